Context: an optimization exercise on an open-source flow, tuned for small area, a short achievable clock period and few clock cycles. The choices shown serve that exercise and are no tape-out recipe.
Where RTL was checked, it was by simulation tests only, not by an equivalence proof against the original.
Runs are listed by start time; runs that overlapped did not see each other's results, and the first one shown may already differ from the original design.
The series may have gaps, and a smaller design here may also do less where the tests do not look.
No functional check of the RTL was part of runs 8 to 10, 25, 27 and 28.

==> flow/config.mk <==
export PLATFORM = sky130hd
export DESIGN_NAME = md_unit
export DESIGN_NICKNAME = md_unit
export VERILOG_FILES = /design/flow/design.v
export SDC_FILE = /design/flow/constraint.sdc
export NUM_CORES = 4
export LEC_CHECK = 0
export CAP_MARGIN = 20
export CORE_MARGIN = 2
export CORE_UTILIZATION = 40
export SLEW_MARGIN = 20
==> flow/constraint.sdc <==
create_clock -name core_clock -period 100.0 [get_ports {clk}]
set_input_delay 20.0000 -clock core_clock [delete_from_list [all_inputs] [get_ports {clk}]]
set_output_delay 20.0000 -clock core_clock [all_outputs]
set_load 0.01 [all_outputs]
==> flow/design.v <==
package mips_defs;
    typedef enum logic [2:0] {
        MD_NONE  = 3'd0,
        MD_MULT  = 3'd1,
        MD_MULTU = 3'd2,
        MD_DIV   = 3'd3,
        MD_DIVU  = 3'd4,
        MD_MTHI  = 3'd5,
        MD_MTLO  = 3'd6
    } md_op_e;
    typedef enum logic {
        MD_IDLE = 1'b0,
        MD_RUN  = 1'b1
    } md_state_e;
endpackage
module md_core
(
    input  logic [2:0]  op,
    input  logic [31:0] a,
    input  logic [31:0] b,
    output logic [63:0] product,
    output logic [31:0] quotient,
    output logic [31:0] remainder,
    output logic        div_zero
);
    logic        signed_op;
    logic        a_neg;
    logic        b_neg;
    logic [63:0] a_ext;
    logic [63:0] b_ext;
    logic [31:0] a_mag;
    logic [31:0] b_mag;
    logic [31:0] divisor;
    logic [31:0] q_mag;
    logic [31:0] r_mag;
    assign signed_op = (op == mips_defs::MD_MULT) || (op == mips_defs::MD_DIV);
    assign a_ext   = {{32{signed_op & a[31]}}, a};
    assign b_ext   = {{32{signed_op & b[31]}}, b};
    assign product = a_ext * b_ext;
    assign a_neg    = signed_op & a[31];
    assign b_neg    = signed_op & b[31];
    assign a_mag    = a_neg ? (~a + 32'd1) : a;
    assign b_mag    = b_neg ? (~b + 32'd1) : b;
    assign div_zero = (b == 32'd0);
    assign divisor  = div_zero ? 32'd1 : b_mag;
    assign q_mag    = a_mag / divisor;
    assign r_mag    = a_mag % divisor;
    assign quotient  = (a_neg ^ b_neg) ? (~q_mag + 32'd1) : q_mag;
    assign remainder = a_neg ? (~r_mag + 32'd1) : r_mag;
endmodule
module md_unit
#(
    parameter int MULT_CYCLES = 5,
    parameter int DIV_CYCLES  = 10
) (
    input  logic        clk,
    input  logic        reset,
    input  logic        start,
    input  logic        cancel,
    input  logic [2:0]  op,
    input  logic [31:0] a,
    input  logic [31:0] b,
    output logic        busy,
    output logic [31:0] hi,
    output logic [31:0] lo
);
    localparam int MAX_CYCLES = (MULT_CYCLES > DIV_CYCLES) ? MULT_CYCLES : DIV_CYCLES;
    localparam int CNT_W      = $clog2(MAX_CYCLES + 1);
    localparam logic [CNT_W-1:0] MULT_CNT = CNT_W'(MULT_CYCLES);
    localparam logic [CNT_W-1:0] DIV_CNT  = CNT_W'(DIV_CYCLES);
    localparam logic [CNT_W-1:0] CNT_ONE  = CNT_W'(1);
    mips_defs::md_state_e        state;
    mips_defs::md_state_e        state_n;
    logic [CNT_W-1:0] cnt;
    logic [CNT_W-1:0] cnt_n;
    logic [31:0]      phi;
    logic [31:0]      phi_n;
    logic [31:0]      plo;
    logic [31:0]      plo_n;
    logic             pcommit;
    logic             pcommit_n;
    logic [31:0]      hi_n;
    logic [31:0]      lo_n;
    logic             accept;
    mips_defs::md_op_e           op_e;
    logic [63:0] product;
    logic [31:0] quotient;
    logic [31:0] remainder;
    logic        div_zero;
    md_core u_core (
        .op        (op),
        .a         (a),
        .b         (b),
        .product   (product),
        .quotient  (quotient),
        .remainder (remainder),
        .div_zero  (div_zero)
    );
    assign op_e   = mips_defs::md_op_e'(op);
    assign busy   = (state == mips_defs::MD_RUN);
    assign accept = start && !cancel && (state == mips_defs::MD_IDLE);
    always_ff @(posedge clk) begin
        if (reset) begin
            state   <= mips_defs::MD_IDLE;
            cnt     <= '0;
            phi     <= '0;
            plo     <= '0;
            pcommit <= 1'b0;
            hi      <= '0;
            lo      <= '0;
        end else begin
            state   <= state_n;
            cnt     <= cnt_n;
            phi     <= phi_n;
            plo     <= plo_n;
            pcommit <= pcommit_n;
            hi      <= hi_n;
            lo      <= lo_n;
        end
    end
    always_comb begin
        state_n   = state;
        cnt_n     = cnt;
        phi_n     = phi;
        plo_n     = plo;
        pcommit_n = pcommit;
        hi_n      = hi;
        lo_n      = lo;
        case (state)
            mips_defs::MD_IDLE: begin
                if (accept) begin
                    case (op_e)
                        mips_defs::MD_MULT, mips_defs::MD_MULTU: begin
                            phi_n     = product[63:32];
                            plo_n     = product[31:0];
                            pcommit_n = 1'b1;
                            cnt_n     = MULT_CNT;
                            state_n   = mips_defs::MD_RUN;
                        end
                        mips_defs::MD_DIV, mips_defs::MD_DIVU: begin
                            phi_n     = remainder;
                            plo_n     = quotient;
                            pcommit_n = !div_zero;
                            cnt_n     = DIV_CNT;
                            state_n   = mips_defs::MD_RUN;
                        end
                        mips_defs::MD_MTHI: hi_n = a;
                        mips_defs::MD_MTLO: lo_n = a;
                        default: ;
                    endcase
                end
            end
            mips_defs::MD_RUN: begin
                if (cnt == CNT_ONE) begin
                    state_n = mips_defs::MD_IDLE;
                    cnt_n   = '0;
                    if (pcommit) begin
                        hi_n = phi;
                        lo_n = plo;
                    end
                end else begin
                    cnt_n = cnt - CNT_ONE;
                end
            end
            default: state_n = mips_defs::MD_IDLE;
        endcase
    end
endmodule
==> flow/run.sh <==
#!/bin/bash
# synth_recipe.tcl (not shown) runs the flow's synth.tcl, then flattens the netlist and writes it again
# the make line also repeats each setting of config.mk as NAME=value (left out here)
make -C /OpenROAD-flow-scripts/flow DESIGN_CONFIG=/design/flow/config.mk WORK_HOME=/design/flow/orfs CLKGATE_MAP_FILE= SYNTH_SCRIPT=/design/flow/synth_recipe.tcl finish
==> results of run 1 <==
[flip-flops by register name (all words and copies together) (netlist names)]
name     flops
state        1
hi          32
phi         32
plo         32
lo          32
cnt          4
pcommit      1
[what timing repair did]
| action | CTS | global route |
|---|---|---|
| gates resized for setup | 43 | 155 |
| pin swaps | 2 | 24 |
| setup buffers | 7 | 23 |
| hold buffers | 0 | 0 |
| endpoints found under the setup margin | 64 | 64 |
| gates cloned | 0 | 0 |
[layout by cell type (no fill, tap or decap), types with 52 or more instances in the layout]
cell / count
nand2_1: 1403
inv_1: 1249
fa_1: 1126
buf_4: 969
nor2_1: 776
ha_1: 746
a21oi_1: 610
xnor2_1: 340
o21ai_0: 309
and2_1: 294
xor2_1: 213
a21o_1: 204
nor3_1: 175
nand3_1: 174
a211oi_1: 154
dfxtp_1: 133
o21a_1: 115
a31oi_1: 107
nand2b_1: 92
or3_1: 88
o211ai_1: 78
nor2b_1: 73
clkdlybuf4s50_1: 72
nand4_1: 64
buf_2: 59
and3_1: 52
[metrics by stage]
step	hold WS, ns	instances	worst slack, ns	utilization (%)	setup TNS (ns)
after floorplan	0.4367	10060	0.6766	-	0
after global placement	0.4420	13160	-3.849	45.31	-174.58
after detailed placement	0.4467	13160	-3.833	45.32	-176.65
after CTS	0.4566	13200	0.06507	45.75	0
after global routing	0.4781	13230	-0.06725	46.22	-0.08038
final	0.4577	13230	3.340	46.22	0
[worst paths after layout]
check        cells past startpoint     from  slack (ns)      end
min                              2  plo[25]        0.46  plo[25]
max reg2reg                      7    state       96.54  phi[25]
min reg2reg                      2  plo[25]        0.46  plo[25]
max                            340     a[1]        3.34  plo[28]
[cells by family (layout without fill, tap and decap cells)]
logic type               count (synthesis)  after routing  synth area share (%)
flip-flops                             134            134                 3.455
multiplexers                            77             77                 1.056
AO/OA/AOI/OAI                         2166           2166                 18.46
AND/OR/NAND/NOR                       3473           3473                 20.82
XOR/XNOR                               574            574                 6.475
buffers and inverters                 1761           2401                 8.668
other                                    0              8                     0
adder cells (fa/ha/maj)               1873           1873                 41.07
[worst min-delay path, stage by stage (launching register included)]
cell and delay, ns:
dfxtp_1 0.31, nand2_1 0.05, a21oi_1 0.05
[area by class of cell]
cell class / instances / area, um^2 / area share, %
multi-input combinational: 8163 / 69400 / 77.89
antenna: 8 / 20.02 / 0.02247
timing repair buffer: 1114 / 8504 / 9.545
inverter: 1255 / 4713 / 5.290
sequential: 134 / 2686 / 3.015
clock buffer: 17 / 425.4 / 0.4774
clock inverter: 15 / 191.4 / 0.2148
tap: 2526 / 3161 / 3.547
[per-layer routing]
layer  vias to the layer above  global-route usage (%)  wire (um)
li1                      34880                       -          -
met1                     39530                   47.58     147500
met2                      3829                   60.80     170000
met3                      1122                   5.532      30270
met4                        16                   26.84      33880
met5                         -                       0        105
==> summary.md, run 1 <==
| Metric | Value |
|---|---|
| Status | `complete, no violations` |
| Async SR Flop Fraction | `0%` |
| Crit path top cell by count | `buf_4` |
| Minimum clock period | `96.66 ns` |
| Main synth FF type | `dfxtp_1` |
| Vias in the first global route | `80,570` |
| Period utilisation layout | `96.66%` |
| CORE AREA | `192,800 um^2` |
| Clk sinks | `134` |
| Synth top area share | `29.03%` |
| Slowest CP cell | `nor3_1` |
| # Max-Cap Violations | `0` |
| Max-slew violation count | `0` |
| Largest net degree at the start of global routing | `78` |
| Overall routed net length | `381,700 um` |
| Synthesized area | `77,640 um^2` |
| WP data required | `100.33 ns` |
| Worst slew pin tran | `1.375 ns` |
| Startpoint Class | `input pin` |
| CTS buffer count | `17` |
| PortBufs | `135` |
| Buf+Inv Stages, Crit Path | `41` |
| Syn-to-layout area delta | `14.76%` |
| Number of routed nets with antenna violations | `0` |
| Clock latency (worst-skew pair) | `0.50 ns` |
| Post-Syn Nets | `12,000` |
| Drt wl/cell | `28.85 um` |
| Layout cell share with drive strength beyond 1 | `13.61%` |
| Synth area leaders | `fa_1 (29%), ha_1 (12%), nand2_1 (6.8%)` |
| Design Area, Final | `89,100 um^2` |
| Initial core utilization | `40.28%` |
| Clock Tree Buf Depth | `2` |
| Yosys top cell by area | `fa_1` |
| Vias/cell | `5.998` |
| Mapped Cells | `10,060` |
| Initial antenna violation count | `30` |
| Htree depth | `4` |
| Die Y | `444.6 um` |
| Chip width | `444.6 um` |
| Sequential share of the synthesized area | `3.455%` |
| Yosys warns | `1` |
| Row cnt | `161` |
| DRC viols | `0` |
| Nets | `12,630` |
| Drt pass-1 iters | `6` |
| EDFF count, synth | `0` |
| Max Clk Rate | `10.35 MHz` |
| Crit Path Max Fanout | `23` |
| Final hold vios | `0` |
| Hpwl dp | `306,700 um` |
| Slew HR | `8.171%` |
| Clock transition at path regs | `0.08 ns` |
| Delay-heaviest family, CP | `compound AO/OA/AOI/OAI gates` |
| Initial DRC Count | `7,857` |
| Worst min path class | `reg2reg` |
| WP data arrival | `96.99 ns` |
| Area after DPL | `87,360 um^2` |
| CTS root buf | `clkbuf_16` |
| Die area | `197,600 um^2` |
| Total congestion overflow | `0` |
| Via Count | `79,370` |
| Avg Inst Size Synth | `7.720 um^2` |
| Total track usage | `38.16%` |
| First-pass GRT wire length | `554,300 um` |
| CTS tree | `done` |
| Slowest cell delay on critical path | `0.86 ns` |
| Filler instances | `19,410` |
| Most common cell in the netlist | `nand2_1` |
| #FFs+latches synth | `134` |
| Synth top cells by count | `nand2_1 (1,409), inv_1 (1,251), fa_1 (1,126), nor2_1 (794), ha_1 (747)` |
| Routability cong. | `1.060` |
| Fin Clk Skew | `0.01487 ns` |
| Ports | `136` |
| Critical path capture point type | `flop` |
| Setup-failing EPs final | `0` |
| Post-synth cell types | `119` |
| CP Class | `in2reg` |
Testbench counts, summed over its fixed seeds: cycles 166,781.
Power of run 1 is not shown: default switching activity piles up to over one toggle a cycle in this logic, so the estimate is an artifact.
==> inputs of run 2 (changes only) <==
==> flow/design.v (replaced) <==
package mips_defs;
    typedef enum logic [2:0] {
        MD_NONE  = 3'd0,
        MD_MULT  = 3'd1,
        MD_MULTU = 3'd2,
        MD_DIV   = 3'd3,
        MD_DIVU  = 3'd4,
        MD_MTHI  = 3'd5,
        MD_MTLO  = 3'd6
    } md_op_e;
    typedef enum logic {
        MD_IDLE = 1'b0,
        MD_RUN  = 1'b1
    } md_state_e;
endpackage
module md_clz32 (
    input  logic [31:0] x,
    output logic [5:0]  n
);
    always_comb begin
        n = 6'd32;
        for (int i = 0; i < 32; i++)
            if (x[i]) n = 6'(31 - i);
    end
endmodule
module md_div4 (
    input  logic [31:0] r_in,
    input  logic [31:0] q_in,
    input  logic [31:0] d,
    output logic [31:0] r_out,
    output logic [31:0] q_out
);
    always_comb begin
        logic [31:0] r, q;
        logic [32:0] t;
        r = r_in;
        q = q_in;
        for (int i = 0; i < 4; i++) begin
            t = {r, q[31]} - {1'b0, d};
            if (!t[32]) r = t[31:0];
            else        r = {r[30:0], q[31]};
            q = {q[30:0], !t[32]};
        end
        r_out = r;
        q_out = q;
    end
endmodule
module md_unit
#(
    parameter int MULT_CYCLES = 5,
    parameter int DIV_CYCLES  = 10
) (
    input  logic        clk,
    input  logic        reset,
    input  logic        start,
    input  logic        cancel,
    input  logic [2:0]  op,
    input  logic [31:0] a,
    input  logic [31:0] b,
    output logic        busy,
    output logic [31:0] hi,
    output logic [31:0] lo
);
    logic [31:0] ra, rb;         
    logic        first;          
    logic        isdiv;
    logic        sg;             
    logic        an, bn;         
    logic [2:0]  cnt;            
    logic accept, mul_op, div_op;
    assign accept = start && !cancel && !busy;
    assign mul_op = (op == 3'd1) || (op == 3'd2);
    assign div_op = (op == 3'd3) || (op == 3'd4);
    function automatic logic [2:0] nchunks(input logic [31:0] x, input logic s);
        logic [32:0] e;
        e = {s & x[31], x};
        if ((&e[32:7]) | !(|e[32:7]))        nchunks = 3'd1;
        else if ((&e[32:15]) | !(|e[32:15])) nchunks = 3'd2;
        else if ((&e[32:23]) | !(|e[32:23])) nchunks = 3'd3;
        else if (e[32] == e[31])             nchunks = 3'd4;
        else                                 nchunks = 3'd5;
    endfunction
    logic [2:0]  na, nb, nm;
    logic        swap;
    assign na   = nchunks(ra, sg);
    assign nb   = nchunks(rb, sg);
    assign swap = na < nb;
    assign nm   = swap ? na : nb;
    logic        a_neg, b_neg;
    logic [31:0] a_mag, b_mag;
    assign a_neg = sg & ra[31];
    assign b_neg = sg & rb[31];
    assign a_mag = a_neg ? -ra : ra;
    assign b_mag = b_neg ? -rb : rb;
    logic [5:0] lza, lzb;
    md_clz32 u_lza (.x(a_mag), .n(lza));
    md_clz32 u_lzb (.x(b_mag), .n(lzb));
    logic signed [7:0] need;
    assign need = 8'(lzb) - 8'(lza) + 8'd1;
    logic       dquick;      
    logic [2:0] dbytes;      
    assign dquick = need <= 8'sd0;
    assign dbytes = 3'((need + 8'sd7) >>> 3);
    logic [31:0] sh_in;
    logic [1:0]  sh;
    logic [63:0] sh_out;
    assign sh_in  = isdiv ? a_mag : (swap ? ra : rb);
    assign sh     = isdiv ? 2'(3'd4 - dbytes) : 2'(3'd4 - nm);
    assign sh_out = {32'd0, sh_in} << {sh, 3'b000};
    logic [31:0] xm;             
    logic [31:0] ycur;           
    logic        n5;             
    logic signed [8:0]  bch;     
    logic [63:0] acc_in, acc_out;
    logic signed [32:0] xe;
    logic signed [41:0] prod;
    assign n5     = first & (nm == 3'd5);
    assign xm     = first ? (swap ? rb : ra) : ra;
    assign ycur   = first ? (n5 ? (swap ? ra : rb) : sh_out[31:0]) : rb;
    assign bch    = n5 ? 9'sd1 : ({ycur[31], ycur[31:24]} + {8'd0, ycur[23]});
    assign xe     = {sg & xm[31], xm};
    assign prod   = xe * bch;
    assign acc_in = first ? 64'd0 : {hi, lo};
    assign acc_out = {acc_in[55:0], 8'd0} + {{22{prod[41]}}, prod};
    logic [31:0] dr_in, dq_in, dd, dr_out, dq_out;
    assign dr_in = first ? sh_out[63:32] : hi;
    assign dq_in = first ? sh_out[31:0]  : rb;
    assign dd    = first ? b_mag : ra;
    md_div4 u_div (.r_in(dr_in), .q_in(dq_in), .d(dd), .r_out(dr_out), .q_out(dq_out));
    logic [31:0] rem_f, quo_f;
    assign rem_f = an ? -dr_out : dr_out;
    assign quo_f = (an ^ bn) ? -dq_out : dq_out;
    always_ff @(posedge clk) begin
        if (reset) begin
            busy <= 1'b0;
            hi   <= '0;
            lo   <= '0;
        end else if (!busy) begin
            if (accept) begin
                if (op == 3'd5) hi <= a;
                if (op == 3'd6) lo <= a;
                if (mul_op || (div_op && b != 32'd0)) busy <= 1'b1;
            end
        end else if (!isdiv) begin
            {hi, lo} <= acc_out;
            if (first ? (nm == 3'd1) : (cnt == 3'd0)) busy <= 1'b0;
        end else if (first && dquick) begin
            hi   <= ra;
            lo   <= '0;
            busy <= 1'b0;
        end else if (!first && cnt == 3'd0) begin
            hi   <= rem_f;
            lo   <= quo_f;
            busy <= 1'b0;
        end else begin
            hi <= dr_out;
        end
    end
    always_ff @(posedge clk) begin
        if (!busy) begin
            ra    <= a;
            rb    <= b;
            first <= 1'b1;
            isdiv <= div_op;
            sg    <= (op == 3'd1) || (op == 3'd3);
        end else begin
            first <= 1'b0;
            if (!isdiv) begin
                ra  <= xm;
                rb  <= n5 ? ycur : {ycur[23:0], 8'd0};
                cnt <= first ? (n5 ? 3'd3 : 3'(nm - 3'd2)) : 3'(cnt - 3'd1);
            end else begin
                if (first) begin
                    ra  <= b_mag;
                    an  <= a_neg;
                    bn  <= b_neg;
                    cnt <= 3'({dbytes, 1'b0} - 4'd2);
                end else begin
                    cnt <= cnt - 3'd1;
                end
                rb <= dq_out;
            end
        end
    end
endmodule
==> run 2 against run 1 <==
Compared with the run above:
- first-iteration DRC count is 31% lower
- via count is 50% lower
- sequential cell count is 3 higher
- synthesized cell count is 51% lower
- synthesized area is 54% lower
- hold slack better by 0.020 ns
- maximum frequency grew to 3.5 times the previous value
- die area is 54% lower
- sequential share of layout area is 4.2 points higher
- worst setup slack better by 69 ns
- core utilization is 2.0 points lower
- critical path depth is 244 lower
==> summary.md, run 2 <==
| Metric | Value |
|---|---|
| Final hold vios | `0` |
| Async SR Flop Fraction | `0%` |
| CORE AREA | `87,970 um^2` |
| Htree depth | `4` |
| Post-Syn Nets | `5,489` |
| Unrepaired setup endpoints after global routing | `no` |
| Yosys warns | `3` |
| Drt wl/cell | `31.65 um` |
| Design Area, Final | `38,890 um^2` |
| Dpl ws | `73.50 ns` |
| FF/Latch Area | `2820 um^2` |
| Die Y | `301.3 um` |
| CTS tree | `done` |
| Syn-to-layout area delta | `10.03%` |
| Number of routed nets with antenna violations | `0` |
| Gr busiest metal | `met2` |
| Max Clk Rate | `36.16 MHz` |
| Max-slew violation count | `0` |
| Layout cell share with drive strength beyond 1 | `7.131%` |
| Clock latency (worst-skew pair) | `0.51 ns` |
| #FFs+latches synth | `137` |
| Worst slew pin tran | `1.225 ns` |
| Critical path capture point type | `flop` |
| CP Class | `reg2reg` |
| Slew HR | `17.43%` |
| First-pass GRT wire length | `270,700 um` |
| Post_cts resized | `0` |
| Fin Clk Skew | `0.01454 ns` |
| CTS root buf | `clkbuf_16` |
| Filler instances | `9,152` |
| Xor/xnor share of the synthesized area | `8.389%` |
| Startpoint Class | `flop` |
| Routability cong. | `1.050` |
| WP data arrival | `27.99 ns` |
| # Max-Cap Violations | `0` |
| Vias/cell | `6.515` |
| Main synth FF type | `dfxtp_1` |
| Minimum clock period | `27.66 ns` |
| Met2 Use GR | `56.75%` |
| Total congestion overflow | `0` |
| Synth top area share | `13.88%` |
| Min setup slack post-route | `72.34 ns` |
| Worst min path class | `reg2reg` |
| Post-synthesis mux area share | `5.416%` |
| Synthesized area | `35,350 um^2` |
| Row cnt | `109` |
| DRC viols | `0` |
| Crit Path Max Fanout | `52` |
| Period utilisation layout | `27.66%` |
| Area after DPL | `38,280 um^2` |
| Avg Inst Size Synth | `7.236 um^2` |
| Post-synth cell types | `101` |
| Main combinational cell family by area after synthesis | `compound AO/OA/AOI/OAI gates` |
| M3 GR Usage | `15.41%` |
| Initial antenna violation count | `15` |
| Largest net degree at the start of global routing | `73` |
| Nets | `5,513` |
| Setup-failing EPs final | `0` |
| Synth top cells by count | `nand2_1 (645), nor2_1 (529), a21oi_1 (414), inv_1 (324), ha_1 (288)` |
| Mapped Cells | `4,885` |
| Most common cell after layout, fill and taps aside | `nand2_1` |
| Die area | `90,760 um^2` |
| Complex-gate fraction of the synthesized area | `25.10%` |
| Overall routed net length | `192,800 um` |
| Chip width | `301.3 um` |
| Slowest cell delay on critical path | `0.83 ns` |
| Worst hold path cell count | `2` |
| Fin Setup TNS | `0 ns` |
| Multi-input gate area in the final layout | `30,400 um^2` |
| Slowest CP cell | `edfxtp_1` |
| Status | `complete, no violations` |
| Initial DRC Count | `5,436` |
| Total track usage | `41.59%` |
| Number of cells on the worst reg-to-reg path | `96` |
| Initial core utilization | `40.18%` |
| Yosys top cell by area | `fa_1` |
| Simple-Gate Fraction of Synth Area | `22.55%` |
| Synth area leaders | `fa_1 (14%), ha_1 (10%), dfxtp_1 (7.4%)` |
| WP data required | `100.34 ns` |
| EDFF count, synth | `7` |
| Sequential share of the synthesized area | `7.958%` |
| Cts hold-fix bufs | `0` |
| Via Count | `39,700` |
| Drt pass-1 iters | `8` |
| CTS buffer count | `17` |
| PortBufs | `135` |
| Clock Tree Buf Depth | `2` |
| Vias in the first global route | `37,130` |
| Ports | `136` |
| Hpwl dp | `154,400 um` |
| Clock transition at path regs | `0.08 ns` |
| Post-CTS Setup Bufs | `0` |
| R2r setup slk | `72.34 ns` |
| Post-synthesis adder-cell area fraction | `24.07%` |
| Most frequent cells in the layout | `nand2_1 (642), nor2_1 (524), a21oi_1 (402)` |
| GR met1 Demand/Resource | `56.04%` |
| Clk sinks | `137` |
| Most common cell in the netlist | `nand2_1` |
-- run 2: cell types whose count changed after synthesis, sizes merged, moves of 100 or more --
cell	delta
fa	-881
and2	-256
xor2	-100
xnor2	-138
nand2	-764
ha	-459
nor2	-271
inv	-927
clkbuf	-139
a21oi	-221
-- run 2: path summary, 6_finish.rpt --
check / startpoint / endpoint
worst max-delay path: sg / hi[30]
worst min-delay path: lo[19] / lo[19]
worst max register to register: sg / hi[30]
worst min register to register: lo[19] / lo[19]
-- run 2: worst max-delay path: cells and delay by family (launching register included) --
kind	cells	cell delay, ns
xor gates and xnor gates	3	0.51
AOI/OAI and AO/OA	53	13.56
muxes	3	0.87
and+or+nand+nor	17	4.77
buffers and inverters	11	3.92
DFF	1	0.83
adders and majority gates	9	2.89
-- run 2: cells by family (layout without fill, tap and decap cells) --
logic type                 Yosys count  in the layout
xor gates and xnor gates           337            337
buffers and inverters              597            634
and+or+nand+nor                   1757           1757
adders and majority gates          533            533
DFF                                137            137
other                                0              7
AOI/OAI and AO/OA                 1364           1364
muxes                              160            160
-- run 2: cell type report --
cell class,instances,share of cell area (%)
Multi-Input combinational cell,4151,78.17
Sequential cell,137,7.251
Timing Repair Buffer,274,6.145
Tap cell,1165,3.748
Inverter,328,3.166
Clock buffer,18,1.129
Clock inverter,14,0.3507
Antenna cell,7,0.04504
-- run 2: through the flow --
step	hold WS [ns]	std cells	util, %
floorplan	0.4840	4885	-
global placement	0.4631	6053	43.51
detailed placement	0.4707	6053	43.52
CTS	0.4831	6085	44.18
global route	0.5092	6087	44.19
finish	0.4777	6094	44.21
-- run 2: routing by layer --
metal  wire, um  up-vias
li1           -    17260
met1      78040    19280
met2      74750     2639
met3      27260      527
met4      12740        6
met5         52        -
Testbench counts for the RTL of run 2, summed over its fixed seeds: cycles 71,343.
Power of run 2 is left out for the same reason.
==> inputs of run 3 (changes only) <==
--- a/flow/config.mk
+++ b/flow/config.mk
@@ -5,7 +5,7 @@
 export SDC_FILE = /design/flow/constraint.sdc
 export NUM_CORES = 4
 export LEC_CHECK = 0
-export CAP_MARGIN = 20
+export CAP_MARGIN = 50
 export CORE_MARGIN = 2
 export CORE_UTILIZATION = 40
-export SLEW_MARGIN = 20
+export SLEW_MARGIN = 85
==> run 3 against run 2 <==
Compared with the run above:
- still clean on timing, DRC and antenna
- sequential cell count is the same
- synthesized area did not move
- cell area up 54%
- synthesized cell count did not move
- critical endpoint is now lo[0]
- largest cell class unchanged
- highest routed layer unchanged
==> summary.md, run 3 <==
| Metric | Value |
|---|---|
| Crit path top cell by count | `clkdlybuf4s50_1` |
| Initial core utilization | `40.18%` |
| Fin Clk Skew | `0.03951 ns` |
| Most common cell after layout, fill and taps aside | `nand2_1` |
| Yosys top cell by area | `fa_1` |
| Die area | `90,760 um^2` |
| Mapped Cells | `4,885` |
| Unrepaired setup endpoints after global routing | `no` |
| Critical path capture point type | `flop` |
| Worst min path class | `reg2reg` |
| DRC viols | `0` |
| Slew HR | `74.65%` |
| CP Class | `reg2reg` |
| Initial antenna violation count | `16` |
| Worst r2r dst | `lo[0]` |
| Overall routed net length | `217,800 um` |
| Most common cell in the netlist | `nand2_1` |
| Number of cells on the worst reg-to-reg path | `141` |
| Worst hold path cell count | `2` |
| Main synth FF type | `dfxtp_1` |
| First-pass GRT wire length | `302,000 um` |
| Area after DPL | `55,610 um^2` |
| Initial DRC Count | `6,276` |
| Post-synth cell types | `101` |
| Final hold vios | `0` |
| Total track usage | `45.63%` |
| Die Y | `301.3 um` |
| Vias in the first global route | `44,360` |
| Startpoint Class | `flop` |
| Syn-to-layout area delta | `69.63%` |
| Sequential share of the synthesized area | `7.958%` |
| Max-slew violation count | `0` |
| Crit Path Max Fanout | `20` |
| Vias/cell | `6.463` |
| Min-Delay Endpoint | `lo[19]` |
| Drt pass-1 iters | `13` |
| Clk sinks | `137` |
| #FFs+latches synth | `137` |
| Nets | `6,636` |
| Synth area leaders | `fa_1 (14%), ha_1 (10%), dfxtp_1 (7.4%)` |
| Worst hold slack | `0.4732 ns` |
| Post-CTS Setup Bufs | `0` |
| Design Area, Final | `59,960 um^2` |
| Status | `complete, no violations` |
| WP data arrival | `39.70 ns` |
| Drt wl/cell | `30.19 um` |
| Total congestion overflow | `0` |
| Chip width | `301.3 um` |
| Post-Syn Nets | `5,489` |
| Largest net degree at the start of global routing | `27` |
| PortBufs | `135` |
| Layout cell share with drive strength beyond 1 | `38.97%` |
| Hpwl dp | `175,300 um` |
| R2r setup slk | `60.69 ns` |
| Yosys warns | `3` |
| Slowest CP cell | `fa_2` |
| Period utilisation layout | `39.31%` |
| CTS root buf | `clkbuf_16` |
| CTS tree | `done` |
| Synthesized area | `35,350 um^2` |
| Clock latency (worst-skew pair) | `0.54 ns` |
| Filler instances | `6,657` |
| Cts hold-fix bufs | `0` |
| Synth top cells by count | `nand2_1 (645), nor2_1 (529), a21oi_1 (414), inv_1 (324), ha_1 (288)` |
| Avg Inst Size Synth | `7.236 um^2` |
| WP data required | `100.39 ns` |
| Most frequent cells in the layout | `nand2_1 (573), clkdlybuf4s50_1 (421), nor2_1 (367)` |
| Reg2reg start | `ra[3]` |
| Ports | `136` |
| Minimum clock period | `39.31 ns` |
| Setup-failing EPs final | `0` |
| CTS buffer count | `17` |
| Htree depth | `4` |
| Slowest cell delay on critical path | `0.62 ns` |
| Worst slew pin tran | `0.3802 ns` |
| CORE AREA | `87,970 um^2` |
| Async SR Flop Fraction | `0%` |
| Fin Setup TNS | `0 ns` |
| EDFF count, synth | `7` |
| Clock transition at path regs | `0.08 ns` |
| Synth top area share | `13.88%` |
| Row cnt | `109` |
| Post_cts resized | `0` |
| # Max-Cap Violations | `0` |
| Routability cong. | `1.050` |
| Hold Crit Start | `lo[19]` |
| Number of routed nets with antenna violations | `0` |
| Clock Tree Buf Depth | `2` |
| Via Count | `46,640` |
| Max Clk Rate | `25.44 MHz` |
-- run 3: cell counts after synthesis --
Identical to the previous run, type by type.
-- run 3: how the worst max path moves through the flow --
| stage | startpoint | end | slack, ns |
|---|---|---|---|
| after floorplan | rb[4] | hi[30] | 78.04 |
| after global placement | sg | hi[30] | 74.22 |
| after detailed placement | ra[5] | hi[30] | 66.85 |
| after CTS | ra[5] | hi[30] | 66.71 |
| after global routing | ra[5] | lo[0] | 59.59 |
| final | ra[3] | lo[0] | 60.69 |
-- run 3: final cells by class --
| cell class | instances | area [um^2] | share of cell area [%] |
|---|---|---|---|
| Tap cell | 1165 | 1458 | 2.431 |
| Clock buffer | 19 | 464.2 | 0.7742 |
| Multi-Input combinational cell | 4151 | 41880 | 69.84 |
| Inverter | 328 | 1285 | 2.143 |
| Antenna cell | 6 | 15.01 | 0.02504 |
| Clock inverter | 13 | 123.9 | 0.2066 |
| Timing Repair Buffer | 1397 | 11710 | 19.53 |
| Sequential cell | 137 | 3025 | 5.046 |
-- run 3: metal layers --
| layer | track usage [%] | routed length, um | part of all wire (%) |
|---|---|---|---|
| met1 | 58.07 | 79560 | 37 |
| met2 | 62.49 | 85550 | 39 |
| met3 | 19.18 | 33730 | 15 |
| met4 | 30.00 | 18810 | 8.6 |
| met5 | 0.4233 | 176 | 0.081 |
-- run 3: kinds of logic after synthesis --
| group | after synthesis | share of synthesized area (%) |
|---|---|---|
| simple gates | 1757 | 22.55 |
| compound gates | 1364 | 25.10 |
| buf+inv | 597 | 6.517 |
| fa+ha+maj | 533 | 24.07 |
| xor+xnor | 337 | 8.389 |
| mux | 160 | 5.416 |
| flops | 137 | 7.958 |
-- run 3: worst max-delay path: cells and delay by family (launching register included) --
family | cells | cell delay [ns]
AO/OA/AOI/OAI | 36 | 6.70
XOR/XNOR | 3 | 0.86
adder cells (fa/ha/maj) | 7 | 2.54
buffers and inverters | 76 | 25.60
flip-flops | 1 | 0.42
multiplexers | 1 | 0.19
AND/OR/NAND/NOR | 18 | 2.77
-- run 3: through the flow --
| step | setup slack [ns] | utilization [%] | cells |
|---|---|---|---|
| floorplan | 78.04 | - | 4885 |
| global placement | 74.22 | 43.51 | 6053 |
| detailed placement | 66.85 | 63.21 | 7067 |
| CTS | 66.71 | 63.88 | 7099 |
| global route | 59.59 | 68.14 | 7210 |
| finish | 60.69 | 68.16 | 7216 |
Power of run 3 is left out for the same reason.
==> inputs of run 4 (changes only) <==
--- a/flow/config.mk
+++ b/flow/config.mk
@@ -8,4 +8,4 @@
 export CAP_MARGIN = 50
 export CORE_MARGIN = 2
 export CORE_UTILIZATION = 40
-export SLEW_MARGIN = 85
+export SLEW_MARGIN = 70
==> run 4 against run 3 <==
Compared with the run above:
- critical path depth decreased by 45
- core utilization decreased by 21 points
- sequential share of layout area increased by 1.8 points
- count of clock-buffer cells in the layout increased by 1
- final cell count decreased by 15%
- routed wire length decreased by 11%
- critical path type unchanged
- sequential cell count unchanged
- register-to-register slack improved by 15 ns
- critical endpoint is now hi[29]
- die area unchanged
- maximum frequency increased by 61%
- non-clock buffer count decreased by 1063
- synthesized cell count unchanged
==> summary.md, run 4 <==
| Metric | Value |
|---|---|
| Initial core utilization | `40.18%` |
| Slowest cell delay on critical path | `0.63 ns` |
| Main combinational cell family by area after synthesis | `compound AO/OA/AOI/OAI gates` |
| Minimum clock period | `24.40 ns` |
| Synth top area share | `13.88%` |
| Drt pass-1 iters | `9` |
| Critical path capture point type | `flop` |
| Ports | `136` |
| Max Clk Rate | `40.99 MHz` |
| WP data required | `100.38 ns` |
| Synth top cells by count | `nand2_1 (645), nor2_1 (529), a21oi_1 (414), inv_1 (324), ha_1 (288)` |
| Buf+Inv Stages, Crit Path | `14` |
| #FFs+latches synth | `137` |
| Status | `complete, no violations` |
| Min setup slack post-route | `75.60 ns` |
| Chip width | `301.3 um` |
| Hpwl dp | `156,800 um` |
| Layout cell share with drive strength beyond 1 | `14.53%` |
| Post-synthesis mux area share | `5.416%` |
| First-pass GRT wire length | `274,800 um` |
| Total congestion overflow | `0` |
| Routability cong. | `1.050` |
| Worst slew pin tran | `0.5275 ns` |
| Cts hold-fix bufs | `0` |
| Clock Tree Buf Depth | `2` |
| Slew HR | `64.83%` |
| Met2 Use GR | `57.62%` |
| Filler instances | `8,972` |
| Crit Path Max Fanout | `52` |
| CORE AREA | `87,970 um^2` |
| Nets | `5,573` |
| CTS tree | `done` |
| Synthesized area | `35,350 um^2` |
| Complex-gate fraction of the synthesized area | `25.10%` |
| Crit path top cell by count | `o21ai_0` |
| Overall routed net length | `194,800 um` |
| Mapped Cells | `4,885` |
| Synth area leaders | `fa_1 (14%), ha_1 (10%), dfxtp_1 (7.4%)` |
| Htree depth | `4` |
| Vias/cell | `6.539` |
| GR met1 Demand/Resource | `56.69%` |
| Simple-Gate Fraction of Synth Area | `22.55%` |
| Most common cell after layout, fill and taps aside | `nand2_1` |
| Largest net degree at the start of global routing | `73` |
| Via Count | `40,220` |
| Async SR Flop Fraction | `0%` |
| Period utilisation layout | `24.40%` |
| Yosys top cell by area | `fa_1` |
| Total track usage | `42.11%` |
| Worst min path class | `reg2reg` |
| Die area | `90,760 um^2` |
| Yosys warns | `3` |
| Syn-to-layout area delta | `18.02%` |
| Vias in the first global route | `37,570` |
| Row cnt | `109` |
| Post-synthesis adder-cell area fraction | `24.07%` |
| CP Class | `reg2reg` |
| PortBufs | `135` |
| Slowest CP cell | `mux4_2` |
| Clock latency (worst-skew pair) | `0.52 ns` |
| DRC viols | `0` |
| EDFF count, synth | `7` |
| Fin Setup TNS | `0 ns` |
| Post-synth cell types | `101` |
| Clock transition at path regs | `0.07 ns` |
| M3 GR Usage | `16.12%` |
| Setup-failing EPs final | `0` |
| Number of routed nets with antenna violations | `0` |
| CTS root buf | `clkbuf_16` |
| Startpoint Class | `flop` |
| Die Y | `301.3 um` |
| Sequential share of the synthesized area | `7.958%` |
| Initial DRC Count | `5,542` |
| Post_cts resized | `0` |
| Post-Syn Nets | `5,489` |
| WP data arrival | `24.78 ns` |
| Unrepaired setup endpoints after global routing | `no` |
| Main synth FF type | `dfxtp_1` |
| Initial antenna violation count | `17` |
| Most common cell in the netlist | `nand2_1` |
| Most frequent cells in the layout | `nand2_1 (637), nor2_1 (502), a21oi_1 (369)` |
| Post-CTS Setup Bufs | `0` |
| Delay-heaviest family, CP | `compound AO/OA/AOI/OAI gates` |
| Gr busiest metal | `met2` |
| Final hold vios | `0` |
| Clk sinks | `137` |
| Dpl ws | `76.13 ns` |
| Avg Inst Size Synth | `7.236 um^2` |
| Drt wl/cell | `31.67 um` |
| Max-slew violation count | `0` |
| CTS buffer count | `17` |
| Xor/xnor share of the synthesized area | `8.389%` |
| Fin Clk Skew | `0.03474 ns` |
| # Max-Cap Violations | `0` |
## run 4: cell counts after synthesis
Identical to the previous run, type by type.
## run 4: worst paths after layout
check | slack, ns | from | cells past startpoint | end
worst min-delay path | 0.48 | lo[19] | 2 | lo[19]
worst max-delay path | 75.60 | ra[1] | 96 | hi[29]
worst max register to register | 75.60 | ra[1] | 96 | hi[29]
worst min register to register | 0.48 | lo[19] | 2 | lo[19]
## run 4: worst min-delay path: cells and delay by family (launching register included)
kind | cells | cell delay (ns)
AND/OR/NAND/NOR | 1 | 0.06
AO/OA/AOI/OAI | 1 | 0.05
flip-flops | 1 | 0.33
## run 4: metrics by stage
step,hold WS [ns],cells,cell area [um^2],util [%]
2_1_floorplan,0.4840,4885,35350,-
3_3_place_gp,0.4631,6053,38280,43.51
3_5_place_dp,0.4680,6107,40510,46.05
4_1_cts,0.4803,6139,41130,46.75
5_1_grt,0.5083,6147,41710,47.41
6_report,0.4763,6151,41720,47.42
## run 4: cell families (layout without fill, tap and decap cells)
group / Yosys count / in the layout
DFF: 137 / 137
other: 0 / 4
muxes: 160 / 160
adders and majority gates: 533 / 533
xor gates and xnor gates: 337 / 337
buffers and inverters: 597 / 694
AOI/OAI and AO/OA: 1364 / 1364
and+or+nand+nor: 1757 / 1757
## run 4: per-layer routing
layer  share of wire [%]  wire length [um]  up-vias
met1                  40             77130    19500
met5                0.14               280        -
met4                 6.5             12720       20
li1                    -                 -    17380
met3                  15             29090      565
met2                  39             75610     2762
## run 4: final cells by class
cell class,instances,area [um^2],share of cell area [%]
inverters,328,1240,2.972
clock buffers,20,457.9,1.098
diodes,4,10.01,0.02399
well taps,1165,1458,3.494
multi-input cells,4151,32430,77.74
flip-flops and latches,137,2865,6.868
repair buffers,334,3092,7.411
clock inverters,12,162.7,0.3899
Power of run 4 is left out for the same reason.
==> inputs of run 5 (changes only) <==
==> flow/design.v (replaced) <==
package mips_defs;
    typedef enum logic [2:0] {
        MD_NONE  = 3'd0,
        MD_MULT  = 3'd1,
        MD_MULTU = 3'd2,
        MD_DIV   = 3'd3,
        MD_DIVU  = 3'd4,
        MD_MTHI  = 3'd5,
        MD_MTLO  = 3'd6
    } md_op_e;
    typedef enum logic {
        MD_IDLE = 1'b0,
        MD_RUN  = 1'b1
    } md_state_e;
endpackage
module md_clz32 (
    input  logic [31:0] x,
    output logic [5:0]  n
);
    always_comb begin
        n = 6'd32;
        for (int i = 0; i < 32; i++)
            if (x[i]) n = 6'(31 - i);
    end
endmodule
module md_div4 (
    input  logic [31:0] r_in,
    input  logic [31:0] q_in,
    input  logic [31:0] dx,
    input  logic        cin,
    output logic [31:0] r_out,
    output logic [31:0] q_out
);
    always_comb begin
        logic [31:0] r, q;
        logic [33:0] t;
        r = r_in;
        q = q_in;
        for (int i = 0; i < 4; i++) begin
            t = {r, q[31], 1'b1} + {1'b1, dx, cin};
            if (!t[33]) r = t[32:1];
            else        r = {r[30:0], q[31]};
            q = {q[30:0], !t[33]};
        end
        r_out = r;
        q_out = q;
    end
endmodule
module md_mac8 (
    input  logic [32:0] x,
    input  logic [8:0]  y,
    input  logic [63:0] acc,
    output logic [63:0] o
);
    function automatic logic [83:0] csa(input logic [41:0] p, input logic [41:0] q, input logic [41:0] r);
        logic [41:0] s, c;
        s   = p ^ q ^ r;
        c   = (p & q) | (p & r) | (q & r);
        csa = {c[40:0], 1'b0, s};
    endfunction
    logic [41:0] rw [6];
    logic [83:0] t0, t1, t2, t3;
    logic [41:0] sm;
    logic [22:0] top, topx, topy;
    logic        inc, dec;
    always_comb begin
        logic [41:0] negs;
        negs = '0;
        for (int i = 0; i < 4; i++) begin
            logic yl, ym, yh, one, two;
            logic [33:0] m, pp;
            yl = y[2*i]; ym = y[2*i+1]; yh = y[2*i+2];
            one = ym ^ yl;
            two = (yh & ~ym & ~yl) | (~yh & ym & yl);
            m  = one ? {x[32], x} : (two ? {x, 1'b0} : 34'd0);
            pp = yh ? ~m : m;
            rw[i+1] = 42'({~pp[33], pp[32:0]}) << (2*i);
            negs[2*i] = yh;
        end
        rw[0] = {1'b0, acc[32:0], 8'd0} | negs;
        rw[5] = 42'd0 - (42'd1 << 33) - (42'd1 << 35) - (42'd1 << 37) - (42'd1 << 39);
    end
    assign t0 = csa(rw[0], rw[1], rw[2]);
    assign t1 = csa(rw[3], rw[4], rw[5]);
    assign t2 = csa(t0[41:0], t0[83:42], t1[41:0]);
    assign t3 = csa(t2[41:0], t2[83:42], t1[83:42]);
    assign sm = t3[41:0] + t3[83:42];
    assign inc  = sm[41] & ~sm[40];
    assign dec  = sm[41] & sm[40];
    assign top  = acc[55:33];
    assign topx = top ^ {23{dec}};
    assign topy = topx + 23'(inc | dec);
    assign o    = {topy ^ {23{dec}}, sm[40:0]};
endmodule
module md_unit
#(
    parameter int MULT_CYCLES = 5,
    parameter int DIV_CYCLES  = 10
) (
    input  logic        clk,
    input  logic        reset,
    input  logic        start,
    input  logic        cancel,
    input  logic [2:0]  op,
    input  logic [31:0] a,
    input  logic [31:0] b,
    output logic        busy,
    output logic [31:0] hi,
    output logic [31:0] lo
);
    logic [31:0] ra;             
    logic [31:0] rb;             
    logic        first;          
    logic        fix;            
    logic        isdiv;
    logic        sg;             
    logic        an;             
    logic [2:0]  cnt;            
    logic        swap;           
    logic [2:0]  nm;             
    logic [5:0]  lza, lzb;       
    logic accept, mul_op, div_op, sg_op;
    assign accept = start && !cancel && !busy;
    assign mul_op = (op == 3'd1) || (op == 3'd2);
    assign div_op = (op == 3'd3) || (op == 3'd4);
    assign sg_op  = (op == 3'd1) || (op == 3'd3);
    function automatic logic [2:0] nchunks(input logic [31:0] x, input logic s);
        logic [32:0] e;
        e = {s & x[31], x};
        if ((&e[32:7]) | !(|e[32:7]))        nchunks = 3'd1;
        else if ((&e[32:15]) | !(|e[32:15])) nchunks = 3'd2;
        else if ((&e[32:23]) | !(|e[32:23])) nchunks = 3'd3;
        else if (e[32] == e[31])             nchunks = 3'd4;
        else                                 nchunks = 3'd5;
    endfunction
    logic [2:0] na_i, nb_i;
    logic [5:0] lza_i, lzb_i;
    assign na_i = nchunks(b, sg_op);
    assign nb_i = nchunks(a, sg_op);
    md_clz32 u_lza (.x(a ^ {32{sg_op & a[31]}}), .n(lza_i));
    md_clz32 u_lzb (.x(b ^ {32{sg_op & b[31]}}), .n(lzb_i));
    logic        a_neg, b_neg;
    assign a_neg = sg & rb[31];
    assign b_neg = sg & ra[31];
    logic signed [7:0] need;         
    logic       dquick;              
    logic [2:0] dbytes;              
    assign need   = 8'(lzb) - 8'(lza) + 8'(a_neg) + 8'd1;
    assign dquick = need <= 8'sd0;
    assign dbytes = (need > 8'sd24) ? 3'd4 : 3'((need + 8'sd7) >>> 3);
    logic [31:0] a_mag;
    assign a_mag = a_neg ? -rb : rb;
    logic [31:0] sh_in;
    logic [1:0]  sh;
    logic [63:0] sh_out;
    assign sh_in  = isdiv ? a_mag : (swap ? ra : rb);
    assign sh     = isdiv ? 2'(3'd4 - dbytes) : 2'(3'd4 - nm);
    assign sh_out = {32'd0, sh_in} << {sh, 3'b000};
    logic [31:0] xm;             
    logic [31:0] ycur;           
    logic        n5;             
    logic [8:0]  ych;
    logic [63:0] acc_in, acc_out;
    assign n5     = first & (nm == 3'd5);
    assign xm     = (first & swap) ? rb : ra;
    assign ycur   = first ? (n5 ? (swap ? ra : rb) : sh_out[31:0]) : rb;
    assign ych    = n5 ? 9'b000000010 : ycur[31:23];
    assign acc_in = first ? 64'd0 : {hi, lo};
    md_mac8 u_mac (.x({sg & xm[31], xm}), .y(ych), .acc(acc_in), .o(acc_out));
    logic [31:0] dr_in, dq_in, dr_out, dq_out;
    assign dr_in = first ? sh_out[63:32] : hi;
    assign dq_in = first ? sh_out[31:0]  : rb;
    md_div4 u_div (.r_in(dr_in), .q_in(dq_in), .dx(b_neg ? ra : ~ra), .cin(!b_neg),
                   .r_out(dr_out), .q_out(dq_out));
    logic        dfix;           
    assign dfix = an | b_neg;
    logic [31:0] hi_neg, lo_neg;
    assign hi_neg = an ? -hi : hi;
    assign lo_neg = (an ^ b_neg) ? -lo : lo;
    always_ff @(posedge clk) begin
        if (reset) begin
            busy <= 1'b0;
            hi   <= '0;
            lo   <= '0;
        end else if (!busy) begin
            if (accept) begin
                if (op == 3'd5) hi <= a;
                if (op == 3'd6) lo <= a;
                if (mul_op || (div_op && b != 32'd0)) busy <= 1'b1;
            end
        end else if (!isdiv) begin
            {hi, lo} <= acc_out;
            if (first ? (nm == 3'd1) : (cnt == 3'd0)) busy <= 1'b0;
        end else if (fix) begin
            hi   <= hi_neg;
            lo   <= lo_neg;
            busy <= 1'b0;
        end else if (first && dquick) begin
            hi   <= rb;
            lo   <= '0;
            busy <= 1'b0;
        end else begin
            hi <= dr_out;
            lo <= dq_out;
            if (!first && cnt == 3'd0 && !dfix) busy <= 1'b0;
        end
    end
    always_ff @(posedge clk) begin
        if (!busy) begin
            ra    <= b;
            rb    <= a;
            first <= 1'b1;
            fix   <= 1'b0;
            isdiv <= div_op;
            sg    <= sg_op;
            swap  <= na_i < nb_i;
            nm    <= (na_i < nb_i) ? na_i : nb_i;
            lza   <= lza_i;
            lzb   <= lzb_i;
        end else begin
            first <= 1'b0;
            if (!isdiv) begin
                ra  <= xm;
                rb  <= n5 ? ycur : {ycur[23:0], 8'd0};
                cnt <= first ? (n5 ? 3'd3 : 3'(nm - 3'd2)) : 3'(cnt - 3'd1);
            end else begin
                if (first) begin
                    an  <= a_neg;
                    cnt <= 3'({dbytes, 1'b0} - 4'd2);
                end else begin
                    cnt <= cnt - 3'd1;
                    if (cnt == 3'd0) fix <= 1'b1;
                end
                rb <= dq_out;
            end
        end
    end
endmodule
==> flow/flow/run.sh (new file) <==
#!/bin/bash
# The standard layout, with the resizer's repair_timing asked for a large setup margin so
# that it shortens the register-to-register paths well below the clock period.
set -euo pipefail
bash standard.sh SETUP_SLACK_MARGIN=75 finish > standard_flow.log 2>&1
==> flow/standard.sh (new file) <==
#!/bin/bash
# synth_recipe.tcl (not shown) runs the flow's synth.tcl, then flattens the netlist and writes it again
# the make line also repeats each setting of config.mk as NAME=value (left out here)
make -C /OpenROAD-flow-scripts/flow DESIGN_CONFIG=/design/flow/config.mk WORK_HOME=/design/flow/orfs CLKGATE_MAP_FILE= SYNTH_SCRIPT=/design/flow/synth_recipe.tcl "${@:-finish}"
--- a/flow/config.mk
+++ b/flow/config.mk
@@ -5,7 +5,7 @@
 export SDC_FILE = /design/flow/constraint.sdc
 export NUM_CORES = 4
 export LEC_CHECK = 0
-export CAP_MARGIN = 50
+export CAP_MARGIN = 20
 export CORE_MARGIN = 2
 export CORE_UTILIZATION = 40
-export SLEW_MARGIN = 70
+export SLEW_MARGIN = 20
removed: flow/run.sh
==> run 5 against run 4 <==
Compared with the run above:
- final cell count is 10% lower
- synthesized area shrank 9.5%
- non-clock buffer count shrank 99
- global-route usage is 5.1 points lower
- count of clock-buffer cells in the layout increased by 5
- hold slack better by 0.022 ns
- still clean
- register-to-register slack better by 0.60 ns
- synthesized cell count is 7.7% lower
- maximum frequency is 0.60% higher
- core utilization fell by 3.2 points
- sequential share of layout area up 3.5 points
==> summary.md, run 5 <==
| Metric | Value |
|---|---|
| Clock latency (worst-skew pair) | `0.48 ns` |
| Fin Clk Skew | `0.01509 ns` |
| First-pass GRT wire length | `226,700 um` |
| Fin Setup TNS | `0 ns` |
| # Max-Cap Violations | `0` |
| Synth top area share | `9.033%` |
| Most common cell in the netlist | `nand2_1` |
| Number of routed nets with antenna violations | `0` |
| CP Class | `in2reg` |
| Ports | `136` |
| Buf+Inv Stages, Crit Path | `1` |
| Synthesized area | `32,000 um^2` |
| Worst min path class | `reg2reg` |
| Vias in the first global route | `33,400` |
| Most common cell after layout, fill and taps aside | `nand2_1` |
| Syn-to-layout area delta | `9.365%` |
| WP data required | `100.33 ns` |
| Final hold vios | `0` |
| Setup-failing EPs final | `0` |
| Routability cong. | `1.081` |
| Crit path top cell by count | `nand2_1` |
| Yosys warns | `5` |
| Post-Syn Nets | `4,904` |
| Total congestion overflow | `0` |
| Max-slew violation count | `0` |
| Post-CTS Setup Bufs | `0` |
| Mapped Cells | `4,507` |
| Avg Inst Size Synth | `7.100 um^2` |
| Die area | `82,270 um^2` |
| Initial DRC Count | `4,572` |
| Htree depth | `4` |
| Slew HR | `16.25%` |
| Status | `complete, no violations` |
| Period utilisation layout | `24.25%` |
| Unrepaired setup endpoints after global routing | `no` |
| Vias/cell | `6.464` |
| Max Clk Rate | `41.23 MHz` |
| Async SR Flop Fraction | `0%` |
| Startpoint Class | `input pin` |
| Overall routed net length | `154,800 um` |
| Nets | `4,849` |
| CTS tree | `done` |
| WP data arrival | `24.58 ns` |
| Cts hold-fix bufs | `0` |
| Design Area, Final | `34,990 um^2` |
| Sequential share of the synthesized area | `11.26%` |
| CTS buffer count | `17` |
| EDFF count, synth | `54` |
| Synth area leaders | `ha_1 (9.0%), xnor2_1 (7.8%), dfxtp_1 (6.2%)` |
| Most frequent cells in the layout | `nand2_1 (502), nor2_1 (374), a21oi_1 (369)` |
| Slowest CP cell | `and3b_1` |
| Synth top cells by count | `nand2_1 (505), nor2_1 (384), a21oi_1 (372), xnor2_1 (285), o21ai_0 (282)` |
| CTS root buf | `clkbuf_16` |
| Slowest cell delay on critical path | `0.95 ns` |
| Via Count | `35,690` |
| Chip width | `286.8 um` |
| Layout cell share with drive strength beyond 1 | `5.644%` |
| Crit Path Max Fanout | `32` |
| Drt pass-1 iters | `6` |
| Die Y | `286.8 um` |
| Clock Tree Buf Depth | `2` |
| Worst slew pin tran | `1.237 ns` |
| #FFs+latches synth | `153` |
| Total track usage | `37.00%` |
| PortBufs | `135` |
| Critical path capture point type | `flop` |
| Minimum clock period | `24.25 ns` |
| Drt wl/cell | `28.05 um` |
| DRC viols | `0` |
| CORE AREA | `79,130 um^2` |
| Post_cts resized | `0` |
| Hpwl dp | `121,500 um` |
| Clk sinks | `153` |
| Delay-heaviest family, CP | `compound AO/OA/AOI/OAI gates` |
| Yosys top cell by area | `ha_1` |
| Filler instances | `8,343` |
| Initial core utilization | `40.44%` |
| Row cnt | `103` |
| Post-synth cell types | `111` |
| Main synth FF type | `dfxtp_1` |
| Clock transition at path regs | `0.07 ns` |
| Initial antenna violation count | `11` |
| Finished Core Util | `44.23%` |
| Area after DPL | `34,330 um^2` |
| Worst path cell trace | `clkdlybuf4s50_1, and3b_1, nor2_1, a221oi_1, o21ai_0, a221oi_1, o21ai_0, a221o_1, a21boi_0, a2bb2oi_1, nand2_1, a21boi_0, o22a_1, nand2_1, nand2_1, a21oi_1, nand2_1, o221ai_1, nand3_1, o21ai_0, o211ai_1` |
| Largest net degree at the start of global routing | `71` |
run 5: per-stage QoR:
step                      hold WS, ns  instances  worst slack (ns)
after floorplan                0.5078       4507             76.88
after global placement         0.4743       5483             75.31
after detailed placement       0.4785       5483             75.33
after CTS                      0.4985       5515             75.81
after global routing           0.5024       5515             75.31
final                          0.4981       5521             75.75
run 5: cells by family after synthesis:
logic type | synth area share (%)
AND/OR/NAND/NOR | 20.98
AO/OA/AOI/OAI | 29.58
buffers and inverters | 6.733
XOR/XNOR | 11.70
adder cells (fa/ha/maj) | 14.98
flip-flops | 11.26
multiplexers | 4.770
run 5: final cells by class:
class / instances / area [um^2] / area share (%)
tap: 1050 / 1314 / 3.754
clock buffer: 25 / 561.8 / 1.605
sequential: 153 / 3611 / 10.32
clock inverter: 7 / 71.32 / 0.2038
multi-input combinational: 3787 / 26360 / 75.32
timing repair buffer: 235 / 2097 / 5.992
inverter: 258 / 968.4 / 2.767
antenna: 6 / 15.01 / 0.04290
run 5: worst paths after layout:
kind	startpoint	to	slack [ns]	cells after the start
min reg2reg	busy	first	0.50	1
max	a[31]	lza[0]	75.75	21
min	busy	first	0.50	1
max reg2reg	sg	hi[6]	76.20	78
run 5: layer usage:
metal | GRT usage (%) | up-vias | wire length, um
met2 | 55.45 | 1949 | 64960
met1 | 47.39 | 17070 | 61850
met4 | 26.03 | 10 | 12870
met5 | 0 | - | 67
met3 | 7.659 | 478 | 15100
li1 | - | 16190 | -
Testbench counts for the RTL of run 5, summed over its fixed seeds: cycles 73,166.
Power of run 5 is left out for the same reason.
==> inputs of run 6 (changes only) <==
==> flow/run.sh (new file) <==
#!/bin/bash
# synth_recipe.tcl (not shown) runs the flow's synth.tcl, then flattens the netlist and writes it again
# the make line also repeats each setting of config.mk as NAME=value (left out here)
make -C /OpenROAD-flow-scripts/flow DESIGN_CONFIG=/design/flow/config.mk WORK_HOME=/design/flow/orfs CLKGATE_MAP_FILE= SYNTH_SCRIPT=/design/flow/synth_recipe.tcl finish
removed: flow/flow/run.sh
removed: flow/standard.sh
==> run 6 against run 5 <==
Compared with the run above:
- cell area stayed put
- sequential cell count stayed put
- register-to-register slack hardly changed
- sequential share of layout area stayed put
- count of clock-buffer cells in the layout stayed put
- synthesized cell count stayed put
- critical path depth stayed put
- largest cell class unchanged
- still clean
- highest routed layer unchanged
- routed wire length stayed put
==> summary.md, run 6 <==
| Metric | Value |
|---|---|
| Status | `complete, no violations` |
| Worst path cell trace | `clkdlybuf4s50_1, and3b_1, nor2_1, a221oi_1, o21ai_0, a221oi_1, o21ai_0, a221o_1, a21boi_0, a2bb2oi_1, nand2_1, a21boi_0, o22a_1, nand2_1, nand2_1, a21oi_1, nand2_1, o221ai_1, nand3_1, o21ai_0, o211ai_1` |
| Post-CTS Setup Bufs | `0` |
| Via Count | `35,690` |
| Initial antenna violation count | `11` |
| Post-Syn Nets | `4,904` |
| Post-synth cell types | `111` |
| Most frequent cells in the layout | `nand2_1 (502), nor2_1 (374), a21oi_1 (369)` |
| Worst hold slack | `0.4981 ns` |
| Hpwl dp | `121,500 um` |
| Crit path top cell by count | `nand2_1` |
| WP data required | `100.33 ns` |
| Htree depth | `4` |
| Vias in the first global route | `33,400` |
| Async SR Flop Fraction | `0%` |
| Avg Inst Size Synth | `7.100 um^2` |
| EDFF count, synth | `54` |
| Clock latency (worst-skew pair) | `0.48 ns` |
| Max Clk Rate | `41.23 MHz` |
| Yosys top cell by area | `ha_1` |
| Delay-heaviest family, CP | `compound AO/OA/AOI/OAI gates` |
| CP Class | `in2reg` |
| Clock Tree Buf Depth | `2` |
| Clk sinks | `153` |
| WP data arrival | `24.58 ns` |
| Final hold vios | `0` |
| Total track usage | `37.00%` |
| CORE AREA | `79,130 um^2` |
| Largest net degree at the start of global routing | `71` |
| Unrepaired setup endpoints after global routing | `no` |
| Die Y | `286.8 um` |
| First-pass GRT wire length | `226,700 um` |
| Synth top area share | `9.033%` |
| Mapped Cells | `4,507` |
| Slowest cell delay on critical path | `0.95 ns` |
| Slew HR | `16.25%` |
| Die area | `82,270 um^2` |
| Routability cong. | `1.081` |
| Synthesized area | `32,000 um^2` |
| Layout cell share with drive strength beyond 1 | `5.644%` |
| Synth area leaders | `ha_1 (9.0%), xnor2_1 (7.8%), dfxtp_1 (6.2%)` |
| Initial core utilization | `40.44%` |
| Startpoint Class | `input pin` |
| Chip width | `286.8 um` |
| Buf+Inv Stages, Crit Path | `1` |
| Row cnt | `103` |
| Drt pass-1 iters | `6` |
| Ports | `136` |
| Crit Path Max Fanout | `32` |
| Fin Setup TNS | `0 ns` |
| Dpl ws | `75.33 ns` |
| Number of routed nets with antenna violations | `0` |
| Fin Clk Skew | `0.01509 ns` |
| Most common cell in the netlist | `nand2_1` |
| Drt wl/cell | `28.05 um` |
| Nets | `4,849` |
| Slowest CP cell | `and3b_1` |
| DRC viols | `0` |
| Worst min path class | `reg2reg` |
| Filler instances | `8,343` |
| Setup-failing EPs final | `0` |
| Clock transition at path regs | `0.07 ns` |
| Period utilisation layout | `24.25%` |
| CTS root buf | `clkbuf_16` |
| Synth top cells by count | `nand2_1 (505), nor2_1 (384), a21oi_1 (372), xnor2_1 (285), o21ai_0 (282)` |
| CTS buffer count | `17` |
| #FFs+latches synth | `153` |
| CTS tree | `done` |
| Minimum clock period | `24.25 ns` |
| Vias/cell | `6.464` |
| Worst slew pin tran | `1.237 ns` |
| Max-slew violation count | `0` |
| PortBufs | `135` |
| Main synth FF type | `dfxtp_1` |
| Total congestion overflow | `0` |
| Critical path capture point type | `flop` |
| Initial DRC Count | `4,572` |
| Sequential share of the synthesized area | `11.26%` |
| Min setup slack post-route | `75.75 ns` |
| Cts hold-fix bufs | `0` |
| Overall routed net length | `154,800 um` |
| # Max-Cap Violations | `0` |
| Syn-to-layout area delta | `9.365%` |
| Most common cell after layout, fill and taps aside | `nand2_1` |
| Yosys warns | `5` |
| Post_cts resized | `0` |
run 6: path summary, 6_finish.rpt:
| check | from | cells past startpoint | end | slack [ns] |
|---|---|---|---|---|
| worst min-delay path | busy | 1 | first | 0.50 |
| worst max register to register | sg | 78 | hi[6] | 76.20 |
| worst max-delay path | a[31] | 21 | lza[0] | 75.75 |
| worst min register to register | busy | 1 | first | 0.50 |
run 6: layout make-up:
class	count	area, um^2	area share (%)
clock inverters	7	71.32	0.2038
diodes	6	15.01	0.04290
clock buffers	25	561.8	1.605
multi-input cells	3787	26360	75.32
well taps	1050	1314	3.754
flip-flops and latches	153	3611	10.32
inverters	258	968.4	2.767
repair buffers	235	2097	5.992
run 6: worst register-to-register path: cells and delay by family (launching register included):
family                     cells  cell delay, ns
adders and majority gates      6            2.21
muxes                          3            1.10
xor gates and xnor gates       3            1.07
and+or+nand+nor               20            6.30
DFF                            1            0.32
buffers and inverters         11            3.53
AOI/OAI and AO/OA             35            9.20
run 6: stage by stage:
step                util [%]  instances  cell area (um^2)
global placement       43.39       5483             34330
CTS                    44.19       5515             34960
detailed placement     43.39       5483             34330
global route           44.21       5515             34980
finish                 44.23       5521             34990
floorplan                  -       4507             32000
run 6: per-layer routing:
layer | up-vias | part of all wire [%] | wire length (um) | track usage, %
li1 | 16190 | - | - | -
met3 | 478 | 9.8 | 15100 | 7.659
met4 | 10 | 8.3 | 12870 | 26.03
met5 | - | 0.043 | 67 | 0
met1 | 17070 | 40 | 61850 | 47.39
met2 | 1949 | 42 | 64960 | 55.45
run 6: cell families (layout without fill, tap and decap cells):
group | count (synthesis) | in the layout | share of synthesized area (%)
buffers and inverters | 567 | 525 | 6.733
and+or+nand+nor | 1449 | 1449 | 20.98
other | 0 | 6 | 0
muxes | 145 | 145 | 4.770
adders and majority gates | 326 | 326 | 14.98
xor gates and xnor gates | 424 | 424 | 11.70
DFF | 153 | 153 | 11.26
AOI/OAI and AO/OA | 1443 | 1443 | 29.58
Power of run 6 is left out for the same reason.
==> inputs of run 7 (changes only) <==
==> flow/flow/run.sh (new file) <==
#!/bin/bash
# The standard layout, with the resizer's repair_timing asked for a large setup margin so
# that it shortens the register-to-register paths well below the clock period.
set -euo pipefail
bash standard.sh SETUP_SLACK_MARGIN=77 finish > standard_flow.log 2>&1
==> flow/standard.sh (new file) <==
#!/bin/bash
# synth_recipe.tcl (not shown) runs the flow's synth.tcl, then flattens the netlist and writes it again
# the make line also repeats each setting of config.mk as NAME=value (left out here)
make -C /OpenROAD-flow-scripts/flow DESIGN_CONFIG=/design/flow/config.mk WORK_HOME=/design/flow/orfs CLKGATE_MAP_FILE= SYNTH_SCRIPT=/design/flow/synth_recipe.tcl "${@:-finish}"
removed: flow/run.sh
==> run 7 against run 6 <==
Compared with the run above:
- still clean
- register-to-register slack gained 1.7 ns
- die area did not move
- worst setup slack better by 1.2 ns
- maximum frequency rose by 5.3%
- via count grew 0.75%
- critical path type unchanged
- critical endpoint is now lzb[0]
==> summary.md, run 7 <==
| Metric | Value |
|---|---|
| Worst min path class | `reg2reg` |
| Chip width | `286.8 um` |
| Clk sinks | `153` |
| CP Class | `in2reg` |
| Async SR Flop Fraction | `0%` |
| Nets | `4,860` |
| WP data required | `100.32 ns` |
| Worst hold slack | `0.5709 ns` |
| Clock Tree Buf Depth | `2` |
| Avg Inst Size Synth | `7.100 um^2` |
| Fin cells | `5,535` |
| Post-synth cell types | `111` |
| Htree depth | `4` |
| Via Count | `35,950` |
| Vias in the first global route | `33,630` |
| Worst slew pin tran | `1.241 ns` |
| Initial DRC Count | `4,367` |
| Clock transition at path regs | `0.07 ns` |
| Sequential share of the synthesized area | `11.26%` |
| Drt pass-1 iters | `6` |
| CTS tree | `done` |
| Crit Path Max Fanout | `4` |
| Total track usage | `37.21%` |
| WP data arrival | `23.35 ns` |
| Gr busiest metal | `met2` |
| Clock latency (worst-skew pair) | `0.49 ns` |
| Status | `complete, no violations` |
| Vias/cell | `6.496` |
| Ports | `136` |
| Main synth FF type | `dfxtp_1` |
| M3 GR Usage | `8.302%` |
| Fin Clk Skew | `0.02014 ns` |
| Drt wl/cell | `28.15 um` |
| Max-slew violation count | `0` |
| #FFs+latches synth | `153` |
| GR met1 Demand/Resource | `47.26%` |
| Layout cell share with drive strength beyond 1 | `6.725%` |
| Hpwl dp | `122,300 um` |
| Period utilisation layout | `23.03%` |
| Yosys warns | `5` |
| Total congestion overflow | `0` |
| Design Area, Final | `35,310 um^2` |
| Overall routed net length | `155,800 um` |
| First-pass GRT wire length | `228,100 um` |
| Routability cong. | `1.069` |
| Yosys top cell by area | `ha_1` |
| Most frequent cells in the layout | `nand2_1 (500), nor2_1 (372), a21oi_1 (367)` |
| Mapped Cells | `4,507` |
| EDFF count, synth | `54` |
| Slew HR | `15.93%` |
| Die Y | `286.8 um` |
| CORE AREA | `79,130 um^2` |
| Most common cell in the netlist | `nand2_1` |
| Synth top area share | `9.033%` |
| Most common cell after layout, fill and taps aside | `nand2_1` |
| Minimum clock period | `23.03 ns` |
| PortBufs | `135` |
| Max Clk Rate | `43.43 MHz` |
| Fin Setup TNS | `0 ns` |
| Largest net degree at the start of global routing | `74` |
| Placed cells | `5,481` |
| Synth area leaders | `ha_1 (9.0%), xnor2_1 (7.8%), dfxtp_1 (6.2%)` |
| Initial antenna violation count | `15` |
| Syn-to-layout area delta | `10.34%` |
| Post-Syn Nets | `4,904` |
| DRC viols | `0` |
| Unrepaired setup endpoints after global routing | `yes` |
| Setup-failing EPs final | `0` |
| Area after DPL | `34,320 um^2` |
| Critical path capture point type | `flop` |
| Synth top cells by count | `nand2_1 (505), nor2_1 (384), a21oi_1 (372), xnor2_1 (285), o21ai_0 (282)` |
| Initial core utilization | `40.44%` |
| Number of routed nets with antenna violations | `0` |
| Startpoint Class | `input pin` |
| R2r setup slk | `77.89 ns` |
| Final hold vios | `0` |
| Die area | `82,270 um^2` |
| CTS buffer count | `17` |
| CTS root buf | `clkbuf_16` |
| Met2 Use GR | `55.22%` |
| Row cnt | `103` |
| Synthesized area | `32,000 um^2` |
| # Max-Cap Violations | `0` |
-- run 7: cell count changes in the layout (fill, tap and decap cells not counted), moves of 5 or more --
cell             delta
buf_4               +6
clkdlybuf4s50_1    -18
o21ai_1             +8
a221oi_2            +5
o21ai_0            -12
a221oi_1            -8
dlymetal6s2s_1      +8
-- run 7: final timing paths --
check,from,end,depth (start not counted)
hold reg to reg,lo[26],lo[26],2
setup / recovery,op[0],lzb[0],22
hold / removal,lo[26],lo[26],2
setup reg to reg,sg,hi[10],83
-- run 7: metrics by stage --
stage / util (%) / setup WS (ns)
floorplan: - / 77.00
global placement: 43.37 / 75.75
detailed placement: 43.37 / 75.73
CTS: 44.28 / 76.83
global route: 44.60 / 76.67
finish: 44.62 / 76.97
-- run 7: what timing repair did --
action / in CTS / in global routing
pin swaps: 23 / 21
resized for setup: 50 / 52
hold buffers: 0 / 0
endpoints found under the setup margin: 5 / 38
setup buffers: 4 / 7
cloned: 2 / 0
-- run 7: cell families after synthesis --
family                   count (synthesis)  synth area share [%]
XOR/XNOR                               424                 11.70
buffers and inverters                  567                 6.733
AO/OA/AOI/OAI                         1443                 29.58
flip-flops                             153                 11.26
multiplexers                           145                 4.770
adder cells (fa/ha/maj)                326                 14.98
AND/OR/NAND/NOR                       1449                 20.98
-- run 7: per-layer routing --
metal / wire [um] / share of wire, %
met4: 13350 / 8.6
met1: 61290 / 39
met2: 65450 / 42
met5: 74 / 0.047
met3: 15650 / 10
-- run 7: worst max-delay path, stage by stage --
cell and delay (ns):
buf_8 0.10, and3b_2 0.23, buf_12 0.13, and2_4 0.17, a221oi_4 0.30, o21ai_2 0.10
a221oi_2 0.27, o21ai_1 0.11, a221o_1 0.34, a21boi_2 0.14, a2bb2oi_2 0.17, a21oi_1 0.08
o21ai_1 0.14, o22a_1 0.17, nand2_1 0.06, nand2_1 0.08, a21oi_1 0.08, a21oi_2 0.19
a21oi_1 0.08, o211ai_1 0.17, o221ai_1 0.13, o211ai_1 0.10
-- run 7: final cells by class --
type / count / area [um^2]
clock buffer: 21 / 493.0
inverter: 258 / 968.4
sequential: 153 / 3611
clock inverter: 11 / 80.08
tap: 1050 / 1314
timing repair buffer: 245 / 2248
fill: 8285 / 43820
multi-input combinational: 3788 / 26570
antenna: 9 / 22.52
Power of run 7 is left out for the same reason.
==> inputs of run 8 (changes only) <==
--- a/flow/design.v
+++ b/flow/design.v
@@ -17,11 +17,29 @@
     input  logic [31:0] x,
     output logic [5:0]  n
 );
-    always_comb begin
-        n = 6'd32;
-        for (int i = 0; i < 32; i++)
-            if (x[i]) n = 6'(31 - i);
-    end
+    logic [7:0]  z4;             
+    logic [1:0]  c4 [8];
+    logic [3:0]  z8;
+    logic [2:0]  c8 [4];
+    logic [1:0]  z16;
+    logic [3:0]  c16 [2];
+    logic [4:0]  c32;
+    for (genvar j = 0; j < 8; j++) begin : g_nib
+        logic [3:0] v;
+        assign v     = x[4*j +: 4];
+        assign z4[j] = ~|v;
+        assign c4[j] = v[3] ? 2'd0 : v[2] ? 2'd1 : v[1] ? 2'd2 : 2'd3;
+    end
+    for (genvar j = 0; j < 4; j++) begin : g_byte
+        assign z8[j] = z4[2*j+1] & z4[2*j];
+        assign c8[j] = z4[2*j+1] ? {1'b1, c4[2*j]} : {1'b0, c4[2*j+1]};
+    end
+    for (genvar j = 0; j < 2; j++) begin : g_half
+        assign z16[j] = z8[2*j+1] & z8[2*j];
+        assign c16[j] = z8[2*j+1] ? {1'b1, c8[2*j]} : {1'b0, c8[2*j+1]};
+    end
+    assign c32 = z16[1] ? {1'b1, c16[0]} : {1'b0, c16[1]};
+    assign n   = (z16[1] & z16[0]) ? 6'd32 : {1'b0, c32};
 endmodule
 module md_div4 (
     input  logic [31:0] r_in,
@@ -116,8 +134,7 @@
     logic        sg;             
     logic        an;             
     logic [2:0]  cnt;            
-    logic        swap;           
-    logic [2:0]  nm;             
+    logic [2:0]  na, nb;         
     logic [5:0]  lza, lzb;       
     logic accept, mul_op, div_op, sg_op;
     assign accept = start && !cancel && !busy;
@@ -125,13 +142,15 @@
     assign div_op = (op == 3'd3) || (op == 3'd4);
     assign sg_op  = (op == 3'd1) || (op == 3'd3);
     function automatic logic [2:0] nchunks(input logic [31:0] x, input logic s);
-        logic [32:0] e;
-        e = {s & x[31], x};
-        if ((&e[32:7]) | !(|e[32:7]))        nchunks = 3'd1;
-        else if ((&e[32:15]) | !(|e[32:15])) nchunks = 3'd2;
-        else if ((&e[32:23]) | !(|e[32:23])) nchunks = 3'd3;
-        else if (e[32] == e[31])             nchunks = 3'd4;
-        else                                 nchunks = 3'd5;
+        logic f1, f2, f3;
+        f1 = !(|x[31:7])  | (s & (&x[31:7]));
+        f2 = !(|x[31:15]) | (s & (&x[31:15]));
+        f3 = !(|x[31:23]) | (s & (&x[31:23]));
+        if (f1)                nchunks = 3'd1;
+        else if (f2)           nchunks = 3'd2;
+        else if (f3)           nchunks = 3'd3;
+        else if (s | !x[31])   nchunks = 3'd4;
+        else                   nchunks = 3'd5;
     endfunction
     logic [2:0] na_i, nb_i;
     logic [5:0] lza_i, lzb_i;
@@ -139,6 +158,10 @@
     assign nb_i = nchunks(a, sg_op);
     md_clz32 u_lza (.x(a ^ {32{sg_op & a[31]}}), .n(lza_i));
     md_clz32 u_lzb (.x(b ^ {32{sg_op & b[31]}}), .n(lzb_i));
+    logic       swap;            
+    logic [2:0] nm;              
+    assign swap = na < nb;
+    assign nm   = swap ? na : nb;
     logic        a_neg, b_neg;
     assign a_neg = sg & rb[31];
     assign b_neg = sg & ra[31];
@@ -213,8 +236,8 @@
             fix   <= 1'b0;
             isdiv <= div_op;
             sg    <= sg_op;
-            swap  <= na_i < nb_i;
-            nm    <= (na_i < nb_i) ? na_i : nb_i;
+            na    <= na_i;
+            nb    <= nb_i;
             lza   <= lza_i;
             lzb   <= lzb_i;
         end else begin
==> run 8 against run 7 <==
Compared with the run above:
- maximum frequency grew 0.81%
- via count fell by 2.3%
- clock skew shrank 0.0035 ns
- routed wire length is 4.2% lower
- register-to-register slack improved by 0.45 ns
- hold slack got worse by 0.025 ns
- synthesized cell count decreased by 3.0%
- final cell count decreased by 2.2%
- critical endpoint is now lza[0]
==> summary.md, run 8 <==
| Metric | Value |
|---|---|
| Status | `complete, no violations` |
| Startpoint Class | `input pin` |
| Critical path capture point type | `flop` |
| Hpwl dp | `112,700 um` |
| Clock Tree Buf Depth | `2` |
| Drt pass-1 iters | `6` |
| Clock transition at path regs | `0.08 ns` |
| Yosys warns | `8` |
| Slew HR | `19.75%` |
| Most common cell after layout, fill and taps aside | `nor2_1` |
| Most frequent cells in the layout | `nor2_1 (472), a21oi_1 (425), nand2_1 (348)` |
| # Max-Cap Violations | `0` |
| Chip width | `282.7 um` |
| Clk sinks | `155` |
| Yosys top cell by area | `ha_1` |
| WP data required | `100.20 ns` |
| Syn-to-layout area delta | `10.27%` |
| PortBufs | `135` |
| Fin Clk Skew | `0.01660 ns` |
| Via Count | `35,120` |
| EDFF count, synth | `56` |
| Mapped Cells | `4,370` |
| Number of routed nets with antenna violations | `0` |
| CTS root buf | `clkbuf_16` |
| Max-slew violation count | `0` |
| Ports | `136` |
| Initial DRC Count | `4,301` |
| Max Clk Rate | `43.78 MHz` |
| Most common cell in the netlist | `nor2_1` |
| #FFs+latches synth | `155` |
| WP data arrival | `23.04 ns` |
| CTS tree | `done` |
| DRC viols | `0` |
| Vias in the first global route | `32,720` |
| Avg Inst Size Synth | `7.111 um^2` |
| Drt wl/cell | `27.58 um` |
| Async SR Flop Fraction | `0%` |
| Nets | `4,755` |
| Worst slew pin tran | `1.180 ns` |
| Worst min path class | `reg2reg` |
| CORE AREA | `77,210 um^2` |
| Setup-failing EPs final | `0` |
| Final hold vios | `0` |
| Unrepaired setup endpoints after global routing | `no` |
| Layout cell share with drive strength beyond 1 | `6.110%` |
| Largest net degree at the start of global routing | `83` |
| Crit Path Max Fanout | `15` |
| Synth top cells by count | `nor2_1 (480), a21oi_1 (427), nand2_1 (352), inv_1 (275), o21ai_0 (258)` |
| CTS buffer count | `17` |
| Vias/cell | `6.489` |
| Sequential share of the synthesized area | `11.79%` |
| Total congestion overflow | `0` |
| Main synth FF type | `dfxtp_1` |
| Die area | `79,940 um^2` |
| Period utilisation layout | `22.84%` |
| Minimum clock period | `22.84 ns` |
| Htree depth | `4` |
| Die Y | `282.7 um` |
| Routability cong. | `1.119` |
| Row cnt | `102` |
| Clock latency (worst-skew pair) | `0.48 ns` |
| Cts hold-fix bufs | `0` |
| Fin Setup TNS | `0 ns` |
| First-pass GRT wire length | `216,700 um` |
| Synthesized area | `31,080 um^2` |
| Initial antenna violation count | `14` |
| Synth top area share | `9.341%` |
| Post-synth cell types | `92` |
| Post-Syn Nets | `4,768` |
| Total track usage | `36.49%` |
| CP Class | `in2reg` |
| Overall routed net length | `149,200 um` |
| Synth area leaders | `ha_1 (9.3%), a21oi_1 (6.9%), dfxtp_1 (6.4%)` |
| Initial core utilization | `40.25%` |
run 8: cell families after synthesis:
| logic type | Yosys count | synth area share, % |
|---|---|---|
| AO/OA/AOI/OAI | 1426 | 29.13 |
| AND/OR/NAND/NOR | 1347 | 19.96 |
| buffers and inverters | 550 | 6.752 |
| XOR/XNOR | 414 | 11.74 |
| adder cells (fa/ha/maj) | 327 | 15.46 |
| flip-flops | 155 | 11.79 |
| multiplexers | 151 | 5.162 |
run 8: final timing paths:
path	from	end	slack (ns)	depth (start not counted)
worst max-delay path	op[0]	lza[0]	77.16	10
worst max register to register	sg	hi[3]	78.34	80
worst min-delay path	hi[31]	hi[31]	0.55	2
worst min register to register	hi[31]	hi[31]	0.55	2
run 8: repair_timing:
item                                   4_1_cts  5_1_grt
setup buffers                                0        7
gates resized for setup                      3       12
endpoints found under the hold margin        0        0
setup endpoints to repair                    9       43
run 8: layout make-up:
type,instances,area [um^2]
flip-flops and latches,155,3671
fillers,8086,42940
multi-input cells,3665,25510
clock inverters,15,162.7
well taps,1040,1301
clock buffers,17,425.4
repair buffers,241,2158
diodes,2,5.005
inverters,277,1040
run 8: routing by layer:
metal	routed length, um	vias to the layer above	track usage, %
li1	-	15780	-
met1	57260	16760	45.54
met2	63330	2033	55.48
met3	16420	524	8.933
met4	12090	24	24.85
met5	146	-	0
run 8: per-stage QoR:
stage	hold slack, ns	utilization, %	std cells	cell area, um^2	setup slack, ns
after CTS	0.5440	44.22	5402	34140	77.07
after global routing	0.5860	44.38	5410	34260	77.01
after floorplan	0.5189	-	4370	31080	77.81
after global placement	0.5355	43.45	5370	33550	76.31
after detailed placement	0.5317	43.45	5370	33550	76.22
final	0.5460	44.38	5412	34270	77.16
run 8: critical path: stages:
cell and delay (ns):
clkdlybuf4s50_1 0.56, nand2b_1 0.18, inv_1 0.41, nand2_2 0.31, o21ai_1 0.40, o21ai_0 0.30, nor3_2 0.47, nand2_1 0.14
nor2_1 0.19, a211oi_1 0.07
Power of run 8 is left out for the same reason.
==> inputs of run 9 (changes only) <==
==> flow/flow/run.sh (replaced) <==
#!/bin/bash
# The standard layout, with the resizer's repair_timing asked for a large setup margin so
# that it shortens the register-to-register paths well below the clock period.
set -euo pipefail
bash standard.sh SETUP_SLACK_MARGIN=78 finish > standard_flow.log 2>&1
==> run 9 against run 8 <==
Compared with the run above:
- clock skew barely moved
- highest routed layer unchanged
- via count shrank 0.24%
- synthesized cell count is the same
- cell area grew 0.87%
- count of clock-buffer cells in the layout grew 2
- final cell count rose by 0.17%
- global-route usage is 0.061 points higher
==> summary.md, run 9 <==
| Metric | Value |
|---|---|
| Async SR Flop Fraction | `0%` |
| Nets | `4,764` |
| Number of routed nets with antenna violations | `0` |
| Clock latency (worst-skew pair) | `0.48 ns` |
| Slowest cell delay on critical path | `0.80 ns` |
| Synth area leaders | `ha_1 (9.3%), a21oi_1 (6.9%), dfxtp_1 (6.4%)` |
| Row cnt | `102` |
| Filler instances | `8,088` |
| Worst slew pin tran | `1.155 ns` |
| Crit Path Max Fanout | `45` |
| Status | `complete, no violations` |
| Synth top area share | `9.341%` |
| Delay-heaviest family, CP | `flip-flops` |
| WP data required | `80.00 ns` |
| Setup-failing EPs final | `0` |
| Finished Core Util | `44.77%` |
| Final hold vios | `0` |
| Drt pass-1 iters | `8` |
| Unrepaired setup endpoints after global routing | `no` |
| Max-slew violation count | `0` |
| Sequential share of the synthesized area | `11.79%` |
| Initial DRC Count | `4,153` |
| Cts hold-fix bufs | `0` |
| Worst path cell trace | `clkdlybuf4s50_1` |
| Overall routed net length | `149,300 um` |
| Via Count | `35,030` |
| Clk sinks | `155` |
| Chip width | `282.7 um` |
| Synth top cells by count | `nor2_1 (480), a21oi_1 (427), nand2_1 (352), inv_1 (275), o21ai_0 (258)` |
| CP Class | `reg2out` |
| Fin Setup TNS | `0 ns` |
| Startpoint Class | `flop` |
| Vias/cell | `6.462` |
| Avg Inst Size Synth | `7.111 um^2` |
| Routability cong. | `1.079` |
| Syn-to-layout area delta | `11.23%` |
| Hpwl dp | `113,500 um` |
| WP data arrival | `1.96 ns` |
| Mapped Cells | `4,370` |
| Most common cell in the netlist | `nor2_1` |
| Yosys warns | `8` |
| CTS tree | `done` |
| #FFs+latches synth | `155` |
| Total congestion overflow | `0` |
| Largest net degree at the start of global routing | `116` |
| Vias in the first global route | `32,780` |
| Total track usage | `36.55%` |
| Layout cell share with drive strength beyond 1 | `6.965%` |
| Slew HR | `22.71%` |
| Htree depth | `4` |
| Most frequent cells in the layout | `nor2_1 (469), a21oi_1 (424), nand2_1 (345)` |
| Die Y | `282.7 um` |
| Slowest CP cell | `dfxtp_4` |
| Clock Tree Buf Depth | `2` |
| Synthesized area | `31,080 um^2` |
| Period utilisation layout | `21.96%` |
| CORE AREA | `77,210 um^2` |
| DRC viols | `0` |
| Buf+Inv Stages, Crit Path | `1` |
| Minimum clock period | `21.96 ns` |
| Main synth FF type | `dfxtp_1` |
| PortBufs | `135` |
| Initial core utilization | `40.25%` |
| Worst min path class | `reg2reg` |
| Critical path capture point type | `primary output` |
| CTS root buf | `clkbuf_16` |
| Drt wl/cell | `27.54 um` |
| Die area | `79,940 um^2` |
| Fin Clk Skew | `0.01657 ns` |
| Post-Syn Nets | `4,768` |
| First-pass GRT wire length | `216,800 um` |
| Post-synth cell types | `92` |
| EDFF count, synth | `56` |
| Initial antenna violation count | `14` |
| Most common cell after layout, fill and taps aside | `nor2_1` |
| Yosys top cell by area | `ha_1` |
| Max Clk Rate | `45.53 MHz` |
| Clock transition at path regs | `0.07 ns` |
| # Max-Cap Violations | `0` |
| Ports | `136` |
| Worst hold slack | `0.5583 ns` |
| CTS buffer count | `17` |
==> run 9: cell types whose count changed in the layout (fill, tap and decap cells not counted), moves of 4 or more <==
| cell | before | now |
|---|---|---|
| clkdlybuf4s50_1 | 134 | 111 |
| dlymetal6s2s_1 | 0 | 18 |
| inv_8 | 5 | 0 |
| nor4_1 | 39 | 34 |
| buf_12 | 1 | 5 |
| mux2i_1 | 85 | 81 |
| mux2i_2 | 7 | 11 |
==> run 9: cell type report <==
type | instances | area (um^2) | share of cell area [%]
Clock buffer | 19 | 432.9 | 1.252
Inverter | 277 | 1044 | 3.019
Sequential cell | 155 | 3671 | 10.62
Tap cell | 1040 | 1301 | 3.764
Timing Repair Buffer | 249 | 2306 | 6.671
Antenna cell | 2 | 5.005 | 0.01448
Multi-Input combinational cell | 3666 | 25690 | 74.32
Clock inverter | 13 | 117.6 | 0.3402
==> run 9: tightest hold or removal path: stages, from the launching register on <==
cell and delay, ns:
dfxtp_1 0.38, nand2_1 0.08, a21oi_1 0.05
==> run 9: what timing repair did <==
item | 4_1_cts | 5_1_grt
resized for setup | 33 | 59
gates cloned | 0 | 1
setup buffers | 14 | 1
pin swaps | 2 | 0
endpoints found under the setup margin | 35 | 45
==> run 9: final timing paths <==
check	slack (ns)	start	cells after the start	to
setup / recovery	78.04	busy	1	busy
hold / removal	0.56	lo[30]	2	lo[30]
setup reg to reg	79.01	lza[0]	80	hi[6]
hold reg to reg	0.56	lo[30]	2	lo[30]
==> run 9: per-layer routing <==
layer	global-route usage [%]	part of all wire, %	vias to the layer above
met2	56.43	43	1968
li1	-	-	15800
met3	9.081	11	507
met4	24.04	7.9	18
met1	45.17	39	16740
met5	0	0.072	-
==> run 9: cells by family after synthesis <==
family,after synthesis,synth area share (%)
adders and majority gates,327,15.46
buffers and inverters,550,6.752
DFF,155,11.79
xor gates and xnor gates,414,11.74
AOI/OAI and AO/OA,1426,29.13
and+or+nand+nor,1347,19.96
muxes,151,5.162
==> run 9: stage by stage <==
stage          instances  cell area (um^2)  worst slack [ns]
3_5_place_dp        5369             33570             76.62
3_3_place_gp        5369             33560             76.61
4_1_cts             5415             34340             78.00
6_report            5421             34570             78.04
2_1_floorplan       4370             31090             77.98
5_1_grt             5419             34560             77.99
Power of run 9 is left out for the same reason.
==> inputs of run 10 (changes only) <==
--- a/flow/design.v
+++ b/flow/design.v
@@ -156,8 +156,11 @@
     logic [5:0] lza_i, lzb_i;
     assign na_i = nchunks(b, sg_op);
     assign nb_i = nchunks(a, sg_op);
-    md_clz32 u_lza (.x(a ^ {32{sg_op & a[31]}}), .n(lza_i));
-    md_clz32 u_lzb (.x(b ^ {32{sg_op & b[31]}}), .n(lzb_i));
+    logic [5:0] lsa, lsb;
+    md_clz32 u_lza (.x(a ^ {32{a[31]}}), .n(lsa));
+    md_clz32 u_lzb (.x(b ^ {32{b[31]}}), .n(lsb));
+    assign lza_i = (sg_op | !a[31]) ? lsa : 6'd0;
+    assign lzb_i = (sg_op | !b[31]) ? lsb : 6'd0;
     logic       swap;            
     logic [2:0] nm;              
     assign swap = na < nb;
==> flow/flow/run.sh (replaced) <==
#!/bin/bash
# The standard layout, with the resizer's repair_timing asked for a large setup margin so
# that it shortens the register-to-register paths well below the clock period.
set -euo pipefail
bash standard.sh SETUP_SLACK_MARGIN=79 finish > standard_flow.log 2>&1
==> run 10 against run 9 <==
Compared with the run above:
- still clean on timing, DRC and antenna
- clock skew shrank 0.0037 ns
- largest cell class unchanged
- global-route usage grew 5.0 points
- sequential share of layout area shrank 0.14 points
- synthesized cell count grew 1.0%
- maximum frequency grew 1.6%
- routed wire length grew 15%
- cell area grew 7.5%
- die area grew 1.2%
- critical path depth grew 8
- final cell count grew 3.5%
- synthesized area grew 1.3%
- hold slack gained 0.021 ns
==> summary.md, run 10 <==
| Metric | Value |
|---|---|
| Die Y | `284.5 um` |
| Fin Setup TNS | `0 ns` |
| DRC viols | `0` |
| Nets | `4,945` |
| Fin Clk Skew | `0.01288 ns` |
| Largest net degree at the start of global routing | `58` |
| #FFs+latches synth | `155` |
| Status | `complete, no violations` |
| Overall routed net length | `172,000 um` |
| Vias/cell | `6.637` |
| Cts hold-fix bufs | `0` |
| Chip width | `284.5 um` |
| Syn-to-layout area delta | `18.12%` |
| Main synth FF type | `dfxtp_1` |
| Synth area leaders | `ha_1 (9.3%), a21oi_1 (6.6%), dfxtp_1 (6.3%)` |
| Slowest cell delay on critical path | `0.59 ns` |
| Total congestion overflow | `0` |
| Worst min path class | `reg2reg` |
| Minimum clock period | `21.62 ns` |
| WP data required | `100.22 ns` |
| Clock Tree Buf Depth | `2` |
| Htree depth | `4` |
| Die area | `80,920 um^2` |
| Vias in the first global route | `35,030` |
| Filler instances | `7,882` |
| Unrepaired setup endpoints after global routing | `yes` |
| Startpoint Class | `input pin` |
| Drt wl/cell | `30.66 um` |
| Stages on the worst setup path | `9` |
| Worst slew pin tran | `1.316 ns` |
| Post-Syn Nets | `4,814` |
| Total track usage | `41.53%` |
| Buf+Inv Stages, Crit Path | `1` |
| Avg Inst Size Synth | `7.127 um^2` |
| Delay-heaviest family, CP | `simple AND/OR/NAND/NOR gates` |
| Setup-failing EPs final | `0` |
| CTS tree | `done` |
| Reg2reg start | `lza[0]` |
| Number of cells on the worst reg-to-reg path | `71` |
| Mapped Cells | `4,415` |
| # Max-Cap Violations | `0` |
| PortBufs | `135` |
| Yosys top cell by area | `ha_1` |
| Design Area, Final | `37,170 um^2` |
| Clock latency (worst-skew pair) | `0.48 ns` |
| Number of routed nets with antenna violations | `0` |
| Synthesized area | `31,470 um^2` |
| Clk sinks | `155` |
| Critical path capture point type | `flop` |
| R2r setup slk | `79.84 ns` |
| Crit Path Max Fanout | `5` |
| Slew HR | `11.36%` |
| Final hold vios | `0` |
| Max Clk Rate | `46.26 MHz` |
| Via Count | `37,230` |
| EDFF count, synth | `56` |
| Slowest CP cell | `or4_4` |
| Most common cell in the netlist | `nor2_1` |
| Initial antenna violation count | `14` |
| Async SR Flop Fraction | `0%` |
| Ports | `136` |
| CTS root buf | `clkbuf_16` |
| Yosys warns | `8` |
| CP Class | `in2reg` |
| Most common cell after layout, fill and taps aside | `nand2_1` |
| CTS buffer count | `17` |
| Layout cell share with drive strength beyond 1 | `16.71%` |
| Max-slew violation count | `0` |
| Period utilisation layout | `21.62%` |
| WP data arrival | `21.83 ns` |
| Routability cong. | `1.088` |
| Most frequent cells in the layout | `nand2_1 (384), nor2_1 (383), a21oi_1 (378)` |
| Synth top area share | `9.265%` |
| Worst path cell trace | `buf_8, or4_4, nor2_4, a21oi_4, nor2_4, nand3_2, or4_4, nand2_8, a221oi_2` |
| Row cnt | `102` |
| Hpwl dp | `126,500 um` |
| Finished Core Util | `47.82%` |
| Drt pass-1 iters | `9` |
| Critical Path End | `lza[2]` |
| Sequential share of the synthesized area | `11.64%` |
| Initial DRC Count | `4,499` |
| Post-synth cell types | `111` |
| Crit path from | `a[19]` |
| Worst r2r dst | `hi[8]` |
| Area after DPL | `34,380 um^2` |
| CORE AREA | `77,720 um^2` |
| First-pass GRT wire length | `247,200 um` |
| Initial core utilization | `40.48%` |
| Clock transition at path regs | `0.07 ns` |
| Synth top cells by count | `nor2_1 (422), a21oi_1 (414), nand2_1 (398), o21ai_0 (273), inv_1 (270)` |
==> run 10: changes by cell type after synthesis, moves of 19 or more <==
cell      delta
nor4_1      -22
a21o_1      +19
mux2_2      -24
o211ai_1    +23
o21bai_1    -24
nor2_1      -58
nand2_1     +46
==> run 10: kinds of logic (layout without fill, tap and decap cells) <==
logic type                 after synthesis  in the layout  synth area share (%)
AOI/OAI and AO/OA                     1538           1538                 31.89
xor gates and xnor gates               400            400                 11.18
adders and majority gates              328            328                 15.31
buffers and inverters                  547            691                 6.700
DFF                                    155            155                 11.64
muxes                                  107            107                 3.595
other                                    0             11                     0
and+or+nand+nor                       1340           1340                 19.68
==> run 10: timing repair <==
action                     CTS  global route
setup endpoints to repair  152            82
pin swaps                   54            51
setup buffers              101            22
cloned                       7             1
gates resized for setup    723           163
==> run 10: worst register-to-register path: cells and delay by family, from the launching register on <==
| kind | cells | cell delay (ns) |
|---|---|---|
| and+or+nand+nor | 8 | 2.26 |
| DFF | 1 | 0.38 |
| muxes | 1 | 0.41 |
| AOI/OAI and AO/OA | 47 | 12.61 |
| xor gates and xnor gates | 3 | 0.67 |
| buffers and inverters | 6 | 1.54 |
| adders and majority gates | 6 | 2.17 |
==> run 10: how the worst min path moves through the flow <==
stage,cells after the start,to,startpoint
after floorplan,2,lo[0],lo[0]
after global placement,2,lo[19],lo[19]
after detailed placement,2,lo[19],lo[19]
after CTS,2,lo[10],lo[10]
after global routing,2,lo[10],lo[10]
final,2,lo[10],lo[10]
==> run 10: per-stage QoR <==
stage	instances	hold slack (ns)	worst slack, ns
finish	5610	0.5796	78.38
global route	5599	0.5904	78.34
CTS	5574	0.5840	78.42
detailed placement	5434	0.5581	77.13
global placement	5432	0.5436	77.08
floorplan	4415	0.5047	78.11
==> run 10: area by class of cell <==
cell class                      instances  area, um^2  area share, %
Inverter                              274        1035          2.784
Sequential cell                       155        3896          10.48
Timing Repair Buffer                  385        3392          9.126
Tap cell                             1040        1301          3.501
Multi-Input combinational cell       3713       26940          72.49
Antenna cell                           11       27.53        0.07406
Clock inverter                         15       148.9         0.4006
Clock buffer                           17       425.4          1.145
==> run 10: routing by layer <==
metal  wire (um)  GRT usage (%)  up-vias
met2       72260          61.50     2434
met4       16930          34.03        4
met1       63110          48.45    17750
li1            -              -    16390
met3       19690          14.18      662
met5          27              0        -
Power of run 10 is left out for the same reason.
==> inputs of run 11 (changes only) <==
--- a/flow/design.v
+++ b/flow/design.v
@@ -170,18 +170,18 @@
     assign b_neg = sg & ra[31];
     logic signed [7:0] need;         
     logic       dquick;              
-    logic [2:0] dbytes;              
+    logic [3:0] dnib;                
     assign need   = 8'(lzb) - 8'(lza) + 8'(a_neg) + 8'd1;
     assign dquick = need <= 8'sd0;
-    assign dbytes = (need > 8'sd24) ? 3'd4 : 3'((need + 8'sd7) >>> 3);
+    assign dnib   = (need > 8'sd28) ? 4'd8 : 4'((need + 8'sd3) >>> 2);
     logic [31:0] a_mag;
     assign a_mag = a_neg ? -rb : rb;
     logic [31:0] sh_in;
-    logic [1:0]  sh;
+    logic [2:0]  sh;
     logic [63:0] sh_out;
     assign sh_in  = isdiv ? a_mag : (swap ? ra : rb);
-    assign sh     = isdiv ? 2'(3'd4 - dbytes) : 2'(3'd4 - nm);
-    assign sh_out = {32'd0, sh_in} << {sh, 3'b000};
+    assign sh     = isdiv ? 3'(4'd8 - dnib) : {2'(3'd4 - nm), 1'b0};
+    assign sh_out = {32'd0, sh_in} << {sh, 2'b00};
     logic [31:0] xm;             
     logic [31:0] ycur;           
     logic        n5;             
@@ -199,7 +199,9 @@
     md_div4 u_div (.r_in(dr_in), .q_in(dq_in), .dx(b_neg ? ra : ~ra), .cin(!b_neg),
                    .r_out(dr_out), .q_out(dq_out));
     logic        dfix;           
-    assign dfix = an | b_neg;
+    logic        dlast;          
+    assign dfix  = (first ? a_neg : an) | b_neg;
+    assign dlast = first ? (dnib == 4'd1) : (cnt == 3'd0);
     logic [31:0] hi_neg, lo_neg;
     assign hi_neg = an ? -hi : hi;
     assign lo_neg = (an ^ b_neg) ? -lo : lo;
@@ -228,7 +230,7 @@
         end else begin
             hi <= dr_out;
             lo <= dq_out;
-            if (!first && cnt == 3'd0 && !dfix) busy <= 1'b0;
+            if (dlast && !dfix) busy <= 1'b0;
         end
     end
     always_ff @(posedge clk) begin
@@ -252,11 +254,11 @@
             end else begin
                 if (first) begin
                     an  <= a_neg;
-                    cnt <= 3'({dbytes, 1'b0} - 4'd2);
+                    cnt <= 3'(dnib - 4'd2);
                 end else begin
                     cnt <= cnt - 3'd1;
-                    if (cnt == 3'd0) fix <= 1'b1;
                 end
+                if (dlast) fix <= 1'b1;
                 rb <= dq_out;
             end
         end
==> flow/flow/run.sh (replaced) <==
#!/bin/bash
# The standard layout, with the resizer's repair_timing asked for a large setup margin so
# that it shortens the register-to-register paths well below the clock period.
set -euo pipefail
bash standard.sh SETUP_SLACK_MARGIN=78 finish > standard_flow.log 2>&1
==> run 11 against run 10 <==
Compared with the run above:
- hold slack worse by 0.019 ns
- critical path depth stayed put
- count of clock-buffer cells in the layout is 1 higher
- register-to-register slack worse by 0.88 ns
- via count is 0.45% lower
- maximum frequency is 1.9% lower
- critical path type unchanged
==> summary.md, run 11 <==
| Metric | Value |
|---|---|
| Status | `complete, no violations` |
| Final hold vios | `0` |
| Worst path cell trace | `clkdlybuf4s50_1, and3b_2, a31oi_4, or2_4, buf_4, nor3_4, nand2_1, a2111oi_0, a211o_1` |
| Critical path capture point type | `flop` |
| Most common cell after layout, fill and taps aside | `a21oi_1` |
| CTS buffer count | `17` |
| Unrepaired setup endpoints after global routing | `yes` |
| Die Y | `287.5 um` |
| Ports | `136` |
| Total congestion overflow | `0` |
| Row cnt | `103` |
| Initial DRC Count | `5,258` |
| Most common cell in the netlist | `a21oi_1` |
| Die area | `82,650 um^2` |
| Fin Setup TNS | `0 ns` |
| Yosys warns | `8` |
| Initial antenna violation count | `16` |
| Avg Inst Size Synth | `7.111 um^2` |
| Yosys top cell by area | `ha_1` |
| DRC viols | `0` |
| Worst r2r dst | `hi[10]` |
| Clock transition at path regs | `0.07 ns` |
| First-pass GRT wire length | `233,000 um` |
| Main synth FF type | `dfxtp_1` |
| Overall routed net length | `161,500 um` |
| Min-Delay Endpoint | `lo[13]` |
| Slowest CP cell | `clkdlybuf4s50_1` |
| Syn-to-layout area delta | `11.15%` |
| Post-synth cell types | `102` |
| Drt pass-1 iters | `8` |
| Htree depth | `4` |
| Crit path from | `op[2]` |
| CORE AREA | `79,260 um^2` |
| WP data required | `100.41 ns` |
| Number of cells on the worst reg-to-reg path | `78` |
| Hold Crit Start | `lo[13]` |
| Period utilisation layout | `22.04%` |
| Chip width | `287.5 um` |
| PortBufs | `135` |
| Area after DPL | `34,530 um^2` |
| Nets | `4,902` |
| Synth top cells by count | `a21oi_1 (426), nand2_1 (421), nor2_1 (421), inv_1 (264), o21ai_0 (264)` |
| Drt wl/cell | `28.98 um` |
| Sequential share of the synthesized area | `11.40%` |
| Synth area leaders | `ha_1 (9.1%), a21oi_1 (6.6%), dfxtp_1 (6.2%)` |
| Worst hold path cell count | `2` |
| EDFF count, synth | `56` |
| Synthesized area | `32,150 um^2` |
| Finished Core Util | `45.08%` |
| Max Clk Rate | `45.37 MHz` |
| Max-slew violation count | `0` |
| Crit Path Max Fanout | `5` |
| Filler instances | `8,230` |
| Async SR Flop Fraction | `0%` |
| Synth top area share | `9.146%` |
| Slowest cell delay on critical path | `0.51 ns` |
| CP Class | `in2reg` |
| Clk sinks | `155` |
| Fin Clk Skew | `0.01247 ns` |
| Setup-failing EPs final | `0` |
| Slew HR | `19.89%` |
| Via Count | `37,060` |
| Design Area, Final | `35,730 um^2` |
| Clock Tree Buf Depth | `2` |
| #FFs+latches synth | `155` |
| Worst slew pin tran | `1.202 ns` |
| Reg2reg start | `sg` |
| Largest net degree at the start of global routing | `74` |
| # Max-Cap Violations | `0` |
| Mapped Cells | `4,521` |
| Layout cell share with drive strength beyond 1 | `7.842%` |
| Hpwl dp | `122,300 um` |
| Initial core utilization | `40.56%` |
| WP data arrival | `22.46 ns` |
| Worst min path class | `reg2reg` |
| Startpoint Class | `input pin` |
| Clock latency (worst-skew pair) | `0.47 ns` |
| Vias in the first global route | `34,510` |
| Buf+Inv Stages, Crit Path | `2` |
| R2r setup slk | `78.96 ns` |
| Routability cong. | `1.105` |
| Most frequent cells in the layout | `a21oi_1 (424), nand2_1 (415), nor2_1 (409)` |
| Vias/cell | `6.651` |
| Number of routed nets with antenna violations | `0` |
| Delay-heaviest family, CP | `simple AND/OR/NAND/NOR gates` |
| CTS tree | `done` |
| Total track usage | `37.78%` |
| Minimum clock period | `22.04 ns` |
| Post-Syn Nets | `4,922` |
| CTS root buf | `clkbuf_16` |
run 11: worst max path at each step:
stage             end  depth (start not counted)
2_1_floorplan  lzb[2]                          7
3_3_place_gp    hi[7]                         11
3_5_place_dp    hi[7]                         11
4_1_cts         hi[7]                         11
5_1_grt        hi[10]                         85
6_report       hi[24]                          9
run 11: cell families (layout without fill, tap and decap cells):
group	after synthesis	in the layout	synth area share [%]
other cells	0	9	0
buf+inv	563	552	6.613
fa+ha+maj	331	331	15.10
flops	155	155	11.40
compound gates	1461	1461	29.09
xor+xnor	437	437	12.03
simple gates	1405	1409	20.19
mux	169	169	5.581
run 11: metrics by stage:
| stage | cells | setup slack, ns | hold slack [ns] |
|---|---|---|---|
| floorplan | 4521 | 78.02 | 0.5076 |
| global placement | 5506 | 76.13 | 0.5451 |
| detailed placement | 5507 | 76.18 | 0.5471 |
| CTS | 5554 | 77.81 | 0.5596 |
| global route | 5566 | 77.88 | 0.6021 |
| finish | 5573 | 77.96 | 0.5606 |
run 11: layout make-up:
| cell class | instances | area (um^2) | area share (%) |
|---|---|---|---|
| multi-input cells | 3807 | 26820 | 75.07 |
| diodes | 9 | 22.52 | 0.06303 |
| repair buffers | 250 | 2290 | 6.408 |
| inverters | 269 | 1017 | 2.847 |
| well taps | 1050 | 1314 | 3.677 |
| flip-flops and latches | 155 | 3671 | 10.27 |
| repair inverters | 1 | 5.005 | 0.01401 |
| clock buffers | 18 | 429.2 | 1.201 |
| clock inverters | 14 | 158.9 | 0.4447 |
run 11: per-layer routing:
metal	wire, um	GRT usage, %	part of all wire [%]
met1	60110	45.89	37
met2	67770	57.10	42
met3	19220	10.93	12
met4	14310	26.90	8.9
met5	81	0	0.050
run 11: what timing repair did:
item / 4_1_cts / 5_1_grt
setup buffers: 10 / 7
pin swaps: 13 / 26
gates cloned: 5 / 3
endpoints found under the setup margin: 80 / 47
gates resized for setup: 81 / 78
hold buffers: 0 / 0
run 11: tightest hold or removal path, stage by stage, from the launching register on:
cell     delay [ns]
dfxtp_1        0.38
nand2_1        0.08
a21oi_1        0.05
Testbench counts for the RTL of run 11, summed over its fixed seeds: cycles 69,983.
Power of run 11 is left out for the same reason.
==> inputs of run 12 (changes only) <==
--- a/flow/config.mk
+++ b/flow/config.mk
@@ -5,6 +5,7 @@
 export SDC_FILE = /design/flow/constraint.sdc
 export NUM_CORES = 4
 export LEC_CHECK = 0
+export ABC_AREA = 1
 export CAP_MARGIN = 20
 export CORE_MARGIN = 2
 export CORE_UTILIZATION = 40
==> run 12 against run 11 <==
Compared with the run above:
- die area rose by 0.29%
- maximum frequency is 0.74% higher
- critical path type unchanged
- global-route usage fell by 0.95 points
- register-to-register slack better by 0.25 ns
- still clean on timing, DRC and antenna
- largest cell class unchanged
- synthesized area increased by 0.29%
- hold slack better by 0.034 ns
- critical path depth down 2
==> summary.md, run 12 <==
| Metric | Value |
|---|---|
| Crit path from | `b[14]` |
| Total track usage | `36.83%` |
| Delay-heaviest family, CP | `simple AND/OR/NAND/NOR gates` |
| EDFF count, synth | `56` |
| Avg Inst Size Synth | `6.050 um^2` |
| Initial DRC Count | `4,951` |
| First-pass GRT wire length | `227,000 um` |
| Sequential share of the synthesized area | `11.36%` |
| Post-Syn Nets | `5,730` |
| Largest net degree at the start of global routing | `109` |
| Syn-to-layout area delta | `9.756%` |
| Critical path capture point type | `flop` |
| Final hold vios | `0` |
| CTS root buf | `clkbuf_16` |
| Number of routed nets with antenna violations | `0` |
| Initial core utilization | `40.22%` |
| CP Class | `in2reg` |
| Synth area leaders | `nand2_1 (14%), o21ai_0 (9.8%), ha_1 (9.1%)` |
| # Max-Cap Violations | `0` |
| Slowest CP cell | `or4_1` |
| Crit Path Max Fanout | `4` |
| PortBufs | `135` |
| Minimum clock period | `21.88 ns` |
| Drt wl/cell | `24.39 um` |
| Post-synth cell types | `67` |
| Reg2reg start | `lza[0]` |
| Startpoint Class | `input pin` |
| Fin Clk Skew | `0.02317 ns` |
| Synthesized area | `32,240 um^2` |
| Slowest cell delay on critical path | `0.54 ns` |
| Finished Core Util | `44.15%` |
| Most common cell in the netlist | `nand2_1` |
| Fin Setup TNS | `0 ns` |
| Unrepaired setup endpoints after global routing | `no` |
| Area after DPL | `34,550 um^2` |
| Initial antenna violation count | `10` |
| Design Area, Final | `35,390 um^2` |
| Cts hold-fix bufs | `0` |
| Clock transition at path regs | `0.07 ns` |
| Worst path cell trace | `clkdlybuf4s50_1, or4_1, nor4_1, nand2_1, o41a_1, o21ai_0, a221oi_1` |
| #FFs+latches synth | `155` |
| Worst min path class | `reg2reg` |
| Nets | `5,740` |
| Most frequent cells in the layout | `nand2_1 (1,241), inv_1 (693), o21ai_0 (625)` |
| Drt pass-1 iters | `8` |
| Yosys warns | `8` |
| WP data arrival | `22.25 ns` |
| Total congestion overflow | `0` |
| Vias in the first global route | `34,490` |
| Vias/cell | `5.898` |
| Htree depth | `4` |
| Die area | `82,890 um^2` |
| Yosys top cell by area | `nand2_1` |
| Routability cong. | `1.062` |
| Most common cell after layout, fill and taps aside | `nand2_1` |
| Overall routed net length | `156,500 um` |
| Max Clk Rate | `45.70 MHz` |
| CTS tree | `done` |
| Chip width | `287.9 um` |
| Buf+Inv Stages, Crit Path | `1` |
| Ports | `136` |
| Hpwl dp | `123,200 um` |
| Clock latency (worst-skew pair) | `0.52 ns` |
| CORE AREA | `80,160 um^2` |
| Via Count | `37,840` |
| Row cnt | `104` |
| Slew HR | `21.01%` |
| CTS buffer count | `17` |
| Async SR Flop Fraction | `0%` |
| Clock Tree Buf Depth | `2` |
| Clk sinks | `155` |
| Status | `complete, no violations` |
| Setup-failing EPs final | `0` |
| Hold Crit Start | `lo[31]` |
| Synth top area share | `14.48%` |
| Die Y | `287.9 um` |
| Main synth FF type | `dfxtp_1` |
| Mapped Cells | `5,329` |
| Period utilisation layout | `21.88%` |
| Max-slew violation count | `0` |
| Placed cells | `6,367` |
| WP data required | `100.37 ns` |
| Worst slew pin tran | `1.172 ns` |
| Fin cells | `6,416` |
| Layout cell share with drive strength beyond 1 | `4.466%` |
| Synth top cells by count | `nand2_1 (1,244), inv_1 (697), o21ai_0 (633), nor2_1 (420), a21oi_1 (357)` |
| DRC viols | `0` |
run 12: metal layers:
metal	global-route usage (%)	share of wire (%)	up-vias
met4	27.56	8.7	8
met2	55.29	42	2164
met1	46.35	39	17470
met5	0	0.035	-
li1	-	-	17720
met3	7.686	10	478
run 12: layout make-up:
type	count	area (um^2)
fillers	8847	44770
clock inverters	9	85.08
well taps	1060	1326
multi-input cells	4239	25060
inverters	708	2669
repair buffers	216	2054
clock buffers	23	500.5
diodes	4	10.01
repair inverters	2	12.51
flip-flops and latches	155	3669
run 12: worst paths after layout:
kind	to	slack [ns]	depth (start not counted)
worst max-delay path	busy	78.12	7
worst min-delay path	lo[31]	0.59	2
worst max register to register	hi[1]	79.21	110
worst min register to register	lo[31]	0.59	2
run 12: through the flow:
stage                     setup WS [ns]  hold slack (ns)
after CTS                         78.01           0.5843
final                             78.12           0.5949
after global placement            77.30           0.5645
after floorplan                   78.01           0.5410
after detailed placement          77.28           0.5693
after global routing              77.97           0.6116
run 12: cell families (layout without fill, tap and decap cells):
group / count (synthesis) / after routing / share of synthesized area (%)
other: 0 / 4 / 0
XOR/XNOR: 404 / 404 / 10.97
AND/OR/NAND/NOR: 2145 / 2145 / 27.74
AO/OA/AOI/OAI: 1356 / 1356 / 23.58
adder cells (fa/ha/maj): 330 / 330 / 15.02
flip-flops: 155 / 155 / 11.36
multiplexers: 4 / 4 / 0.1242
buffers and inverters: 935 / 958 / 11.20
run 12: worst min-delay path, stage by stage, from the launching register on:
cell and delay (ns):
dfxtp_1 0.33, o21ai_0 0.16, a31oi_1 0.05
run 12: what timing repair did:
action                                  in CTS  in global routing
endpoints found under the setup margin      11                 45
pin swaps                                    2                  3
cloned                                       1                  2
setup buffers                                1                  8
resized for setup                            5                 20
Power of run 12 is left out for the same reason.
==> inputs of run 13 (changes only) <==
--- a/flow/config.mk
+++ b/flow/config.mk
@@ -8,5 +8,5 @@
 export ABC_AREA = 1
 export CAP_MARGIN = 20
 export CORE_MARGIN = 2
-export CORE_UTILIZATION = 40
+export CORE_UTILIZATION = 52
 export SLEW_MARGIN = 20
==> run 13 against run 12 <==
Compared with the run above:
- critical path type unchanged
- via count is 0.23% lower
- register-to-register slack better by 0.31 ns
- highest routed layer is now met4
- first-iteration DRC count is 4.1% higher
- still clean on timing, DRC and antenna
- critical endpoint is now hi[26]
==> summary.md, run 13 <==
| Metric | Value |
|---|---|
| Syn-to-layout area delta | `8.464%` |
| Main combinational cell family by area after synthesis | `simple AND/OR/NAND/NOR gates` |
| Post-synthesis adder-cell area fraction | `15.02%` |
| Reg2reg start | `lzb[0]` |
| Overall routed net length | `148,600 um` |
| Chip width | `253 um` |
| Max-slew violation count | `0` |
| Synth area leaders | `nand2_1 (14%), o21ai_0 (9.8%), ha_1 (9.1%)` |
| WP data arrival | `22.26 ns` |
| Nets | `5,736` |
| Yosys top cell by area | `nand2_1` |
| Stages on the worst setup path | `9` |
| Critical Path End | `hi[26]` |
| Hpwl dp | `118,300 um` |
| Synthesized area | `32,240 um^2` |
| Main synth FF type | `dfxtp_1` |
| CTS buffer count | `17` |
| Most common cell after layout, fill and taps aside | `nand2_1` |
| Number of routed nets with antenna violations | `0` |
| Layout cell share with drive strength beyond 1 | `4.544%` |
| Total congestion overflow | `0` |
| Worst slew pin tran | `1.233 ns` |
| Most common cell in the netlist | `nand2_1` |
| Slew HR | `16.96%` |
| Dpl ws | `77.30 ns` |
| Fin Clk Skew | `0.02835 ns` |
| Crit path top cell by count | `o21ai_0` |
| Setup-failing EPs final | `0` |
| Post-Syn Nets | `5,730` |
| CTS tree | `done` |
| Via Count | `37,750` |
| Largest net degree at the start of global routing | `70` |
| Simple-Gate Fraction of Synth Area | `27.74%` |
| First-pass GRT wire length | `217,100 um` |
| R2r setup slk | `79.52 ns` |
| Sequential share of the synthesized area | `11.36%` |
| Row cnt | `91` |
| Avg Inst Size Synth | `6.050 um^2` |
| Ports | `136` |
| Synth top area share | `14.48%` |
| PortBufs | `135` |
| Max Clk Rate | `45.69 MHz` |
| Clock latency (worst-skew pair) | `0.52 ns` |
| Min setup slack post-route | `78.11 ns` |
| Slowest cell delay on critical path | `0.52 ns` |
| Minimum clock period | `21.89 ns` |
| Clk sinks | `155` |
| Initial antenna violation count | `0` |
| EDFF count, synth | `56` |
| # Max-Cap Violations | `0` |
| Post-synthesis mux area share | `0.1242%` |
| Crit path from | `op[1]` |
| CTS root buf | `clkbuf_16` |
| Unrepaired setup endpoints after global routing | `yes` |
| Vias/cell | `6.151` |
| Die Y | `253 um` |
| Filler instances | `6,444` |
| Vias in the first global route | `34,500` |
| Clock Tree Buf Depth | `2` |
| Initial core utilization | `52.44%` |
| Slowest CP cell | `clkdlybuf4s50_1` |
| #FFs+latches synth | `155` |
| DRC viols | `0` |
| Antenna diode instance count | `0` |
| Clock transition at path regs | `0.07 ns` |
| Routability cong. | `1.088` |
| Most frequent cells in the layout | `nand2_1 (1,240), inv_1 (694), o21ai_0 (629)` |
| Number of cells on the worst reg-to-reg path | `114` |
| Design Area, Final | `34,970 um^2` |
| Drt wl/cell | `24.22 um` |
| Initial DRC Count | `5,153` |
| Area after DPL | `34,220 um^2` |
| CORE AREA | `61,480 um^2` |
| Crit Path Max Fanout | `34` |
| Mapped Cells | `5,329` |
| Htree depth | `4` |
| Critical path capture point type | `flop` |
| Period utilisation layout | `21.89%` |
| Xor/xnor share of the synthesized area | `10.97%` |
| CP Class | `in2reg` |
| Worst path cell trace | `clkdlybuf4s50_1, nor2_1, inv_1, o21ai_0, o211ai_1, buf_4, clkinvlp_4, o21ai_0, a21oi_2` |
| Yosys warns | `8` |
| Synth top cells by count | `nand2_1 (1,244), inv_1 (697), o21ai_0 (633), nor2_1 (420), a21oi_1 (357)` |
| WP data required | `100.37 ns` |
| Post-synth cell types | `67` |
| Buf+Inv Stages, Crit Path | `4` |
| Delay-heaviest family, CP | `buffers and inverters` |
| Async SR Flop Fraction | `0%` |
| Final hold vios | `0` |
| Fin Setup TNS | `0 ns` |
| Total track usage | `45.68%` |
| Drt pass-1 iters | `9` |
| Worst min path class | `reg2reg` |
| Startpoint Class | `input pin` |
| Die area | `64,010 um^2` |
| Status | `complete, no violations` |
| Worst r2r dst | `hi[1]` |
| Complex-gate fraction of the synthesized area | `23.58%` |
## run 13: cell counts after synthesis
Identical to the previous run, type by type.
## run 13: worst reg2reg max path, delay by kind of cell, from the launching register on
family / cells / cell delay, ns
AOI/OAI and AO/OA: 38 / 7.89
and+or+nand+nor: 50 / 6.45
buffers and inverters: 18 / 3.22
DFF: 1 / 0.37
adders and majority gates: 8 / 2.43
## run 13: cells by family after synthesis
kind of cell / Yosys count
XOR/XNOR: 404
flip-flops: 155
AND/OR/NAND/NOR: 2145
adder cells (fa/ha/maj): 330
buffers and inverters: 935
AO/OA/AOI/OAI: 1356
multiplexers: 4
## run 13: worst min path at each step
stage	from	end	slack [ns]	cells past startpoint
CTS	hi[12]	hi[12]	0.60	2
global route	cnt[0]	cnt[0]	0.62	1
finish	cnt[0]	cnt[0]	0.61	1
global placement	hi[1]	hi[1]	0.58	2
floorplan	busy	cnt[0]	0.54	0
detailed placement	hi[17]	hi[17]	0.59	2
## run 13: final cells by class
| cell class | instances | area [um^2] | share of cell area (%) |
|---|---|---|---|
| Tap cell | 790 | 988.4 | 2.827 |
| Clock buffer | 17 | 425.4 | 1.217 |
| Sequential cell | 155 | 3669 | 10.49 |
| Clock inverter | 15 | 148.9 | 0.4258 |
| Inverter | 708 | 2664 | 7.617 |
| Timing Repair Buffer | 213 | 1964 | 5.617 |
| Timing Repair inverter | 1 | 7.507 | 0.02147 |
| Multi-Input combinational cell | 4239 | 25100 | 71.78 |
## run 13: routing by layer
metal,GRT usage (%),share of wire (%)
met5,0,0
met2,67.43,41
met1,55.36,37
met3,11.33,11
met4,39.64,11
## run 13: repair_timing
action,4_1_cts,5_1_grt
pin swaps,0,1
hold buffers,0,0
gates resized for setup,3,28
setup endpoints to repair,5,45
setup buffers,0,4
cloned,0,1
## run 13: per-stage QoR
stage	std cells	util, %	hold WS, ns
2_1_floorplan	5329	-	0.5410
6_report	6138	56.88	0.6065
5_1_grt	6138	56.88	0.6159
4_1_cts	6132	56.59	0.6021
3_5_place_dp	6100	55.66	0.5906
3_3_place_gp	6100	55.66	0.5803
Power of run 13 is left out for the same reason.
==> inputs of run 14 (changes only) <==
--- a/flow/design.v
+++ b/flow/design.v
@@ -179,23 +179,33 @@
     logic [31:0] sh_in;
     logic [2:0]  sh;
     logic [63:0] sh_out;
-    assign sh_in  = isdiv ? a_mag : (swap ? ra : rb);
-    assign sh     = isdiv ? 3'(4'd8 - dnib) : {2'(3'd4 - nm), 1'b0};
+    assign sh_in  = a_mag;
+    assign sh     = 3'(4'd8 - dnib);
     assign sh_out = {32'd0, sh_in} << {sh, 2'b00};
     logic [31:0] xm;             
-    logic [31:0] ycur;           
-    logic        n5;             
-    logic [8:0]  ych;
+    logic [31:0] ym;             
+    logic [2:0]  mj;             
+    logic [39:0] ye;
+    logic [8:0]  ych;            
     logic [63:0] acc_in, acc_out;
-    assign n5     = first & (nm == 3'd5);
     assign xm     = (first & swap) ? rb : ra;
-    assign ycur   = first ? (n5 ? (swap ? ra : rb) : sh_out[31:0]) : rb;
-    assign ych    = n5 ? 9'b000000010 : ycur[31:23];
+    assign ym     = (first & swap) ? ra : rb;
+    assign mj     = first ? 3'(nm - 3'd1) : cnt;
+    assign ye     = {{8{sg & ym[31]}}, ym};
+    always_comb begin
+        case (mj)
+            3'd0:    ych = {ye[7:0], 1'b0};
+            3'd1:    ych = ye[15:7];
+            3'd2:    ych = ye[23:15];
+            3'd3:    ych = ye[31:23];
+            default: ych = ye[39:31];
+        endcase
+    end
     assign acc_in = first ? 64'd0 : {hi, lo};
     md_mac8 u_mac (.x({sg & xm[31], xm}), .y(ych), .acc(acc_in), .o(acc_out));
     logic [31:0] dr_in, dq_in, dr_out, dq_out;
     assign dr_in = first ? sh_out[63:32] : hi;
-    assign dq_in = first ? sh_out[31:0]  : rb;
+    assign dq_in = first ? sh_out[31:0]  : lo;
     md_div4 u_div (.r_in(dr_in), .q_in(dq_in), .dx(b_neg ? ra : ~ra), .cin(!b_neg),
                    .r_out(dr_out), .q_out(dq_out));
     logic        dfix;           
@@ -218,7 +228,7 @@
             end
         end else if (!isdiv) begin
             {hi, lo} <= acc_out;
-            if (first ? (nm == 3'd1) : (cnt == 3'd0)) busy <= 1'b0;
+            if (mj == 3'd0) busy <= 1'b0;
         end else if (fix) begin
             hi   <= hi_neg;
             lo   <= lo_neg;
@@ -249,8 +259,8 @@
             first <= 1'b0;
             if (!isdiv) begin
                 ra  <= xm;
-                rb  <= n5 ? ycur : {ycur[23:0], 8'd0};
-                cnt <= first ? (n5 ? 3'd3 : 3'(nm - 3'd2)) : 3'(cnt - 3'd1);
+                rb  <= ym;
+                cnt <= mj - 3'd1;
             end else begin
                 if (first) begin
                     an  <= a_neg;
@@ -259,7 +269,6 @@
                     cnt <= cnt - 3'd1;
                 end
                 if (dlast) fix <= 1'b1;
-                rb <= dq_out;
             end
         end
     end
--- a/flow/config.mk
+++ b/flow/config.mk
@@ -8,5 +8,5 @@
 export ABC_AREA = 1
 export CAP_MARGIN = 20
 export CORE_MARGIN = 2
-export CORE_UTILIZATION = 52
+export CORE_UTILIZATION = 40
 export SLEW_MARGIN = 20
==> run 14 against run 13 <==
Compared with the run above:
- hold slack got worse by 0.0066 ns
- core utilization decreased by 12 points
- final cell count increased by 1.2%
- register-to-register slack got worse by 0.35 ns
- first-iteration DRC count decreased by 26%
- non-clock buffer count increased by 6
- maximum frequency about the same
- sequential share of layout area increased by 0.98 points
- via count decreased by 4.5%
- clock skew decreased by 0.013 ns
- largest cell class unchanged
==> summary.md, run 14 <==
| Metric | Value |
|---|---|
| Unrepaired setup endpoints after global routing | `no` |
| Overall routed net length | `147,600 um` |
| Synthesized area | `31,520 um^2` |
| Delay-heaviest family, CP | `simple AND/OR/NAND/NOR gates` |
| Synth top cells by count | `nand2_1 (1,156), inv_1 (708), o21ai_0 (638), nor2_1 (385), a21oi_1 (336)` |
| Gr busiest metal | `met2` |
| Met2 Use GR | `55.77%` |
| Antenna diode instance count | `0` |
| Avg Inst Size Synth | `6.159 um^2` |
| Async SR Flop Fraction | `0%` |
| Row cnt | `102` |
| Startpoint Class | `input pin` |
| CTS buffer count | `17` |
| Clock latency (worst-skew pair) | `0.49 ns` |
| Critical path capture point type | `flop` |
| DRC viols | `0` |
| Crit Path Max Fanout | `4` |
| Mapped Cells | `5,117` |
| EDFF count, synth | `88` |
| WP data arrival | `22.12 ns` |
| Htree depth | `4` |
| Largest net degree at the start of global routing | `71` |
| Total track usage | `35.52%` |
| Drt pass-1 iters | `8` |
| GR met1 Demand/Resource | `43.51%` |
| CTS root buf | `clkbuf_16` |
| Worst min path class | `reg2reg` |
| Chip width | `284.7 um` |
| CORE AREA | `77,720 um^2` |
| First-pass GRT wire length | `215,800 um` |
| Total congestion overflow | `0` |
| Routability cong. | `1.034` |
| Post-Syn Nets | `5,523` |
| Yosys warns | `8` |
| Most frequent cells in the layout | `nand2_1 (1,152), inv_1 (703), o21ai_0 (632)` |
| Syn-to-layout area delta | `10.33%` |
| CP Class | `in2reg` |
| Worst path cell trace | `clkdlybuf4s50_1, xnor2_1, inv_1, nor2_1, nand2_1, inv_1, nand3_1, nor3_4, o21ai_0, nor2_1, a21oi_1, nor2_1, o21ai_0, a21oi_1, nor3_1` |
| M3 GR Usage | `5.754%` |
| Yosys top cell by area | `nand2_1` |
| PortBufs | `135` |
| Setup-failing EPs final | `0` |
| Layout cell share with drive strength beyond 1 | `4.525%` |
| Worst slew pin tran | `1.049 ns` |
| Multi-input gate area in the final layout | `24,150 um^2` |
| Minimum clock period | `21.89 ns` |
| Initial core utilization | `40.55%` |
| WP data required | `100.23 ns` |
| Finished Core Util | `44.74%` |
| Number of routed nets with antenna violations | `0` |
| Clk sinks | `155` |
| Clock Tree Buf Depth | `2` |
| Initial DRC Count | `3,799` |
| Most common cell after layout, fill and taps aside | `nand2_1` |
| Fin Clk Skew | `0.01502 ns` |
| Synth area leaders | `nand2_1 (14%), o21ai_0 (10%), ha_1 (9.5%)` |
| Most common cell in the netlist | `nand2_1` |
| Slowest cell delay on critical path | `0.55 ns` |
| FF/Latch Area | `3989 um^2` |
| Slowest CP cell | `clkdlybuf4s50_1` |
| Initial antenna violation count | `1` |
| Nets | `5,564` |
| Vias/cell | `5.803` |
| Ports | `136` |
| Cts hold-fix bufs | `0` |
| Hpwl dp | `120,700 um` |
| # Max-Cap Violations | `0` |
| Die area | `81,050 um^2` |
| Buf+Inv Stages, Crit Path | `3` |
| Synth top area share | `13.77%` |
| Fin Setup TNS | `0 ns` |
| Main synth FF type | `edfxtp_1` |
| Vias in the first global route | `33,640` |
| CTS tree | `done` |
| Slew HR | `29.31%` |
| Max-slew violation count | `0` |
| Drt wl/cell | `23.76 um` |
| Post-synth cell types | `63` |
| Die Y | `284.7 um` |
| Filler instances | `8,417` |
| Sequential share of the synthesized area | `12.64%` |
| Status | `complete, no violations` |
| Period utilisation layout | `21.89%` |
| Crit path top cell by count | `nor2_1` |
| #FFs+latches synth | `155` |
| Max Clk Rate | `45.69 MHz` |
| Clock transition at path regs | `0.07 ns` |
| Final hold vios | `0` |
| Via Count | `36,050` |
run 14: cell types whose count changed after synthesis, sizes merged, moves of 25 or more:
cell	change
nand2	-92
a31oi	+25
clkbuf	-27
o22ai	+26
dfxtp	-32
edfxtp	+32
nor2	-40
o211ai	-53
run 14: tightest hold or removal path, delay by kind of cell, from the launching register on:
family,cells,cell delay (ns)
AOI/OAI and AO/OA,2,0.22
DFF,1,0.34
run 14: path summary, 6_finish.rpt:
kind         slack (ns)  depth (start not counted)  endpoint   start
min reg2reg        0.60                          2    lo[31]  lo[31]
min                0.60                          2    lo[31]  lo[31]
max               78.11                         15    lza[1]   a[14]
max reg2reg       79.17                         91    hi[17]  lza[0]
run 14: final cells by class:
| cell class | count | share of cell area (%) |
|---|---|---|
| multi-input combinational | 4047 | 69.46 |
| sequential | 155 | 11.47 |
| inverter | 716 | 7.758 |
| timing repair buffer | 219 | 5.894 |
| tap | 1040 | 3.742 |
| clock buffer | 18 | 1.234 |
| clock inverter | 14 | 0.3922 |
| timing repair inverter | 2 | 0.04318 |
run 14: what timing repair did:
item | CTS | global route
setup endpoints to repair | 38 | 47
gates resized for setup | 5 | 35
cloned | 1 | 1
pin swaps | 2 | 5
setup buffers | 6 | 5
run 14: logic make-up after synthesis:
logic type                 Yosys count  synth area share (%)
AOI/OAI and AO/OA                 1321                 23.05
xor gates and xnor gates           383                 10.64
adders and majority gates          335                 15.56
buffers and inverters              915                 11.22
DFF                                155                 12.64
muxes                                3               0.09529
and+or+nand+nor                   2005                 26.78
run 14: metrics by stage:
step                cell area [um^2]  cells  hold WS [ns]  setup WS (ns)
floorplan                      31520   5117        0.5682          77.95
global placement               33920   6165        0.5896          77.16
detailed placement             33950   6166        0.5834          77.16
CTS                            34610   6205        0.6002          77.99
global route                   34770   6211        0.6353          77.99
finish                         34770   6211        0.5998          78.11
run 14: routing by layer:
metal | share of wire, % | vias to the layer above
met2 | 43 | 1820
li1 | - | 17070
met4 | 9.0 | 2
met3 | 8.4 | 415
met5 | 0.0088 | -
met1 | 39 | 16740
Testbench counts for the RTL of run 14, summed over its fixed seeds: cycles 69,983.
Power of run 14 is left out for the same reason.
==> inputs of run 15 (changes only) <==
==> flow/flow/run.sh (replaced) <==
#!/bin/bash
# The standard layout, with the resizer's repair_timing asked for a large setup margin so
# that it shortens the register-to-register paths well below the clock period.
set -euo pipefail
bash standard.sh SETUP_SLACK_MARGIN=78.5 finish > standard_flow.log 2>&1
==> run 15 against run 14 <==
Compared with the run above:
- global-route usage rose by 0.51 points
- core utilization rose by 0.84 points
- final cell count rose by 0.39%
- critical path depth fell by 14
- synthesized cell count did not move
- still clean on timing, DRC and antenna
- synthesized area did not move
- largest cell class unchanged
- register-to-register slack improved by 0.55 ns
- first-iteration DRC count fell by 0.92%
- routed wire length rose by 1.4%
- worst setup slack improved by 0.41 ns
==> summary.md, run 15 <==
| Metric | Value |
|---|---|
| Total track usage | `36.03%` |
| Synth top cells by count | `nand2_1 (1,156), inv_1 (708), o21ai_0 (638), nor2_1 (385), a21oi_1 (336)` |
| #FFs+latches synth | `155` |
| Avg Inst Size Synth | `6.159 um^2` |
| Mapped Cells | `5,117` |
| Synthesized area | `31,520 um^2` |
| First-pass GRT wire length | `218,600 um` |
| Post-Syn Nets | `5,523` |
| Worst hold path cell count | `2` |
| CTS buffer count | `17` |
| Clock latency (worst-skew pair) | `0.49 ns` |
| Minimum clock period | `21.48 ns` |
| Layout cell share with drive strength beyond 1 | `7.168%` |
| Die area | `81,050 um^2` |
| Delay-heaviest family, CP | `buffers and inverters` |
| EDFF count, synth | `88` |
| Initial antenna violation count | `4` |
| Via Count | `36,130` |
| Stages on the worst setup path | `1` |
| Clk sinks | `155` |
| Post-synthesis mux area share | `0.09528%` |
| # Max-Cap Violations | `0` |
| Die Y | `284.7 um` |
| Status | `complete, no violations` |
| Main combinational cell family by area after synthesis | `simple AND/OR/NAND/NOR gates` |
| Vias in the first global route | `33,930` |
| WP data required | `80.00 ns` |
| Worst slew pin tran | `1.117 ns` |
| CTS tree | `done` |
| Slowest cell delay on critical path | `0.57 ns` |
| Initial DRC Count | `3,764` |
| Simple-Gate Fraction of Synth Area | `26.78%` |
| Fin Setup TNS | `0 ns` |
| Worst path cell trace | `clkdlybuf4s50_1` |
| Max-slew violation count | `0` |
| Xor/xnor share of the synthesized area | `10.64%` |
| Most common cell in the netlist | `nand2_1` |
| Buf+Inv Stages, Crit Path | `1` |
| Hpwl dp | `122,200 um` |
| Syn-to-layout area delta | `12.39%` |
| Slew HR | `24.78%` |
| Min setup slack post-route | `78.52 ns` |
| Async SR Flop Fraction | `0%` |
| Worst min path class | `reg2reg` |
| Post-synthesis adder-cell area fraction | `15.56%` |
| Multi-input gate area in the final layout | `24,490 um^2` |
| Slowest CP cell | `clkdlybuf4s50_1` |
| Clock transition at path regs | `0.07 ns` |
| Period utilisation layout | `21.48%` |
| Drt pass-1 iters | `6` |
| PortBufs | `135` |
| DRC viols | `0` |
| Design Area, Final | `35,420 um^2` |
| Yosys warns | `8` |
| CORE AREA | `77,720 um^2` |
| Filler instances | `8,377` |
| Total congestion overflow | `0` |
| Fin Clk Skew | `0.01048 ns` |
| Main synth FF type | `edfxtp_1` |
| Nets | `5,583` |
| Complex-gate fraction of the synthesized area | `23.05%` |
| Routability cong. | `1.039` |
| Htree depth | `4` |
| Synth top area share | `13.77%` |
| WP data arrival | `1.48 ns` |
| Ports | `136` |
| Sequential share of the synthesized area | `12.64%` |
| Crit Path Max Fanout | `5` |
| Number of cells on the worst reg-to-reg path | `87` |
| FF/Latch Area | `4051 um^2` |
| Max Clk Rate | `46.55 MHz` |
| CP Class | `reg2out` |
| Clock Tree Buf Depth | `2` |
| Most frequent cells in the layout | `nand2_1 (1,147), inv_1 (696), o21ai_0 (628)` |
| Synth area leaders | `nand2_1 (14%), o21ai_0 (10%), ha_1 (9.5%)` |
| Row cnt | `102` |
| Dpl ws | `77.17 ns` |
| Drt wl/cell | `23.99 um` |
| Post-synth cell types | `63` |
| Overall routed net length | `149,600 um` |
| Chip width | `284.7 um` |
| Vias/cell | `5.795` |
| Number of routed nets with antenna violations | `0` |
| Critical path capture point type | `primary output` |
| Unrepaired setup endpoints after global routing | `yes` |
| Most common cell after layout, fill and taps aside | `nand2_1` |
| Initial core utilization | `40.55%` |
| Area after DPL | `33,940 um^2` |
| Yosys top cell by area | `nand2_1` |
| Setup-failing EPs final | `0` |
| Final hold vios | `0` |
| Largest net degree at the start of global routing | `76` |
| CTS root buf | `clkbuf_16` |
| Startpoint Class | `flop` |
[run 15: cell counts after synthesis]
No cell type changed its count.
[run 15: layout make-up]
cell class	count	share of cell area (%)
diodes	5	0.03533
clock buffers	20	1.321
clock inverters	12	0.3568
inverters	716	7.620
multi-input cells	4047	69.16
flip-flops and latches	155	11.44
well taps	1040	3.674
repair buffers	239	6.376
repair inverters	1	0.02120
[run 15: worst paths after layout]
kind,start,end,slack (ns)
min,hi[31],hi[31],0.58
min reg2reg,hi[31],hi[31],0.58
max reg2reg,lza[0],hi[17],79.72
max,hi[26],hi[26],78.52
[run 15: logic make-up after synthesis]
group                      after synthesis
and+or+nand+nor                       2005
AOI/OAI and AO/OA                     1321
buffers and inverters                  915
xor gates and xnor gates               383
adders and majority gates              335
DFF                                    155
muxes                                    3
[run 15: through the flow]
stage	utilization, %	std cells	hold slack, ns
after floorplan	-	5117	0.5682
after global placement	43.66	6161	0.5754
after detailed placement	43.66	6161	0.5733
after CTS	44.79	6208	0.5786
after global routing	45.56	6230	0.6029
final	45.57	6235	0.5793
[run 15: timing repair]
| item | CTS | global route |
|---|---|---|
| pin swaps | 10 | 34 |
| resized for setup | 126 | 157 |
| hold buffers | 0 | 0 |
| hold endpoints to repair | 0 | 0 |
| setup buffers | 14 | 19 |
| setup endpoints to repair | 134 | 91 |
| gates cloned | 1 | 3 |
[run 15: per-layer routing]
layer  vias up  wire [um]  track usage, %
li1      17140          -               -
met1     16910      57720           43.35
met2      1672      65950           56.53
met3       413      11380           5.321
met4         0      14560           30.58
met5         -          0               0
Power of run 15 is left out for the same reason.
==> inputs of run 16 (changes only) <==
==> flow/flow/run.sh (replaced) <==
#!/bin/bash
# The standard layout, with the resizer's repair_timing asked for a large setup margin so
# that it shortens the register-to-register paths well below the clock period.
set -euo pipefail
bash standard.sh SETUP_SLACK_MARGIN=79 finish > standard_flow.log 2>&1
==> run 16 against run 15 <==
Compared with the run above:
- still clean on timing, DRC and antenna
- hold slack worse by 0.012 ns
- die area unchanged
- count of clock-buffer cells in the layout down 3
- maximum frequency up 0.64%
- clock skew up 0.011 ns
- first-iteration DRC count up 6.5%
- critical path depth up 9
- register-to-register slack better by 0.62 ns
- synthesized area unchanged
- synthesized cell count unchanged
- sequential share of layout area about the same
- critical endpoint is now lza[1]
- largest cell class unchanged
==> summary.md, run 16 <==
| Metric | Value |
|---|---|
| Mapped Cells | `5,117` |
| Cts hold-fix bufs | `0` |
| Status | `complete, no violations` |
| Synth top cells by count | `nand2_1 (1,156), inv_1 (708), o21ai_0 (638), nor2_1 (385), a21oi_1 (336)` |
| Syn-to-layout area delta | `16.84%` |
| Slew HR | `25.94%` |
| Sequential share of the synthesized area | `12.64%` |
| CP Class | `in2reg` |
| Crit Path Max Fanout | `5` |
| Yosys warns | `8` |
| Synth top area share | `13.77%` |
| Routability cong. | `1.026` |
| Hpwl dp | `120,200 um` |
| Initial DRC Count | `4,009` |
| Drt wl/cell | `23.71 um` |
| Vias in the first global route | `34,750` |
| Number of routed nets with antenna violations | `0` |
| Clk sinks | `155` |
| Overall routed net length | `150,600 um` |
| Filler instances | `8,278` |
| Design Area, Final | `36,820 um^2` |
| Fin cells | `6,350` |
| Clock Tree Buf Depth | `2` |
| Layout cell share with drive strength beyond 1 | `12.60%` |
| CTS tree | `done` |
| Area after DPL | `34,010 um^2` |
| Main synth FF type | `edfxtp_1` |
| Synth area leaders | `nand2_1 (14%), o21ai_0 (10%), ha_1 (9.5%)` |
| Clock transition at path regs | `0.07 ns` |
| Largest net degree at the start of global routing | `70` |
| Post-Syn Nets | `5,523` |
| Critical path capture point type | `flop` |
| Fin Clk Skew | `0.02115 ns` |
| Unrepaired setup endpoints after global routing | `yes` |
| CTS root buf | `clkbuf_16` |
| CTS buffer count | `17` |
| Most common cell after layout, fill and taps aside | `nand2_1` |
| Multi-input gate area in the final layout | `24,890 um^2` |
| Drt pass-1 iters | `6` |
| Minimum clock period | `21.34 ns` |
| Most common cell in the netlist | `nand2_1` |
| PortBufs | `135` |
| Die area | `81,050 um^2` |
| Total congestion overflow | `0` |
| Avg Inst Size Synth | `6.159 um^2` |
| Placed cells | `6,166` |
| # Max-Cap Violations | `0` |
| Post-synth cell types | `63` |
| Period utilisation layout | `21.34%` |
| Vias/cell | `5.786` |
| #FFs+latches synth | `155` |
| Row cnt | `102` |
| DRC viols | `0` |
| Nets | `5,702` |
| Initial core utilization | `40.55%` |
| Ports | `136` |
| Synthesized area | `31,520 um^2` |
| Startpoint Class | `input pin` |
| Total track usage | `36.39%` |
| Clock latency (worst-skew pair) | `0.50 ns` |
| Max-slew violation count | `0` |
| Most frequent cells in the layout | `nand2_1 (1,147), inv_1 (686), o21ai_0 (618)` |
| Die Y | `284.7 um` |
| Chip width | `284.7 um` |
| Final hold vios | `0` |
| Async SR Flop Fraction | `0%` |
| Via Count | `36,740` |
| CORE AREA | `77,720 um^2` |
| Setup-failing EPs final | `0` |
| First-pass GRT wire length | `221,700 um` |
| Initial antenna violation count | `1` |
| FF/Latch Area | `4204 um^2` |
| Worst slew pin tran | `1.104 ns` |
| WP data required | `100.23 ns` |
| Worst hold slack | `0.5670 ns` |
| Yosys top cell by area | `nand2_1` |
| Fin Setup TNS | `0 ns` |
| Htree depth | `4` |
| Worst min path class | `reg2reg` |
| WP data arrival | `21.57 ns` |
| EDFF count, synth | `88` |
| Max Clk Rate | `46.85 MHz` |
-- run 16: layout make-up --
type | count | share of cell area [%]
Antenna cell | 1 | 0.006796
Inverter | 716 | 7.377
Timing Repair inverter | 1 | 0.02039
Tap cell | 1040 | 3.534
Sequential cell | 155 | 11.42
Timing Repair Buffer | 358 | 8.424
Multi-Input combinational cell | 4047 | 67.59
Clock inverter | 15 | 0.4791
Clock buffer | 17 | 1.155
-- run 16: worst paths after layout --
check                            start     end  slack [ns]  cells past startpoint
worst min register to register  hi[31]  hi[31]        0.57                      2
worst max-delay path              a[9]  lza[1]       78.66                     10
worst min-delay path            hi[31]  hi[31]        0.57                      2
worst max register to register  lza[0]  hi[10]       80.34                     91
-- run 16: worst max-delay path, stage by stage --
cell	delay, ns
dlygate4sd2_1	0.45
xor2_1	0.21
nor3_4	0.24
o21ai_1	0.09
nor2_1	0.11
a21oi_1	0.05
nor2_1	0.11
o21ai_1	0.08
a21oi_1	0.17
nor3_1	0.06
-- run 16: metal layers --
| layer | wire [um] | track usage (%) |
|---|---|---|
| met5 | 13 | 0 |
| met4 | 14010 | 28.45 |
| met3 | 12580 | 5.064 |
| met2 | 66170 | 57.79 |
| met1 | 57790 | 44.30 |
-- run 16: logic make-up after synthesis --
kind of cell,count (synthesis),synth area share (%)
buffers and inverters,915,11.22
multiplexers,3,0.09529
flip-flops,155,12.64
XOR/XNOR,383,10.64
AO/OA/AOI/OAI,1321,23.05
AND/OR/NAND/NOR,2005,26.78
adder cells (fa/ha/maj),335,15.56
-- run 16: metrics by stage --
stage,util [%],setup WS (ns)
detailed placement,43.76,77.11
global placement,43.76,77.18
finish,47.38,78.66
floorplan,-,78.19
global route,47.37,78.60
CTS,46.73,78.76
-- run 16: timing repair --
action                                  in CTS  in global routing
cloned                                       7                  2
setup buffers                              126                 16
pin swaps                                   71                 42
hold endpoints to repair                     0                  0
resized for setup                          775                106
endpoints found under the setup margin     155                 64
Power of run 16 is left out for the same reason.
==> inputs of run 17 (changes only) <==
--- a/flow/design.v
+++ b/flow/design.v
@@ -134,8 +134,6 @@
     logic        sg;             
     logic        an;             
     logic [2:0]  cnt;            
-    logic [2:0]  na, nb;         
-    logic [5:0]  lza, lzb;       
     logic accept, mul_op, div_op, sg_op;
     assign accept = start && !cancel && !busy;
     assign mul_op = (op == 3'd1) || (op == 3'd2);
@@ -152,15 +150,15 @@
         else if (s | !x[31])   nchunks = 3'd4;
         else                   nchunks = 3'd5;
     endfunction
-    logic [2:0] na_i, nb_i;
-    logic [5:0] lza_i, lzb_i;
-    assign na_i = nchunks(b, sg_op);
-    assign nb_i = nchunks(a, sg_op);
+    logic [2:0] na, nb;          
+    logic [5:0] lza, lzb;        
+    assign na = nchunks(ra, sg);
+    assign nb = nchunks(rb, sg);
     logic [5:0] lsa, lsb;
-    md_clz32 u_lza (.x(a ^ {32{a[31]}}), .n(lsa));
-    md_clz32 u_lzb (.x(b ^ {32{b[31]}}), .n(lsb));
-    assign lza_i = (sg_op | !a[31]) ? lsa : 6'd0;
-    assign lzb_i = (sg_op | !b[31]) ? lsb : 6'd0;
+    md_clz32 u_lza (.x(rb ^ {32{rb[31]}}), .n(lsa));
+    md_clz32 u_lzb (.x(ra ^ {32{ra[31]}}), .n(lsb));
+    assign lza = (sg | !rb[31]) ? lsa : 6'd0;
+    assign lzb = (sg | !ra[31]) ? lsb : 6'd0;
     logic       swap;            
     logic [2:0] nm;              
     assign swap = na < nb;
@@ -251,10 +249,6 @@
             fix   <= 1'b0;
             isdiv <= div_op;
             sg    <= sg_op;
-            na    <= na_i;
-            nb    <= nb_i;
-            lza   <= lza_i;
-            lzb   <= lzb_i;
         end else begin
             first <= 1'b0;
             if (!isdiv) begin
==> run 17 against run 16 <==
Compared with the run above:
- routed wire length rose by 3.2%
- core utilization is 2.0 points lower
- via count up 2.3%
- die area shrank 0.62%
- highest routed layer unchanged
- clock skew up 0.0052 ns
- cell area shrank 4.5%
- hold slack worse by 0.026 ns
- count of clock-buffer cells in the layout stayed put
- critical path type is now reg2out
==> summary.md, run 17 <==
| Metric | Value |
|---|---|
| Slowest CP cell | `dfxtp_4` |
| First-pass GRT wire length | `226,300 um` |
| Worst min path class | `reg2reg` |
| Routed length on met2 | `64,150 um` |
| Period utilisation layout | `21.04%` |
| Ports | `136` |
| Worst slew pin tran | `1.170 ns` |
| Fin Setup TNS | `0 ns` |
| Syn-to-layout area delta | `12.26%` |
| Delay-heaviest family, CP | `flip-flops` |
| CTS root buf | `clkbuf_16` |
| Chip width | `283.8 um` |
| Setup-failing EPs final | `0` |
| Clock Tree Buf Depth | `2` |
| Cts hold-fix bufs | `0` |
| Drt wl/cell | `24.66 um` |
| Htree depth | `4` |
| Min setup slack post-route | `78.96 ns` |
| Largest net degree at the start of global routing | `120` |
| Mapped Cells | `5,167` |
| CTS tree | `done` |
| EDFF count, synth | `70` |
| Synth top area share | `15.10%` |
| DRC viols | `0` |
| #FFs+latches synth | `137` |
| # Max-Cap Violations | `0` |
| CP Class | `reg2out` |
| Met1 Wirelength | `61,590 um` |
| Initial antenna violation count | `10` |
| Fin Clk Skew | `0.02637 ns` |
| CORE AREA | `77,470 um^2` |
| Vias in the first global route | `34,800` |
| Yosys top cell by area | `nand2_1` |
| Total congestion overflow | `0` |
| WP data required | `80.00 ns` |
| Crit Path Max Fanout | `4` |
| Synthesized area | `31,320 um^2` |
| Number of routed nets with antenna violations | `0` |
| Row cnt | `102` |
| Sequential share of the synthesized area | `11.00%` |
| Startpoint Class | `flop` |
| Hpwl dp | `123,200 um` |
| Buf+Inv Stages, Crit Path | `1` |
| Yosys warns | `8` |
| Die Y | `283.8 um` |
| Final hold vios | `0` |
| Post-Syn Nets | `5,572` |
| Dpl ws | `77.56 ns` |
| Max-slew violation count | `0` |
| Most common cell in the netlist | `nand2_1` |
| WP data arrival | `1.04 ns` |
| Synth top cells by count | `nand2_1 (1,260), inv_1 (693), o21ai_0 (591), nor2_1 (346), a21oi_1 (329)` |
| CTS buffer count | `17` |
| Vias/cell | `5.965` |
| Worst path cell trace | `buf_6` |
| Critical path capture point type | `primary output` |
| Overall routed net length | `155,300 um` |
| Max Clk Rate | `47.52 MHz` |
| Slew HR | `21.17%` |
| Via Count | `37,570` |
| Unrepaired setup endpoints after global routing | `yes` |
| Post-synth cell types | `69` |
| Clock latency (worst-skew pair) | `0.48 ns` |
| Total track usage | `37.23%` |
| Most common cell after layout, fill and taps aside | `nand2_1` |
| Slowest cell delay on critical path | `0.44 ns` |
| Drt pass-1 iters | `12` |
| Async SR Flop Fraction | `0%` |
| Clk sinks | `137` |
| Max Used Layer | `met5` |
| Routability cong. | `1.092` |
| Die area | `80,550 um^2` |
| Main synth FF type | `edfxtp_1` |
| Most frequent cells in the layout | `nand2_1 (1,254), inv_1 (686), o21ai_0 (555)` |
| PortBufs | `135` |
| Clock transition at path regs | `0.08 ns` |
| Met3 Wirelength | `16,460 um` |
| Status | `complete, no violations` |
| Initial core utilization | `40.43%` |
| Layout cell share with drive strength beyond 1 | `9.463%` |
| Minimum clock period | `21.04 ns` |
| Avg Inst Size Synth | `6.061 um^2` |
| Initial DRC Count | `5,086` |
| Nets | `5,644` |
| Synth area leaders | `nand2_1 (15%), ha_1 (9.5%), o21ai_0 (9.4%)` |
-- run 17: final timing paths --
| kind | to | slack [ns] | cells after the start | startpoint |
|---|---|---|---|---|
| hold reg to reg | hi[3] | 0.54 | 2 | hi[3] |
| setup / recovery | hi[1] | 78.96 | 1 | hi[1] |
| setup reg to reg | hi[3] | 80.36 | 117 | rb[31] |
| hold / removal | hi[3] | 0.54 | 2 | hi[3] |
-- run 17: logic make-up after synthesis --
logic type	count (synthesis)	share of synthesized area, %
DFF	137	11.00
buffers and inverters	933	11.68
and+or+nand+nor	2115	28.54
AOI/OAI and AO/OA	1275	22.67
muxes	3	0.09589
adders and majority gates	334	15.62
xor gates and xnor gates	370	10.40
-- run 17: area by class of cell --
cell class / count / area, um^2
fill: 8422 / 42310
multi-input combinational: 4097 / 24570
sequential: 137 / 3669
inverter: 709 / 2679
timing repair buffer: 276 / 2298
tap: 1040 / 1301
clock buffer: 17 / 425.4
clock inverter: 15 / 185.2
antenna: 6 / 15.01
timing repair inverter: 1 / 7.507
-- run 17: worst reg2reg max path: cells and delay by family (launching register included) --
family / cells / cell delay, ns
DFF: 1 / 0.40
AOI/OAI and AO/OA: 21 / 4.92
xor gates and xnor gates: 2 / 0.38
adders and majority gates: 8 / 2.76
and+or+nand+nor: 66 / 8.10
buffers and inverters: 20 / 2.99
-- run 17: metal layers --
layer	global-route usage [%]	vias up
met5	0.5952	-
met4	25.77	14
met3	7.098	530
met2	55.37	2318
met1	48.42	17420
li1	-	17290
-- run 17: what timing repair did --
action | in CTS | in global routing
pin swaps | 17 | 18
setup buffers | 69 | 8
gates resized for setup | 493 | 113
setup endpoints to repair | 130 | 77
cloned | 3 | 2
-- run 17: metrics by stage --
step                instances  hold slack (ns)  cell area (um^2)  utilization, %
CTS                      6280           0.5605             34690           44.79
global placement         6176           0.5789             33460           43.19
finish                   6298           0.5413             35160           45.38
floorplan                5167           0.5410             31320               -
global route             6292           0.5774             35140           45.36
detailed placement       6176           0.5774             33460           43.19
Testbench counts for the RTL of run 17, summed over its fixed seeds: cycles 69,983.
Power of run 17 is left out for the same reason.
==> inputs of run 18 (changes only) <==
==> flow/flow/run.sh (replaced) <==
#!/bin/bash
# The standard layout, with the resizer's repair_timing asked for a large setup margin so
# that it shortens the register-to-register paths well below the clock period.
set -euo pipefail
bash standard.sh SETUP_SLACK_MARGIN=79.5 finish > standard_flow.log 2>&1
==> run 18 against run 17 <==
Compared with the run above:
- largest cell class unchanged
- synthesized cell count stayed put
- count of clock-buffer cells in the layout is 3 higher
- hold slack better by 0.11 ns
- still clean on timing, DRC and antenna
- final cell count is 0.27% higher
- die area stayed put
- synthesized area stayed put
- first-iteration DRC count is 11% lower
==> summary.md, run 18 <==
| Metric | Value |
|---|---|
| Status | `complete, no violations` |
| Die Y | `283.8 um` |
| Worst min path class | `reg2reg` |
| Clk sinks | `137` |
| Htree depth | `4` |
| CTS root buf | `clkbuf_16` |
| R2r setup slk | `80.43 ns` |
| Async SR Flop Fraction | `0%` |
| Via Count | `37,110` |
| Buf+Inv Stages, Crit Path | `1` |
| Largest net degree at the start of global routing | `109` |
| Fin Setup TNS | `0 ns` |
| Yosys warns | `8` |
| Routability cong. | `1.069` |
| Hold Crit Start | `hi[26]` |
| Crit Path Max Fanout | `2` |
| Row cnt | `102` |
| WP data required | `100.32 ns` |
| Clock transition at path regs | `0.07 ns` |
| Yosys top cell by area | `nand2_1` |
| Vias/cell | `5.876` |
| Ports | `136` |
| Initial DRC Count | `4,534` |
| Synth area leaders | `nand2_1 (15%), ha_1 (9.5%), o21ai_0 (9.4%)` |
| Startpoint Class | `input pin` |
| Overall routed net length | `156,300 um` |
| Main combinational cell family by area after synthesis | `simple AND/OR/NAND/NOR gates` |
| Vias in the first global route | `35,000` |
| Initial core utilization | `40.43%` |
| Worst hold path cell count | `3` |
| Chip width | `283.8 um` |
| Fin Clk Skew | `0.02018 ns` |
| Drt pass-1 iters | `7` |
| Area after DPL | `33,510 um^2` |
| Slowest cell delay on critical path | `0.39 ns` |
| Number of cells on the worst reg-to-reg path | `118` |
| Avg Inst Size Synth | `6.061 um^2` |
| Sequential share of the synthesized area | `11.00%` |
| WP data arrival | `21.33 ns` |
| Layout cell share with drive strength beyond 1 | `12.09%` |
| Post-Syn Nets | `5,572` |
| Design Area, Final | `36,220 um^2` |
| Hpwl dp | `124,200 um` |
| Post-synthesis mux area share | `0.09589%` |
| Complex-gate fraction of the synthesized area | `22.67%` |
| CTS tree | `done` |
| Unrepaired setup endpoints after global routing | `yes` |
| Slew HR | `24.56%` |
| DRC viols | `0` |
| Syn-to-layout area delta | `15.67%` |
| Final hold vios | `0` |
| PortBufs | `135` |
| #FFs+latches synth | `137` |
| First-pass GRT wire length | `227,300 um` |
| # Max-Cap Violations | `0` |
| Mapped Cells | `5,167` |
| Most frequent cells in the layout | `nand2_1 (1,215), inv_1 (686), o21ai_0 (519)` |
| Worst slew pin tran | `1.132 ns` |
| Min-Delay Endpoint | `hi[26]` |
| Worst path cell trace | `buf_6, nor4_4, nand4_1, o21ai_4, nand2_1, a21oi_2, a211oi_2` |
| Post-synth cell types | `69` |
| Die area | `80,550 um^2` |
| Setup-failing EPs final | `0` |
| Most common cell in the netlist | `nand2_1` |
| Synth top area share | `15.10%` |
| CTS buffer count | `17` |
| Most common cell after layout, fill and taps aside | `nand2_1` |
| Critical path capture point type | `flop` |
| Number of routed nets with antenna violations | `0` |
| CORE AREA | `77,470 um^2` |
| Reg2reg start | `rb[31]` |
| Xor/xnor share of the synthesized area | `10.40%` |
| Simple-Gate Fraction of Synth Area | `28.54%` |
| Main synth FF type | `edfxtp_1` |
| Clock Tree Buf Depth | `2` |
| Synthesized area | `31,320 um^2` |
| Slowest CP cell | `o21ai_4` |
| Max-slew violation count | `0` |
| Clock latency (worst-skew pair) | `0.48 ns` |
| Cts hold-fix bufs | `0` |
| Total track usage | `37.55%` |
| Minimum clock period | `21.01 ns` |
| EDFF count, synth | `70` |
| CP Class | `in2reg` |
| Drt wl/cell | `24.76 um` |
| Nets | `5,663` |
| Initial antenna violation count | `2` |
| Delay-heaviest family, CP | `simple AND/OR/NAND/NOR gates` |
| Period utilisation layout | `21.01%` |
| Total congestion overflow | `0` |
| Max Clk Rate | `47.60 MHz` |
| Post-synthesis adder-cell area fraction | `15.62%` |
| Worst r2r dst | `hi[9]` |
| Synth top cells by count | `nand2_1 (1,260), inv_1 (693), o21ai_0 (591), nor2_1 (346), a21oi_1 (329)` |
[run 18: final cells by class]
cell class              instances  area, um^2
multi-input cells            4101       25190
clock buffers                  20       456.7
repair buffers                284        2649
fillers                      8414       41240
clock inverters                11       110.1
repair inverters                8       130.1
well taps                    1040        1301
inverters                     709        2711
flip-flops and latches        137        3664
diodes                          5       12.51
[run 18: worst max path at each step]
stage	end	startpoint	cells past startpoint
CTS	hi[0]	hi[0]	1
detailed placement	hi[11]	op[0]	10
global route	hi[9]	rb[31]	122
global placement	hi[11]	start	10
finish	busy	b[8]	7
floorplan	hi[6]	start	9
[run 18: logic make-up (layout without fill, tap and decap cells)]
kind of cell               count (synthesis)  count (layout)
AOI/OAI and AO/OA                       1275            1275
xor gates and xnor gates                 370             370
adders and majority gates                334             334
buffers and inverters                    933            1032
DFF                                      137             137
muxes                                      3               3
other                                      0               5
and+or+nand+nor                         2115            2119
[run 18: tightest hold or removal path, stage by stage, from the launching register on]
cell and delay (ns):
dfxtp_2 0.34, buf_4 0.13, o21ai_2 0.05, a21oi_1 0.10
[run 18: layer usage]
layer  GRT usage [%]  part of all wire (%)  vias up  wire [um]
met5               0                0.0077        -         12
met4           24.26                   8.0        2      12550
met3           6.881                   9.3      470      14600
met2           58.95                    43     1979      67740
met1           47.21                    39    17330      61450
li1                -                     -    17320          -
[run 18: stage by stage]
stage                     hold slack (ns)  setup WS, ns  utilization, %  instances
final                              0.6537         78.99           46.76       6315
after global routing               0.6676         78.98           46.75       6310
after CTS                          0.6389         79.04           45.98       6299
after detailed placement           0.5578         77.50           43.26       6174
after global placement             0.5470         77.50           43.26       6174
after floorplan                    0.5410         79.03               -       5167
[run 18: repair_timing]
item	CTS	global route
cloned	12	4
setup endpoints to repair	177	131
setup buffers	82	7
pin swaps	31	27
gates resized for setup	798	116
Power of run 18 is left out for the same reason.
==> inputs of run 19 (changes only) <==
==> flow/flow/run.sh (replaced) <==
#!/bin/bash
# The standard layout, with the resizer's repair_timing asked for a large setup margin so
# that it shortens the register-to-register paths well below the clock period.
set -euo pipefail
bash standard.sh SETUP_SLACK_MARGIN=78.5 finish > standard_flow.log 2>&1
==> run 19 against run 18 <==
Compared with the run above:
- still clean
- clock skew grew 0.0063 ns
- count of clock-buffer cells in the layout is 1 lower
- sequential cell count stayed put
- worst setup slack got worse by 0.47 ns
- synthesized cell count stayed put
- register-to-register slack got worse by 0.40 ns
- routed wire length is 4.5% lower
- critical path depth is 6 lower
- first-iteration DRC count grew 6.1%
- via count decreased by 0.64%
- final cell count is 1.5% lower
- global-route usage fell by 1.6 points
==> summary.md, run 19 <==
| Metric | Value |
|---|---|
| Synth area leaders | `nand2_1 (15%), ha_1 (9.5%), o21ai_0 (9.4%)` |
| #FFs+latches synth | `137` |
| Minimum clock period | `21.48 ns` |
| Buf+Inv Stages, Crit Path | `1` |
| Hold Crit Start | `hi[15]` |
| Initial DRC Count | `4,809` |
| Sequential share of the synthesized area | `11.00%` |
| Max-slew violation count | `0` |
| # Max-Cap Violations | `0` |
| Avg Inst Size Synth | `6.061 um^2` |
| Slowest cell delay on critical path | `0.58 ns` |
| WP data arrival | `1.48 ns` |
| Layout cell share with drive strength beyond 1 | `5.486%` |
| Total congestion overflow | `0` |
| PortBufs | `135` |
| Async SR Flop Fraction | `0%` |
| Clock Tree Buf Depth | `2` |
| Ports | `136` |
| Post-synth cell types | `69` |
| CTS root buf | `clkbuf_16` |
| Main synth FF type | `edfxtp_1` |
| Setup-failing EPs final | `0` |
| Met2 Use GR | `53.45%` |
| Initial core utilization | `40.43%` |
| Period utilisation layout | `21.48%` |
| Drt pass-1 iters | `9` |
| Clock transition at path regs | `0.08 ns` |
| Clock latency (worst-skew pair) | `0.48 ns` |
| Vias/cell | `5.929` |
| Fin cells | `6,219` |
| First-pass GRT wire length | `218,800 um` |
| Die Y | `283.8 um` |
| Slew HR | `16.84%` |
| Largest net degree at the start of global routing | `120` |
| Initial antenna violation count | `12` |
| Row cnt | `102` |
| Most common cell in the netlist | `nand2_1` |
| Synth top cells by count | `nand2_1 (1,260), inv_1 (693), o21ai_0 (591), nor2_1 (346), a21oi_1 (329)` |
| CTS buffer count | `17` |
| DRC viols | `0` |
| CTS tree | `done` |
| Clk sinks | `137` |
| Reg2reg start | `rb[31]` |
| Drt wl/cell | `24.00 um` |
| Slowest CP cell | `clkdlybuf4s50_1` |
| Worst path cell trace | `clkdlybuf4s50_1` |
| Synth top area share | `15.10%` |
| CP Class | `reg2out` |
| Nets | `5,569` |
| Cts hold-fix bufs | `0` |
| Syn-to-layout area delta | `9.737%` |
| Gr busiest metal | `met2` |
| Htree depth | `4` |
| Fin Clk Skew | `0.02651 ns` |
| Yosys warns | `8` |
| Total track usage | `35.94%` |
| Filler instances | `8,475` |
| Post-Syn Nets | `5,572` |
| Overall routed net length | `149,300 um` |
| CORE AREA | `77,470 um^2` |
| Yosys top cell by area | `nand2_1` |
| Startpoint Class | `flop` |
| Via Count | `36,870` |
| EDFF count, synth | `70` |
| Fin Setup TNS | `0 ns` |
| Chip width | `283.8 um` |
| Critical path capture point type | `primary output` |
| Mapped Cells | `5,167` |
| Most common cell after layout, fill and taps aside | `nand2_1` |
| Max Clk Rate | `46.56 MHz` |
| Vias in the first global route | `33,810` |
| Unrepaired setup endpoints after global routing | `no` |
| Die area | `80,550 um^2` |
| Routability cong. | `1.064` |
| Final hold vios | `0` |
| WP data required | `80.00 ns` |
| Delay-heaviest family, CP | `buffers and inverters` |
| M3 GR Usage | `6.415%` |
| Worst min path class | `reg2reg` |
| Worst slew pin tran | `1.234 ns` |
| Synthesized area | `31,320 um^2` |
| Number of routed nets with antenna violations | `0` |
| GR met1 Demand/Resource | `46.96%` |
| Placed cells | `6,173` |
| Crit Path Max Fanout | `7` |
| Crit path from | `lo[18]` |
| Most frequent cells in the layout | `nand2_1 (1,259), inv_1 (691), o21ai_0 (582)` |
| Status | `complete, no violations` |
| Hpwl dp | `120,800 um` |
[run 19: cell counts after synthesis]
No cell type changed its count.
[run 19: path summary, 6_finish.rpt]
check           end  slack (ns)  cells past startpoint
max reg2reg   hi[6]       80.03                    115
max          lo[18]       78.52                      1
min reg2reg  hi[15]        0.59                      2
min          hi[15]        0.59                      2
[run 19: kinds of logic (layout without fill, tap and decap cells)]
| family | count (synthesis) | after routing | share of synthesized area [%] |
|---|---|---|---|
| xor gates and xnor gates | 370 | 370 | 10.40 |
| other | 0 | 2 | 0 |
| AOI/OAI and AO/OA | 1275 | 1275 | 22.67 |
| and+or+nand+nor | 2115 | 2115 | 28.54 |
| muxes | 3 | 3 | 0.09589 |
| buffers and inverters | 933 | 943 | 11.68 |
| DFF | 137 | 137 | 11.00 |
| adders and majority gates | 334 | 334 | 15.62 |
[run 19: stage by stage]
stage	utilization, %	setup WS (ns)	hold slack (ns)	cell area (um^2)
after CTS	44.02	78.36	0.5894	34100
after detailed placement	43.17	77.75	0.5811	33450
after global placement	43.16	77.69	0.5737	33430
after floorplan	-	78.96	0.5410	31320
final	44.36	78.52	0.5886	34370
after global routing	44.36	78.50	0.6164	34360
[run 19: layout make-up]
cell class	count	area, um^2	share of cell area, %
multi-input cells	4097	24410	71.02
flip-flops and latches	137	3510	10.21
inverters	709	2674	7.781
repair buffers	201	1901	5.530
well taps	1040	1301	3.787
clock buffers	19	454.2	1.322
clock inverters	13	106.4	0.3095
repair inverters	1	7.507	0.02185
diodes	2	5.005	0.01456
[run 19: timing repair]
action,4_1_cts,5_1_grt
pin swaps,1,3
cloned,1,1
setup buffers,5,5
endpoints found under the hold margin,0,0
setup endpoints to repair,73,88
gates resized for setup,44,62
[run 19: per-layer routing]
layer	part of all wire [%]	wire length (um)
met2	42	62070
met4	8.2	12190
met1	40	60140
met5	0.030	45
met3	9.9	14810
Power of run 19 is left out for the same reason.
==> inputs of run 20 (changes only) <==
--- a/flow/design.v
+++ b/flow/design.v
@@ -186,8 +186,8 @@
     logic [39:0] ye;
     logic [8:0]  ych;            
     logic [63:0] acc_in, acc_out;
-    assign xm     = (first & swap) ? rb : ra;
-    assign ym     = (first & swap) ? ra : rb;
+    assign xm     = swap ? rb : ra;
+    assign ym     = swap ? ra : rb;
     assign mj     = first ? 3'(nm - 3'd1) : cnt;
     assign ye     = {{8{sg & ym[31]}}, ym};
     always_comb begin
@@ -252,8 +252,6 @@
         end else begin
             first <= 1'b0;
             if (!isdiv) begin
-                ra  <= xm;
-                rb  <= ym;
                 cnt <= mj - 3'd1;
             end else begin
                 if (first) begin
==> run 20 against run 19 <==
Compared with the run above:
- sequential share of layout area up 0.27 points
- count of clock-buffer cells in the layout down 1
- global-route usage is 1.6 points lower
- synthesized cell count is 4.4% lower
- maximum frequency about the same
- clock skew decreased by 0.0094 ns
- critical path depth unchanged
- die area fell by 2.6%
- synthesized area fell by 2.6%
- non-clock buffer count down 7
==> summary.md, run 20 <==
| Metric | Value |
|---|---|
| Status | `complete, no violations` |
| Avg Inst Size Synth | `6.176 um^2` |
| Routability cong. | `1.039` |
| Slew HR | `29.80%` |
| Unrepaired setup endpoints after global routing | `yes` |
| Drt pass-1 iters | `7` |
| Hpwl dp | `109,800 um` |
| Most common cell after layout, fill and taps aside | `nand2_1` |
| Initial antenna violation count | `1` |
| Clk sinks | `137` |
| Initial core utilization | `40.29%` |
| Chip width | `280.1 um` |
| Critical path capture point type | `primary output` |
| Ports | `136` |
| Largest net degree at the start of global routing | `81` |
| Htree depth | `4` |
| Setup-failing EPs final | `0` |
| EDFF count, synth | `70` |
| Yosys warns | `8` |
| PortBufs | `135` |
| CP Class | `reg2out` |
| Worst r2r dst | `hi[10]` |
| Synth top area share | `13.48%` |
| Via Count | `35,160` |
| Synthesized area | `30,500 um^2` |
| CORE AREA | `75,700 um^2` |
| Overall routed net length | `137,400 um` |
| First-pass GRT wire length | `203,700 um` |
| Async SR Flop Fraction | `0%` |
| Post-Syn Nets | `5,343` |
| Worst hold slack | `0.5856 ns` |
| Buf+Inv Stages, Crit Path | `1` |
| Yosys top cell by area | `nand2_1` |
| Worst path cell trace | `clkdlybuf4s50_1` |
| Fin Clk Skew | `0.01712 ns` |
| Worst min path class | `reg2reg` |
| Sequential share of the synthesized area | `11.29%` |
| Main synth FF type | `edfxtp_1` |
| Syn-to-layout area delta | `10.31%` |
| CTS buffer count | `17` |
| Startpoint Class | `flop` |
| Fin Setup TNS | `0 ns` |
| Mapped Cells | `4,938` |
| Stages on the worst setup path | `1` |
| Die area | `78,470 um^2` |
| Crit Path Max Fanout | `5` |
| WP data arrival | `1.50 ns` |
| Final hold vios | `0` |
| Drt wl/cell | `23.08 um` |
| Clock Tree Buf Depth | `2` |
| Number of cells on the worst reg-to-reg path | `120` |
| Most frequent cells in the layout | `nand2_1 (1,093), inv_1 (697), o21ai_0 (533)` |
| DRC viols | `0` |
| R2r setup slk | `80.06 ns` |
| Total track usage | `34.34%` |
| Initial DRC Count | `4,956` |
| Area after DPL | `32,590 um^2` |
| #FFs+latches synth | `137` |
| Nets | `5,363` |
| Minimum clock period | `21.50 ns` |
| Row cnt | `101` |
| # Max-Cap Violations | `0` |
| Vias in the first global route | `32,740` |
| Critical Path End | `lo[11]` |
| CTS root buf | `clkbuf_16` |
| Slowest cell delay on critical path | `0.57 ns` |
| Post-synth cell types | `66` |
| Period utilisation layout | `21.50%` |
| WP data required | `80.00 ns` |
| Cts hold-fix bufs | `0` |
| Layout cell share with drive strength beyond 1 | `5.572%` |
| Total congestion overflow | `0` |
| Die Y | `280.1 um` |
| Max-slew violation count | `0` |
| Placed cells | `5,899` |
| Synth area leaders | `nand2_1 (13%), ha_1 (9.8%), o21ai_0 (8.8%)` |
| Clock transition at path regs | `0.07 ns` |
| CTS tree | `done` |
| Design Area, Final | `33,640 um^2` |
| Slowest CP cell | `clkdlybuf4s50_1` |
| Delay-heaviest family, CP | `buffers and inverters` |
| Worst slew pin tran | `1.052 ns` |
| Synth top cells by count | `nand2_1 (1,095), inv_1 (699), o21ai_0 (538), nor2_1 (341), a21oi_1 (329)` |
| Most common cell in the netlist | `nand2_1` |
| Fin cells | `5,952` |
| Clock latency (worst-skew pair) | `0.51 ns` |
| Number of routed nets with antenna violations | `0` |
| Reg2reg start | `rb[31]` |
| Max Clk Rate | `46.52 MHz` |
| Vias/cell | `5.907` |
| Crit path from | `lo[11]` |
run 20: how the worst min path moves through the flow:
| stage | startpoint | to | slack (ns) | depth (start not counted) |
|---|---|---|---|---|
| floorplan | busy | cnt[0] | 0.54 | 0 |
| global placement | hi[24] | hi[24] | 0.58 | 2 |
| detailed placement | hi[24] | hi[24] | 0.58 | 2 |
| CTS | hi[24] | hi[24] | 0.59 | 2 |
| global route | hi[7] | hi[7] | 0.60 | 2 |
| finish | hi[31] | hi[31] | 0.59 | 2 |
run 20: worst min-delay path, delay by kind of cell, from the launching register on:
kind,cells,cell delay (ns)
AOI/OAI and AO/OA,2,0.20
DFF,1,0.34
run 20: cells by family after synthesis:
kind of cell / share of synthesized area (%)
xor+xnor: 10.62
mux: 0.1641
buf+inv: 11.68
compound gates: 22.78
simple gates: 27.42
flops: 11.29
fa+ha+maj: 16.04
run 20: metrics by stage:
stage | util [%] | setup WS [ns]
global placement | 43.06 | 77.45
detailed placement | 43.06 | 77.47
CTS | 43.94 | 78.50
global route | 44.44 | 78.48
finish | 44.45 | 78.50
floorplan | - | 78.73
run 20: per-layer routing:
metal  global-route usage, %  vias to the layer above  part of all wire, %
li1                        -                    16490                    -
met1                   47.20                    16450                   42
met5                       0                        -               0.0058
met3                   4.696                      327                  9.6
met2                   52.45                     1887                   42
met4                   17.26                        2                  5.9
run 20: repair_timing:
| action | 4_1_cts | 5_1_grt |
|---|---|---|
| endpoints found under the setup margin | 115 | 77 |
| gates resized for setup | 73 | 68 |
| gates cloned | 1 | 4 |
| setup buffers | 3 | 10 |
| pin swaps | 0 | 5 |
run 20: layout make-up:
class,count,area [um^2]
Clock inverter,14,123.9
Timing Repair inverter,1,7.507
Inverter,720,2720
Multi-Input combinational cell,3887,23680
Sequential cell,137,3528
Timing Repair Buffer,194,1927
Tap cell,978,1224
Fill cell,8168,42050
Antenna cell,3,7.507
Clock buffer,18,429.2
Testbench counts for the RTL of run 20, summed over its fixed seeds: cycles 69,983.
Power of run 20 is left out for the same reason.
==> inputs of run 21 (changes only) <==
--- a/flow/config.mk
+++ b/flow/config.mk
@@ -6,7 +6,7 @@
 export NUM_CORES = 4
 export LEC_CHECK = 0
 export ABC_AREA = 1
-export CAP_MARGIN = 20
+export CAP_MARGIN = 10
 export CORE_MARGIN = 2
 export CORE_UTILIZATION = 40
-export SLEW_MARGIN = 20
+export SLEW_MARGIN = 10
==> run 21 against run 20 <==
Compared with the run above:
- clock skew decreased by 0.0023 ns
- register-to-register slack improved by 0.04 ns
- still clean
- sequential share of layout area about the same
- highest routed layer unchanged
- core utilization about the same
==> summary.md, run 21 <==
| Metric | Value |
|---|---|
| Status | `complete, no violations` |
| EDFF count, synth | `70` |
| CORE AREA | `75,700 um^2` |
| Complex-gate fraction of the synthesized area | `22.78%` |
| Clk sinks | `137` |
| Die Y | `280.1 um` |
| Main combinational cell family by area after synthesis | `simple AND/OR/NAND/NOR gates` |
| # Max-Cap Violations | `0` |
| Drt pass-1 iters | `8` |
| Initial antenna violation count | `1` |
| Max Clk Rate | `46.53 MHz` |
| Main synth FF type | `edfxtp_1` |
| Sequential share of the synthesized area | `11.29%` |
| Die area | `78,470 um^2` |
| Mapped Cells | `4,938` |
| Hpwl dp | `109,800 um` |
| Number of routed nets with antenna violations | `0` |
| Fin Clk Skew | `0.01478 ns` |
| Slowest cell delay on critical path | `0.56 ns` |
| Most common cell after layout, fill and taps aside | `nand2_1` |
| Max-slew violation count | `0` |
| Simple-Gate Fraction of Synth Area | `27.42%` |
| Worst min path class | `reg2reg` |
| Total congestion overflow | `0` |
| Worst hold slack | `0.5855 ns` |
| Period utilisation layout | `21.49%` |
| Worst hold path cell count | `2` |
| Cts hold-fix bufs | `0` |
| R2r setup slk | `80.10 ns` |
| Worst r2r dst | `hi[15]` |
| Row cnt | `101` |
| Synth area leaders | `nand2_1 (13%), ha_1 (9.8%), o21ai_0 (8.8%)` |
| Number of cells on the worst reg-to-reg path | `119` |
| Ports | `136` |
| Most common cell in the netlist | `nand2_1` |
| Design Area, Final | `33,650 um^2` |
| Via Count | `35,120` |
| Synthesized area | `30,500 um^2` |
| Worst slew pin tran | `1.107 ns` |
| #FFs+latches synth | `137` |
| Area after DPL | `32,590 um^2` |
| Critical path capture point type | `primary output` |
| Fin Setup TNS | `0 ns` |
| Xor/xnor share of the synthesized area | `10.62%` |
| CTS buffer count | `17` |
| Crit Path Max Fanout | `5` |
| Initial core utilization | `40.29%` |
| Unrepaired setup endpoints after global routing | `yes` |
| Syn-to-layout area delta | `10.33%` |
| Htree depth | `4` |
| Worst path cell trace | `clkdlybuf4s50_1` |
| Slowest CP cell | `clkdlybuf4s50_1` |
| Async SR Flop Fraction | `0%` |
| WP data required | `80.00 ns` |
| Total track usage | `34.34%` |
| Layout cell share with drive strength beyond 1 | `5.572%` |
| DRC viols | `0` |
| Avg Inst Size Synth | `6.176 um^2` |
| Clock transition at path regs | `0.07 ns` |
| Clock latency (worst-skew pair) | `0.51 ns` |
| Largest net degree at the start of global routing | `81` |
| Yosys top cell by area | `nand2_1` |
| CP Class | `reg2out` |
| Routability cong. | `1.039` |
| Synth top area share | `13.48%` |
| WP data arrival | `1.49 ns` |
| Synth top cells by count | `nand2_1 (1,095), inv_1 (699), o21ai_0 (538), nor2_1 (341), a21oi_1 (329)` |
| Post-Syn Nets | `5,343` |
| Buf+Inv Stages, Crit Path | `1` |
| Initial DRC Count | `4,956` |
| Setup-failing EPs final | `0` |
| Delay-heaviest family, CP | `buffers and inverters` |
| Post-synthesis mux area share | `0.1641%` |
| Vias/cell | `5.898` |
| Reg2reg start | `rb[31]` |
| PortBufs | `135` |
| Hold Crit Start | `hi[31]` |
| Slew HR | `24.29%` |
| Post-synthesis adder-cell area fraction | `16.04%` |
| Minimum clock period | `21.49 ns` |
| First-pass GRT wire length | `203,700 um` |
| CTS tree | `done` |
| Clock Tree Buf Depth | `2` |
| Startpoint Class | `flop` |
| Yosys warns | `8` |
| Nets | `5,363` |
| CTS root buf | `clkbuf_16` |
| Final hold vios | `0` |
| Drt wl/cell | `23.12 um` |
| Vias in the first global route | `32,740` |
| Post-synth cell types | `66` |
| Min-Delay Endpoint | `hi[31]` |
| Overall routed net length | `137,600 um` |
| Chip width | `280.1 um` |
| Most frequent cells in the layout | `nand2_1 (1,093), inv_1 (697), o21ai_0 (533)` |
run 21: kinds of logic (layout without fill, tap and decap cells):
logic type | Yosys count | after routing
simple gates | 1942 | 1944
mux | 5 | 5
flops | 137 | 137
buf+inv | 916 | 947
other cells | 0 | 5
compound gates | 1236 | 1236
fa+ha+maj | 334 | 334
xor+xnor | 368 | 368
run 21: area by class of cell:
class / count / area [um^2]
Timing Repair inverter: 1 / 7.507
Multi-Input combinational cell: 3887 / 23680
Tap cell: 978 / 1224
Timing Repair Buffer: 194 / 1927
Antenna cell: 5 / 12.51
Inverter: 720 / 2720
Clock buffer: 18 / 429.2
Clock inverter: 14 / 123.9
Fill cell: 8171 / 42050
Sequential cell: 137 / 3528
run 21: what timing repair did:
action | in CTS | in global routing
gates cloned | 1 | 4
setup buffers | 3 | 10
endpoints found under the setup margin | 115 | 77
gates resized for setup | 73 | 68
pin swaps | 0 | 5
run 21: worst max-delay path by stage:
stage / from / end / slack, ns / cells past startpoint
floorplan: op[0] / lo[1] / 78.73 / 8
global placement: op[0] / hi[11] / 77.45 / 9
detailed placement: op[0] / hi[28] / 77.47 / 8
CTS: op[0] / hi[28] / 78.50 / 9
global route: ra[31] / hi[17] / 78.49 / 126
finish: lo[11] / lo[11] / 78.51 / 1
run 21: through the flow:
stage / setup slack [ns] / utilization [%] / instances
6_report: 78.51 / 44.45 / 5954
4_1_cts: 78.50 / 43.94 / 5935
3_3_place_gp: 77.45 / 43.06 / 5899
2_1_floorplan: 78.73 / - / 4938
3_5_place_dp: 77.47 / 43.06 / 5899
5_1_grt: 78.49 / 44.43 / 5949
run 21: routing by layer:
| metal | up-vias | part of all wire [%] | global-route usage, % |
|---|---|---|---|
| met5 | - | 0.0058 | 0 |
| met4 | 2 | 5.8 | 17.26 |
| met3 | 325 | 9.5 | 4.696 |
| met2 | 1905 | 42 | 52.45 |
| met1 | 16390 | 42 | 47.20 |
| li1 | 16500 | - | - |
Power of run 21 is left out for the same reason.
==> inputs of run 22 (changes only) <==
==> flow/flow/run.sh (replaced) <==
#!/bin/bash
# The standard layout, with the resizer's repair_timing asked for a large setup margin so
# that it shortens the register-to-register paths well below the clock period, and the
# port buffers that placement inserts made plain buffers rather than delay cells.
set -euo pipefail
bash standard.sh SETUP_SLACK_MARGIN=78.5 "BUFFER_PORTS_ARGS=-buffer_cell sky130_fd_sc_hd__buf_4" finish > standard_flow.log 2>&1
--- a/flow/config.mk
+++ b/flow/config.mk
@@ -6,7 +6,7 @@
 export NUM_CORES = 4
 export LEC_CHECK = 0
 export ABC_AREA = 1
-export CAP_MARGIN = 10
+export CAP_MARGIN = 20
 export CORE_MARGIN = 2
 export CORE_UTILIZATION = 40
-export SLEW_MARGIN = 10
+export SLEW_MARGIN = 20
==> run 22 against run 21 <==
Compared with the run above:
- sequential share of layout area about the same
- critical endpoint is now lo[0]
- cell area decreased by 2.0%
- global-route usage increased by 0.35 points
- sequential cell count unchanged
- still clean on timing, DRC and antenna
- highest routed layer unchanged
==> summary.md, run 22 <==
| Metric | Value |
|---|---|
| Status | `complete, no violations` |
| Final hold vios | `0` |
| Critical path capture point type | `flop` |
| Unrepaired setup endpoints after global routing | `no` |
| Vias in the first global route | `32,220` |
| Synth area leaders | `nand2_1 (13%), ha_1 (9.8%), o21ai_0 (8.8%)` |
| Chip width | `280.1 um` |
| Main synth FF type | `edfxtp_1` |
| Ports | `136` |
| Nets | `5,351` |
| Period utilisation layout | `21.32%` |
| Initial core utilization | `40.29%` |
| Clock Tree Buf Depth | `2` |
| Number of routed nets with antenna violations | `0` |
| Multi-input gate area in the final layout | `23,600 um^2` |
| Yosys warns | `8` |
| Largest net degree at the start of global routing | `81` |
| #FFs+latches synth | `137` |
| Cts hold-fix bufs | `0` |
| Most frequent cells in the layout | `nand2_1 (1,094), inv_1 (697), o21ai_0 (533)` |
| Max Clk Rate | `46.90 MHz` |
| CORE AREA | `75,700 um^2` |
| Total track usage | `34.69%` |
| First-pass GRT wire length | `205,300 um` |
| Clock transition at path regs | `0.07 ns` |
| Initial antenna violation count | `5` |
| Drt wl/cell | `23.37 um` |
| FF/Latch Area | `3446 um^2` |
| Syn-to-layout area delta | `8.115%` |
| Fin Clk Skew | `0.02187 ns` |
| Row cnt | `101` |
| Most common cell in the netlist | `nand2_1` |
| PortBufs | `135` |
| # Max-Cap Violations | `0` |
| WP data arrival | `21.71 ns` |
| Via Count | `35,030` |
| Drt pass-1 iters | `8` |
| Startpoint Class | `input pin` |
| Vias/cell | `5.901` |
| Crit Path Max Fanout | `63` |
| CTS tree | `done` |
| Clock latency (worst-skew pair) | `0.50 ns` |
| Die Y | `280.1 um` |
| Synth top area share | `13.48%` |
| Total congestion overflow | `0` |
| Clk sinks | `137` |
| Avg Inst Size Synth | `6.176 um^2` |
| Post-synth cell types | `66` |
| Most common cell after layout, fill and taps aside | `nand2_1` |
| EDFF count, synth | `70` |
| Die area | `78,470 um^2` |
| Sequential share of the synthesized area | `11.29%` |
| Minimum clock period | `21.32 ns` |
| Worst min path class | `reg2reg` |
| Initial DRC Count | `4,758` |
| DRC viols | `0` |
| Antenna diode instance count | `0` |
| Async SR Flop Fraction | `0%` |
| Mapped Cells | `4,938` |
| Overall routed net length | `138,700 um` |
| Htree depth | `4` |
| Hpwl dp | `112,300 um` |
| Max-slew violation count | `0` |
| Routability cong. | `1.087` |
| WP data required | `100.38 ns` |
| Worst slew pin tran | `1.069 ns` |
| Post-Syn Nets | `5,343` |
| Filler instances | `8,216` |
| Slew HR | `28.00%` |
| Synthesized area | `30,500 um^2` |
| Layout cell share with drive strength beyond 1 | `7.058%` |
| CP Class | `in2reg` |
| CTS buffer count | `17` |
| Fin Setup TNS | `0 ns` |
| Setup-failing EPs final | `0` |
| Yosys top cell by area | `nand2_1` |
| Synth top cells by count | `nand2_1 (1,095), inv_1 (699), o21ai_0 (538), nor2_1 (341), a21oi_1 (329)` |
| CTS root buf | `clkbuf_16` |
run 22: worst max-delay path: stages:
cell and delay, ns:
buf_4 0.12, inv_1 0.08, nand2_1 0.06, o21ai_0 0.16
nand2_1 0.20, a31oi_4 0.18, buf_4 0.50, nand2_1 0.10
a221oi_1 0.31
run 22: per-layer routing:
layer,track usage (%),vias to the layer above,routed length [um]
met2,51.23,1998,57570
met4,19.64,8,9068
met3,6.212,375,14270
met5,0,-,45
met1,47.37,16190,57780
li1,-,16460,-
run 22: worst paths after layout:
path          start     end  slack (ns)  depth (start not counted)
min reg2reg  hi[30]  hi[30]        0.59                          2
max           op[0]   lo[0]       78.68                          9
max reg2reg  rb[31]  hi[12]       80.01                        127
min          hi[30]  hi[30]        0.59                          2
run 22: cell type report:
| class | count | area share [%] |
|---|---|---|
| multi-input combinational | 3885 | 71.58 |
| sequential | 137 | 10.45 |
| inverter | 720 | 8.257 |
| timing repair buffer | 184 | 4.273 |
| tap | 978 | 3.711 |
| clock buffer | 19 | 1.389 |
| clock inverter | 13 | 0.3187 |
| timing repair inverter | 1 | 0.02277 |
run 22: cells by family after synthesis:
| family | share of synthesized area (%) |
|---|---|
| multiplexers | 0.1641 |
| AND/OR/NAND/NOR | 27.42 |
| flip-flops | 11.29 |
| AO/OA/AOI/OAI | 22.78 |
| XOR/XNOR | 10.62 |
| buffers and inverters | 11.68 |
| adder cells (fa/ha/maj) | 16.04 |
run 22: timing repair:
action	CTS	global route
setup endpoints to repair	31	33
setup buffers	0	5
gates resized for setup	2	30
endpoints found under the hold margin	0	0
gates cloned	1	0
run 22: through the flow:
stage	cells	instance area (um^2)	hold WS, ns	util [%]	setup WS (ns)
after floorplan	4938	30500	0.5410	-	78.73
after global placement	5899	32260	0.5748	42.61	77.73
after detailed placement	5899	32260	0.5823	42.61	77.74
after CTS	5932	32830	0.5960	43.37	78.51
after global routing	5937	32970	0.6238	43.56	78.49
final	5937	32970	0.5904	43.56	78.68
Power of run 22 is left out for the same reason.
==> inputs of run 23 (changes only) <==
==> flow/flow/run.sh (replaced) <==
#!/bin/bash
# The standard layout, with the resizer's repair_timing asked for a large setup margin so
# that it shortens the register-to-register paths well below the clock period, and the
# port buffers that placement inserts made plain buffers rather than delay cells.
set -euo pipefail
bash standard.sh SETUP_SLACK_MARGIN=79 "BUFFER_PORTS_ARGS=-buffer_cell sky130_fd_sc_hd__buf_4" finish > standard_flow.log 2>&1
==> run 23 against run 22 <==
Compared with the run above:
- still clean
- clock skew rose by 0.0078 ns
- synthesized area did not move
- synthesized cell count did not move
- cell area rose by 4.2%
- core utilization rose by 1.8 points
- sequential share of layout area rose by 0.22 points
- routed wire length rose by 4.5%
- count of clock-buffer cells in the layout rose by 1
- critical path depth fell by 8
- hold slack got worse by 0.024 ns
- via count rose by 2.4%
==> summary.md, run 23 <==
| Metric | Value |
|---|---|
| Number of routed nets with antenna violations | `0` |
| Slew HR | `28.04%` |
| CP Class | `reg2out` |
| Number of cells on the worst reg-to-reg path | `126` |
| Post-synth cell types | `66` |
| Minimum clock period | `21.02 ns` |
| WP data required | `80.00 ns` |
| Max-slew violation count | `0` |
| Overall routed net length | `144,900 um` |
| Unrepaired setup endpoints after global routing | `yes` |
| Htree depth | `4` |
| Post-Syn Nets | `5,343` |
| Worst slew pin tran | `1.052 ns` |
| Yosys warns | `8` |
| Total congestion overflow | `0` |
| # Max-Cap Violations | `0` |
| Most common cell in the netlist | `nand2_1` |
| Nets | `5,437` |
| Initial core utilization | `40.29%` |
| Clock latency (worst-skew pair) | `0.51 ns` |
| Most frequent cells in the layout | `nand2_1 (1,091), inv_1 (694), o21ai_0 (528)` |
| Met3 Wirelength | `15,450 um` |
| Drt pass-1 iters | `8` |
| Crit Path Max Fanout | `2` |
| Vias/cell | `5.957` |
| Worst hold path cell count | `2` |
| Min-Delay Endpoint | `hi[28]` |
| Synth top area share | `13.48%` |
| Initial antenna violation count | `3` |
| EDFF count, synth | `70` |
| CORE AREA | `75,700 um^2` |
| PortBufs | `135` |
| Antenna diode instance count | `0` |
| Chip width | `280.1 um` |
| Worst min path class | `reg2reg` |
| Synth top cells by count | `nand2_1 (1,095), inv_1 (699), o21ai_0 (538), nor2_1 (341), a21oi_1 (329)` |
| DRC viols | `0` |
| R2r setup slk | `80.31 ns` |
| Vias in the first global route | `32,840` |
| Die Y | `280.1 um` |
| Clock Tree Buf Depth | `2` |
| First-pass GRT wire length | `210,700 um` |
| Clock transition at path regs | `0.08 ns` |
| Status | `complete, no violations` |
| Finished Core Util | `45.41%` |
| Max Clk Rate | `47.57 MHz` |
| Die area | `78,470 um^2` |
| Layout cell share with drive strength beyond 1 | `10.29%` |
| Most common cell after layout, fill and taps aside | `nand2_1` |
| #FFs+latches synth | `137` |
| Async SR Flop Fraction | `0%` |
| CTS buffer count | `17` |
| Cts hold-fix bufs | `0` |
| Synthesized area | `30,500 um^2` |
| Fin Clk Skew | `0.02966 ns` |
| Met1 Wirelength | `59,760 um` |
| Syn-to-layout area delta | `12.71%` |
| Routed length on met2 | `61,000 um` |
| Sequential share of the synthesized area | `11.29%` |
| Hold Crit Start | `hi[28]` |
| Clk sinks | `137` |
| Final hold vios | `0` |
| Synth area leaders | `nand2_1 (13%), ha_1 (9.8%), o21ai_0 (8.8%)` |
| Buf+Inv Stages, Crit Path | `1` |
| Total track usage | `35.62%` |
| Period utilisation layout | `21.02%` |
| Worst r2r dst | `hi[2]` |
| Worst path cell trace | `buf_6` |
| Setup-failing EPs final | `0` |
| WP data arrival | `1.02 ns` |
| Drt wl/cell | `24.06 um` |
| Routability cong. | `1.058` |
| Slowest cell delay on critical path | `0.40 ns` |
| Startpoint Class | `flop` |
| CTS root buf | `clkbuf_16` |
| Fin Setup TNS | `0 ns` |
| Hpwl dp | `113,500 um` |
| Row cnt | `101` |
| Reg2reg start | `rb[1]` |
| Slowest CP cell | `dfxtp_4` |
| Mapped Cells | `4,938` |
| Critical path capture point type | `primary output` |
| Largest net degree at the start of global routing | `81` |
| Yosys top cell by area | `nand2_1` |
| Ports | `136` |
| Main synth FF type | `edfxtp_1` |
| CTS tree | `done` |
| Initial DRC Count | `4,696` |
| Max Used Layer | `met5` |
| Delay-heaviest family, CP | `flip-flops` |
| Avg Inst Size Synth | `6.176 um^2` |
| Via Count | `35,880` |
run 23: cell counts after synthesis:
Identical to the previous run, type by type.
run 23: worst max path at each step:
stage	start	endpoint	slack, ns	depth (start not counted)
after floorplan	start	lo[1]	78.99	9
after global placement	op[2]	hi[1]	77.83	8
after detailed placement	op[2]	hi[1]	77.86	8
after CTS	busy	busy	78.95	1
after global routing	op[2]	hi[1]	78.96	9
final	busy	busy	78.98	1
run 23: layout make-up:
type / count / area, um^2
repair buffers: 269 / 2399
fillers: 8082 / 41320
clock inverters: 12 / 115.1
inverters: 720 / 2738
flip-flops and latches: 137 / 3666
repair inverters: 1 / 7.507
well taps: 978 / 1224
multi-input cells: 3886 / 23720
clock buffers: 20 / 500.5
run 23: repair_timing:
| item | CTS | global route |
|---|---|---|
| endpoints found under the setup margin | 129 | 51 |
| pin swaps | 0 | 7 |
| gates resized for setup | 178 | 62 |
| cloned | 1 | 7 |
| setup buffers | 64 | 22 |
run 23: stage by stage:
stage | setup WS [ns] | std cells | instance area, um^2 | hold slack [ns]
after global placement | 77.83 | 5897 | 32260 | 0.5755
after global routing | 78.96 | 6023 | 34370 | 0.6064
after CTS | 78.95 | 5994 | 33800 | 0.5749
after floorplan | 78.99 | 4938 | 30570 | 0.5410
final | 78.98 | 6023 | 34370 | 0.5665
after detailed placement | 77.86 | 5897 | 32260 | 0.5812
run 23: kinds of logic after synthesis:
family	synth area share, %
adder cells (fa/ha/maj)	16.04
XOR/XNOR	10.62
flip-flops	11.29
AND/OR/NAND/NOR	27.42
multiplexers	0.1641
AO/OA/AOI/OAI	22.78
buffers and inverters	11.68
run 23: metal layers:
| metal | track usage, % | vias up |
|---|---|---|
| li1 | - | 16630 |
| met3 | 5.629 | 362 |
| met4 | 18.07 | 6 |
| met5 | 0 | - |
| met1 | 49.04 | 16740 |
| met2 | 53.64 | 2149 |
Power of run 23 is left out for the same reason.
==> inputs of run 24 (changes only) <==
==> flow/flow/run.sh (replaced) <==
#!/bin/bash
# The standard layout, with the resizer's repair_timing asked for a large setup margin so
# that it shortens the register-to-register paths well below the clock period, and the
# port buffers that placement inserts made plain buffers rather than delay cells.
set -euo pipefail
bash standard.sh SETUP_SLACK_MARGIN=78.5 "BUFFER_PORTS_ARGS=-buffer_cell sky130_fd_sc_hd__buf_8" finish > standard_flow.log 2>&1
==> run 24 against run 23 <==
Compared with the run above:
- final cell count fell by 1.4%
- still clean on timing, DRC and antenna
- non-clock buffer count decreased by 87
- via count fell by 2.2%
- sequential cell count unchanged
- register-to-register slack lost 0.24 ns
- critical endpoint is now lo[0]
- first-iteration DRC count is 2.8% lower
==> summary.md, run 24 <==
| Metric | Value |
|---|---|
| Status | `complete, no violations` |
| Multi-input gate area in the final layout | `23,680 um^2` |
| Area after DPL | `33,250 um^2` |
| Minimum clock period | `21.29 ns` |
| Drt wl/cell | `23.36 um` |
| Drt pass-1 iters | `6` |
| #FFs+latches synth | `137` |
| Chip width | `280.1 um` |
| Hold Crit Start | `hi[28]` |
| R2r setup slk | `80.07 ns` |
| Via Count | `35,100` |
| CTS root buf | `clkbuf_16` |
| Final hold vios | `0` |
| Worst r2r dst | `hi[10]` |
| Ports | `136` |
| Synth top cells by count | `nand2_1 (1,095), inv_1 (699), o21ai_0 (538), nor2_1 (341), a21oi_1 (329)` |
| Number of routed nets with antenna violations | `0` |
| Most common cell in the netlist | `nand2_1` |
| CORE AREA | `75,700 um^2` |
| Async SR Flop Fraction | `0%` |
| Syn-to-layout area delta | `11.68%` |
| DRC viols | `0` |
| Mapped Cells | `4,938` |
| Design Area, Final | `34,060 um^2` |
| CTS buffer count | `17` |
| EDFF count, synth | `70` |
| Routability cong. | `1.053` |
| Vias/cell | `5.912` |
| Worst path cell trace | `buf_8, inv_1, nand2_1, o21ai_0, nand2_1, a31oi_4, buf_4, nand2_1, a221oi_1` |
| Yosys top cell by area | `nand2_1` |
| Overall routed net length | `138,700 um` |
| Max-slew violation count | `0` |
| Post-synth cell types | `66` |
| Synthesized area | `30,500 um^2` |
| Cts hold-fix bufs | `0` |
| Most common cell after layout, fill and taps aside | `nand2_1` |
| WP data required | `100.40 ns` |
| Clock Tree Buf Depth | `2` |
| Most frequent cells in the layout | `nand2_1 (1,091), inv_1 (697), o21ai_0 (536)` |
| Reg2reg start | `rb[4]` |
| Min-Delay Endpoint | `hi[28]` |
| Total congestion overflow | `0` |
| WP data arrival | `21.69 ns` |
| Fin Setup TNS | `0 ns` |
| FF/Latch Area | `3446 um^2` |
| Die Y | `280.1 um` |
| Initial DRC Count | `4,564` |
| Fin Clk Skew | `0.01633 ns` |
| Critical path capture point type | `flop` |
| Clk sinks | `137` |
| Initial antenna violation count | `4` |
| Slowest CP cell | `buf_4` |
| Main synth FF type | `edfxtp_1` |
| Row cnt | `101` |
| Crit path top cell by count | `nand2_1` |
| Yosys warns | `8` |
| Total track usage | `34.73%` |
| Avg Inst Size Synth | `6.176 um^2` |
| Layout cell share with drive strength beyond 1 | `7.200%` |
| Slew HR | `26.68%` |
| CTS tree | `done` |
| Worst hold slack | `0.6127 ns` |
| # Max-Cap Violations | `0` |
| Crit Path Max Fanout | `63` |
| Setup-failing EPs final | `0` |
| Worst slew pin tran | `1.088 ns` |
| Die area | `78,470 um^2` |
| Number of cells on the worst reg-to-reg path | `129` |
| Hpwl dp | `111,200 um` |
| Htree depth | `4` |
| Slowest cell delay on critical path | `0.50 ns` |
| Synth top area share | `13.48%` |
| Period utilisation layout | `21.29%` |
| Initial core utilization | `40.29%` |
| PortBufs | `135` |
| Filler instances | `8,076` |
| Max Clk Rate | `46.96 MHz` |
| Sequential share of the synthesized area | `11.29%` |
| Startpoint Class | `input pin` |
| Unrepaired setup endpoints after global routing | `yes` |
| Synth area leaders | `nand2_1 (13%), ha_1 (9.8%), o21ai_0 (8.8%)` |
| CP Class | `in2reg` |
| Worst hold path cell count | `2` |
| Clock latency (worst-skew pair) | `0.50 ns` |
| Post-Syn Nets | `5,343` |
| Clock transition at path regs | `0.07 ns` |
| Nets | `5,350` |
| Worst min path class | `reg2reg` |
| Vias in the first global route | `32,300` |
| First-pass GRT wire length | `205,400 um` |
| Largest net degree at the start of global routing | `81` |
## run 24: cell counts after synthesis
No cell type changed its count.
## run 24: how the worst max path moves through the flow
stage / from / to / cells past startpoint
floorplan: op[0] / lo[1] / 8
global placement: start / hi[11] / 10
detailed placement: op[0] / hi[16] / 8
CTS: start / hi[1] / 10
global route: rb[31] / hi[10] / 128
finish: op[0] / lo[0] / 9
## run 24: what timing repair did
action | 4_1_cts | 5_1_grt
pin swaps | 0 | 4
setup buffers | 0 | 5
gates cloned | 1 | 1
gates resized for setup | 3 | 45
endpoints found under the setup margin | 31 | 33
hold endpoints to repair | 0 | 0
## run 24: metrics by stage
stage          worst slack [ns]  utilization (%)  instances
3_3_place_gp              77.90            43.93       5897
5_1_grt                   78.41            44.99       5936
4_1_cts                   78.53            44.68       5930
3_5_place_dp              77.91            43.93       5897
6_report                  78.71            45.00       5937
2_1_floorplan             78.73                -       4938
## run 24: logic make-up (layout without fill, tap and decap cells)
group / after synthesis / after routing / share of synthesized area, %
compound gates: 1236 / 1236 / 22.78
mux: 5 / 5 / 0.1641
simple gates: 1942 / 1943 / 27.42
buf+inv: 916 / 935 / 11.68
fa+ha+maj: 334 / 334 / 16.04
xor+xnor: 368 / 368 / 10.62
other cells: 0 / 1 / 0
flops: 137 / 137 / 11.29
## run 24: worst max-delay path, delay by kind of cell
family                 cells  cell delay, ns
AO/OA/AOI/OAI              3            0.63
buffers and inverters      3            0.68
AND/OR/NAND/NOR            3            0.37
## run 24: cell type report
| type | count | area share (%) |
|---|---|---|
| antenna | 1 | 0.007347 |
| clock buffer | 18 | 1.289 |
| timing repair buffer | 182 | 7.126 |
| timing repair inverter | 1 | 0.02204 |
| inverter | 720 | 7.986 |
| multi-input combinational | 3886 | 69.53 |
| tap | 978 | 3.593 |
| clock inverter | 14 | 0.3269 |
| sequential | 137 | 10.12 |
## run 24: metal layers
layer | share of wire (%) | vias up | track usage, %
li1 | - | 16460 | -
met1 | 42 | 16430 | 47.61
met2 | 42 | 1860 | 52.08
met3 | 9.9 | 341 | 5.488
met4 | 6.2 | 8 | 18.66
met5 | 0.035 | - | 0
Power of run 24 is left out for the same reason.
==> inputs of run 25 (changes only) <==
--- a/flow/design.v
+++ b/flow/design.v
@@ -199,7 +199,7 @@
             default: ych = ye[39:31];
         endcase
     end
-    assign acc_in = first ? 64'd0 : {hi, lo};
+    assign acc_in = {hi, lo};    
     md_mac8 u_mac (.x({sg & xm[31], xm}), .y(ych), .acc(acc_in), .o(acc_out));
     logic [31:0] dr_in, dq_in, dr_out, dq_out;
     assign dr_in = first ? sh_out[63:32] : hi;
@@ -222,6 +222,10 @@
             if (accept) begin
                 if (op == 3'd5) hi <= a;
                 if (op == 3'd6) lo <= a;
+                if (mul_op) begin
+                    hi <= '0;
+                    lo <= '0;
+                end
                 if (mul_op || (div_op && b != 32'd0)) busy <= 1'b1;
             end
         end else if (!isdiv) begin
==> flow/flow/run.sh (replaced) <==
#!/bin/bash
# The standard layout, with the resizer's repair_timing asked for a large setup margin so
# that it shortens the register-to-register paths well below the clock period, and the
# port buffers that placement inserts made plain buffers rather than delay cells.
set -euo pipefail
bash standard.sh SETUP_SLACK_MARGIN=78.5 "BUFFER_PORTS_ARGS=-buffer_cell sky130_fd_sc_hd__buf_4" finish > standard_flow.log 2>&1
==> run 25 against run 24 <==
Compared with the run above:
- core utilization fell by 0.92 points
- register-to-register slack barely moved
- non-clock buffer count rose by 36
- largest cell class unchanged
==> summary.md, run 25 <==
| Metric | Value |
|---|---|
| EDFF count, synth | `70` |
| Delay-heaviest family, CP | `flip-flops` |
| Mapped Cells | `4,803` |
| CP Class | `reg2out` |
| Row cnt | `100` |
| Clk sinks | `137` |
| Die area | `77,360 um^2` |
| Worst path cell trace | `buf_4` |
| Max-slew violation count | `0` |
| #FFs+latches synth | `137` |
| Period utilisation layout | `21.47%` |
| Overall routed net length | `136,500 um` |
| Total congestion overflow | `0` |
| Nets | `5,246` |
| Status | `complete, no violations` |
| Slowest cell delay on critical path | `0.73 ns` |
| Hpwl dp | `109,500 um` |
| Number of routed nets with antenna violations | `0` |
| CORE AREA | `74,450 um^2` |
| Chip width | `278.1 um` |
| Initial antenna violation count | `3` |
| Final hold vios | `0` |
| Initial DRC Count | `4,068` |
| Worst slew pin tran | `1.060 ns` |
| Htree depth | `4` |
| Most common cell after layout, fill and taps aside | `nand2_1` |
| Synth top cells by count | `nand2_1 (967), inv_1 (662), o21ai_0 (583), a21oi_1 (363), nor2_1 (335)` |
| Async SR Flop Fraction | `0%` |
| Post-Syn Nets | `5,208` |
| Stages on the worst setup path | `1` |
| Setup-failing EPs final | `0` |
| Crit Path Max Fanout | `9` |
| WP data required | `80.00 ns` |
| Synth top area share | `12.07%` |
| Unrepaired setup endpoints after global routing | `no` |
| # Max-Cap Violations | `0` |
| Number of cells on the worst reg-to-reg path | `119` |
| Most common cell in the netlist | `nand2_1` |
| Initial core utilization | `40.38%` |
| Post-synth cell types | `68` |
| Synthesized area | `30,060 um^2` |
| Fin Clk Skew | `0.02865 ns` |
| Cts hold-fix bufs | `0` |
| First-pass GRT wire length | `200,000 um` |
| Vias in the first global route | `31,480` |
| CTS tree | `done` |
| Yosys top cell by area | `nand2_1` |
| Largest net degree at the start of global routing | `80` |
| Clock Tree Buf Depth | `2` |
| Slew HR | `28.58%` |
| Syn-to-layout area delta | `9.161%` |
| Clock transition at path regs | `0.09 ns` |
| PortBufs | `135` |
| Routability cong. | `0.9996` |
| Minimum clock period | `21.47 ns` |
| Vias/cell | `5.873` |
| Max Clk Rate | `46.58 MHz` |
| Synth area leaders | `nand2_1 (12%), ha_1 (9.9%), o21ai_0 (9.7%)` |
| Buf+Inv Stages, Crit Path | `1` |
| DRC viols | `0` |
| Most frequent cells in the layout | `nand2_1 (965), inv_1 (659), o21ai_0 (576)` |
| Clock latency (worst-skew pair) | `0.51 ns` |
| Critical path capture point type | `primary output` |
| Drt wl/cell | `23.43 um` |
| Layout cell share with drive strength beyond 1 | `7.437%` |
| CTS buffer count | `17` |
| Ports | `136` |
| CTS root buf | `clkbuf_16` |
| Via Count | `34,210` |
| Avg Inst Size Synth | `6.259 um^2` |
| Main synth FF type | `edfxtp_1` |
| Drt pass-1 iters | `7` |
| Startpoint Class | `flop` |
| WP data arrival | `1.47 ns` |
| Worst hold path cell count | `2` |
| Worst min path class | `reg2reg` |
| Yosys warns | `8` |
| Total track usage | `34.15%` |
| Slowest CP cell | `dfxtp_1` |
| Die Y | `278.1 um` |
| Fin Setup TNS | `0 ns` |
| Sequential share of the synthesized area | `11.45%` |
==> run 25: worst paths after layout <==
path	from	end	slack (ns)
max reg2reg	rb[5]	hi[1]	80.07
min	lo[10]	lo[10]	0.62
max	hi[15]	hi[15]	78.53
min reg2reg	lo[10]	lo[10]	0.62
==> run 25: final cells by class <==
type | instances | area, um^2
fill | 8081 | 41630
multi-input combinational | 3787 | 23290
sequential | 137 | 3448
inverter | 678 | 2561
timing repair buffer | 218 | 1687
tap | 969 | 1212
clock buffer | 17 | 425.4
clock inverter | 15 | 171.4
timing repair inverter | 2 | 15.01
antenna | 2 | 5.005
==> run 25: metal layers <==
layer,vias to the layer above,track usage [%],part of all wire (%),routed length [um]
met5,-,0,0.026,36
met4,6,16.96,5.8,7869
met3,324,5.129,9.0,12350
met2,1847,53.78,43,59110
met1,15820,45.45,42,57110
li1,16210,-,-,-
==> run 25: cell families (layout without fill, tap and decap cells) <==
group | Yosys count | after routing | synth area share, %
buffers and inverters | 879 | 930 | 11.45
multiplexers | 7 | 7 | 0.2372
XOR/XNOR | 396 | 396 | 11.56
AND/OR/NAND/NOR | 1703 | 1703 | 23.95
other | 0 | 2 | 0
AO/OA/AOI/OAI | 1347 | 1347 | 25.07
flip-flops | 137 | 137 | 11.45
adder cells (fa/ha/maj) | 334 | 334 | 16.27
==> run 25: repair_timing <==
action,in CTS,in global routing
setup buffers,3,9
pin swaps,0,2
gates cloned,1,1
resized for setup,3,34
setup endpoints to repair,32,35
==> run 25: through the flow <==
stage                     setup slack, ns  hold slack (ns)  utilization [%]  cells  area (um^2)
final                               78.53           0.6163            44.08   5825        32820
after global routing                78.54           0.6483            44.07   5823        32810
after CTS                           78.55           0.6116            43.78   5812        32590
after detailed placement            77.66           0.6005            42.93   5776        31960
after global placement              77.74           0.5939            42.93   5776        31960
after floorplan                     78.54           0.5410                -   4803        30060
Power of run 25 is left out for the same reason.
==> inputs of run 26 (changes only) <==
--- a/flow/design.v
+++ b/flow/design.v
@@ -199,7 +199,7 @@
             default: ych = ye[39:31];
         endcase
     end
-    assign acc_in = {hi, lo};    
+    assign acc_in = first ? 64'd0 : {hi, lo};
     md_mac8 u_mac (.x({sg & xm[31], xm}), .y(ych), .acc(acc_in), .o(acc_out));
     logic [31:0] dr_in, dq_in, dr_out, dq_out;
     assign dr_in = first ? sh_out[63:32] : hi;
@@ -222,10 +222,6 @@
             if (accept) begin
                 if (op == 3'd5) hi <= a;
                 if (op == 3'd6) lo <= a;
-                if (mul_op) begin
-                    hi <= '0;
-                    lo <= '0;
-                end
                 if (mul_op || (div_op && b != 32'd0)) busy <= 1'b1;
             end
         end else if (!isdiv) begin
==> flow/flow/run.sh (replaced) <==
#!/bin/bash
# The standard layout, with the resizer's repair_timing asked for a large setup margin so
# that it shortens the register-to-register paths well below the clock period, and the
# port buffers that placement inserts made plain buffers rather than delay cells.
set -euo pipefail
bash standard.sh SETUP_SLACK_MARGIN=78.5 "BUFFER_PORTS_ARGS=-buffer_cell sky130_fd_sc_hd__buf_2" finish > standard_flow.log 2>&1
==> run 26 against run 25 <==
Compared with the run above:
- still clean
- global-route usage rose by 1.6 points
- maximum frequency rose by 0.90%
- synthesized cell count rose by 2.8%
- sequential share of layout area barely moved
- highest routed layer unchanged
- non-clock buffer count fell by 37
- first-iteration DRC count rose by 12%
- die area rose by 1.4%
- sequential cell count did not move
- cell area fell by 0.33%
- routed wire length rose by 4.5%
- clock skew fell by 0.0037 ns
==> summary.md, run 26 <==
| Metric | Value |
|---|---|
| Status | `complete, no violations` |
| Slew HR | `26.88%` |
| Overall routed net length | `142,700 um` |
| Routability cong. | `1.091` |
| Finished Core Util | `43.21%` |
| WP data arrival | `1.28 ns` |
| Initial antenna violation count | `4` |
| Main synth FF type | `edfxtp_1` |
| Mapped Cells | `4,938` |
| Worst hold slack | `0.5850 ns` |
| Ports | `136` |
| CORE AREA | `75,700 um^2` |
| Nets | `5,350` |
| Most common cell after layout, fill and taps aside | `nand2_1` |
| Sequential share of the synthesized area | `11.29%` |
| Number of routed nets with antenna violations | `0` |
| CTS buffer count | `17` |
| Worst min path class | `reg2reg` |
| Fin Setup TNS | `0 ns` |
| Period utilisation layout | `21.28%` |
| Worst path cell trace | `buf_2` |
| Clk sinks | `137` |
| Fin Clk Skew | `0.02496 ns` |
| Delay-heaviest family, CP | `flip-flops` |
| Synth top cells by count | `nand2_1 (1,095), inv_1 (699), o21ai_0 (538), nor2_1 (341), a21oi_1 (329)` |
| Unrepaired setup endpoints after global routing | `no` |
| Slowest CP cell | `dfxtp_2` |
| Synth top area share | `13.48%` |
| Drt pass-1 iters | `7` |
| Die Y | `280.1 um` |
| Setup-failing EPs final | `0` |
| Min setup slack post-route | `78.72 ns` |
| PortBufs | `135` |
| Chip width | `280.1 um` |
| Avg Inst Size Synth | `6.176 um^2` |
| Htree depth | `4` |
| Yosys warns | `8` |
| EDFF count, synth | `70` |
| Max-slew violation count | `0` |
| Buf+Inv Stages, Crit Path | `1` |
| Largest net degree at the start of global routing | `81` |
| Final hold vios | `0` |
| CP Class | `reg2out` |
| DRC viols | `0` |
| #FFs+latches synth | `137` |
| Hpwl dp | `114,200 um` |
| Dpl ws | `77.88 ns` |
| Post-synth cell types | `66` |
| Slowest cell delay on critical path | `0.55 ns` |
| CTS root buf | `clkbuf_16` |
| Total congestion overflow | `0` |
| Row cnt | `101` |
| Initial DRC Count | `4,571` |
| Critical path capture point type | `primary output` |
| Async SR Flop Fraction | `0%` |
| # Max-Cap Violations | `0` |
| Initial core utilization | `40.29%` |
| Drt wl/cell | `24.03 um` |
| Synthesized area | `30,500 um^2` |
| Die area | `78,470 um^2` |
| Layout cell share with drive strength beyond 1 | `7.120%` |
| Clock latency (worst-skew pair) | `0.51 ns` |
| WP data required | `80.00 ns` |
| Clock transition at path regs | `0.08 ns` |
| Startpoint Class | `flop` |
| Via Count | `35,460` |
| Worst slew pin tran | `1.069 ns` |
| First-pass GRT wire length | `210,400 um` |
| Cts hold-fix bufs | `0` |
| Clock Tree Buf Depth | `2` |
| Crit Path Max Fanout | `5` |
| Vias in the first global route | `32,510` |
| Most frequent cells in the layout | `nand2_1 (1,093), inv_1 (697), o21ai_0 (534)` |
| Syn-to-layout area delta | `7.249%` |
| Vias/cell | `5.972` |
| Most common cell in the netlist | `nand2_1` |
| Max Clk Rate | `47.00 MHz` |
| Synth area leaders | `nand2_1 (13%), ha_1 (9.8%), o21ai_0 (8.8%)` |
| Yosys top cell by area | `nand2_1` |
| Minimum clock period | `21.28 ns` |
| Post-Syn Nets | `5,343` |
| Total track usage | `35.70%` |
| CTS tree | `done` |
-- run 26: changes by cell type in the layout (fill, tap and decap cells not counted), sizes merged, moves of 26 or more --
cell	before	now
nand3	220	310
inv	674	718
o21ai	644	580
nand2	986	1132
a21oi	366	340
a22oi	27	0
buf	215	179
-- run 26: layout make-up --
type,count,area (um^2)
diodes,2,5.005
multi-input cells,3887,23660
flip-flops and latches,137,3446
clock inverters,11,105.1
fillers,8273,42990
repair buffers,181,1061
repair inverters,1,7.507
clock buffers,21,483.0
well taps,978,1224
inverters,720,2720
-- run 26: kinds of logic after synthesis --
group,share of synthesized area (%)
buffers and inverters,11.68
adder cells (fa/ha/maj),16.04
AND/OR/NAND/NOR,27.42
XOR/XNOR,10.62
flip-flops,11.29
AO/OA/AOI/OAI,22.78
multiplexers,0.1641
-- run 26: routing by layer --
metal	GRT usage [%]	vias to the layer above	wire, um
li1	-	16470	-
met1	48.92	16400	59600
met2	52.82	2150	58810
met3	6.029	431	14640
met4	20.16	4	9600
met5	0	-	24
-- run 26: what timing repair did --
action / 4_1_cts / 5_1_grt
cloned: 1 / 2
setup buffers: 0 / 3
endpoints found under the setup margin: 31 / 33
pin swaps: 0 / 2
resized for setup: 2 / 39
-- run 26: final timing paths --
check | startpoint | endpoint | slack (ns) | cells after the start
max | busy | busy | 78.72 | 1
min | hi[30] | hi[30] | 0.59 | 2
max reg2reg | rb[31] | hi[6] | 80.20 | 125
min reg2reg | hi[30] | hi[30] | 0.59 | 2
-- run 26: through the flow --
stage	instances	area, um^2
3_3_place_gp	5898	31910
5_1_grt	5937	32710
4_1_cts	5931	32510
2_1_floorplan	4938	30500
3_5_place_dp	5898	31910
6_report	5938	32710
Testbench counts for the RTL of run 26, summed over its fixed seeds: cycles 69,983.
Power of run 26 is left out for the same reason.
==> inputs of run 27 (changes only) <==
--- a/flow/design.v
+++ b/flow/design.v
@@ -199,7 +199,7 @@
             default: ych = ye[39:31];
         endcase
     end
-    assign acc_in = first ? 64'd0 : {hi, lo};
+    assign acc_in = {hi, lo};    
     md_mac8 u_mac (.x({sg & xm[31], xm}), .y(ych), .acc(acc_in), .o(acc_out));
     logic [31:0] dr_in, dq_in, dr_out, dq_out;
     assign dr_in = first ? sh_out[63:32] : hi;
@@ -222,6 +222,10 @@
             if (accept) begin
                 if (op == 3'd5) hi <= a;
                 if (op == 3'd6) lo <= a;
+                if (mul_op) begin
+                    hi <= '0;
+                    lo <= '0;
+                end
                 if (mul_op || (div_op && b != 32'd0)) busy <= 1'b1;
             end
         end else if (!isdiv) begin
==> run 27 against run 26 <==
Compared with the run above:
- global-route usage is 1.5 points lower
- cell area shrank 0.99%
- critical endpoint is now hi[15]
- still clean
- non-clock buffer count up 31
- sequential share of layout area increased by 0.11 points
- largest cell class unchanged
- maximum frequency fell by 0.84%
- routed wire length down 5.1%
- clock skew up 0.0079 ns
- critical path depth stayed put
- core utilization increased by 0.29 points
==> summary.md, run 27 <==
| Metric | Value |
|---|---|
| Status | `complete, no violations` |
| Chip width | `278.1 um` |
| Unrepaired setup endpoints after global routing | `no` |
| EDFF count, synth | `70` |
| #FFs+latches synth | `137` |
| Number of cells on the worst reg-to-reg path | `114` |
| Yosys top cell by area | `nand2_1` |
| Synth top area share | `12.07%` |
| Avg Inst Size Synth | `6.259 um^2` |
| Worst r2r dst | `hi[16]` |
| CTS root buf | `clkbuf_16` |
| Syn-to-layout area delta | `7.725%` |
| Min-Delay Endpoint | `lo[10]` |
| Die Y | `278.1 um` |
| FF/Latch Area | `3448 um^2` |
| Critical path capture point type | `primary output` |
| Max-slew violation count | `0` |
| Reg2reg start | `rb[5]` |
| Vias/cell | `5.858` |
| Die area | `77,360 um^2` |
| Initial core utilization | `40.38%` |
| CORE AREA | `74,450 um^2` |
| Cts hold-fix bufs | `0` |
| Initial antenna violation count | `3` |
| Sequential share of the synthesized area | `11.45%` |
| WP data required | `80.00 ns` |
| Ports | `136` |
| Vias in the first global route | `31,310` |
| Drt wl/cell | `23.28 um` |
| Slew HR | `18.88%` |
| Htree depth | `4` |
| Crit Path Max Fanout | `9` |
| Synth area leaders | `nand2_1 (12%), ha_1 (9.9%), o21ai_0 (9.7%)` |
| Synthesized area | `30,060 um^2` |
| Main synth FF type | `edfxtp_1` |
| CTS tree | `done` |
| Worst slew pin tran | `1.204 ns` |
| Routability cong. | `1.020` |
| Buf+Inv Stages, Crit Path | `1` |
| First-pass GRT wire length | `200,400 um` |
| Slowest CP cell | `dfxtp_1` |
| Post-Syn Nets | `5,208` |
| Minimum clock period | `21.46 ns` |
| Clk sinks | `137` |
| Via Count | `34,070` |
| Delay-heaviest family, CP | `flip-flops` |
| Hold Crit Start | `lo[10]` |
| Most common cell after layout, fill and taps aside | `nand2_1` |
| Hpwl dp | `109,300 um` |
| Nets | `5,239` |
| Final hold vios | `0` |
| Fin Setup TNS | `0 ns` |
| Clock Tree Buf Depth | `2` |
| Layout cell share with drive strength beyond 1 | `7.345%` |
| Drt pass-1 iters | `6` |
| Most frequent cells in the layout | `nand2_1 (965), inv_1 (660), o21ai_0 (577)` |
| Row cnt | `100` |
| Largest net degree at the start of global routing | `81` |
| Filler instances | `8,061` |
| Total track usage | `34.21%` |
| # Max-Cap Violations | `0` |
| Number of routed nets with antenna violations | `0` |
| Setup-failing EPs final | `0` |
| R2r setup slk | `79.99 ns` |
| Worst path cell trace | `buf_2` |
| Slowest cell delay on critical path | `0.70 ns` |
| Multi-input gate area in the final layout | `23,290 um^2` |
| CP Class | `reg2out` |
| Yosys warns | `8` |
| Fin Clk Skew | `0.03286 ns` |
| Synth top cells by count | `nand2_1 (967), inv_1 (662), o21ai_0 (583), a21oi_1 (363), nor2_1 (335)` |
| Startpoint Class | `flop` |
| Clock transition at path regs | `0.09 ns` |
| Clock latency (worst-skew pair) | `0.51 ns` |
| DRC viols | `0` |
| Max Clk Rate | `46.61 MHz` |
| Period utilisation layout | `21.46%` |
| Worst hold path cell count | `2` |
| Worst min path class | `reg2reg` |
| Antenna diode instance count | `0` |
| Overall routed net length | `135,400 um` |
| Async SR Flop Fraction | `0%` |
| CTS buffer count | `17` |
| Most common cell in the netlist | `nand2_1` |
| Post-synth cell types | `68` |
| WP data arrival | `1.46 ns` |
| Mapped Cells | `4,803` |
| Initial DRC Count | `3,895` |
| PortBufs | `135` |
| Total congestion overflow | `0` |
## run 27: changes by cell type in the layout (fill, tap and decap cells not counted), sizes merged, moves of 27 or more
cell,previous run,this run
a22oi,0,27
nand3,310,220
buf,179,209
inv,718,676
nand2,1132,986
o21ai,580,644
## run 27: tightest hold or removal path, delay by kind of cell, from the launching register on
family         cells  cell delay, ns
flip-flops         1            0.34
AO/OA/AOI/OAI      2            0.21
## run 27: how the worst max path moves through the flow
stage	from	to	slack, ns	cells past startpoint
finish	hi[15]	hi[15]	78.54	1
detailed placement	op[1]	hi[6]	77.65	12
global route	rb[31]	hi[16]	78.52	121
floorplan	op[0]	hi[22]	78.54	10
CTS	hi[15]	hi[15]	78.56	1
global placement	op[1]	hi[5]	77.70	12
## run 27: timing repair
action,in CTS,in global routing
gates resized for setup,4,27
endpoints found under the setup margin,33,35
setup buffers,3,0
cloned,1,0
## run 27: layer usage
metal  track usage [%]  vias to the layer above  part of all wire [%]
li1                  -                    16170                     -
met1             45.93                    15840                    42
met2             53.09                     1728                    43
met3             4.525                      326                   8.4
met4             18.67                        2                   6.3
met5                 0                        -                0.0081
## run 27: logic make-up (layout without fill, tap and decap cells)
kind of cell	after synthesis	count (layout)	share of synthesized area [%]
muxes	7	7	0.2372
xor gates and xnor gates	396	396	11.56
and+or+nand+nor	1703	1703	23.95
AOI/OAI and AO/OA	1347	1347	25.07
buffers and inverters	879	923	11.45
adders and majority gates	334	334	16.27
DFF	137	137	11.45
## run 27: cell type report
cell class	count	area share, %
repair inverters	1	0.02318
clock inverters	15	0.5177
clock buffers	17	1.314
flip-flops and latches	137	10.65
repair buffers	212	3.956
multi-input cells	3787	71.91
inverters	678	7.885
well taps	969	3.744
## run 27: metrics by stage
step	utilization [%]	setup slack, ns	instances	hold slack, ns	instance area, um^2
finish	43.50	78.54	5816	0.5939	32380
global route	43.50	78.52	5816	0.6258	32380
CTS	43.36	78.56	5815	0.5972	32280
detailed placement	42.51	77.65	5779	0.5862	31640
global placement	42.51	77.70	5779	0.5685	31640
floorplan	-	78.54	4803	0.5410	30060
Power of run 27 is left out for the same reason.
==> inputs of run 28 (changes only) <==
--- a/flow/design.v
+++ b/flow/design.v
@@ -199,7 +199,7 @@
             default: ych = ye[39:31];
         endcase
     end
-    assign acc_in = {hi, lo};    
+    assign acc_in = first ? 64'd0 : {hi, lo};
     md_mac8 u_mac (.x({sg & xm[31], xm}), .y(ych), .acc(acc_in), .o(acc_out));
     logic [31:0] dr_in, dq_in, dr_out, dq_out;
     assign dr_in = first ? sh_out[63:32] : hi;
@@ -213,37 +213,39 @@
     logic [31:0] hi_neg, lo_neg;
     assign hi_neg = an ? -hi : hi;
     assign lo_neg = (an ^ b_neg) ? -lo : lo;
+    logic [31:0] hi_run, lo_run;
+    logic        busy_run;
+    always_comb begin
+        hi_run   = hi;
+        lo_run   = lo;
+        busy_run = 1'b1;
+        if (!isdiv) begin
+            {hi_run, lo_run} = acc_out;
+            busy_run = mj != 3'd0;
+        end else if (fix) begin
+            hi_run   = hi_neg;
+            lo_run   = lo_neg;
+            busy_run = 1'b0;
+        end else if (first && dquick) begin
+            hi_run   = rb;
+            lo_run   = '0;
+            busy_run = 1'b0;
+        end else begin
+            hi_run   = dr_out;
+            lo_run   = dq_out;
+            busy_run = !(dlast && !dfix);
+        end
+    end
+    logic        ld_hi, ld_lo;
+    logic [31:0] hi_keep, lo_keep;
+    assign ld_hi   = !reset && accept && (op == 3'd5);
+    assign ld_lo   = !reset && accept && (op == 3'd6);
+    assign hi_keep = reset ? 32'd0 : busy ? hi_run : hi;
+    assign lo_keep = reset ? 32'd0 : busy ? lo_run : lo;
     always_ff @(posedge clk) begin
-        if (reset) begin
-            busy <= 1'b0;
-            hi   <= '0;
-            lo   <= '0;
-        end else if (!busy) begin
-            if (accept) begin
-                if (op == 3'd5) hi <= a;
-                if (op == 3'd6) lo <= a;
-                if (mul_op) begin
-                    hi <= '0;
-                    lo <= '0;
-                end
-                if (mul_op || (div_op && b != 32'd0)) busy <= 1'b1;
-            end
-        end else if (!isdiv) begin
-            {hi, lo} <= acc_out;
-            if (mj == 3'd0) busy <= 1'b0;
-        end else if (fix) begin
-            hi   <= hi_neg;
-            lo   <= lo_neg;
-            busy <= 1'b0;
-        end else if (first && dquick) begin
-            hi   <= rb;
-            lo   <= '0;
-            busy <= 1'b0;
-        end else begin
-            hi <= dr_out;
-            lo <= dq_out;
-            if (dlast && !dfix) busy <= 1'b0;
-        end
+        hi   <= ld_hi ? a : hi_keep;
+        lo   <= ld_lo ? a : lo_keep;
+        busy <= !reset && (busy ? busy_run : (accept && (mul_op || (div_op && b != 32'd0))));
     end
     always_ff @(posedge clk) begin
         if (!busy) begin
==> run 28 against run 27 <==
Compared with the run above:
- worst setup slack better by 0.0090 ns
- synthesized area is 2.5% higher
- hold slack better by 0.071 ns
- via count is 1.1% higher
- sequential share of layout area is 1.7 points higher
- register-to-register slack hardly changed
- critical path type is now in2reg
- largest cell class unchanged
==> summary.md, run 28 <==
| Metric | Value |
|---|---|
| Ports | `136` |
| WP data arrival | `21.74 ns` |
| Max-slew violation count | `0` |
| Clk sinks | `137` |
| Htree depth | `4` |
| Die area | `79,260 um^2` |
| Clock latency (worst-skew pair) | `0.47 ns` |
| Post-synth cell types | `72` |
| Total track usage | `33.94%` |
| Via Count | `34,440` |
| Status | `complete, no violations` |
| Number of routed nets with antenna violations | `0` |
| Most frequent cells in the layout | `nand2_1 (1,120), inv_1 (728), o21ai_0 (523)` |
| Minimum clock period | `21.45 ns` |
| Slowest cell delay on critical path | `0.28 ns` |
| Crit Path Max Fanout | `35` |
| Sequential share of the synthesized area | `13.25%` |
| Multi-input gate area in the final layout | `23,260 um^2` |
| Vias in the first global route | `32,000` |
| Fin cells | `5,980` |
| Largest net degree at the start of global routing | `83` |
| Row cnt | `101` |
| Critical path capture point type | `flop` |
| DRC viols | `0` |
| Fin Clk Skew | `0.03089 ns` |
| Worst slew pin tran | `1.426 ns` |
| First-pass GRT wire length | `201,100 um` |
| Mapped Cells | `4,894` |
| Worst min path class | `reg2reg` |
| Yosys warns | `8` |
| Slowest CP cell | `buf_6` |
| Cts hold-fix bufs | `0` |
| Routability cong. | `1.031` |
| Drt wl/cell | `22.96 um` |
| Main synth FF type | `edfxtp_1` |
| Initial DRC Count | `4,409` |
| Syn-to-layout area delta | `7.781%` |
| Unrepaired setup endpoints after global routing | `no` |
| Hpwl dp | `112,400 um` |
| Worst path cell trace | `buf_4, nor2_4, nand3_4, nor2_4, buf_12, nor2_1, buf_6, clkinvlp_4, buf_4, o31ai_1` |
| Initial core utilization | `40.50%` |
| Total congestion overflow | `0` |
| Most common cell in the netlist | `nand2_1` |
| Yosys top cell by area | `nand2_1` |
| CTS tree | `done` |
| PortBufs | `135` |
| Clock transition at path regs | `0.07 ns` |
| CP Class | `in2reg` |
| FF/Latch Area | `4085 um^2` |
| CTS root buf | `clkbuf_16` |
| Max Clk Rate | `46.62 MHz` |
| Setup-failing EPs final | `0` |
| #FFs+latches synth | `137` |
| Avg Inst Size Synth | `6.296 um^2` |
| Async SR Flop Fraction | `0%` |
| WP data required | `100.29 ns` |
| Fin Setup TNS | `0 ns` |
| Post-Syn Nets | `5,298` |
| Layout cell share with drive strength beyond 1 | `7.318%` |
| CORE AREA | `76,080 um^2` |
| Synth top cells by count | `nand2_1 (1,121), inv_1 (731), o21ai_0 (527), nor2_1 (349), xor2_1 (303)` |
| Drt pass-1 iters | `6` |
| EDFF count, synth | `134` |
| Nets | `5,338` |
| Finished Core Util | `43.65%` |
| Synth area leaders | `nand2_1 (14%), edfxtp_1 (13%), ha_1 (9.7%)` |
| Clock Tree Buf Depth | `2` |
| Synth top area share | `13.66%` |
| CTS buffer count | `17` |
| Filler instances | `8,343` |
| Chip width | `281.5 um` |
| Synthesized area | `30,810 um^2` |
| # Max-Cap Violations | `0` |
| Startpoint Class | `input pin` |
| Placed cells | `5,930` |
| Most common cell after layout, fill and taps aside | `nand2_1` |
| Period utilisation layout | `21.45%` |
| Slew HR | `3.919%` |
| Vias/cell | `5.759` |
| Die Y | `281.5 um` |
| Overall routed net length | `137,300 um` |
| Final hold vios | `0` |
| Initial antenna violation count | `8` |
-- run 28: changes by cell type in the layout (fill, tap and decap cells not counted), moves of 18 or more --
cell      before   now
nand3_1      205   266
edfxtp_1      70   134
nand2_1      965  1120
a31oi_1       72    42
inv_1        660   728
o22ai_1       72    53
o21ai_0      577   523
buf_4         70    49
dfxtp_1       63     2
a21oi_1      363   270
o211ai_1      51    33
-- run 28: path summary, 6_finish.rpt --
check / cells past startpoint / startpoint / slack (ns) / to
worst min-delay path: 3 / busy / 0.66 / busy
worst min register to register: 3 / busy / 0.66 / busy
worst max register to register: 102 / rb[31] / 79.99 / hi[4]
worst max-delay path: 10 / reset / 78.55 / lo[19]
-- run 28: logic make-up after synthesis --
group | Yosys count | share of synthesized area (%)
AOI/OAI and AO/OA | 1145 | 21.15
and+or+nand+nor | 1964 | 26.94
muxes | 8 | 0.2599
buffers and inverters | 927 | 11.73
DFF | 137 | 13.25
xor gates and xnor gates | 380 | 10.83
adders and majority gates | 333 | 15.84
-- run 28: through the flow --
step | hold WS (ns) | setup slack, ns | area [um^2]
after floorplan | 0.5855 | 77.88 | 30910
after global placement | 0.6278 | 77.45 | 32410
after detailed placement | 0.6367 | 77.36 | 32410
after CTS | 0.6583 | 78.51 | 33020
after global routing | 0.6884 | 78.48 | 33200
final | 0.6645 | 78.55 | 33210
-- run 28: layer usage --
layer	up-vias	part of all wire, %	GRT usage, %	wire length [um]
li1	16270	-	-	-
met1	15920	40	43.63	54820
met2	1850	43	52.54	58570
met3	393	9.9	6.008	13610
met4	6	7.5	21.56	10260
met5	-	0.024	0	33
-- run 28: layout make-up --
cell class | instances | area share, %
Antenna cell | 3 | 0.02261
Clock buffer | 17 | 1.281
Clock inverter | 15 | 0.3994
Inverter | 752 | 8.542
Multi-Input combinational cell | 3833 | 70.06
Sequential cell | 137 | 12.30
Tap cell | 1030 | 3.881
Timing Repair Buffer | 192 | 3.493
Timing Repair inverter | 1 | 0.02261
-- run 28: what timing repair did --
item,4_1_cts,5_1_grt
resized for setup,6,25
endpoints found under the setup margin,85,104
setup buffers,4,7
pin swaps,1,1
cloned,1,3
-- run 28: critical path: cells and delay by family --
family          cells  cell delay [ns]
compound gates      1             0.22
simple gates        4             0.38
buf+inv             5             1.08
Power of run 28 is left out for the same reason.

re-timing with driven ports:
In the flow no input, the clock included, has a driving cell. The finished layouts below were timed again as built, in two steps.
Step 1 assumes that a clkbuf_16 drives the clock port and a buf_2 every other input.
Step 2, shift: input delay + t, output delay - t, t = (earliest + latest rising clock arrival at the registers) / 2. This alone moves slack from input paths to output paths.
Three values: ideal ports, drivers, drivers and shift; two values: the first two.
run	t (ns)	setup slack, ns	worst hold slack (ns)	worst setup path after step 2
run 1	0.550	3.340 / 3.377 / 2.826	0.458 / 0.458 / 0.458	input to register
run 2	0.566	72.345 / 72.345 / 72.345	0.478 / 0.478 / 0.478	register to register
run 3	0.587	60.690 / 60.690 / 60.690	0.473 / 0.473 / 0.473	register to register
run 4	0.569	75.603 / 75.603 / 75.603	0.476 / 0.476 / 0.476	register to register
run 5	0.536	75.748 / 75.785 / 75.249	0.498 / 0.498 / 0.498	input to register
run 6	0.536	75.748 / 75.785 / 75.249	0.498 / 0.498 / 0.498	input to register
run 7	0.536	76.974 / 76.961 / 76.425	0.571 / 0.571 / 0.571	input to register
run 8	0.538	77.160 / 77.201 / 76.662	0.546 / 0.546 / 0.546	input to register
run 9	0.538	78.036 / 77.971 / 77.604	0.558 / 0.558 / 0.558	input to register
run 10	0.532	78.383 / 78.403 / 77.870	0.580 / 0.580 / 0.580	input to register
run 11	0.531	77.957 / 77.999 / 77.468	0.561 / 0.561 / 0.561	input to register
run 12	0.571	78.120 / 78.080 / 77.591	0.595 / 0.595 / 0.595	input to register
run 13	0.574	78.112 / 78.150 / 77.576	0.606 / 0.606 / 0.606	input to register
run 14	0.558	78.112 / 78.109 / 77.583	0.600 / 0.600 / 0.600	input to register
run 15	0.547	78.520 / 78.455 / 77.954	0.579 / 0.579 / 0.579	input to register
run 16	0.544	78.657 / 78.606 / 78.061	0.567 / 0.567 / 0.567	input to register
run 17	0.532	78.957 / 78.896 / 78.454	0.541 / 0.541 / 0.541	input to register
run 18	0.533	78.990 / 78.977 / 78.476	0.654 / 0.654 / 0.654	input to register
run 19	0.524	78.522 / 78.465 / 78.079	0.589 / 0.589 / 0.589	input to register
run 20	0.569	78.504 / 78.434 / 78.061	0.586 / 0.586 / 0.586	input to register
run 21	0.573	78.508 / 78.438 / 78.053	0.585 / 0.585 / 0.585	input to register
run 22	0.554	78.677 / 78.657 / 78.165	0.590 / 0.590 / 0.590	input to register
run 23	0.562	78.980 / 78.912 / 78.516	0.567 / 0.567 / 0.567	input to register
run 24	0.563	78.707 / 78.659 / 78.178	0.613 / 0.613 / 0.613	input to register
run 25	0.565	78.532 / 78.459 / 78.110	0.616 / 0.616 / 0.616	input to register
run 26	0.558	78.724 / 78.660 / 78.248	0.585 / 0.585 / 0.585	input to register
run 27	0.565	78.543 / 78.477 / 78.196	0.594 / 0.594 / 0.594	input to register
run 28	0.524	78.552 / 78.594 / 78.070	0.665 / 0.665 / 0.665	input to register
After both steps every run listed still meets setup and hold. For run 16, which loses most, drivers alone change the setup slack by -0.051 ns; drivers and shift together by -0.596 ns.
